Background: an optimization exercise with open tools, aiming at small area and a short achievable clock period. Do not read the settings as production practice.
Where RTL was checked, it was by simulation tests only, not by an equivalence proof against the original.
Runs are listed by start time; runs that overlapped did not see each other's results, and the first one shown may already differ from the original design.
The series may have gaps, and a smaller design here may also do less where the tests do not look.
The RTL of runs 2 to 7, 9, 15 and 17 to 21 was laid out without a check of its function.
Power figures rest on the tool's default switching activity, not on a simulated workload. No driver is modelled on the clock port, so clocking that relies on it looks cheaper here than on a real chip.

--- flow/config.mk ---
export PLATFORM = sky130hd
export DESIGN_NAME = eth_readout
export DESIGN_NICKNAME = eth_readout
export VERILOG_FILES = /design/flow/design.v
export SDC_FILE = /design/flow/constraint.sdc
export NUM_CORES = 4
export LEC_CHECK = 0
export CAP_MARGIN = 20
export CORE_MARGIN = 2
export CORE_UTILIZATION = 40
export SLEW_MARGIN = 20
--- flow/constraint.sdc ---
create_clock -name core_clock -period 3.0 [get_ports {RCLK}]
set_input_delay 0.6000 -clock core_clock [delete_from_list [all_inputs] [get_ports {RCLK}]]
set_output_delay 0.6000 -clock core_clock [all_outputs]
set_load 0.01 [all_outputs]
--- flow/run.sh ---
#!/bin/bash
# synth_recipe.tcl (not shown) runs the flow's synth.tcl, then flattens the netlist and writes it again
# the make line also repeats each setting of config.mk as NAME=value (left out here)
make -C /OpenROAD-flow-scripts/flow DESIGN_CONFIG=/design/flow/config.mk WORK_HOME=/design/flow/orfs CLKGATE_MAP_FILE= SYNTH_SCRIPT=/design/flow/synth_recipe.tcl finish
--- flow/design.v ---
package readout_pkg;
	localparam logic [1:0] IDLE = 2'd0;
	localparam logic [1:0] SEND = 2'd1;
	localparam logic [1:0] DONE = 2'd2;
	localparam logic [15:0] MARKER_WORD = 16'h700C;
	localparam logic [15:0] CLOSE_WORD = 16'h7FFF;
	localparam logic [3:0] STATUS_NIBBLE = 4'h7;
	localparam int HDR_WORDS = 2;  
	localparam int TRL_WORDS = 4;  
	function automatic logic [14:0] crc15_d13(input logic [12:0] d, input logic [14:0] c);
		logic [14:0] n;
		integer i;
		n[0] = d[0] ^ c[2];
		for (i = 1; i <= 12; i = i + 1) begin
			n[i] = d[i-1] ^ d[i] ^ c[i+1] ^ c[i+2];
		end
		n[13] = d[12] ^ c[14] ^ c[0];
		n[14] = c[1];
		crc15_d13 = n;
	endfunction
endpackage
`timescale 1ns/10ps
module sync_fifo #(
	parameter int WIDTH = 13,
	parameter int DEPTH_LOG2 = 5,
	parameter int AMT_LEVEL = 4,
	parameter int AFL_LEVEL = 28
)(
	input  logic                  RCLK,
	input  logic                  RST_RESYNC,
	input  logic                  wr_en_i,
	input  logic [WIDTH-1:0]      din_i,
	input  logic                  rd_en_i,
	output logic [WIDTH-1:0]      dout_o,
	output logic [DEPTH_LOG2:0]   count_o,
	output logic                  amt_o,
	output logic                  afl_o
);
	localparam int DEPTH = 2**DEPTH_LOG2;
	logic [WIDTH-1:0] mem [DEPTH];
	logic [DEPTH_LOG2-1:0] wr_ptr;
	logic [DEPTH_LOG2-1:0] rd_ptr;
	logic full;
	logic do_wr;
	logic do_rd;
	assign full = (count_o == DEPTH);
	assign do_rd = rd_en_i && (count_o != '0);
	assign do_wr = wr_en_i && (!full || do_rd);  
	always_ff @(posedge RCLK) begin
		if (do_wr) begin
			mem[wr_ptr] <= din_i;
		end
	end
	always_ff @(posedge RCLK or posedge RST_RESYNC) begin
		if (RST_RESYNC) begin
			wr_ptr <= '0;
			rd_ptr <= '0;
			count_o <= '0;
		end else begin
			if (do_wr) wr_ptr <= wr_ptr + 1'b1;
			if (do_rd) rd_ptr <= rd_ptr + 1'b1;
			case ({do_wr, do_rd})
				2'b10: count_o <= count_o + 1'b1;
				2'b01: count_o <= count_o - 1'b1;
				default: count_o <= count_o;
			endcase
		end
	end
	assign dout_o = mem[rd_ptr];  
	assign amt_o = (count_o <= AMT_LEVEL);
	assign afl_o = (count_o >= AFL_LEVEL);
endmodule
`timescale 1ns/10ps
module frame_seq #(
	parameter int SAMPLES_PER_EVT = 8,
	parameter int SMP_DEPTH_LOG2 = 5,
	parameter int L1A_DEPTH_LOG2 = 4
)(
	input  logic                      RCLK,
	input  logic                      RST_RESYNC,
	input  logic [SMP_DEPTH_LOG2:0]   smp_count_i,
	input  logic [L1A_DEPTH_LOG2:0]   l1a_count_i,
	input  logic                      txack_i,
	output logic                      adv_o,
	output logic [6:0]                slot_o,
	output logic                      first_slot_o,
	output logic                      smp_rd_o,
	output logic                      l1a_rd_o
);
	localparam logic [6:0] SMP_FIRST = readout_pkg::HDR_WORDS;
	localparam logic [6:0] SMP_END = readout_pkg::HDR_WORDS + SAMPLES_PER_EVT;
	localparam logic [6:0] LAST_SLOT = readout_pkg::HDR_WORDS + SAMPLES_PER_EVT + readout_pkg::TRL_WORDS - 1;
	logic [1:0] state;
	logic [1:0] state_nxt;
	logic [6:0] slot;
	logic start;
	logic last;
	assign start = (l1a_count_i != '0) && (smp_count_i >= SAMPLES_PER_EVT);
	assign last = (slot == LAST_SLOT);
	always_comb begin
		state_nxt = state;
		case (state)
			readout_pkg::IDLE: begin
				if (start) state_nxt = readout_pkg::SEND;
			end
			readout_pkg::SEND: begin
				if (adv_o && last) state_nxt = readout_pkg::DONE;
			end
			readout_pkg::DONE: begin
				state_nxt = readout_pkg::IDLE;  
			end
			default: begin
				state_nxt = readout_pkg::IDLE;
			end
		endcase
	end
	always_ff @(posedge RCLK or posedge RST_RESYNC) begin
		if (RST_RESYNC) begin
			state <= readout_pkg::IDLE;
			slot <= '0;
		end else begin
			state <= state_nxt;
			if (state != readout_pkg::SEND) begin
				slot <= '0;
			end else if (adv_o) begin
				slot <= slot + 1'b1;
			end
		end
	end
	assign adv_o = (state == readout_pkg::SEND) && txack_i;
	assign slot_o = slot;
	assign first_slot_o = (slot == '0);
	assign smp_rd_o = adv_o && (slot >= SMP_FIRST) && (slot < SMP_END);
	assign l1a_rd_o = (state == readout_pkg::DONE);
endmodule
`timescale 1ns/10ps
module frame_builder #(
	parameter int SAMPLES_PER_EVT = 8
)(
	input  logic                  RCLK,
	input  logic                  RST_RESYNC,
	input  logic                  txack_i,
	input  logic                  adv_i,
	input  logic [6:0]            slot_i,
	input  logic                  first_slot_i,
	input  logic [23:0]           l1a_num_i,
	input  logic                  warn_i,
	input  logic [4:0]            l1a_occ_i,
	input  logic [11:0]           smp_data_i,
	input  logic                  smp_ovlp_i,
	output logic [15:0]           txd_o,
	output logic                  txd_valid_o
);
	localparam logic [6:0] HDR_LOW = readout_pkg::HDR_WORDS - 1;
	localparam logic [6:0] TRL_CRC = readout_pkg::HDR_WORDS + SAMPLES_PER_EVT;
	localparam logic [6:0] TRL_MARK = readout_pkg::HDR_WORDS + SAMPLES_PER_EVT + 1;
	localparam logic [6:0] TRL_STAT = readout_pkg::HDR_WORDS + SAMPLES_PER_EVT + 2;
	localparam logic [6:0] TRL_CLOSE = readout_pkg::HDR_WORDS + SAMPLES_PER_EVT + 3;
	logic [15:0] word1;
	logic [6:0] slot1;
	logic [14:0] crc;
	logic valid1;
	always_ff @(posedge RCLK) begin
		if (adv_i) begin
			slot1 <= slot_i;
			if (slot_i == '0) begin
				word1 <= {4'h0, l1a_num_i[23:12]};
			end else if (slot_i == HDR_LOW) begin
				word1 <= {4'h0, l1a_num_i[11:0]};
			end else begin
				word1 <= {1'b0, ~smp_ovlp_i, 2'b00, smp_data_i};
			end
			if (first_slot_i) begin
				crc <= '0;
			end else begin
				crc <= readout_pkg::crc15_d13(word1[12:0], crc);
			end
		end
	end
	always_ff @(posedge RCLK) begin
		if (txack_i) begin
			case (slot1)
				TRL_CRC:   txd_o <= {1'b0, crc};
				TRL_MARK:  txd_o <= readout_pkg::MARKER_WORD;
				TRL_STAT:  txd_o <= {readout_pkg::STATUS_NIBBLE, l1a_num_i[5:0], l1a_occ_i, warn_i};
				TRL_CLOSE: txd_o <= readout_pkg::CLOSE_WORD;
				default:   txd_o <= word1;
			endcase
		end
	end
	always_ff @(posedge RCLK or posedge RST_RESYNC) begin
		if (RST_RESYNC) begin
			valid1 <= 1'b0;
			txd_valid_o <= 1'b0;
		end else if (txack_i) begin
			valid1 <= adv_i;
			txd_valid_o <= valid1;
		end else begin
			txd_valid_o <= 1'b0;  
		end
	end
endmodule
`timescale 1ns/10ps
module eth_readout #(
	parameter int SAMPLES_PER_EVT = 8,
	parameter int SMP_DEPTH_LOG2 = 5,
	parameter int L1A_DEPTH_LOG2 = 4,
	parameter int AMT_LEVEL = 4,
	parameter int AFL_LEVEL = 28
)(
	input  logic                  RCLK,
	input  logic                  RST_RESYNC,
	input  logic                  smp_wr_en_i,
	input  logic [11:0]           smp_data_i,
	input  logic                  smp_ovlp_i,
	input  logic                  l1a_wr_en_i,
	input  logic [23:0]           l1a_num_i,
	input  logic                  warn_i,
	input  logic                  txack_i,
	output logic [15:0]           txd_o,
	output logic                  txd_valid_o,
	output logic                  evt_buf_amt_o,
	output logic                  evt_buf_afl_o
);
	logic [SMP_DEPTH_LOG2:0] smp_count;
	logic [L1A_DEPTH_LOG2:0] l1a_count;
	logic [11:0] smp_head_data;
	logic smp_head_ovlp;
	logic [23:0] l1a_head_num;
	logic l1a_head_warn;
	logic adv;
	logic [6:0] slot;
	logic first_slot;
	logic smp_rd;
	logic l1a_rd;
	sync_fifo #(
		.WIDTH(13),
		.DEPTH_LOG2(SMP_DEPTH_LOG2),
		.AMT_LEVEL(AMT_LEVEL),
		.AFL_LEVEL(AFL_LEVEL)
	) smp_fifo (
		.RCLK(RCLK),
		.RST_RESYNC(RST_RESYNC),
		.wr_en_i(smp_wr_en_i),
		.din_i({smp_ovlp_i, smp_data_i}),
		.rd_en_i(smp_rd),
		.dout_o({smp_head_ovlp, smp_head_data}),
		.count_o(smp_count),
		.amt_o(evt_buf_amt_o),
		.afl_o(evt_buf_afl_o)
	);
	sync_fifo #(
		.WIDTH(25),
		.DEPTH_LOG2(L1A_DEPTH_LOG2),
		.AMT_LEVEL(0),
		.AFL_LEVEL(2**L1A_DEPTH_LOG2)
	) l1a_fifo (
		.RCLK(RCLK),
		.RST_RESYNC(RST_RESYNC),
		.wr_en_i(l1a_wr_en_i),
		.din_i({warn_i, l1a_num_i}),
		.rd_en_i(l1a_rd),
		.dout_o({l1a_head_warn, l1a_head_num}),
		.count_o(l1a_count),  
		.amt_o(),
		.afl_o()
	);
	frame_seq #(
		.SAMPLES_PER_EVT(SAMPLES_PER_EVT),
		.SMP_DEPTH_LOG2(SMP_DEPTH_LOG2),
		.L1A_DEPTH_LOG2(L1A_DEPTH_LOG2)
	) seq_i (
		.RCLK(RCLK),
		.RST_RESYNC(RST_RESYNC),
		.smp_count_i(smp_count),
		.l1a_count_i(l1a_count),
		.txack_i(txack_i),
		.adv_o(adv),
		.slot_o(slot),
		.first_slot_o(first_slot),
		.smp_rd_o(smp_rd),
		.l1a_rd_o(l1a_rd)
	);
	frame_builder #(
		.SAMPLES_PER_EVT(SAMPLES_PER_EVT)
	) bld_i (
		.RCLK(RCLK),
		.RST_RESYNC(RST_RESYNC),
		.txack_i(txack_i),
		.adv_i(adv),
		.slot_i(slot),
		.first_slot_i(first_slot),
		.l1a_num_i(l1a_head_num),
		.warn_i(l1a_head_warn),
		.l1a_occ_i(l1a_count),
		.smp_data_i(smp_head_data),
		.smp_ovlp_i(smp_head_ovlp),
		.txd_o(txd_o),
		.txd_valid_o(txd_valid_o)
	);
endmodule
==> results.py, run 1 <==
metrics = {
    "synth": {
        "yosysMostFrequentCell": "edfxtp_1",
        "async_reset_ff_frac": 0.0442,
        "yosys_warnings": 4,
        "synth-edff-count": 866,
        "yosysUniqueCellTypes": 71,
        "ys_ff_latch": 906,
        "synth.top_cells.by_area": "edfxtp_1 72%, mux4_2 11%, dfrtp_1 2.8%, mux2i_1 1.7%, mux4_1 1.1%",
        "synth_area_leader_cell": "edfxtp_1",
        "syn_area_sq_mm": 0.0360,
        "syn-mean-instance-area_sq_um": 20.0,
        "synthCells": 1800,
        "netlist_top_cells_count": "866 x edfxtp_1, 171 x mux4_2, 98 x nor2_1",
        "ys.flop_type": "edfxtp_1",
        "yosysTopAreaCellShare": 0.723,
        "ys_seq_area_frac": 0.751,
    },
    "placed_design": {
        "port-buffer-count": 60,
        "dp_hpwl_um": 52500,
        "postPlaceCellArea_sq_mm": 0.0394,
        "globalplace.congestion": 0.878,
        "dpl.cell_count": 3095,
    },
    "finish": {
        "nets": 2085,
        "fillCellCount": 7233,
        "n_antenna_cell": 0,
        "final_core_util": 0.477,
        "final_cell_count_no_fill": 3255,
        "final_area_sq_mm": 0.0424,
        "layout-drive-gt1-share": 0.247,
        "area_delta_synth_final_pct": 17.7,
    },
    "global_route": {
        "grt-ovfl-total": 0,
        "grt_max_degree": 49,
        "antenna_found_initial": 0,
        "grt_pass1_vias": 18400,
        "grt_use_total": 0.180,
        "grt_pass1_wl_um": 122000,
    },
    "drt": {
        "vias": 18000,
        "viasPerCell": 5.54,
        "dr_wl_met2_um": 40300,
        "first_pass_iters": 5,
        "top_layer_used": "met4",
        "wl_per_cell_um": 25.6,
        "drc": 0,
        "drtAntennaViolNets": 0,
        "drt_iter0_drc": 1666,
        "met3_length_um": 5520,
        "wl_um": 83300,
        "drt-met1-wl_um": 35100,
    },
    "sta": {
        "finalMaxSlewViolations": 0,
        "worstMarginPinSlew_ns": 0.970,
        "finalSetupViolCount": 0,
        "period_minus_slack_ns": 2.82,
        "post-route-period-util": 0.939,
        "clock_skew_ns": 0.0337,
        "fmax_ghz": 0.355,
        "final_hold_viol_count": 0,
        "hold-worst-slack_ns": 0.417,
        "rsz0062_at_grt": "false",
        "slew_headroom": 0.344,
    },
    "job": {
        "cap_violations": 0,
    },
    "critical_path": {
        "crit_chain": "buf_12 -> buf_4 -> mux2i_1 -> o22ai_1 -> a211oi_1 -> a21oi_1 -> a21o_1",
        "cp-end-kind": "flop",
        "cp_top_family": "compound AO/OA/AOI/OAI gates",
        "start_kind": "flop",
        "r2r-end": "bld_i.word1[5]",
        "r2r_setup_slack_ns": 0.18,
        "cp.arrival_ns": 3.22,
        "reg2regPathDepth": 7,
        "cp.required_ns": 3.40,
        "crit_buf_inv": 2,
        "crit_type": "flop to flop",
        "reg2reg_from": "smp_fifo.rd_ptr[0]",
        "cp_max_fo": 48,
        "slowest_delay_ns": 0.65,
        "slowest_stage": "dfrtp_4",
    },
    "power": {
        "peakVddDrop_mv": 0.493,
        "p_per_area_mw_per_mm2": 872,
        "total_power_uw": 36900,
        "p_leak_uw": 0.0138,
    },
    "clocking": {
        "cts_max_level": 3,
        "numCtsBuffers": 88,
        "root_buffer": "clkbuf_16",
        "clock_sinks": 906,
        "clock_path_buffers": 3,
        "cts_resized": 0,
        "cts_hold_buf": 0,
        "clk_pin_slew_ns": 0.06,
        "post_cts_buffers": 0,
        "clkLatencyLatePin_ns": 0.66,
        "cts_tree": "done",
    },
    "die": {
        "die_w_um": 304,
        "fp.dieH_um": 304,
        "dieArea_sq_mm": 0.0924,
        "initial_utilization": 0.405,
        "rows": 109,
        "ios": 62,
        "core_area_sq_mm": 0.0888,
    },
    "min_path": {
        "hold_path.class": "primary input to async pin",
    },
    "run_status": {
        "status": "complete, no violations",
    },
}
==> registers in the layout (all words and copies together), names as in the netlist <==
register           cells
bld_i.slot1            7
smp_fifo.mem         416
seq_i.state            2
bld_i.valid1           1
bld_i.txd_valid_o      1
seq_i.slot             7
l1a_fifo.wr_ptr        4
l1a_fifo.mem         400
l1a_fifo.count_o       5
l1a_fifo.rd_ptr        4
smp_fifo.rd_ptr        5
bld_i.txd_o           15
bld_i.word1           13
bld_i.crc             15
smp_fifo.count_o       6
smp_fifo.wr_ptr        5
==> metrics by stage <==
stage	setup TNS (ns)	setup slack, ns
after floorplan	-42.26	-0.422
after global placement	-6.35	-0.253
after detailed placement	-8.81	-0.221
after CTS	0	0.142
after global routing	0	0.0328
final	0	0.184
==> where the power goes <==
part / leakage [uW] / switching [uW] / internal [uW]
combinational: 0.00400 / 5040 / 4070
sequential: 0.00834 / 969 / 15600
clock: 0.00144 / 4620 / 6670
total: 0.0138 / 10600 / 26300
==> cells in the final DEF, fill, tap and decap left out, types with 11 or more instances in the layout <==
| cell type | instances |
|---|---|
| a21oi_1 | 31 |
| buf_12 | 51 |
| nor2b_1 | 12 |
| nand2b_1 | 12 |
| clkinv_2 | 16 |
| o22ai_1 | 25 |
| ha_1 | 20 |
| mux4_1 | 15 |
| a21o_1 | 12 |
| dfrtp_1 | 35 |
| nor2_1 | 70 |
| clkinv_1 | 24 |
| xnor2_1 | 43 |
| and2_1 | 12 |
| mux2i_1 | 60 |
| a211oi_1 | 18 |
| nand3_1 | 11 |
| buf_4 | 108 |
| a22oi_1 | 34 |
| inv_1 | 26 |
| nand4_1 | 13 |
| a22o_1 | 14 |
| bufinv_16 | 14 |
| nand2_1 | 57 |
| nor2_2 | 24 |
| clkdlybuf4s50_1 | 60 |
| mux4_2 | 171 |
| o21ai_0 | 17 |
| edfxtp_1 | 866 |
| clkbuf_16 | 90 |
==> how the worst max path moves through the flow <==
stage,end,from,slack [ns],cells after the start
5_1_grt,evt_buf_amt_o,smp_fifo.count_o[3],0.03,4
4_1_cts,evt_buf_amt_o,smp_fifo.count_o[3],0.14,4
6_report,bld_i.word1[5],smp_fifo.rd_ptr[0],0.18,7
2_1_floorplan,l1a_fifo.mem[5][0],l1a_wr_en_i,-0.42,4
3_3_place_gp,smp_fifo.count_o[5],txack_i,-0.25,10
3_5_place_dp,smp_fifo.count_o[5],txack_i,-0.22,10
==> metal layers <==
metal	vias up	track usage
met1	9432	0.246
li1	7829	-
met4	0	0.0646
met3	122	0.0331
met5	-	0
met2	648	0.291
==> cell type report <==
| class | instances | area (sq um) | share of cell area |
|---|---|---|---|
| Sequential cell | 906 | 27000 | 0.638 |
| Multi-Input combinational cell | 778 | 8410 | 0.198 |
| Timing Repair Buffer | 219 | 2430 | 0.0574 |
| Clock buffer | 99 | 2290 | 0.0540 |
| Tap cell | 1165 | 1460 | 0.0344 |
| Clock inverter | 61 | 656 | 0.0155 |
| Inverter | 27 | 101 | 0.00239 |
==> cell families after synthesis <==
group	count (synthesis)	share of synthesized area
mux	255	0.138
other cells	1	0.000104
compound gates	194	0.0378
fa+ha+maj	22	0.00807
buf+inv	116	0.0190
flops	906	0.751
xor+xnor	51	0.0124
simple gates	255	0.0344
==> run 2, diff against run 1 <==
==> flow/design.v (replaced) <==
package readout_pkg;
	localparam logic [1:0] IDLE = 2'd0;
	localparam logic [1:0] SEND = 2'd1;
	localparam logic [1:0] DONE = 2'd2;
	localparam logic [15:0] MARKER_WORD = 16'h700C;
	localparam logic [15:0] CLOSE_WORD = 16'h7FFF;
	localparam logic [3:0] STATUS_NIBBLE = 4'h7;
	localparam int HDR_WORDS = 2;  
	localparam int TRL_WORDS = 4;  
	function automatic logic [14:0] crc15_d13(input logic [12:0] d, input logic [14:0] c);
		logic [14:0] n;
		integer i;
		n[0] = d[0] ^ c[2];
		for (i = 1; i <= 12; i = i + 1) begin
			n[i] = d[i-1] ^ d[i] ^ c[i+1] ^ c[i+2];
		end
		n[13] = d[12] ^ c[14] ^ c[0];
		n[14] = c[1];
		crc15_d13 = n;
	endfunction
endpackage
`timescale 1ns/10ps
module sync_fifo #(
	parameter int WIDTH = 13,
	parameter int DEPTH_LOG2 = 5
)(
	input  logic                  RCLK,
	input  logic                  RST_RESYNC,
	input  logic                  do_wr_i,
	input  logic [WIDTH-1:0]      din_i,
	input  logic                  do_rd_i,
	output logic [WIDTH-1:0]      dout_o
);
	localparam int DEPTH = 2**DEPTH_LOG2;
	localparam int NHI = DEPTH / 4;
	logic [DEPTH-1:0][WIDTH-1:0] mem;
	logic [DEPTH_LOG2-1:0] wr_ptr;
	logic [DEPTH_LOG2-1:0] wr_ptr_inc;
	logic [3:0] rd_lo;
	logic [NHI-1:0] rd_hi;
	logic [NHI-1:0][WIDTH-1:0] grp;
	always_ff @(posedge RCLK) begin
		for (int i = 0; i < DEPTH; i++) begin
			if (do_wr_i && wr_ptr == i) mem[i] <= din_i;
		end
	end
	always_comb begin
		logic c;
		c = 1'b1;
		for (int b = 0; b < DEPTH_LOG2; b++) begin
			wr_ptr_inc[b] = wr_ptr[b] ^ c;
			c = c & wr_ptr[b];
		end
	end
	always_ff @(posedge RCLK or posedge RST_RESYNC) begin
		if (RST_RESYNC) begin
			wr_ptr <= '0;
			rd_lo <= 4'b0001;
			rd_hi <= {{(NHI-1){1'b0}}, 1'b1};
		end else begin
			if (do_wr_i) begin
				wr_ptr <= wr_ptr_inc;
			end
			if (do_rd_i) begin
				rd_lo <= {rd_lo[2:0], rd_lo[3]};
				if (rd_lo[3]) rd_hi <= {rd_hi[NHI-2:0], rd_hi[NHI-1]};
			end
		end
	end
	always_comb begin
		dout_o = '0;
		for (int g = 0; g < NHI; g++) begin
			grp[g] = '0;
			for (int j = 0; j < 4; j++) begin
				grp[g] = grp[g] | ({WIDTH{rd_lo[j]}} & mem[4*g+j]);
			end
			dout_o = dout_o | ({WIDTH{rd_hi[g]}} & grp[g]);
		end
	end
endmodule
`timescale 1ns/10ps
`timescale 1ns/10ps
`timescale 1ns/10ps
module eth_readout (
	input  logic                  RCLK,
	input  logic                  RST_RESYNC,
	input  logic                  smp_wr_en_i,
	input  logic [11:0]           smp_data_i,
	input  logic                  smp_ovlp_i,
	input  logic                  l1a_wr_en_i,
	input  logic [23:0]           l1a_num_i,
	input  logic                  warn_i,
	input  logic                  txack_i,
	output logic [15:0]           txd_o,
	output logic                  txd_valid_o,
	output logic                  evt_buf_amt_o,
	output logic                  evt_buf_afl_o
);
	function automatic logic [5:0] inc6(input logic [5:0] v);
		logic c;
		c = 1'b1;
		for (int b = 0; b < 6; b++) begin
			inc6[b] = v[b] ^ c;
			c = c & v[b];
		end
	endfunction
	function automatic logic [5:0] dec6(input logic [5:0] v);
		logic c;
		c = 1'b1;
		for (int b = 0; b < 6; b++) begin
			dec6[b] = v[b] ^ c;
			c = c & ~v[b];
		end
	endfunction
	logic send;         
	logic done;         
	logic [3:0] slot;
	logic rd_phase;     
	logic adv;
	logic smp_rd;
	assign adv = send && txack_i;
	assign smp_rd = rd_phase && txack_i;
	logic [5:0] smp_count;
	logic smp_do_wr;
	logic smp_inc;
	logic smp_dec;
	logic [12:0] smp_head;
	assign smp_do_wr = smp_wr_en_i && (!smp_count[5] || smp_rd);
	assign smp_inc = smp_do_wr && !smp_rd;
	assign smp_dec = smp_rd && !smp_do_wr;
	always_ff @(posedge RCLK or posedge RST_RESYNC) begin
		if (RST_RESYNC) begin
			smp_count <= '0;
			evt_buf_amt_o <= 1'b1;
			evt_buf_afl_o <= 1'b0;
		end else begin
			if (smp_inc) smp_count <= inc6(smp_count);
			else if (smp_dec) smp_count <= dec6(smp_count);
			evt_buf_amt_o <= smp_inc ? (smp_count <= 6'd3) : smp_dec ? (smp_count <= 6'd5) : (smp_count <= 6'd4);
			evt_buf_afl_o <= smp_inc ? (smp_count >= 6'd27) : smp_dec ? (smp_count >= 6'd29) : (smp_count >= 6'd28);
		end
	end
	sync_fifo #(.WIDTH(13), .DEPTH_LOG2(5)) smp_fifo (
		.RCLK(RCLK), .RST_RESYNC(RST_RESYNC),
		.do_wr_i(smp_do_wr), .din_i({smp_ovlp_i, smp_data_i}),
		.do_rd_i(smp_rd), .dout_o(smp_head)
	);
	logic [4:0] l1a_count;
	logic l1a_do_wr;
	logic [24:0] l1a_head;
	assign l1a_do_wr = l1a_wr_en_i && (!l1a_count[4] || done);
	always_ff @(posedge RCLK or posedge RST_RESYNC) begin
		if (RST_RESYNC) begin
			l1a_count <= '0;
		end else begin
			if (l1a_do_wr && !done) l1a_count <= 5'(inc6({1'b0, l1a_count}));
			else if (done && !l1a_do_wr) l1a_count <= 5'(dec6({1'b0, l1a_count}));
		end
	end
	sync_fifo #(.WIDTH(25), .DEPTH_LOG2(4)) l1a_fifo (
		.RCLK(RCLK), .RST_RESYNC(RST_RESYNC),
		.do_wr_i(l1a_do_wr), .din_i({warn_i, l1a_num_i}),
		.do_rd_i(done), .dout_o(l1a_head)
	);
	always_ff @(posedge RCLK or posedge RST_RESYNC) begin
		if (RST_RESYNC) begin
			send <= 1'b0;
			done <= 1'b0;
			slot <= '0;
			rd_phase <= 1'b0;
		end else begin
			done <= adv && (slot == 4'd13);
			if (send) begin
				if (adv && slot == 4'd13) send <= 1'b0;
			end else if (!done) begin
				send <= (l1a_count != '0) && (smp_count[5:3] != '0);
			end
			if (!send) slot <= '0;
			else if (txack_i) slot <= 4'(inc6({2'b00, slot}));
			rd_phase <= send && (txack_i ? (slot >= 4'd1 && slot <= 4'd8) : (slot >= 4'd2 && slot <= 4'd9));
		end
	end
	logic [12:0] word1;  
	logic [3:0] slot1;
	logic [14:0] crc;
	logic valid1;
	always_ff @(posedge RCLK) begin
		if (adv) begin
			slot1 <= slot;
			if (slot == 4'd0) word1 <= {1'b0, l1a_head[23:12]};
			else if (slot == 4'd1) word1 <= {1'b0, l1a_head[11:0]};
			else word1 <= {~smp_head[12], smp_head[11:0]};
			if (slot == 4'd0) crc <= '0;
			else crc <= readout_pkg::crc15_d13({1'b0, word1[11:0]}, crc);
		end
	end
	always_ff @(posedge RCLK) begin
		case (slot1)
			4'd10: txd_o <= {1'b0, crc};
			4'd11: txd_o <= readout_pkg::MARKER_WORD;
			4'd12: txd_o <= {readout_pkg::STATUS_NIBBLE, l1a_head[5:0], l1a_count, l1a_head[24]};
			4'd13: txd_o <= readout_pkg::CLOSE_WORD;
			default: txd_o <= {1'b0, word1[12], 2'b00, word1[11:0]};
		endcase
	end
	always_ff @(posedge RCLK or posedge RST_RESYNC) begin
		if (RST_RESYNC) begin
			valid1 <= 1'b0;
			txd_valid_o <= 1'b0;
		end else begin
			if (txack_i) valid1 <= adv;
			txd_valid_o <= txack_i && valid1;
		end
	end
endmodule
--- a/flow/config.mk
+++ b/flow/config.mk
@@ -8,4 +8,5 @@
 export CAP_MARGIN = 20
 export CORE_MARGIN = 2
-export CORE_UTILIZATION = 40
+export CORE_UTILIZATION = 60
+export SETUP_SLACK_MARGIN = 1.3
 export SLEW_MARGIN = 20
==> run 2 against run 1 <==
- still clean on timing, DRC and antenna
- maximum frequency up 16%
- cell area increased by 4.8%
- synthesized cell count grew 16%
- setup slack gained 0.39 ns
- critical path type unchanged
- largest cell class unchanged
- highest routed layer is now met5
==> results.py, run 2 <==
metrics = {
    "sta": {
        "clock_skew_ns": 0.0248,
        "finalSetupViolCount": 0,
        "finalMaxSlewViolations": 0,
        "period_minus_slack_ns": 2.42,
        "rsz0062_at_grt": "true",
        "final_hold_viol_count": 0,
        "worst_slack_ns": 0.577,
        "post-route-period-util": 0.808,
        "fmax_ghz": 0.413,
        "worstMarginPinSlew_ns": 0.991,
        "slew_headroom": 0.339,
        "setup_tns_ns": 0,
    },
    "critical_path": {
        "cp.arrival_ns": 2.82,
        "cp_max_fo": 13,
        "r2r_setup_slack_ns": 0.58,
        "cp.required_ns": 3.39,
        "start_kind": "flop",
        "reg2reg_from": "l1a_fifo.rd_lo[1]",
        "r2r-end": "word1[5]",
        "crit_start": "l1a_fifo.rd_lo[1]",
        "crit_type": "flop to flop",
        "cp-end-kind": "flop",
        "reg2regPathDepth": 7,
    },
    "die": {
        "core_area_sq_mm": 0.0566,
        "dieArea_sq_mm": 0.0593,
        "initial_utilization": 0.609,
        "rows": 87,
        "ios": 62,
        "die_w_um": 244,
        "fp.dieH_um": 244,
    },
    "synth": {
        "syn_area_sq_mm": 0.0344,
        "syn-mean-instance-area_sq_um": 16.6,
        "synthCells": 2081,
        "synth_area_leader_cell": "edfxtp_1",
        "yosysMostFrequentCell": "edfxtp_1",
        "synth-edff-count": 848,
        "synth.top_cells.by_area": "edfxtp_1 74%, a22oi_1 9.7%, dfrtp_1 3.3%, a21oi_1 1.7%, nand2_1 1.6%",
        "yosys_warnings": 3,
        "ys_ff_latch": 914,
        "ys_seq_area_frac": 0.785,
        "netlist_top_cells_count": "848 x edfxtp_1, 445 x a22oi_1, 146 x nand2_1",
        "yosysTopAreaCellShare": 0.739,
        "async_reset_ff_frac": 0.0558,
        "ys.flop_type": "edfxtp_1",
        "yosysUniqueCellTypes": 47,
    },
    "clocking": {
        "clock_sinks": 914,
        "cts_max_level": 3,
        "cts_tree": "done",
        "clock_path_buffers": 3,
        "clk_pin_slew_ns": 0.06,
        "clkLatencyLatePin_ns": 0.66,
        "numCtsBuffers": 89,
        "root_buffer": "clkbuf_16",
    },
    "power": {
        "p_leak_uw": 0.0145,
        "total_power_uw": 31200,
        "peakVddDrop_mv": 0.687,
        "p_per_area_mw_per_mm2": 703,
    },
    "finish": {
        "nets": 2487,
        "largest_reg_flops": 416,
        "final_core_util": 0.784,
        "reg_top3": "smp_fifo.mem: 416 flops, l1a_fifo.mem: 400 flops",
        "final_cell_count_no_fill": 3255,
        "final_cell_mix": "848 x edfxtp_1, 347 x a22oi_1, 117 x nand2_1, 113 x clkbuf_16, 112 x a22oi_2",
        "largest_register": "smp_fifo.mem",
        "area_delta_synth_final_pct": 28.9,
        "layout-drive-gt1-share": 0.309,
        "final_common_cell": "edfxtp_1",
    },
    "global_route": {
        "antenna_found_initial": 3,
        "grt-ovfl-total": 0,
        "grt_use_total": 0.331,
        "grt_max_degree": 45,
        "grt_pass1_wl_um": 142000,
        "grt_pass1_vias": 21000,
    },
    "drt": {
        "vias": 21900,
        "wl_um": 103000,
        "viasPerCell": 6.73,
        "drt_iter0_drc": 3463,
        "wl_per_cell_um": 31.8,
        "drc": 0,
        "drtAntennaViolNets": 0,
        "first_pass_iters": 6,
    },
    "placed_design": {
        "dpl.cell_count": 2879,
        "port-buffer-count": 60,
        "globalplace.congestion": 0.853,
        "dp_slack_ns": 0.115,
        "dp_hpwl_um": 51600,
    },
    "min_path": {
        "hold_path.class": "primary input to async pin",
    },
    "run_status": {
        "status": "complete, no violations",
    },
    "job": {
        "cap_violations": 0,
    },
}
-- run 2: routing by layer --
metal / part of all wire / global-route usage / vias to the layer above
met5: 0.00013 / 0 / -
met4: 0.025 / 0.0895 / 2
met3: 0.13 / 0.0774 / 198
met2: 0.45 / 0.483 / 1519
met1: 0.39 / 0.506 / 11100
li1: - / - / 9107
-- run 2: worst max-delay path, stage by stage, from the launching register on --
cell and delay [ns]:
dfrtp_4 0.52, buf_6 0.16, buf_12 0.13, buf_16 0.15, a22oi_1 0.22, a21oi_1 0.14
or4_4 0.48, a221o_1 0.36
-- run 2: layout make-up --
class	instances	area [sq um]
sequential	914	27100
fill	3055	12200
multi-input combinational	1017	8270
timing repair buffer	383	5190
clock buffer	109	2320
tap	756	946
clock inverter	54	497
inverter	21	82.6
antenna	1	2.50
-- run 2: worst max path at each step --
stage	end	slack (ns)	depth (start not counted)
5_1_grt	word1[5]	0.53	7
2_1_floorplan	smp_count[5]	0.70	11
6_report	word1[5]	0.58	7
3_5_place_dp	smp_fifo.mem[254]	0.12	5
3_3_place_gp	smp_fifo.mem[216]	0.18	5
4_1_cts	word1[9]	0.67	8
-- run 2: kinds of logic after synthesis --
logic type / after synthesis / share of synthesized area
mux: 19 / 0.00614
compound gates: 638 / 0.133
flops: 914 / 0.785
fa+ha+maj: 18 / 0.00654
buf+inv: 150 / 0.0201
simple gates: 297 / 0.0378
xor+xnor: 44 / 0.0112
other cells: 1 / 0.000109
-- run 2: power by group --
| part | switching (uW) | internal (uW) |
|---|---|---|
| clock | 4790 | 6150 |
| combinational | 2600 | 1890 |
| sequential | 733 | 15100 |
| total | 8130 | 23100 |
-- run 2: timing repair --
action,4_1_cts,5_1_grt
endpoints found under the setup margin,879,732
hold endpoints to repair,0,0
pin swaps,101,64
gates cloned,29,28
setup buffers,111,44
resized for setup,311,124
hold buffers,0,0
-- run 2: stage by stage --
step                      instance area [sq um]  hold WS, ns
final                                     44400        0.289
after global routing                      44400        0.297
after CTS                                 42800        0.281
after detailed placement                  37100        0.477
after global placement                    37100        0.471
after floorplan                           34900        0.457
==> run 3, diff against run 2 <==
--- a/flow/config.mk
+++ b/flow/config.mk
@@ -9,4 +9,3 @@
 export CORE_MARGIN = 2
 export CORE_UTILIZATION = 60
-export SETUP_SLACK_MARGIN = 1.3
 export SLEW_MARGIN = 20
==> run 3 against run 2 <==
- clock power is essentially flat
- core utilization decreased by 7.9 points
- synthesized cell count did not move
- power is 4.0% lower
- critical path depth is 2 lower
==> results.py, run 3 <==
metrics = {
    "sta": {
        "slew_headroom": 0.180,
        "final_hold_viol_count": 0,
        "finalMaxSlewViolations": 0,
        "hold-worst-slack_ns": 0.266,
        "clock_skew_ns": 0.0151,
        "post-route-period-util": 0.919,
        "fmax_ghz": 0.363,
        "finalSetupViolCount": 0,
        "worstMarginPinSlew_ns": 1.22,
        "rsz0062_at_grt": "false",
        "period_minus_slack_ns": 2.76,
    },
    "global_route": {
        "grt_max_degree": 67,
        "grt_pass1_wl_um": 130000,
        "grt_pass1_vias": 19600,
        "antenna_found_initial": 2,
        "grt_use_total": 0.301,
        "grt-ovfl-total": 0,
    },
    "power": {
        "internal-power_uw": 22800,
        "p_comb_frac": 0.102,
        "switching_share": 0.239,
        "p_seq_frac": 0.523,
        "peakVddDrop_mv": 0.689,
        "p_leak_uw": 0.0130,
        "p_clk_frac": 0.375,
        "p_per_area_mw_per_mm2": 751,
        "p_switching_uw": 7170,
    },
    "placed_design": {
        "dp_hpwl_um": 53200,
        "port-buffer-count": 60,
        "globalplace.congestion": 0.889,
        "dpl.cell_count": 2927,
    },
    "critical_path": {
        "slowest_delay_ns": 1.03,
        "cp.arrival_ns": 3.28,
        "slowest_stage": "nor4_1",
        "start_kind": "flop",
        "crit_type": "flop to flop",
        "crit_chain": "a22oi_1 -> a21oi_1 -> nor4_1 -> a21oi_1 -> a221o_1",
        "critPathMostFrequentCell": "a21oi_1",
        "cp_max_fo": 49,
        "cp-end-kind": "flop",
        "cp.required_ns": 3.53,
    },
    "finish": {
        "layout-drive-gt1-share": 0.151,
        "reg_top3": "smp_fifo.mem: 416 flops, l1a_fifo.mem: 400 flops",
        "final_cell_mix": "848 x edfxtp_1, 445 x a22oi_1, 146 x nand2_1, 142 x buf_4, 114 x a21oi_1",
        "final_cell_count_no_fill": 3093,
        "largest_register": "smp_fifo.mem",
        "final_common_cell": "edfxtp_1",
        "area_delta_synth_final_pct": 15.9,
        "fillCellCount": 3697,
        "largest_reg_flops": 416,
        "nets": 2324,
    },
    "clocking": {
        "clock_sinks": 914,
        "cts_hold_buf": 0,
        "post_cts_buffers": 0,
        "root_buffer": "clkbuf_16",
        "clock_path_buffers": 3,
        "numCtsBuffers": 90,
        "clkLatencyLatePin_ns": 0.64,
        "cts_tree": "done",
        "cts_max_level": 3,
        "cts_resized": 0,
        "clk_pin_slew_ns": 0.07,
    },
    "synth": {
        "synth.top_cells.by_area": "edfxtp_1 74%, a22oi_1 9.7%, dfrtp_1 3.3%, a21oi_1 1.7%, nand2_1 1.6%",
        "ys_seq_area_frac": 0.785,
        "synth-edff-count": 848,
        "synth_area_leader_cell": "edfxtp_1",
        "yosysMostFrequentCell": "edfxtp_1",
        "synthCells": 2081,
        "ys_ff_latch": 914,
        "yosysUniqueCellTypes": 47,
        "yosys_warnings": 3,
        "syn-mean-instance-area_sq_um": 16.6,
        "netlist_top_cells_count": "848 x edfxtp_1, 445 x a22oi_1, 146 x nand2_1",
        "async_reset_ff_frac": 0.0558,
        "syn_area_sq_mm": 0.0344,
        "yosysTopAreaCellShare": 0.739,
        "ys.flop_type": "edfxtp_1",
    },
    "run_status": {
        "status": "complete, no violations",
    },
    "die": {
        "ios": 62,
        "die_w_um": 244,
        "rows": 87,
        "dieArea_sq_mm": 0.0593,
        "fp.dieH_um": 244,
        "initial_utilization": 0.609,
        "core_area_sq_mm": 0.0566,
    },
    "job": {
        "cap_violations": 0,
    },
    "drt": {
        "vias": 20100,
        "drtAntennaViolNets": 0,
        "drt_iter0_drc": 2774,
        "wl_um": 88300,
        "viasPerCell": 6.51,
        "drc": 0,
        "wl_per_cell_um": 28.5,
        "first_pass_iters": 6,
    },
    "min_path": {
        "hold_path.class": "primary input to async pin",
    },
}
## run 3: per-layer routing
metal  up-vias  routed length (um)  GRT usage
met1     10300               37800      0.460
met2      1011               39500      0.432
met5         -                   0          0
met4         0                2390     0.0898
li1       8721                   -          -
met3       142                8550     0.0758
## run 3: final timing paths
check	from	endpoint	slack [ns]	depth (start not counted)
max in group asynchronous	RST_RESYNC	smp_fifo.rd_lo[0]	2.06	3
min in group core_clock	l1a_fifo.rd_hi[0]	l1a_fifo.rd_hi[0]	0.48	2
hold reg to reg	l1a_fifo.rd_hi[0]	l1a_fifo.rd_hi[0]	0.48	2
setup / recovery	l1a_fifo.rd_lo[3]	txd_o[0]	0.24	5
hold / removal	RST_RESYNC	slot[2]	0.27	2
setup reg to reg	l1a_fifo.rd_lo[3]	txd_o[0]	0.24	5
## run 3: layout make-up
class | instances | area (sq um) | area share
Multi-Input combinational cell | 1017 | 6850 | 0.171
Sequential cell | 914 | 27100 | 0.678
Timing Repair Buffer | 219 | 2010 | 0.0503
Inverter | 21 | 78.8 | 0.00197
Tap cell | 756 | 946 | 0.0237
Antenna cell | 1 | 2.50 | 0.0000627
Clock inverter | 33 | 375 | 0.00940
Clock buffer | 132 | 2590 | 0.0648
## run 3: kinds of logic (layout without fill, tap and decap cells)
kind of cell / Yosys count / in the layout / synth area share
other: 1 / 2 / 0.000109
xor gates and xnor gates: 44 / 44 / 0.0112
buffers and inverters: 150 / 405 / 0.0201
DFF: 914 / 914 / 0.785
adders and majority gates: 18 / 18 / 0.00654
AOI/OAI and AO/OA: 638 / 638 / 0.133
and+or+nand+nor: 297 / 297 / 0.0378
muxes: 19 / 19 / 0.00614
## run 3: through the flow
step | power (uW) | worst slack [ns] | TNS [ns] | cell area [sq um] | util
after floorplan | 17400 | 0.195 | 0 | 34500 | -
after global placement | 18900 | -0.0388 | -1.10 | 37000 | 0.653
after detailed placement | 18900 | -0.0601 | -4.50 | 37000 | 0.653
after CTS | 30100 | 0.368 | 0 | 39900 | 0.705
after global routing | 30900 | 0.223 | 0 | 39900 | 0.705
final | 30000 | 0.242 | 0 | 39900 | 0.705
## run 3: power groups by stage
| stage | clock (uW) | sequential (uW) | combinational, uW |
|---|---|---|---|
| after global routing | 11800 | 15800 | 3310 |
| after floorplan | 0 | 15700 | 1690 |
| final | 11200 | 15700 | 3060 |
| after CTS | 11400 | 15700 | 3030 |
| after detailed placement | 0 | 15900 | 3010 |
| after global placement | 0 | 15900 | 2960 |
## run 3: critical path: cells and delay by family, from the launching register on
kind             cells  cell delay, ns
flip-flops           1            0.73
AND/OR/NAND/NOR      1            1.03
AO/OA/AOI/OAI        4            0.84
==> run 4, diff against run 3 <==
--- a/flow/design.v
+++ b/flow/design.v
@@ -33,11 +33,8 @@
 );
 	localparam int DEPTH = 2**DEPTH_LOG2;
-	localparam int NHI = DEPTH / 4;
 	logic [DEPTH-1:0][WIDTH-1:0] mem;
 	logic [DEPTH_LOG2-1:0] wr_ptr;
 	logic [DEPTH_LOG2-1:0] wr_ptr_inc;
-	logic [3:0] rd_lo;
-	logic [NHI-1:0] rd_hi;
-	logic [NHI-1:0][WIDTH-1:0] grp;
+	logic [DEPTH-1:0] rd_sel;  
 	always_ff @(posedge RCLK) begin
 		for (int i = 0; i < DEPTH; i++) begin
@@ -56,24 +53,14 @@
 		if (RST_RESYNC) begin
 			wr_ptr <= '0;
-			rd_lo <= 4'b0001;
-			rd_hi <= {{(NHI-1){1'b0}}, 1'b1};
-		end else begin
-			if (do_wr_i) begin
-				wr_ptr <= wr_ptr_inc;
-			end
-			if (do_rd_i) begin
-				rd_lo <= {rd_lo[2:0], rd_lo[3]};
-				if (rd_lo[3]) rd_hi <= {rd_hi[NHI-2:0], rd_hi[NHI-1]};
-			end
+			rd_sel <= {{(DEPTH-1){1'b0}}, 1'b1};
+		end else begin
+			if (do_wr_i) wr_ptr <= wr_ptr_inc;
+			if (do_rd_i) rd_sel <= {rd_sel[DEPTH-2:0], rd_sel[DEPTH-1]};
 		end
 	end
 	always_comb begin
 		dout_o = '0;
-		for (int g = 0; g < NHI; g++) begin
-			grp[g] = '0;
-			for (int j = 0; j < 4; j++) begin
-				grp[g] = grp[g] | ({WIDTH{rd_lo[j]}} & mem[4*g+j]);
-			end
-			dout_o = dout_o | ({WIDTH{rd_hi[g]}} & grp[g]);
+		for (int i = 0; i < DEPTH; i++) begin
+			dout_o = dout_o | ({WIDTH{rd_sel[i]}} & mem[i]);
 		end
 	end
@@ -126,4 +113,6 @@
 	logic smp_dec;
 	logic [12:0] smp_head;
+	logic amt_n;        
+	assign evt_buf_amt_o = ~amt_n;
 	assign smp_do_wr = smp_wr_en_i && (!smp_count[5] || smp_rd);
 	assign smp_inc = smp_do_wr && !smp_rd;
@@ -132,10 +121,10 @@
 		if (RST_RESYNC) begin
 			smp_count <= '0;
-			evt_buf_amt_o <= 1'b1;
+			amt_n <= 1'b0;
 			evt_buf_afl_o <= 1'b0;
 		end else begin
 			if (smp_inc) smp_count <= inc6(smp_count);
 			else if (smp_dec) smp_count <= dec6(smp_count);
-			evt_buf_amt_o <= smp_inc ? (smp_count <= 6'd3) : smp_dec ? (smp_count <= 6'd5) : (smp_count <= 6'd4);
+			amt_n <= smp_inc ? (smp_count > 6'd3) : smp_dec ? (smp_count > 6'd5) : (smp_count > 6'd4);
 			evt_buf_afl_o <= smp_inc ? (smp_count >= 6'd27) : smp_dec ? (smp_count >= 6'd29) : (smp_count >= 6'd28);
 		end
==> flow/flow/run.sh (new file) <==
#!/bin/bash
# Standard ORFS layout (standard.sh) with a few ORFS variables changed:
#  - sizing may change a cell's footprint (port buffers can be resized),
#  - CTS without dummy loads and with larger sink clusters.
set -euo pipefail
bash standard.sh synth > synth.log 2>&1
bash standard.sh MATCH_CELL_FOOTPRINT=0 \
  "CTS_ARGS=-sink_clustering_enable -repair_clock_nets -dont_use_dummy_load -sink_clustering_size 30 -sink_clustering_max_diameter 100" \
  finish > layout.log 2>&1
==> flow/standard.sh (new file) <==
#!/bin/bash
# synth_recipe.tcl (not shown) runs the flow's synth.tcl, then flattens the netlist and writes it again
# the make line also repeats each setting of config.mk as NAME=value (left out here)
make -C /OpenROAD-flow-scripts/flow DESIGN_CONFIG=/design/flow/config.mk WORK_HOME=/design/flow/orfs CLKGATE_MAP_FILE= SYNTH_SCRIPT=/design/flow/synth_recipe.tcl "${@:-finish}"
--- a/flow/config.mk
+++ b/flow/config.mk
@@ -9,3 +9,4 @@
 export CORE_MARGIN = 2
 export CORE_UTILIZATION = 60
+export SETUP_SLACK_MARGIN = 1.3
 export SLEW_MARGIN = 20
removed: flow/run.sh
==> run 4 against run 3 <==
- critical path type unchanged
- register-to-register slack gained 0.46 ns
- sequential share of layout area shrank 2.0 points
- wire length grew 25%
- synthesized area grew 0.44%
- clock skew grew 0.032 ns
- critical path depth is the same
- cell count shrank 2.4%
- first-iteration DRC count grew 37%
- cell area grew 6.1%
- combinational power grew 37%
- critical endpoint is now word1[0]
- count of clock-buffer cells in the layout shrank 95
- sequential power grew 3%
==> results.py, run 4 <==
metrics = {
    "synth": {
        "yosys_warnings": 3,
        "ys_ff_latch": 942,
        "netlist_top_cells_count": "848 x edfxtp_1, 237 x a22oi_1, 86 x a221oi_1",
        "syn-mean-instance-area_sq_um": 18.0,
        "synth_comb_area_leader": "compound AO/OA/AOI/OAI gates",
        "yosysTopAreaCellShare": 0.736,
        "muxShareOfSynthArea": 0.0172,
        "async_reset_ff_frac": 0.0839,
        "synthAdderAreaFrac": 0.00651,
        "synth.top_cells.by_area": "edfxtp_1 74%, dfrtp_1 5.6%, a22oi_1 5.1%, a221oi_1 2.2%, a22o_1 2.2%",
        "synthCells": 1921,
        "synth-simple-area-share": 0.0372,
        "synth_xor_area_frac": 0.0111,
        "synth-edff-count": 848,
        "ys_seq_area_frac": 0.802,
        "syn_area_sq_mm": 0.0346,
        "yosysMostFrequentCell": "edfxtp_1",
        "ys.flop_type": "edfxtp_1",
        "synth-compound-area-share": 0.110,
        "synth_area_leader_cell": "edfxtp_1",
        "yosysUniqueCellTypes": 56,
    },
    "critical_path": {
        "start_kind": "flop",
        "cp_max_fo": 8,
        "reg2reg_from": "smp_fifo.rd_sel[1]",
        "cp.required_ns": 3.34,
        "r2r_setup_slack_ns": 0.70,
        "crit_type": "flop to flop",
        "reg2regPathDepth": 5,
        "r2r-end": "word1[0]",
        "cp.arrival_ns": 2.64,
        "cp-end-kind": "flop",
    },
    "sta": {
        "final_hold_viol_count": 0,
        "worst_slack_ns": 0.703,
        "setup_tns_ns": 0,
        "period_minus_slack_ns": 2.30,
        "post-route-period-util": 0.766,
        "finalMaxSlewViolations": 0,
        "worstMarginPinSlew_ns": 0.881,
        "clock_skew_ns": 0.0473,
        "hold-worst-slack_ns": 0.462,
        "slew_headroom": 0.413,
        "rsz0062_at_grt": "true",
        "finalSetupViolCount": 0,
        "fmax_ghz": 0.435,
    },
    "power": {
        "p_leak_uw": 0.0140,
        "p_per_area_mw_per_mm2": 619,
        "total_power_uw": 26200,
        "peakVddDrop_mv": 0.521,
    },
    "placed_design": {
        "dp_hpwl_um": 66200,
        "dp_slack_ns": 0.101,
        "globalplace.congestion": 0.995,
        "port-buffer-count": 60,
    },
    "finish": {
        "nets": 2316,
        "largest_register": "smp_fifo.mem",
        "fillCellCount": 3441,
        "final_common_cell": "edfxtp_1",
        "largest_reg_flops": 416,
        "layout-drive-gt1-share": 0.337,
        "area_delta_synth_final_pct": 22.4,
        "reg_top3": "smp_fifo.mem: 416 flops, l1a_fifo.mem: 400 flops, smp_fifo.rd_sel: 32 flops",
        "final_cell_mix": "848 x edfxtp_1, 188 x a22oi_1, 168 x buf_4, 88 x buf_6, 83 x a22o_1",
        "n_antenna_cell": 0,
    },
    "drt": {
        "viasPerCell": 7.11,
        "vias": 21500,
        "wl_per_cell_um": 36.5,
        "first_pass_iters": 8,
        "drc": 0,
        "drt_iter0_drc": 3806,
        "drtAntennaViolNets": 0,
        "wl_um": 110000,
    },
    "clocking": {
        "cts_hold_buf": 0,
        "cts_max_level": 2,
        "cts_tree": "done",
        "numCtsBuffers": 37,
        "clk_pin_slew_ns": 0.11,
        "clock_sinks": 942,
        "clock_path_buffers": 3,
        "clkLatencyLatePin_ns": 0.62,
        "root_buffer": "clkbuf_16",
    },
    "global_route": {
        "grt-ovfl-total": 0,
        "grt_max_degree": 80,
        "top_usage_layer": "met1",
        "grt_pass1_vias": 20000,
        "antenna_found_initial": 1,
        "met3_usage": 0.121,
        "grtUsageMet2": 0.507,
        "grt_pass1_wl_um": 152000,
        "grt_use_total": 0.367,
        "grt_use_met1": 0.567,
    },
    "die": {
        "core_area_sq_mm": 0.0574,
        "ios": 62,
        "initial_utilization": 0.603,
        "fp.dieH_um": 244,
        "die_w_um": 244,
        "rows": 88,
        "dieArea_sq_mm": 0.0596,
    },
    "run_status": {
        "status": "complete, no violations",
    },
    "job": {
        "cap_violations": 0,
    },
    "min_path": {
        "hold_path.class": "primary input to async pin",
    },
}
==> run 4: cell count changes after synthesis, sizes merged, moves of 21 or more <==
| cell | previous run | this run |
|---|---|---|
| nand2 | 146 | 30 |
| nand3 | 7 | 38 |
| a22o | 0 | 85 |
| a221oi | 0 | 86 |
| mux2 | 17 | 51 |
| clkbuf | 64 | 43 |
| dfrtp | 46 | 77 |
| a22oi | 459 | 237 |
| a21oi | 114 | 19 |
| nand4 | 6 | 52 |
==> run 4: cells by family after synthesis <==
family                     count (synthesis)
and+or+nand+nor                          253
adders and majority gates                 18
DFF                                      942
other                                      1
buffers and inverters                    122
xor gates and xnor gates                  44
AOI/OAI and AO/OA                        488
muxes                                     53
==> run 4: worst max-delay path by stage <==
stage	cells after the start	slack, ns	from	end
2_1_floorplan	3	0.47	l1a_wr_en_i	l1a_fifo.mem[325]
3_3_place_gp	6	0.10	smp_fifo.rd_sel[23]	word1[1]
3_5_place_dp	6	0.10	smp_fifo.rd_sel[23]	word1[1]
4_1_cts	6	0.80	smp_fifo.rd_sel[20]	word1[1]
5_1_grt	6	0.73	smp_fifo.rd_sel[24]	word1[1]
6_report	5	0.70	smp_fifo.rd_sel[1]	word1[0]
==> run 4: power by group <==
| part | switching (uW) | internal (uW) | total, uW | leakage [uW] |
|---|---|---|---|---|
| sequential | 683 | 15400 | 16100 | 0.00874 |
| clock | 3710 | 2240 | 5960 | 0.000456 |
| combinational | 2500 | 1690 | 4200 | 0.00481 |
==> run 4: worst max-delay path: stages, from the launching register on <==
cell      delay [ns]
dfrtp_4         0.60
a22oi_2         0.39
nand4_1         0.36
nor4_4          0.36
buf_4           0.22
o221ai_4        0.10
==> run 4: final cells by class <==
type,instances,area (sq um),share of cell area
sequential,942,27900,0.658
multi-input combinational,857,8020,0.189
timing repair buffer,401,4530,0.107
tap,765,957,0.0226
clock buffer,37,926,0.0219
inverter,16,67.6,0.00160
==> run 4: timing repair <==
action / in CTS / in global routing
gates cloned: 22 / 3
setup endpoints to repair: 875 / 789
pin swaps: 79 / 73
resized for setup: 443 / 194
setup buffers: 100 / 44
==> run 4: per-layer routing <==
layer / share of wire / wire length (um)
met1: 0.39 / 43100
met2: 0.42 / 46700
met3: 0.15 / 17100
met4: 0.030 / 3270
met5: 0.00012 / 13
==> run 4: stage by stage <==
stage | std cells | area, sq um | utilization
2_1_floorplan | 1921 | 34600 | -
3_3_place_gp | 2812 | 37400 | 0.651
3_5_place_dp | 2812 | 37400 | 0.651
4_1_cts | 2971 | 41100 | 0.716
5_1_grt | 3018 | 42400 | 0.738
6_report | 3018 | 42400 | 0.738
==> run 5, diff against run 4 <==
==> flow/run.sh (new file) <==
#!/bin/bash
# synth_recipe.tcl (not shown) runs the flow's synth.tcl, then flattens the netlist and writes it again
# the make line also repeats each setting of config.mk as NAME=value (left out here)
make -C /OpenROAD-flow-scripts/flow DESIGN_CONFIG=/design/flow/config.mk WORK_HOME=/design/flow/orfs CLKGATE_MAP_FILE= SYNTH_SCRIPT=/design/flow/synth_recipe.tcl finish
removed: flow/flow/run.sh
removed: flow/standard.sh
==> run 5 against run 4 <==
- critical endpoint unchanged
- synthesized area did not move
- core utilization is 6.1 points higher
- cell area increased by 8.2%
==> results.py, run 5 <==
metrics = {
    "run_status": {
        "status": "complete, no violations",
    },
    "die": {
        "rows": 88,
        "ios": 62,
        "initial_utilization": 0.603,
        "core_area_sq_mm": 0.0574,
        "fp.dieH_um": 244,
        "die_w_um": 244,
        "dieArea_sq_mm": 0.0596,
    },
    "clocking": {
        "numCtsBuffers": 92,
        "clock_path_buffers": 3,
        "cts_hold_buf": 0,
        "clk_pin_slew_ns": 0.06,
        "clkLatencyLatePin_ns": 0.67,
        "clock_sinks": 942,
        "cts_tree": "done",
        "root_buffer": "clkbuf_16",
        "cts_max_level": 3,
    },
    "global_route": {
        "grt_pass1_wl_um": 163000,
        "grt_pass1_vias": 21400,
        "grt_max_degree": 80,
        "grt_use_total": 0.397,
        "antenna_found_initial": 1,
        "grt-ovfl-total": 0,
    },
    "drt": {
        "drtAntennaViolNets": 0,
        "wl_um": 123000,
        "drt-met1-wl_um": 44500,
        "met3_length_um": 22200,
        "vias": 23100,
        "top_layer_used": "met5",
        "drc": 0,
        "drt_iter0_drc": 4241,
        "first_pass_iters": 6,
        "dr_wl_met2_um": 51500,
        "viasPerCell": 7.18,
        "wl_per_cell_um": 38.2,
    },
    "sta": {
        "fmax_ghz": 0.431,
        "worstMarginPinSlew_ns": 0.884,
        "finalMaxSlewViolations": 0,
        "period_minus_slack_ns": 2.32,
        "rsz0062_at_grt": "true",
        "setup_tns_ns": 0,
        "post-route-period-util": 0.773,
        "final_hold_viol_count": 0,
        "clock_skew_ns": 0.0411,
        "slew_headroom": 0.411,
        "finalSetupViolCount": 0,
    },
    "synth": {
        "synth_xor_area_frac": 0.0111,
        "synth_area_leader_cell": "edfxtp_1",
        "synth-simple-area-share": 0.0372,
        "synth-compound-area-share": 0.110,
        "yosysUniqueCellTypes": 56,
        "ys_ff_latch": 942,
        "synthAdderAreaFrac": 0.00651,
        "ys_seq_area_frac": 0.802,
        "synthCells": 1921,
        "yosys_warnings": 3,
        "syn-mean-instance-area_sq_um": 18.0,
        "synth-edff-count": 848,
        "synth.top_cells.by_area": "edfxtp_1 74%, dfrtp_1 5.6%, a22oi_1 5.1%, a221oi_1 2.2%, a22o_1 2.2%",
        "async_reset_ff_frac": 0.0839,
        "synth_comb_area_leader": "compound AO/OA/AOI/OAI gates",
        "ys.flop_type": "edfxtp_1",
        "netlist_top_cells_count": "848 x edfxtp_1, 237 x a22oi_1, 86 x a221oi_1",
        "syn_area_sq_mm": 0.0346,
        "yosysMostFrequentCell": "edfxtp_1",
        "yosysTopAreaCellShare": 0.736,
        "muxShareOfSynthArea": 0.0172,
    },
    "finish": {
        "layout-drive-gt1-share": 0.365,
        "final_core_util": 0.799,
        "fillCellCount": 2942,
        "final_common_cell": "edfxtp_1",
        "reg_top3": "smp_fifo.mem: 416 flops, l1a_fifo.mem: 400 flops, smp_fifo.rd_sel: 32 flops",
        "nets": 2448,
        "largest_reg_flops": 416,
        "area_delta_synth_final_pct": 32.5,
        "n_antenna_cell": 0,
        "final_cell_mix": "848 x edfxtp_1, 201 x a22oi_1, 175 x buf_4, 107 x buf_6, 104 x clkbuf_16",
        "largest_register": "smp_fifo.mem",
    },
    "critical_path": {
        "start_kind": "flop",
        "cp.arrival_ns": 2.69,
        "crit_type": "flop to flop",
        "cp-end-kind": "flop",
        "cp_max_fo": 7,
        "cp.required_ns": 3.37,
    },
    "power": {
        "p_leak_uw": 0.0156,
        "peakVddDrop_mv": 0.592,
        "p_per_area_mw_per_mm2": 712,
    },
    "placed_design": {
        "globalplace.congestion": 0.995,
        "dp_hpwl_um": 66200,
        "port-buffer-count": 60,
    },
    "min_path": {
        "hold_path.class": "primary input to async pin",
    },
    "job": {
        "cap_violations": 0,
    },
}
==> run 5: cell counts after synthesis <==
No cell type changed its count.
==> run 5: cells by family after synthesis <==
kind of cell | Yosys count
flops | 942
buf+inv | 122
other cells | 1
fa+ha+maj | 18
simple gates | 253
mux | 53
compound gates | 488
xor+xnor | 44
==> run 5: area by class of cell <==
type	count	area (sq um)	area share
clock inverters	45	467	0.0102
inverters	16	63.8	0.00139
repair buffers	478	6090	0.133
well taps	765	957	0.0209
clock buffers	122	2500	0.0545
multi-input cells	857	7900	0.172
flip-flops and latches	942	27900	0.608
==> run 5: worst paths after layout <==
kind | from | end | slack [ns] | cells after the start
min reg2reg | valid1 | valid1 | 0.49 | 1
max reg2reg | smp_fifo.rd_sel[31] | word1[0] | 0.68 | 6
max | smp_fifo.rd_sel[31] | word1[0] | 0.68 | 6
min in group core_clock | valid1 | valid1 | 0.49 | 1
max in group asynchronous | RST_RESYNC | smp_fifo.rd_sel[15] | 2.17 | 3
min | RST_RESYNC | done | 0.45 | 3
==> run 5: worst max-delay path, stage by stage, from the launching register on <==
cell	delay, ns
dfrtp_2	0.47
buf_8	0.18
a22oi_2	0.37
nand4_1	0.33
nor4_4	0.39
buf_4	0.21
o221ai_4	0.09
==> run 5: what timing repair did <==
action                     in CTS  in global routing
setup endpoints to repair     858                850
pin swaps                      82                 75
gates cloned                   43                 18
resized for setup             504                184
setup buffers                 135                 50
==> run 5: routing by layer <==
| layer | global-route usage | up-vias |
|---|---|---|
| met5 | 0 | - |
| met4 | 0.124 | 4 |
| met3 | 0.156 | 336 |
| met2 | 0.548 | 2229 |
| met1 | 0.586 | 11700 |
| li1 | - | 8881 |
==> run 5: through the flow <==
stage               total power [uW]  hold slack, ns  cell area [sq um]  std cells  worst slack (ns)
CTS                            31800           0.459              44200       3157             0.797
finish                         32600           0.447              45800       3225             0.680
floorplan                      17800           0.446              34600       1921             0.471
global route                   33400           0.460              45800       3225             0.741
global placement               19200           0.458              37400       2812             0.105
detailed placement             19300           0.477              37400       2812             0.101
==> run 5: report_power, final <==
group | leakage (uW) | switching, uW | internal, uW
clock network | 0.00145 | 4920 | 6630
registers | 0.00874 | 709 | 15400
logic | 0.00537 | 2820 | 2130
total | 0.0156 | 8450 | 24200
==> run 6, diff against run 5 <==
==> flow/flow/run.sh (new file) <==
#!/bin/bash
# Standard ORFS layout (standard.sh) with a few ORFS variables changed:
#  - sizing may change a cell's footprint (port buffers can be resized),
#  - CTS without dummy loads and with larger sink clusters.
set -euo pipefail
bash standard.sh synth > synth.log 2>&1
bash standard.sh MATCH_CELL_FOOTPRINT=0 \
  "CTS_ARGS=-sink_clustering_enable -repair_clock_nets -dont_use_dummy_load -sink_clustering_size 30 -sink_clustering_max_diameter 100" \
  finish > layout.log 2>&1
==> flow/standard.sh (new file) <==
#!/bin/bash
# synth_recipe.tcl (not shown) runs the flow's synth.tcl, then flattens the netlist and writes it again
# the make line also repeats each setting of config.mk as NAME=value (left out here)
make -C /OpenROAD-flow-scripts/flow DESIGN_CONFIG=/design/flow/config.mk WORK_HOME=/design/flow/orfs CLKGATE_MAP_FILE= SYNTH_SCRIPT=/design/flow/synth_recipe.tcl "${@:-finish}"
--- a/flow/config.mk
+++ b/flow/config.mk
@@ -6,7 +6,8 @@
 export NUM_CORES = 4
 export LEC_CHECK = 0
+export ABC_CLOCK_PERIOD_IN_PS = 1500
 export CAP_MARGIN = 20
 export CORE_MARGIN = 2
-export CORE_UTILIZATION = 60
-export SETUP_SLACK_MARGIN = 1.3
+export CORE_UTILIZATION = 70
+export SETUP_SLACK_MARGIN = 1.0
 export SLEW_MARGIN = 20
removed: flow/run.sh
==> run 6 against run 5 <==
- power shrank 23%
- sequential power about the same
- synthesized cell count unchanged
- wire length is 15% lower
- clock power shrank 49%
- cell area down 12%
- still clean
- critical endpoint is now word1[4]
- largest cell class unchanged
- register-to-register slack improved by 0.03 ns
- cell count fell by 12%
==> results.py, run 6 <==
metrics = {
    "critical_path": {
        "start_kind": "flop",
        "crit_type": "flop to flop",
        "crit_chain": "buf_6 -> a22oi_1 -> nand4_1 -> nor4_4 -> buf_4 -> o221ai_2",
        "cp_max_fo": 8,
        "reg2reg_from": "smp_fifo.rd_sel[23]",
        "cp.arrival_ns": 2.64,
        "cp.required_ns": 3.34,
        "cp-end-kind": "flop",
        "crit_start": "smp_fifo.rd_sel[23]",
        "cp_top_family": "simple AND/OR/NAND/NOR gates",
        "slowest_stage": "dfrtp_2",
        "crit_buf_inv": 2,
        "slowest_delay_ns": 0.53,
    },
    "clocking": {
        "clkLatencyLatePin_ns": 0.60,
        "numCtsBuffers": 37,
        "cts_max_level": 2,
        "clk_pin_slew_ns": 0.11,
        "clock_path_buffers": 3,
        "root_buffer": "clkbuf_16",
        "cts_tree": "done",
        "clock_sinks": 942,
    },
    "sta": {
        "fmax_ghz": 0.436,
        "rsz0062_at_grt": "true",
        "worstMarginPinSlew_ns": 0.848,
        "finalMaxSlewViolations": 0,
        "slew_headroom": 0.435,
        "clock_skew_ns": 0.0259,
        "finalSetupViolCount": 0,
        "period_minus_slack_ns": 2.29,
        "post-route-period-util": 0.764,
        "final_hold_viol_count": 0,
        "setup_tns_ns": 0,
    },
    "synth": {
        "muxShareOfSynthArea": 0.0172,
        "synth_xor_area_frac": 0.0111,
        "synth_comb_area_leader": "compound AO/OA/AOI/OAI gates",
        "ys_ff_latch": 942,
        "yosys_warnings": 3,
        "synth_area_leader_cell": "edfxtp_1",
        "yosysMostFrequentCell": "edfxtp_1",
        "syn_area_sq_mm": 0.0346,
        "synth-compound-area-share": 0.110,
        "synth-edff-count": 848,
        "ys_seq_area_frac": 0.802,
        "synthAdderAreaFrac": 0.00651,
        "ys.flop_type": "edfxtp_1",
        "yosysUniqueCellTypes": 56,
        "syn-mean-instance-area_sq_um": 18.0,
        "synth-simple-area-share": 0.0372,
        "async_reset_ff_frac": 0.0839,
        "yosysTopAreaCellShare": 0.736,
        "netlist_top_cells_count": "848 x edfxtp_1, 237 x a22oi_1, 86 x a221oi_1",
        "synth.top_cells.by_area": "edfxtp_1 74%, dfrtp_1 5.6%, a22oi_1 5.1%, a221oi_1 2.2%, a22o_1 2.2%",
        "synthCells": 1921,
    },
    "drt": {
        "viasPerCell": 7.53,
        "drt_iter0_drc": 3890,
        "wl_um": 104000,
        "first_pass_iters": 6,
        "drc": 0,
        "drtAntennaViolNets": 0,
        "wl_per_cell_um": 36.7,
        "vias": 21400,
    },
    "finish": {
        "final_common_cell": "edfxtp_1",
        "nets": 2240,
        "area_delta_synth_final_pct": 16.4,
        "reg_top3": "smp_fifo.mem: 416 flops, l1a_fifo.mem: 400 flops, smp_fifo.rd_sel: 32 flops",
        "largest_reg_flops": 416,
        "largest_register": "smp_fifo.mem",
        "final_cell_mix": "848 x edfxtp_1, 193 x a22oi_1, 183 x buf_4, 83 x a22o_1, 54 x a221oi_1",
        "layout-drive-gt1-share": 0.262,
    },
    "die": {
        "ios": 62,
        "rows": 81,
        "core_area_sq_mm": 0.0488,
        "fp.dieH_um": 226,
        "die_w_um": 226,
        "dieArea_sq_mm": 0.0512,
        "initial_utilization": 0.708,
    },
    "min_path": {
        "hold_path.class": "primary input to async pin",
    },
    "placed_design": {
        "dp_hpwl_um": 63000,
        "globalplace.congestion": 1.01,
        "port-buffer-count": 60,
    },
    "global_route": {
        "grt_max_degree": 80,
        "grt_use_total": 0.407,
        "antenna_found_initial": 3,
        "grt-ovfl-total": 0,
        "grt_pass1_wl_um": 143000,
        "grt_pass1_vias": 19600,
    },
    "power": {
        "peakVddDrop_mv": 0.555,
        "p_per_area_mw_per_mm2": 626,
        "total_power_uw": 25200,
        "p_leak_uw": 0.0135,
    },
    "run_status": {
        "status": "complete, no violations",
    },
    "job": {
        "cap_violations": 0,
    },
}
-- run 6: through the flow --
| step | setup slack, ns | hold WS [ns] | area (sq um) | cells | utilization |
|---|---|---|---|---|---|
| 2_1_floorplan | 0.471 | 0.446 | 34700 | 1921 | - |
| 3_3_place_gp | 0.190 | 0.460 | 37000 | 2692 | 0.758 |
| 3_5_place_dp | 0.0886 | 0.464 | 37000 | 2692 | 0.758 |
| 4_1_cts | 0.826 | 0.490 | 39600 | 2799 | 0.810 |
| 5_1_grt | 0.741 | 0.507 | 40300 | 2841 | 0.824 |
| 6_report | 0.707 | 0.459 | 40300 | 2842 | 0.824 |
-- run 6: worst paths after layout --
path	slack [ns]	depth (start not counted)	endpoint
max	0.71	6	word1[4]
min	0.46	3	amt_n
max reg2reg	0.71	6	word1[4]
min reg2reg	0.49	1	valid1
max in group asynchronous	2.09	3	l1a_fifo.rd_sel[7]
min in group core_clock	0.49	1	valid1
-- run 6: logic make-up after synthesis --
group                      count (synthesis)
AOI/OAI and AO/OA                        488
xor gates and xnor gates                  44
adders and majority gates                 18
buffers and inverters                    122
DFF                                      942
muxes                                     53
other                                      1
and+or+nand+nor                          253
-- run 6: where the power goes --
part	leakage (uW)	internal, uW	switching, uW
Sequential	0.00875	15400	629
Combinational	0.00425	1190	2110
Clock	0.000456	2240	3650
Total	0.0135	18800	6390
-- run 6: layout make-up --
class                           instances  area (sq um)
Inverter                               16          63.8
Multi-Input combinational cell        857          7370
Antenna cell                            1          2.50
Fill cell                            2432          8580
Clock buffer                           37           926
Sequential cell                       942         27800
Tap cell                              664           831
Timing Repair Buffer                  325          3230
-- run 6: timing repair --
item	in CTS	in global routing
hold buffers	0	0
setup endpoints to repair	410	573
setup buffers	68	40
gates cloned	2	2
resized for setup	241	71
pin swaps	50	51
-- run 6: metal layers --
layer / GRT usage / up-vias / share of wire
met5: 0.0156 / - / 0.0014
met4: 0.116 / 6 / 0.033
met3: 0.179 / 247 / 0.18
met2: 0.571 / 2025 / 0.43
met1: 0.585 / 10800 / 0.35
li1: - / 8355 / -
-- run 6: worst reg2reg max path, stage by stage (launching register included) --
cell      delay, ns
dfrtp_2        0.53
buf_6          0.20
a22oi_1        0.24
nand4_1        0.38
nor4_4         0.42
buf_4          0.19
o221ai_2       0.09
==> run 7, diff against run 6 <==
--- a/flow/config.mk
+++ b/flow/config.mk
@@ -10,4 +10,4 @@
 export CORE_MARGIN = 2
 export CORE_UTILIZATION = 70
-export SETUP_SLACK_MARGIN = 1.0
+export SETUP_SLACK_MARGIN = 1.3
 export SLEW_MARGIN = 20
==> run 7 against run 6 <==
- cell area up 5.5%
- largest power group unchanged
- synthesized cell count unchanged
- core utilization up 4.5 points
- critical path type unchanged
- count of clock-buffer cells in the layout unchanged
- still clean on timing, DRC and antenna
- via count up 5.6%
==> results.py, run 7 <==
metrics = {
    "critical_path": {
        "cp_max_fo": 5,
        "cp.required_ns": 3.37,
        "cp-end-kind": "flop",
        "crit_type": "flop to flop",
        "slowest_stage": "dfrtp_2",
        "slowest_delay_ns": 0.54,
        "r2r_setup_slack_ns": 0.68,
        "reg2regPathDepth": 7,
        "crit_chain": "buf_4 -> buf_6 -> a22oi_1 -> nand4_1 -> nor4_2 -> buf_4 -> o221ai_2",
        "cp.arrival_ns": 2.69,
        "critPathMostFrequentCell": "buf_4",
        "start_kind": "flop",
    },
    "run_status": {
        "status": "complete, no violations",
    },
    "finish": {
        "largest_register": "smp_fifo.mem",
        "area_delta_synth_final_pct": 22.7,
        "reg_top3": "smp_fifo.mem: 416 flops, l1a_fifo.mem: 400 flops, smp_fifo.rd_sel: 32 flops",
        "layout-drive-gt1-share": 0.335,
        "n_antenna_cell": 0,
        "final_cell_mix": "848 x edfxtp_1, 193 x a22oi_1, 158 x buf_4, 90 x buf_6, 82 x a22o_1",
        "largest_reg_flops": 416,
        "final_cell_count_no_fill": 2927,
        "final_common_cell": "edfxtp_1",
        "nets": 2326,
    },
    "sta": {
        "period_minus_slack_ns": 2.32,
        "finalSetupViolCount": 0,
        "hold-worst-slack_ns": 0.476,
        "final_hold_viol_count": 0,
        "fmax_ghz": 0.432,
        "finalMaxSlewViolations": 0,
        "clock_skew_ns": 0.0532,
        "setup_tns_ns": 0,
        "rsz0062_at_grt": "true",
        "worstMarginPinSlew_ns": 0.869,
        "post-route-period-util": 0.772,
        "slew_headroom": 0.421,
    },
    "synth": {
        "syn-mean-instance-area_sq_um": 18.0,
        "syn_area_sq_mm": 0.0346,
        "synthCells": 1921,
        "yosysMostFrequentCell": "edfxtp_1",
        "netlist_top_cells_count": "848 x edfxtp_1, 237 x a22oi_1, 86 x a221oi_1",
        "ys_ff_latch": 942,
        "yosys_warnings": 3,
        "yosysTopAreaCellShare": 0.736,
        "ys_seq_area_frac": 0.802,
        "synth-edff-count": 848,
        "synth_area_leader_cell": "edfxtp_1",
        "ys.flop_type": "edfxtp_1",
        "yosysUniqueCellTypes": 56,
        "synth.top_cells.by_area": "edfxtp_1 74%, dfrtp_1 5.6%, a22oi_1 5.1%, a221oi_1 2.2%, a22o_1 2.2%",
        "async_reset_ff_frac": 0.0839,
    },
    "power": {
        "p_per_area_mw_per_mm2": 629,
        "p_leak_uw": 0.0141,
        "p_clk_frac": 0.223,
        "switching_share": 0.270,
        "peakVddDrop_mv": 0.547,
        "internal-power_uw": 19500,
        "p_seq_frac": 0.604,
        "p_switching_uw": 7220,
        "p_comb_frac": 0.173,
    },
    "drt": {
        "wl_um": 117000,
        "vias": 22600,
        "drtAntennaViolNets": 0,
        "drc": 0,
        "drt_iter0_drc": 4835,
        "first_pass_iters": 13,
        "viasPerCell": 7.72,
        "wl_per_cell_um": 39.8,
    },
    "min_path": {
        "hold_path.class": "primary input to async pin",
    },
    "job": {
        "cap_violations": 0,
    },
    "die": {
        "dieArea_sq_mm": 0.0512,
        "core_area_sq_mm": 0.0488,
        "die_w_um": 226,
        "initial_utilization": 0.708,
        "ios": 62,
        "fp.dieH_um": 226,
        "rows": 81,
    },
    "global_route": {
        "antenna_found_initial": 2,
        "grt_pass1_vias": 20500,
        "grt_max_degree": 35,
        "grt-ovfl-total": 0,
        "grt_use_total": 0.433,
        "grt_pass1_wl_um": 151000,
    },
    "clocking": {
        "cts_tree": "done",
        "clock_path_buffers": 3,
        "numCtsBuffers": 37,
        "cts_max_level": 2,
        "cts_hold_buf": 0,
        "clk_pin_slew_ns": 0.12,
        "clkLatencyLatePin_ns": 0.63,
        "clock_sinks": 942,
        "root_buffer": "clkbuf_16",
    },
    "placed_design": {
        "port-buffer-count": 60,
        "dpl.cell_count": 2680,
        "globalplace.congestion": 1.13,
        "dp_hpwl_um": 63100,
    },
}
-- run 7: cell counts after synthesis --
Identical to the previous run, type by type.
-- run 7: kinds of logic after synthesis --
family                     Yosys count  share of synthesized area
other                                1                   0.000108
muxes                               53                     0.0172
xor gates and xnor gates            44                     0.0111
buffers and inverters              122                     0.0160
and+or+nand+nor                    253                     0.0372
DFF                                942                      0.802
AOI/OAI and AO/OA                  488                      0.110
adders and majority gates           18                    0.00651
-- run 7: cell type report --
type / count / area, sq um
sequential: 942 / 27900
multi-input combinational: 857 / 7980
fill: 2035 / 6380
timing repair buffer: 411 / 4810
clock buffer: 37 / 926
tap: 664 / 831
inverter: 16 / 63.8
-- run 7: final timing paths --
path                                          start                 end
worst max-delay path            smp_fifo.rd_sel[20]            word1[2]
min in group core_clock                      valid1              valid1
worst max register to register  smp_fifo.rd_sel[20]            word1[2]
max in group asynchronous                RST_RESYNC  smp_fifo.rd_sel[0]
worst min register to register               valid1              valid1
worst min-delay path                     RST_RESYNC        smp_count[2]
-- run 7: through the flow --
step	setup WS (ns)	area, sq um	utilization	power, uW
final	0.684	42500	0.869	26700
after global routing	0.726	42500	0.869	27300
after CTS	0.893	40800	0.835	25600
after detailed placement	0.170	36900	0.756	19300
after global placement	0.226	36900	0.756	19200
after floorplan	0.471	34600	-	17800
-- run 7: power groups by stage --
stage          Combinational, uW  Clock (uW)  Sequential [uW]
6_report                    4620        5970            16100
5_1_grt                     4790        6290            16200
4_1_cts                     3730        5860            16000
3_5_place_dp                3020           0            16300
3_3_place_gp                2920           0            16200
2_1_floorplan               1720           0            16100
-- run 7: timing repair --
item | in CTS | in global routing
setup buffers | 106 | 43
resized for setup | 455 | 183
gates cloned | 28 | 33
endpoints found under the setup margin | 867 | 680
endpoints found under the hold margin | 0 | 0
pin swaps | 77 | 75
-- run 7: worst max-delay path, delay by kind of cell, from the launching register on --
| family | cells | cell delay (ns) |
|---|---|---|
| flip-flops | 1 | 0.54 |
| AND/OR/NAND/NOR | 2 | 0.82 |
| AO/OA/AOI/OAI | 2 | 0.24 |
| buffers and inverters | 3 | 0.48 |
-- run 7: metal layers --
metal	routed length, um	vias to the layer above	global-route usage
met3	24000	470	0.192
li1	-	8563	-
met1	37800	11100	0.620
met2	48900	2474	0.602
met5	203	-	0
met4	5700	8	0.143
==> run 8, diff against run 7 <==
--- a/flow/design.v
+++ b/flow/design.v
@@ -23,45 +23,73 @@
 module sync_fifo #(
 	parameter int WIDTH = 13,
-	parameter int DEPTH_LOG2 = 5
+	parameter int DEPTH = 32,
+	parameter int CW = 6
 )(
 	input  logic                  RCLK,
-	input  logic                  RST_RESYNC,
+	input  logic                  phase_i,   
 	input  logic                  do_wr_i,
 	input  logic [WIDTH-1:0]      din_i,
 	input  logic                  do_rd_i,
-	output logic [WIDTH-1:0]      dout_o
-);
-	localparam int DEPTH = 2**DEPTH_LOG2;
+	input  logic [CW-1:0]         count_i,   
+	output logic [WIDTH-1:0]      dout_o     
+);
 	logic [DEPTH-1:0][WIDTH-1:0] mem;
-	logic [DEPTH_LOG2-1:0] wr_ptr;
-	logic [DEPTH_LOG2-1:0] wr_ptr_inc;
-	logic [DEPTH-1:0] rd_sel;  
-	always_ff @(posedge RCLK) begin
+	logic [DEPTH:0] at;        
+	logic [DEPTH-1:0] ld;      
+	logic [DEPTH-1:0] sh;      
+	logic [DEPTH-1:0] hd;      
+	logic [WIDTH-1:0] din_x;
+	localparam int NHI = DEPTH / 8 + 1;
+	logic [7:0] at_lo;
+	logic [NHI-1:0] at_hi;
+	sync_fifo_dec #(.CW(CW), .NHI(NHI)) dec (
+		.count_i(count_i), .lo_o(at_lo), .hi_o(at_hi)
+	);
+	always_comb begin
+		for (int i = 0; i <= DEPTH; i++) at[i] = at_lo[i % 8] && at_hi[i / 8];
 		for (int i = 0; i < DEPTH; i++) begin
-			if (do_wr_i && wr_ptr == i) mem[i] <= din_i;
-		end
-	end
+			ld[i] = do_wr_i && (do_rd_i ? at[i+1] : at[i]);
+			sh[i] = do_rd_i && !ld[i] && (i < DEPTH - 1);
+			hd[i] = !ld[i] && !sh[i];
+		end
+	end
+	assign din_x = din_i ^ {WIDTH{phase_i}};
+	logic [DEPTH-1:0][WIDTH-1:0] mem_d;
+	for (genvar i = 0; i < DEPTH; i++) begin : g_row
+		sync_fifo_row #(.WIDTH(WIDTH)) row (
+			.ld_i(ld[i]), .sh_i(sh[i]), .hd_i(hd[i]),
+			.din_i(din_x), .next_i(mem[(i + 1) % DEPTH]), .self_i(mem[i]),
+			.d_o(mem_d[i])
+		);
+	end
+	always_ff @(posedge RCLK) begin
+		mem <= mem_d;
+	end
+	assign dout_o = mem[0] ^ {WIDTH{phase_i}};
+endmodule
+module sync_fifo_row #(
+	parameter int WIDTH = 13
+)(
+	input  logic             ld_i,
+	input  logic             sh_i,
+	input  logic             hd_i,
+	input  logic [WIDTH-1:0] din_i,
+	input  logic [WIDTH-1:0] next_i,
+	input  logic [WIDTH-1:0] self_i,
+	output logic [WIDTH-1:0] d_o
+);
+	assign d_o = ~(({WIDTH{ld_i}} & din_i) | ({WIDTH{sh_i}} & next_i) | ({WIDTH{hd_i}} & self_i));
+endmodule
+module sync_fifo_dec #(
+	parameter int CW = 6,
+	parameter int NHI = 5
+)(
+	input  logic [CW-1:0]  count_i,
+	output logic [7:0]     lo_o,
+	output logic [NHI-1:0] hi_o
+);
 	always_comb begin
-		logic c;
-		c = 1'b1;
-		for (int b = 0; b < DEPTH_LOG2; b++) begin
-			wr_ptr_inc[b] = wr_ptr[b] ^ c;
-			c = c & wr_ptr[b];
-		end
-	end
-	always_ff @(posedge RCLK or posedge RST_RESYNC) begin
-		if (RST_RESYNC) begin
-			wr_ptr <= '0;
-			rd_sel <= {{(DEPTH-1){1'b0}}, 1'b1};
-		end else begin
-			if (do_wr_i) wr_ptr <= wr_ptr_inc;
-			if (do_rd_i) rd_sel <= {rd_sel[DEPTH-2:0], rd_sel[DEPTH-1]};
-		end
-	end
-	always_comb begin
-		dout_o = '0;
-		for (int i = 0; i < DEPTH; i++) begin
-			dout_o = dout_o | ({WIDTH{rd_sel[i]}} & mem[i]);
-		end
+		for (int k = 0; k < 8; k++) lo_o[k] = (count_i[2:0] == k);
+		for (int k = 0; k < NHI; k++) hi_o[k] = (count_i[CW-1:3] == k);
 	end
 endmodule
@@ -100,4 +128,8 @@
 		end
 	endfunction
+	logic phase;
+	always_ff @(posedge RCLK) begin
+		phase <= ~phase;
+	end
 	logic send;         
 	logic done;         
@@ -130,8 +162,8 @@
 		end
 	end
-	sync_fifo #(.WIDTH(13), .DEPTH_LOG2(5)) smp_fifo (
-		.RCLK(RCLK), .RST_RESYNC(RST_RESYNC),
+	sync_fifo #(.WIDTH(13), .DEPTH(32), .CW(6)) smp_fifo (
+		.RCLK(RCLK), .phase_i(phase),
 		.do_wr_i(smp_do_wr), .din_i({smp_ovlp_i, smp_data_i}),
-		.do_rd_i(smp_rd), .dout_o(smp_head)
+		.do_rd_i(smp_rd), .count_i(smp_count), .dout_o(smp_head)
 	);
 	logic [4:0] l1a_count;
@@ -147,8 +179,8 @@
 		end
 	end
-	sync_fifo #(.WIDTH(25), .DEPTH_LOG2(4)) l1a_fifo (
-		.RCLK(RCLK), .RST_RESYNC(RST_RESYNC),
+	sync_fifo #(.WIDTH(25), .DEPTH(16), .CW(5)) l1a_fifo (
+		.RCLK(RCLK), .phase_i(phase),
 		.do_wr_i(l1a_do_wr), .din_i({warn_i, l1a_num_i}),
-		.do_rd_i(done), .dout_o(l1a_head)
+		.do_rd_i(done), .count_i(l1a_count), .dout_o(l1a_head)
 	);
 	always_ff @(posedge RCLK or posedge RST_RESYNC) begin
==> flow/run.sh (new file) <==
#!/bin/bash
# synth_recipe.tcl (not shown) runs the flow's synth.tcl, then flattens the netlist and writes it again
# the make line also repeats each setting of config.mk as NAME=value (left out here)
make -C /OpenROAD-flow-scripts/flow DESIGN_CONFIG=/design/flow/config.mk WORK_HOME=/design/flow/orfs CLKGATE_MAP_FILE= SYNTH_SCRIPT=/design/flow/synth_recipe.tcl finish
--- a/flow/config.mk
+++ b/flow/config.mk
@@ -6,8 +6,9 @@
 export NUM_CORES = 4
 export LEC_CHECK = 0
-export ABC_CLOCK_PERIOD_IN_PS = 1500
 export CAP_MARGIN = 20
 export CORE_MARGIN = 2
 export CORE_UTILIZATION = 70
-export SETUP_SLACK_MARGIN = 1.3
+export SETUP_SLACK_MARGIN = 1.0
 export SLEW_MARGIN = 20
+export SYNTH_HIERARCHICAL = 1
+export SYNTH_MINIMUM_KEEP_SIZE = 0
removed: flow/flow/run.sh
removed: flow/standard.sh
==> run 8 against run 7 <==
- sequential share of layout area is 19 points lower
- count of clock-buffer cells in the layout is 83 higher
- clock power is 84% higher
- core utilization is 1.9 points lower
- non-clock buffer count is 106 lower
- worst hold slack worse by 0.14 ns
- first-iteration DRC count is 62% higher
- via count is 23% higher
- sequential cell count is 56 lower
- register-to-register slack worse by 0.29 ns
- critical path type unchanged
- highest routed layer unchanged
==> results.py, run 8 <==
metrics = {
    "finish": {
        "seq_area_sq_mm": 0.0182,
        "final_core_util": 0.850,
        "fillCellCount": 2268,
        "layout-drive-gt1-share": 0.236,
        "n_antenna_cell": 0,
        "reg_top3": "smp_fifo.mem: 416 flops, l1a_fifo.mem: 400 flops",
        "multi_input_area_sq_mm": 0.0137,
        "largest_reg_flops": 416,
        "final_common_cell": "dfxtp_1",
        "final_area_sq_mm": 0.0387,
        "largest_register": "smp_fifo.mem",
        "final_cell_mix": "831 x dfxtp_1, 816 x a222oi_1, 161 x buf_4, 90 x clkbuf_16, 81 x nor2_1",
        "area_delta_synth_final_pct": 19.4,
        "nets": 2660,
    },
    "power": {
        "p_leak_uw": 0.0154,
        "total_power_uw": 47800,
        "p_per_area_mw_per_mm2": 1240,
        "peakVddDrop_mv": 0.935,
    },
    "global_route": {
        "grt_pass1_wl_um": 149000,
        "grt_use_total": 0.400,
        "grt-ovfl-total": 0,
        "grt_pass1_vias": 25700,
        "antenna_found_initial": 1,
        "grt_max_degree": 55,
    },
    "synth": {
        "ys.flop_type": "dfxtp_1",
        "yosysUniqueCellTypes": 60,
        "syn_area_sq_mm": 0.0324,
        "yosys_warnings": 11,
        "synth.top_cells.by_area": "dfxtp_1 51%, a222oi_1 25%, buf_6 6.1%, edfxtp_1 3.0%, xor2_1 2.4%",
        "syn-mean-instance-area_sq_um": 13.0,
        "synthCells": 2494,
        "yosysMostFrequentCell": "dfxtp_1",
        "ys_ff_latch": 886,
        "synth_area_leader_cell": "dfxtp_1",
        "async_reset_ff_frac": 0.0248,
        "synth-edff-count": 32,
        "yosysTopAreaCellShare": 0.515,
        "netlist_top_cells_count": "832 x dfxtp_1, 816 x a222oi_1, 174 x buf_6",
        "ys_seq_area_frac": 0.561,
    },
    "drt": {
        "first_pass_iters": 22,
        "drtAntennaViolNets": 0,
        "drc": 0,
        "wl_um": 108000,
        "drt_iter0_drc": 7817,
        "wl_per_cell_um": 33.0,
        "vias": 27800,
        "viasPerCell": 8.48,
    },
    "critical_path": {
        "cp_top_family": "compound AO/OA/AOI/OAI gates",
        "cp.arrival_ns": 3.02,
        "slowest_delay_ns": 1.01,
        "cp_max_fo": 25,
        "cp.required_ns": 3.42,
        "start_kind": "flop",
        "slowest_stage": "a222oi_1",
        "crit_chain": "and3b_4 -> mux2i_1 -> nor2_1 -> buf_4 -> a222oi_1",
        "crit_type": "flop to flop",
        "r2r_setup_slack_ns": 0.40,
        "cp-end-kind": "flop",
        "crit_buf_inv": 1,
    },
    "sta": {
        "hold-worst-slack_ns": 0.335,
        "worstMarginPinSlew_ns": 1.25,
        "post-route-period-util": 0.868,
        "clock_skew_ns": 0.0217,
        "slew_headroom": 0.166,
        "finalSetupViolCount": 0,
        "fmax_ghz": 0.384,
        "rsz0062_at_grt": "true",
        "final_hold_viol_count": 0,
        "period_minus_slack_ns": 2.60,
        "finalMaxSlewViolations": 0,
    },
    "clocking": {
        "cts_tree": "done",
        "clock_sinks": 886,
        "clock_path_buffers": 3,
        "numCtsBuffers": 83,
        "cts_hold_buf": 0,
        "cts_max_level": 3,
        "root_buffer": "clkbuf_16",
        "clk_pin_slew_ns": 0.07,
        "clkLatencyLatePin_ns": 0.64,
    },
    "placed_design": {
        "globalplace.congestion": 0.933,
        "port-buffer-count": 60,
        "dp_hpwl_um": 57800,
        "postPlaceCellArea_sq_mm": 0.0331,
    },
    "die": {
        "dieArea_sq_mm": 0.0480,
        "core_area_sq_mm": 0.0455,
        "ios": 62,
        "die_w_um": 219,
        "fp.dieH_um": 219,
        "rows": 78,
        "initial_utilization": 0.712,
    },
    "job": {
        "cap_violations": 0,
    },
    "min_path": {
        "hold_path.class": "primary input to async pin",
    },
    "run_status": {
        "status": "complete, no violations",
    },
}
## run 8: repair_timing
item	4_1_cts	5_1_grt
pin swaps	22	107
endpoints found under the setup margin	807	794
cloned	11	13
setup buffers	35	87
gates resized for setup	139	112
## run 8: cell type report
cell class | count | share of cell area
clock buffer | 120 | 0.0655
multi-input combinational | 1322 | 0.354
clock inverter | 32 | 0.00955
tap | 600 | 0.0194
inverter | 11 | 0.00139
sequential | 886 | 0.470
timing repair buffer | 305 | 0.0796
## run 8: through the flow
stage          setup slack, ns  TNS [ns]  instances
4_1_cts                  0.959         0       3176
3_5_place_dp           -0.0984     -2.04       2978
3_3_place_gp           -0.0337    -0.344       2978
5_1_grt                  0.462         0       3276
2_1_floorplan            0.904         0       2497
6_report                 0.396         0       3276
## run 8: cell families after synthesis
group                    share of synthesized area
AO/OA/AOI/OAI                                0.284
flip-flops                                   0.561
buffers and inverters                       0.0826
AND/OR/NAND/NOR                             0.0281
XOR/XNOR                                    0.0314
multiplexers                               0.00966
adder cells (fa/ha/maj)                    0.00309
other                                     0.000348
## run 8: report_power, final
| group | internal, uW | leakage, uW | switching (uW) | total, uW |
|---|---|---|---|---|
| sequential | 18400 | 0.00763 | 5020 | 23400 |
| combinational | 6210 | 0.00631 | 7150 | 13400 |
| clock | 6420 | 0.00144 | 4620 | 11000 |
## run 8: path summary, 6_finish.rpt
kind / from / to / cells past startpoint
min: RST_RESYNC / txd_valid_o / 3
max: l1a_count[2] / l1a_fifo.mem[355] / 5
max in group asynchronous: RST_RESYNC / smp_count[2] / 3
min reg2reg: l1a_fifo.mem[227] / l1a_fifo.mem[227] / 1
min in group core_clock: l1a_fifo.mem[227] / l1a_fifo.mem[227] / 1
max reg2reg: l1a_count[2] / l1a_fifo.mem[355] / 5
## run 8: layer usage
| metal | vias up | wire length, um | global-route usage |
|---|---|---|---|
| met1 | 13500 | 36500 | 0.483 |
| met5 | - | 13 | 0 |
| met2 | 2535 | 52100 | 0.669 |
| li1 | 11200 | - | - |
| met3 | 593 | 12100 | 0.0710 |
| met4 | 2 | 7450 | 0.243 |
## run 8: worst register-to-register path: cells and delay by family, from the launching register on
kind | cells | cell delay [ns]
compound gates | 1 | 1.03
buf+inv | 1 | 0.24
simple gates | 2 | 0.39
mux | 1 | 0.21
flops | 1 | 0.51
==> run 9, diff against run 8 <==
--- a/flow/design.v
+++ b/flow/design.v
@@ -40,4 +40,5 @@
 	logic [DEPTH-1:0] hd;      
 	logic [WIDTH-1:0] din_x;
+	logic wr_rd, wr_nrd, rd_nwr, nrd_nwr;
 	localparam int NHI = DEPTH / 8 + 1;
 	logic [7:0] at_lo;
@@ -48,9 +49,15 @@
 	always_comb begin
 		for (int i = 0; i <= DEPTH; i++) at[i] = at_lo[i % 8] && at_hi[i / 8];
-		for (int i = 0; i < DEPTH; i++) begin
-			ld[i] = do_wr_i && (do_rd_i ? at[i+1] : at[i]);
-			sh[i] = do_rd_i && !ld[i] && (i < DEPTH - 1);
-			hd[i] = !ld[i] && !sh[i];
-		end
+	end
+	assign wr_rd = do_wr_i && do_rd_i;
+	assign wr_nrd = do_wr_i && !do_rd_i;
+	assign rd_nwr = do_rd_i && !do_wr_i;
+	assign nrd_nwr = !do_rd_i && !do_wr_i;
+	for (genvar i = 0; i < DEPTH; i++) begin : g_ctl
+		sync_fifo_ctl ctl (
+			.wr_rd_i(wr_rd), .wr_nrd_i(wr_nrd), .rd_nwr_i(rd_nwr), .nrd_nwr_i(nrd_nwr),
+			.at_i(at[i]), .at_next_i(at[i+1]),
+			.ld_o(ld[i]), .sh_o(sh[i]), .hd_o(hd[i])
+		);
 	end
 	assign din_x = din_i ^ {WIDTH{phase_i}};
@@ -93,4 +100,19 @@
 		for (int k = 0; k < NHI; k++) hi_o[k] = (count_i[CW-1:3] == k);
 	end
+endmodule
+module sync_fifo_ctl (
+	input  logic wr_rd_i,     
+	input  logic wr_nrd_i,    
+	input  logic rd_nwr_i,    
+	input  logic nrd_nwr_i,   
+	input  logic at_i,        
+	input  logic at_next_i,   
+	output logic ld_o,
+	output logic sh_o,
+	output logic hd_o
+);
+	assign ld_o = (wr_rd_i && at_next_i) || (wr_nrd_i && at_i);
+	assign sh_o = rd_nwr_i || (wr_rd_i && !at_next_i);
+	assign hd_o = nrd_nwr_i || (wr_nrd_i && !at_i);
 endmodule
 `timescale 1ns/10ps
==> flow/flow/run.sh (new file) <==
#!/bin/bash
# Standard ORFS layout (standard.sh, standard synthesis) with a few
# ORFS variables changed:
#  - port buffers are buf_4 cells, and sizing may change a cell's footprint,
#  - CTS without dummy loads and with larger sink clusters.
# Each step's full output is in synth.log / layout.log here and in orfs/logs.
set -euo pipefail
bash standard.sh synth > synth.log 2>&1
bash standard.sh MATCH_CELL_FOOTPRINT=0 \
  "BUFFER_PORTS_ARGS=-buffer_cell sky130_fd_sc_hd__buf_4" \
  "CTS_ARGS=-sink_clustering_enable -repair_clock_nets -dont_use_dummy_load -sink_clustering_size 24 -sink_clustering_max_diameter 80" \
  finish > layout.log 2>&1
==> flow/standard.sh (new file) <==
#!/bin/bash
# synth_recipe.tcl (not shown) runs the flow's synth.tcl, then flattens the netlist and writes it again
# the make line also repeats each setting of config.mk as NAME=value (left out here)
make -C /OpenROAD-flow-scripts/flow DESIGN_CONFIG=/design/flow/config.mk WORK_HOME=/design/flow/orfs CLKGATE_MAP_FILE= SYNTH_SCRIPT=/design/flow/synth_recipe.tcl "${@:-finish}"
--- a/flow/config.mk
+++ b/flow/config.mk
@@ -8,6 +8,6 @@
 export CAP_MARGIN = 20
 export CORE_MARGIN = 2
-export CORE_UTILIZATION = 70
-export SETUP_SLACK_MARGIN = 1.0
+export CORE_UTILIZATION = 65
+export SETUP_SLACK_MARGIN = 1.2
 export SLEW_MARGIN = 20
 export SYNTH_HIERARCHICAL = 1
removed: flow/run.sh
==> run 9 against run 8 <==
- clock power fell by 44%
- clock skew increased by 0.034 ns
- sequential share of layout area decreased by 0.26 points
- power down 4.7%
- sequential cell count stayed put
- worst hold slack got worse by 0.29 ns
- largest power group unchanged
==> results.py, run 9 <==
metrics = {
    "die": {
        "rows": 82,
        "core_area_sq_mm": 0.0501,
        "die_w_um": 229,
        "fp.dieH_um": 229,
        "initial_utilization": 0.658,
        "ios": 62,
        "dieArea_sq_mm": 0.0525,
    },
    "global_route": {
        "grt_pass1_wl_um": 161000,
        "grt_pass1_vias": 26600,
        "grt_use_total": 0.392,
        "grt_max_degree": 41,
        "antenna_found_initial": 1,
        "grt-ovfl-total": 0,
    },
    "min_path": {
        "hold_path.class": "primary input to async pin",
    },
    "power": {
        "total_power_uw": 45600,
        "p_leak_uw": 0.0162,
        "peakVddDrop_mv": 0.731,
        "p_per_area_mw_per_mm2": 1170,
    },
    "critical_path": {
        "start_kind": "flop",
        "crit_type": "flop to flop",
        "cp.arrival_ns": 2.68,
        "cp_max_fo": 8,
        "cp.required_ns": 3.55,
        "cp-end-kind": "flop",
    },
    "drt": {
        "first_pass_iters": 12,
        "wl_um": 115000,
        "viasPerCell": 8.37,
        "wl_per_cell_um": 34.0,
        "drtAntennaViolNets": 0,
        "drt_iter0_drc": 8662,
        "drc": 0,
        "vias": 28300,
    },
    "sta": {
        "clock_skew_ns": 0.0559,
        "hold-worst-slack_ns": 0.0422,
        "worstMarginPinSlew_ns": 0.904,
        "fmax_ghz": 0.469,
        "period_minus_slack_ns": 2.13,
        "finalMaxSlewViolations": 0,
        "setup_tns_ns": 0,
        "final_hold_viol_count": 0,
        "rsz0062_at_grt": "true",
        "worst_slack_ns": 0.869,
        "finalSetupViolCount": 0,
        "post-route-period-util": 0.710,
        "slew_headroom": 0.396,
    },
    "placed_design": {
        "dp_slack_ns": 0.0278,
        "port-buffer-count": 60,
        "dp_hpwl_um": 58600,
        "globalplace.congestion": 0.860,
    },
    "synth": {
        "yosysMostFrequentCell": "dfxtp_1",
        "synth.top_cells.by_area": "dfxtp_1 51%, a222oi_1 25%, buf_6 5.6%, edfxtp_1 2.9%, xor2_1 2.4%",
        "syn-mean-instance-area_sq_um": 12.8,
        "yosys_warnings": 11,
        "yosysUniqueCellTypes": 54,
        "ys_seq_area_frac": 0.552,
        "ys_ff_latch": 886,
        "async_reset_ff_frac": 0.0248,
        "synth_area_leader_cell": "dfxtp_1",
        "synth-edff-count": 32,
        "syn_area_sq_mm": 0.0329,
        "netlist_top_cells_count": "832 x dfxtp_1, 816 x a222oi_1, 165 x buf_6",
        "ys.flop_type": "dfxtp_1",
        "synthCells": 2583,
        "yosysTopAreaCellShare": 0.506,
    },
    "finish": {
        "area_delta_synth_final_pct": 18.0,
        "n_antenna_cell": 0,
        "largest_register": "smp_fifo.mem",
        "final_cell_mix": "831 x dfxtp_1, 816 x a222oi_1, 138 x buf_4, 94 x inv_1, 82 x clkbuf_16",
        "reg_top3": "smp_fifo.mem: 416 flops, l1a_fifo.mem: 400 flops",
        "largest_reg_flops": 416,
        "layout-drive-gt1-share": 0.251,
        "final_common_cell": "dfxtp_1",
        "nets": 2766,
    },
    "clocking": {
        "cts_tree": "done",
        "clock_path_buffers": 3,
        "clk_pin_slew_ns": 0.10,
        "clock_sinks": 886,
        "cts_hold_buf": 0,
        "root_buffer": "clkbuf_16",
        "cts_max_level": 2,
        "numCtsBuffers": 43,
        "clkLatencyLatePin_ns": 0.63,
    },
    "run_status": {
        "status": "complete, no violations",
    },
    "job": {
        "cap_violations": 0,
    },
}
==> run 9: changes by cell type after synthesis, sizes merged, moves of 27 or more <==
cell	change
nor2	-42
a21o	+96
a22o	+48
and2	+45
buf	-27
inv	+95
a21oi	-65
==> run 9: per-module statistics from Yosys (local to each module, per instance), excerpt <==
module	area, sq um	cells inside	flip-flops and latches
sync_fifo_ctl	31.3	5	0
eth_readout	3390	304	70
==> run 9: area by class of cell <==
| cell class | instances | area, sq um |
|---|---|---|
| Sequential cell | 886 | 18200 |
| Multi-Input combinational cell | 1381 | 14600 |
| Fill cell | 3109 | 11200 |
| Timing Repair Buffer | 295 | 3800 |
| Clock buffer | 43 | 1080 |
| Tap cell | 672 | 841 |
| Inverter | 106 | 402 |
| Timing Repair inverter | 2 | 15.0 |
==> run 9: what timing repair did <==
| action | 4_1_cts | 5_1_grt |
|---|---|---|
| gates resized for setup | 465 | 163 |
| pin swaps | 130 | 149 |
| setup buffers | 45 | 32 |
| cloned | 74 | 46 |
| setup endpoints to repair | 842 | 844 |
==> run 9: through the flow <==
stage	instances	util	cell area [sq um]
after floorplan	2583	-	33200
after global placement	3145	0.658	33000
after detailed placement	3145	0.659	33000
after CTS	3307	0.745	37300
after global routing	3385	0.776	38900
final	3385	0.776	38900
==> run 9: cells by family after synthesis <==
kind of cell    share of synthesized area
mux                               0.00456
other cells                      0.000114
fa+ha+maj                         0.00304
buf+inv                            0.0858
compound gates                      0.294
flops                               0.552
simple gates                       0.0305
xor+xnor                           0.0308
==> run 9: critical path, stage by stage, from the launching register on <==
cell     delay [ns]
dfrtp_2        0.52
nand2_4        0.11
and2_4         0.20
ha_2           0.27
nand4_1        0.35
o32ai_2        0.40
xor2_1         0.19
==> run 9: layer usage <==
metal,GRT usage,part of all wire,vias to the layer above
li1,-,-,11600
met1,0.467,0.35,13900
met2,0.648,0.47,2345
met3,0.0728,0.11,507
met4,0.262,0.070,0
met5,0,0,-
==> run 9: power by group <==
| group | leakage, uW | internal [uW] | total (uW) | switching (uW) |
|---|---|---|---|---|
| Combinational | 0.00813 | 7750 | 15700 | 7930 |
| Clock | 0.000530 | 2570 | 6200 | 3630 |
| Sequential | 0.00757 | 18600 | 23700 | 5140 |
| Total | 0.0162 | 28900 | 45600 | 16700 |
==> run 9: final timing paths <==
check | from | endpoint | slack, ns | cells past startpoint
worst min-delay path | RST_RESYNC | evt_buf_afl_o | 0.04 | 3
worst max register to register | smp_count[5] | smp_count[5] | 0.87 | 6
worst min register to register | smp_fifo.mem[345] | smp_fifo.mem[332] | 0.42 | 1
max in group asynchronous | RST_RESYNC | done | 2.63 | 3
min in group core_clock | txack_i | valid1 | 0.41 | 3
worst max-delay path | smp_count[5] | smp_count[5] | 0.87 | 6
==> run 10, diff against run 9 <==
--- a/flow/design.v
+++ b/flow/design.v
@@ -40,5 +40,4 @@
 	logic [DEPTH-1:0] hd;      
 	logic [WIDTH-1:0] din_x;
-	logic wr_rd, wr_nrd, rd_nwr, nrd_nwr;
 	localparam int NHI = DEPTH / 8 + 1;
 	logic [7:0] at_lo;
@@ -49,15 +48,9 @@
 	always_comb begin
 		for (int i = 0; i <= DEPTH; i++) at[i] = at_lo[i % 8] && at_hi[i / 8];
-	end
-	assign wr_rd = do_wr_i && do_rd_i;
-	assign wr_nrd = do_wr_i && !do_rd_i;
-	assign rd_nwr = do_rd_i && !do_wr_i;
-	assign nrd_nwr = !do_rd_i && !do_wr_i;
-	for (genvar i = 0; i < DEPTH; i++) begin : g_ctl
-		sync_fifo_ctl ctl (
-			.wr_rd_i(wr_rd), .wr_nrd_i(wr_nrd), .rd_nwr_i(rd_nwr), .nrd_nwr_i(nrd_nwr),
-			.at_i(at[i]), .at_next_i(at[i+1]),
-			.ld_o(ld[i]), .sh_o(sh[i]), .hd_o(hd[i])
-		);
+		for (int i = 0; i < DEPTH; i++) begin
+			ld[i] = do_wr_i && (do_rd_i ? at[i+1] : at[i]);
+			sh[i] = do_rd_i && !ld[i] && (i < DEPTH - 1);
+			hd[i] = !ld[i] && !sh[i];
+		end
 	end
 	assign din_x = din_i ^ {WIDTH{phase_i}};
@@ -100,19 +93,4 @@
 		for (int k = 0; k < NHI; k++) hi_o[k] = (count_i[CW-1:3] == k);
 	end
-endmodule
-module sync_fifo_ctl (
-	input  logic wr_rd_i,     
-	input  logic wr_nrd_i,    
-	input  logic rd_nwr_i,    
-	input  logic nrd_nwr_i,   
-	input  logic at_i,        
-	input  logic at_next_i,   
-	output logic ld_o,
-	output logic sh_o,
-	output logic hd_o
-);
-	assign ld_o = (wr_rd_i && at_next_i) || (wr_nrd_i && at_i);
-	assign sh_o = rd_nwr_i || (wr_rd_i && !at_next_i);
-	assign hd_o = nrd_nwr_i || (wr_nrd_i && !at_i);
 endmodule
 `timescale 1ns/10ps
--- a/flow/config.mk
+++ b/flow/config.mk
@@ -8,6 +8,6 @@
 export CAP_MARGIN = 20
 export CORE_MARGIN = 2
-export CORE_UTILIZATION = 65
-export SETUP_SLACK_MARGIN = 1.2
+export CORE_UTILIZATION = 70
+export SETUP_SLACK_MARGIN = 1.0
 export SLEW_MARGIN = 20
 export SYNTH_HIERARCHICAL = 1
==> run 10 against run 9 <==
- clock power about the same
- wire length down 13%
- worst hold slack better by 0.15 ns
- first-iteration DRC count down 13%
- core utilization up 1.8 points
- synthesized area down 1.7%
- maximum frequency down 1.7%
- combinational power down 18%
- cell count down 7.6%
- setup slack worse by 0.037 ns
- sequential cell count unchanged
- die area down 8.6%
- critical endpoint is now smp_fifo.mem[308]
==> results.py, run 10 <==
metrics = {
    "run_status": {
        "status": "complete, no violations",
    },
    "drt": {
        "vias": 26500,
        "drc": 0,
        "first_pass_iters": 17,
        "drtAntennaViolNets": 0,
        "viasPerCell": 8.47,
        "drt_iter0_drc": 7540,
        "wl_um": 101000,
        "wl_per_cell_um": 32.2,
    },
    "finish": {
        "final_cell_mix": "831 x dfxtp_1, 816 x a222oi_1, 205 x buf_4, 75 x nor2_1, 57 x a21oi_4",
        "final_common_cell": "dfxtp_1",
        "final_core_util": 0.794,
        "reg_top3": "smp_fifo.mem: 416 flops, l1a_fifo.mem: 400 flops",
        "n_antenna_cell": 0,
        "layout-drive-gt1-share": 0.217,
        "largest_register": "smp_fifo.mem",
        "seq_area_sq_mm": 0.0182,
        "nets": 2582,
        "largest_reg_flops": 416,
        "multi_input_area_sq_mm": 0.0136,
        "fillCellCount": 2700,
        "area_delta_synth_final_pct": 11.6,
    },
    "critical_path": {
        "cp.required_ns": 3.50,
        "cp-end-kind": "flop",
        "crit_type": "flop to flop",
        "start_kind": "flop",
        "cp_max_fo": 13,
        "cp.arrival_ns": 2.66,
    },
    "global_route": {
        "grt-ovfl-total": 0,
        "grt_pass1_vias": 24900,
        "grt_use_total": 0.380,
        "grt_pass1_wl_um": 143000,
        "grt_max_degree": 33,
        "antenna_found_initial": 1,
    },
    "die": {
        "initial_utilization": 0.712,
        "dieArea_sq_mm": 0.0480,
        "core_area_sq_mm": 0.0455,
        "ios": 62,
        "fp.dieH_um": 219,
        "rows": 78,
        "die_w_um": 219,
    },
    "clocking": {
        "clock_sinks": 886,
        "clk_pin_slew_ns": 0.10,
        "cts_tree": "done",
        "root_buffer": "clkbuf_16",
        "clkLatencyLatePin_ns": 0.62,
        "cts_hold_buf": 0,
        "clock_path_buffers": 3,
        "numCtsBuffers": 44,
        "cts_max_level": 2,
    },
    "synth": {
        "synth.top_cells.by_area": "dfxtp_1 51%, a222oi_1 25%, buf_6 6.1%, edfxtp_1 3.0%, xor2_1 2.4%",
        "ys.flop_type": "dfxtp_1",
        "syn-mean-instance-area_sq_um": 13.0,
        "synthCells": 2494,
        "yosys_warnings": 11,
        "async_reset_ff_frac": 0.0248,
        "ys_ff_latch": 886,
        "yosysMostFrequentCell": "dfxtp_1",
        "netlist_top_cells_count": "832 x dfxtp_1, 816 x a222oi_1, 174 x buf_6",
        "synth-edff-count": 32,
        "syn_area_sq_mm": 0.0324,
        "synth_area_leader_cell": "dfxtp_1",
        "yosysTopAreaCellShare": 0.515,
        "yosysUniqueCellTypes": 60,
        "ys_seq_area_frac": 0.561,
    },
    "power": {
        "p_per_area_mw_per_mm2": 1170,
        "peakVddDrop_mv": 0.849,
        "p_leak_uw": 0.0142,
    },
    "placed_design": {
        "globalplace.congestion": 0.943,
        "dp_hpwl_um": 57000,
        "port-buffer-count": 60,
        "dp_slack_ns": 0.165,
    },
    "sta": {
        "worstMarginPinSlew_ns": 1.24,
        "fmax_ghz": 0.461,
        "setup_tns_ns": 0,
        "final_hold_viol_count": 0,
        "slew_headroom": 0.175,
        "finalMaxSlewViolations": 0,
        "clock_skew_ns": 0.0421,
        "worst_slack_ns": 0.832,
        "finalSetupViolCount": 0,
        "post-route-period-util": 0.723,
        "rsz0062_at_grt": "true",
        "period_minus_slack_ns": 2.17,
    },
    "job": {
        "cap_violations": 0,
    },
    "min_path": {
        "hold_path.class": "primary input to async pin",
    },
}
-- run 10: changes by cell type in the layout (fill, tap and decap cells not counted), moves of 16 or more --
cell and change:
a21o_1 -16, a22o_4 -68, buf_4 +67, a21oi_4 +56, nor2_1 +20, clkbuf_16 -37, a21o_4 -76, inv_1 -86
buf_12 -25, buf_6 -40, nor2_4 +22, and2_4 -50
-- run 10: cell families after synthesis --
group	share of synthesized area
DFF	0.561
buffers and inverters	0.0826
adders and majority gates	0.00309
AOI/OAI and AO/OA	0.284
other	0.000348
xor gates and xnor gates	0.0314
and+or+nand+nor	0.0281
muxes	0.00966
-- run 10: worst max-delay path: stages, from the launching register on --
cell,delay (ns)
dfrtp_1,0.40
nand2_4,0.17
nand2_4,0.09
and2_4,0.22
nand2_2,0.35
o22ai_1,0.20
buf_4,0.23
a222oi_1,0.38
-- run 10: per-stage QoR --
stage | cells | total power (uW) | area, sq um | hold WS, ns
floorplan | 2497 | 29900 | 33000 | 0.366
global placement | 2962 | 32600 | 32600 | 0.425
detailed placement | 2962 | 33400 | 32700 | 0.431
CTS | 3056 | 40400 | 35000 | 0.200
global route | 3129 | 43800 | 36100 | 0.288
finish | 3129 | 42200 | 36100 | 0.189
-- run 10: area by class of cell --
type                            count  share of cell area
Inverter                           11             0.00170
Clock buffer                       44              0.0305
Multi-Input combinational cell   1331               0.377
Sequential cell                   886               0.503
Timing Repair Buffer              257              0.0665
Tap cell                          600              0.0208
-- run 10: timing repair --
item | 4_1_cts | 5_1_grt
pin swaps | 10 | 59
cloned | 9 | 20
setup endpoints to repair | 827 | 796
gates resized for setup | 141 | 86
setup buffers | 41 | 51
-- run 10: worst paths after layout --
kind	cells after the start	to	from	slack, ns
max	7	smp_fifo.mem[308]	rd_phase	0.83
min	2	evt_buf_afl_o	RST_RESYNC	0.19
max reg2reg	7	smp_fifo.mem[308]	rd_phase	0.83
min reg2reg	1	smp_fifo.mem[77]	smp_fifo.mem[90]	0.42
max in group asynchronous	2	l1a_count[2]	RST_RESYNC	2.15
min in group core_clock	2	valid1	txack_i	0.32
-- run 10: power by group --
group	internal (uW)	leakage, uW	switching, uW	total, uW
clock network	2620	0.000542	3600	6220
registers	18400	0.00763	4720	23100
logic	6010	0.00605	6900	12900
total	27000	0.0142	15200	42200
-- run 10: routing by layer --
| layer | global-route usage | share of wire |
|---|---|---|
| met5 | 0 | 0 |
| met4 | 0.236 | 0.064 |
| met3 | 0.0492 | 0.11 |
| met2 | 0.641 | 0.48 |
| met1 | 0.464 | 0.35 |
==> run 11, diff against run 10 <==
--- a/flow/design.v
+++ b/flow/design.v
@@ -24,5 +24,5 @@
 	parameter int WIDTH = 13,
 	parameter int DEPTH = 32,
-	parameter int CW = 6
+	parameter int NHI = DEPTH / 8 + 1
 )(
 	input  logic                  RCLK,
@@ -31,5 +31,6 @@
 	input  logic [WIDTH-1:0]      din_i,
 	input  logic                  do_rd_i,
-	input  logic [CW-1:0]         count_i,   
+	input  logic [7:0]            cnt_lo_i,  
+	input  logic [NHI-1:0]        cnt_hi_i,  
 	output logic [WIDTH-1:0]      dout_o     
 );
@@ -40,17 +41,18 @@
 	logic [DEPTH-1:0] hd;      
 	logic [WIDTH-1:0] din_x;
-	localparam int NHI = DEPTH / 8 + 1;
-	logic [7:0] at_lo;
-	logic [NHI-1:0] at_hi;
-	sync_fifo_dec #(.CW(CW), .NHI(NHI)) dec (
-		.count_i(count_i), .lo_o(at_lo), .hi_o(at_hi)
-	);
+	logic wr_rd, wr_nrd, rd_nwr, nrd_nwr;
 	always_comb begin
-		for (int i = 0; i <= DEPTH; i++) at[i] = at_lo[i % 8] && at_hi[i / 8];
-		for (int i = 0; i < DEPTH; i++) begin
-			ld[i] = do_wr_i && (do_rd_i ? at[i+1] : at[i]);
-			sh[i] = do_rd_i && !ld[i] && (i < DEPTH - 1);
-			hd[i] = !ld[i] && !sh[i];
-		end
+		for (int i = 0; i <= DEPTH; i++) at[i] = cnt_lo_i[i % 8] && cnt_hi_i[i / 8];
+	end
+	assign wr_rd = do_wr_i && do_rd_i;
+	assign wr_nrd = do_wr_i && !do_rd_i;
+	assign rd_nwr = do_rd_i && !do_wr_i;
+	assign nrd_nwr = !do_rd_i && !do_wr_i;
+	for (genvar i = 0; i < DEPTH; i++) begin : g_ctl
+		sync_fifo_ctl ctl (
+			.wr_rd_i(wr_rd), .wr_nrd_i(wr_nrd), .rd_nwr_i(rd_nwr), .nrd_nwr_i(nrd_nwr),
+			.at_i(at[i]), .at_next_i(at[i+1]),
+			.ld_o(ld[i]), .sh_o(sh[i]), .hd_o(hd[i])
+		);
 	end
 	assign din_x = din_i ^ {WIDTH{phase_i}};
@@ -81,16 +83,18 @@
 	assign d_o = ~(({WIDTH{ld_i}} & din_i) | ({WIDTH{sh_i}} & next_i) | ({WIDTH{hd_i}} & self_i));
 endmodule
-module sync_fifo_dec #(
-	parameter int CW = 6,
-	parameter int NHI = 5
-)(
-	input  logic [CW-1:0]  count_i,
-	output logic [7:0]     lo_o,
-	output logic [NHI-1:0] hi_o
-);
-	always_comb begin
-		for (int k = 0; k < 8; k++) lo_o[k] = (count_i[2:0] == k);
-		for (int k = 0; k < NHI; k++) hi_o[k] = (count_i[CW-1:3] == k);
-	end
+module sync_fifo_ctl (
+	input  logic wr_rd_i,     
+	input  logic wr_nrd_i,    
+	input  logic rd_nwr_i,    
+	input  logic nrd_nwr_i,   
+	input  logic at_i,        
+	input  logic at_next_i,   
+	output logic ld_o,
+	output logic sh_o,
+	output logic hd_o
+);
+	assign ld_o = (wr_rd_i && at_next_i) || (wr_nrd_i && at_i);
+	assign sh_o = rd_nwr_i || (wr_rd_i && !at_next_i);
+	assign hd_o = nrd_nwr_i || (wr_nrd_i && !at_i);
 endmodule
 `timescale 1ns/10ps
@@ -112,20 +116,4 @@
 	output logic                  evt_buf_afl_o
 );
-	function automatic logic [5:0] inc6(input logic [5:0] v);
-		logic c;
-		c = 1'b1;
-		for (int b = 0; b < 6; b++) begin
-			inc6[b] = v[b] ^ c;
-			c = c & v[b];
-		end
-	endfunction
-	function automatic logic [5:0] dec6(input logic [5:0] v);
-		logic c;
-		c = 1'b1;
-		for (int b = 0; b < 6; b++) begin
-			dec6[b] = v[b] ^ c;
-			c = c & ~v[b];
-		end
-	endfunction
 	logic phase;
 	always_ff @(posedge RCLK) begin
@@ -140,5 +128,7 @@
 	assign adv = send && txack_i;
 	assign smp_rd = rd_phase && txack_i;
-	logic [5:0] smp_count;
+	logic [7:0] smp_lo;
+	logic [4:0] smp_hi;
+	logic smp_full;
 	logic smp_do_wr;
 	logic smp_inc;
@@ -147,40 +137,63 @@
 	logic amt_n;        
 	assign evt_buf_amt_o = ~amt_n;
-	assign smp_do_wr = smp_wr_en_i && (!smp_count[5] || smp_rd);
+	assign smp_full = smp_hi[4];
+	assign smp_do_wr = smp_wr_en_i && (!smp_full || smp_rd);
 	assign smp_inc = smp_do_wr && !smp_rd;
 	assign smp_dec = smp_rd && !smp_do_wr;
 	always_ff @(posedge RCLK or posedge RST_RESYNC) begin
 		if (RST_RESYNC) begin
-			smp_count <= '0;
+			smp_lo <= 8'b0000_0001;
+			smp_hi <= 5'b0_0001;
 			amt_n <= 1'b0;
 			evt_buf_afl_o <= 1'b0;
 		end else begin
-			if (smp_inc) smp_count <= inc6(smp_count);
-			else if (smp_dec) smp_count <= dec6(smp_count);
-			amt_n <= smp_inc ? (smp_count > 6'd3) : smp_dec ? (smp_count > 6'd5) : (smp_count > 6'd4);
-			evt_buf_afl_o <= smp_inc ? (smp_count >= 6'd27) : smp_dec ? (smp_count >= 6'd29) : (smp_count >= 6'd28);
-		end
-	end
-	sync_fifo #(.WIDTH(13), .DEPTH(32), .CW(6)) smp_fifo (
+			if (smp_inc) begin
+				smp_lo <= {smp_lo[6:0], smp_lo[7]};
+				if (smp_lo[7]) smp_hi <= {smp_hi[3:0], 1'b0};
+			end else if (smp_dec) begin
+				smp_lo <= {smp_lo[0], smp_lo[7:1]};
+				if (smp_lo[0]) smp_hi <= {1'b0, smp_hi[4:1]};
+			end
+			amt_n <= !smp_hi[0] || (smp_inc ? (|smp_lo[7:4]) : smp_dec ? (|smp_lo[7:6]) : (|smp_lo[7:5]));
+			evt_buf_afl_o <= smp_hi[4] || (smp_hi[3] && (smp_inc ? (|smp_lo[7:3]) : smp_dec ? (|smp_lo[7:5]) : (|smp_lo[7:4])));
+		end
+	end
+	sync_fifo #(.WIDTH(13), .DEPTH(32)) smp_fifo (
 		.RCLK(RCLK), .phase_i(phase),
 		.do_wr_i(smp_do_wr), .din_i({smp_ovlp_i, smp_data_i}),
-		.do_rd_i(smp_rd), .count_i(smp_count), .dout_o(smp_head)
+		.do_rd_i(smp_rd), .cnt_lo_i(smp_lo), .cnt_hi_i(smp_hi), .dout_o(smp_head)
 	);
+	logic [7:0] l1a_lo;
+	logic [2:0] l1a_hi;
 	logic [4:0] l1a_count;
 	logic l1a_do_wr;
+	logic l1a_inc;
+	logic l1a_dec;
 	logic [24:0] l1a_head;
-	assign l1a_do_wr = l1a_wr_en_i && (!l1a_count[4] || done);
-	always_ff @(posedge RCLK or posedge RST_RESYNC) begin
-		if (RST_RESYNC) begin
-			l1a_count <= '0;
-		end else begin
-			if (l1a_do_wr && !done) l1a_count <= 5'(inc6({1'b0, l1a_count}));
-			else if (done && !l1a_do_wr) l1a_count <= 5'(dec6({1'b0, l1a_count}));
-		end
-	end
-	sync_fifo #(.WIDTH(25), .DEPTH(16), .CW(5)) l1a_fifo (
+	assign l1a_do_wr = l1a_wr_en_i && (!l1a_hi[2] || done);
+	assign l1a_inc = l1a_do_wr && !done;
+	assign l1a_dec = done && !l1a_do_wr;
+	always_ff @(posedge RCLK or posedge RST_RESYNC) begin
+		if (RST_RESYNC) begin
+			l1a_lo <= 8'b0000_0001;
+			l1a_hi <= 3'b001;
+		end else begin
+			if (l1a_inc) begin
+				l1a_lo <= {l1a_lo[6:0], l1a_lo[7]};
+				if (l1a_lo[7]) l1a_hi <= {l1a_hi[1:0], 1'b0};
+			end else if (l1a_dec) begin
+				l1a_lo <= {l1a_lo[0], l1a_lo[7:1]};
+				if (l1a_lo[0]) l1a_hi <= {1'b0, l1a_hi[2:1]};
+			end
+		end
+	end
+	assign l1a_count = {l1a_hi[2], l1a_hi[1],
+		l1a_lo[4] | l1a_lo[5] | l1a_lo[6] | l1a_lo[7],
+		l1a_lo[2] | l1a_lo[3] | l1a_lo[6] | l1a_lo[7],
+		l1a_lo[1] | l1a_lo[3] | l1a_lo[5] | l1a_lo[7]};
+	sync_fifo #(.WIDTH(25), .DEPTH(16)) l1a_fifo (
 		.RCLK(RCLK), .phase_i(phase),
 		.do_wr_i(l1a_do_wr), .din_i({warn_i, l1a_num_i}),
-		.do_rd_i(done), .count_i(l1a_count), .dout_o(l1a_head)
+		.do_rd_i(done), .cnt_lo_i(l1a_lo), .cnt_hi_i(l1a_hi), .dout_o(l1a_head)
 	);
 	always_ff @(posedge RCLK or posedge RST_RESYNC) begin
@@ -195,8 +208,8 @@
 				if (adv && slot == 4'd13) send <= 1'b0;
 			end else if (!done) begin
-				send <= (l1a_count != '0) && (smp_count[5:3] != '0);
+				send <= !(l1a_lo[0] && l1a_hi[0]) && !smp_hi[0];
 			end
 			if (!send) slot <= '0;
-			else if (txack_i) slot <= 4'(inc6({2'b00, slot}));
+			else if (txack_i) slot <= slot + 4'd1;
 			rd_phase <= send && (txack_i ? (slot >= 4'd1 && slot <= 4'd8) : (slot >= 4'd2 && slot <= 4'd9));
 		end
--- a/flow/config.mk
+++ b/flow/config.mk
@@ -8,5 +8,5 @@
 export CAP_MARGIN = 20
 export CORE_MARGIN = 2
-export CORE_UTILIZATION = 70
+export CORE_UTILIZATION = 65
 export SETUP_SLACK_MARGIN = 1.0
 export SLEW_MARGIN = 20
==> run 11 against run 10 <==
- cell count rose by 3.7%
- sequential power about the same
- worst hold slack worse by 0.0062 ns
- core utilization decreased by 10 points
- setup slack better by 0.21 ns
- critical path depth is 4 lower
- power down 8.4%
- critical path type unchanged
==> results.py, run 11 <==
metrics = {
    "run_status": {
        "status": "complete, no violations",
    },
    "die": {
        "ios": 62,
        "dieArea_sq_mm": 0.0535,
        "fp.dieH_um": 231,
        "die_w_um": 231,
        "core_area_sq_mm": 0.0512,
        "rows": 83,
        "initial_utilization": 0.656,
    },
    "clocking": {
        "clock_path_buffers": 3,
        "clkLatencyLatePin_ns": 0.62,
        "root_buffer": "clkbuf_16",
        "clk_pin_slew_ns": 0.10,
        "numCtsBuffers": 43,
        "clock_sinks": 899,
        "cts_max_level": 2,
        "cts_tree": "done",
    },
    "finish": {
        "final_cell_mix": "831 x dfxtp_1, 816 x a222oi_1, 133 x buf_4, 112 x inv_1, 75 x a21o_1",
        "largest_register": "smp_fifo.mem",
        "nets": 2615,
        "layout-drive-gt1-share": 0.139,
        "reg_top3": "smp_fifo.mem: 416 flops, l1a_fifo.mem: 400 flops",
        "final_common_cell": "dfxtp_1",
        "largest_reg_flops": 416,
        "final_core_util": 0.691,
        "fillCellCount": 3711,
        "area_delta_synth_final_pct": 5.34,
    },
    "drt": {
        "drt_iter0_drc": 6082,
        "drtAntennaViolNets": 0,
        "wl_per_cell_um": 29.6,
        "wl_um": 95900,
        "drc": 0,
        "first_pass_iters": 17,
        "viasPerCell": 7.94,
        "vias": 25800,
    },
    "synth": {
        "synth.top_cells.by_area": "dfxtp_1 50%, a222oi_1 24%, buf_6 5.5%, edfxtp_1 2.9%, dfrtp_1 2.3%",
        "yosysTopAreaCellShare": 0.496,
        "ys_seq_area_frac": 0.551,
        "synth-edff-count": 32,
        "yosysMostFrequentCell": "dfxtp_1",
        "synth_area_leader_cell": "dfxtp_1",
        "ys.flop_type": "dfxtp_1",
        "synthCells": 2626,
        "syn_area_sq_mm": 0.0336,
        "yosysUniqueCellTypes": 56,
        "async_reset_ff_frac": 0.0389,
        "netlist_top_cells_count": "832 x dfxtp_1, 816 x a222oi_1, 165 x buf_6",
        "yosys_warnings": 9,
        "ys_ff_latch": 899,
        "syn-mean-instance-area_sq_um": 12.8,
    },
    "job": {
        "cap_violations": 0,
    },
    "sta": {
        "worstMarginPinSlew_ns": 1.22,
        "post-route-period-util": 0.654,
        "worst_slack_ns": 1.04,
        "clock_skew_ns": 0.0396,
        "rsz0062_at_grt": "true",
        "finalMaxSlewViolations": 0,
        "finalSetupViolCount": 0,
        "setup_tns_ns": 0,
        "fmax_ghz": 0.510,
        "hold-worst-slack_ns": 0.182,
        "final_hold_viol_count": 0,
        "period_minus_slack_ns": 1.96,
        "slew_headroom": 0.184,
    },
    "global_route": {
        "grt_pass1_vias": 24500,
        "grt-ovfl-total": 0,
        "grt_pass1_wl_um": 144000,
        "grt_max_degree": 49,
        "antenna_found_initial": 1,
        "grt_use_total": 0.341,
    },
    "placed_design": {
        "globalplace.congestion": 0.861,
        "dp_hpwl_um": 58600,
        "port-buffer-count": 60,
        "dp_slack_ns": 0.465,
    },
    "critical_path": {
        "reg2reg_from": "phase",
        "crit_type": "flop to flop",
        "cp_max_fo": 16,
        "start_kind": "flop",
        "cp-end-kind": "flop",
        "cp.required_ns": 3.43,
        "cp.arrival_ns": 2.39,
        "crit_start": "phase",
    },
    "min_path": {
        "hold_path.class": "primary input to async pin",
    },
    "power": {
        "total_power_uw": 38700,
        "peakVddDrop_mv": 0.748,
        "p_leak_uw": 0.0144,
        "p_per_area_mw_per_mm2": 1090,
    },
}
[run 11: cell type report]
cell class / count / area [sq um] / share of cell area
sequential: 899 / 18500 / 0.523
inverter: 113 / 424 / 0.0120
antenna: 1 / 2.50 / 0.0000707
multi-input combinational: 1346 / 13000 / 0.368
tap: 680 / 851 / 0.0240
timing repair buffer: 162 / 1500 / 0.0423
clock buffer: 43 / 1080 / 0.0304
[run 11: layer usage]
metal / up-vias / wire length, um / track usage
li1: 11200 / - / -
met1: 12900 / 36500 / 0.433
met2: 1473 / 46600 / 0.565
met3: 239 / 7670 / 0.0427
met4: 0 / 5080 / 0.188
met5: - / 0 / 0
[run 11: stage by stage]
step                      instance area (sq um)  instances
after CTS                                 35000       3238
after floorplan                           33800       2626
after global routing                      35400       3243
final                                     35400       3244
after global placement                    33600       3183
after detailed placement                  33600       3183
[run 11: modules after synthesis (local to each module, per instance), a selection]
| module | cells inside | flops+latches |
|---|---|---|
| sync_fifo_ctl | 5 | 0 |
| eth_readout | 371 | 83 |
[run 11: report_power, final]
group / leakage (uW) / switching (uW) / internal (uW)
clock: 0.000530 / 3590 / 2570
combinational: 0.00606 / 4810 / 4770
sequential: 0.00782 / 4550 / 18400
total: 0.0144 / 12900 / 25700
[run 11: final timing paths]
path / end / slack, ns / depth (start not counted)
max reg2reg: l1a_fifo.mem[246] / 1.04 / 3
max in group asynchronous: l1a_lo[0] / 2.01 / 3
min reg2reg: smp_fifo.mem[164] / 0.44 / 1
min: smp_hi[3] / 0.18 / 2
min in group core_clock: valid1 / 0.32 / 2
max: l1a_fifo.mem[246] / 1.04 / 3
[run 11: cells by family (layout without fill, tap and decap cells)]
family | count (synthesis) | after routing | synth area share
xor+xnor | 104 | 104 | 0.0271
fa+ha+maj | 7 | 7 | 0.00261
compound gates | 1041 | 1043 | 0.297
buf+inv | 384 | 318 | 0.0865
other cells | 1 | 2 | 0.000112
simple gates | 152 | 153 | 0.0245
mux | 38 | 38 | 0.0115
flops | 899 | 899 | 0.551
[run 11: critical path, cell delays in order (launching register included)]
cell	delay, ns
dfxtp_4	0.38
buf_12	0.15
xor2_2	0.96
a222oi_1	0.30
[run 11: what timing repair did]
action	in CTS	in global routing
endpoints found under the setup margin	756	752
setup buffers	11	2
pin swaps	7	30
gates resized for setup	47	78
hold buffers	0	0
cloned	1	3
hold endpoints to repair	0	0
==> run 12, diff against run 11 <==
--- a/flow/config.mk
+++ b/flow/config.mk
@@ -8,6 +8,6 @@
 export CAP_MARGIN = 20
 export CORE_MARGIN = 2
-export CORE_UTILIZATION = 65
-export SETUP_SLACK_MARGIN = 1.0
+export CORE_UTILIZATION = 55
+export SETUP_SLACK_MARGIN = 1.25
 export SLEW_MARGIN = 20
 export SYNTH_HIERARCHICAL = 1
==> run 12 against run 11 <==
- cell area increased by 9.8%
- still clean
- global-route usage shrank 2.2 points
- core utilization shrank 4.8 points
- maximum frequency is 5.3% lower
- non-clock buffer count rose by 100
- synthesized cell count unchanged
- combinational power is 12% higher
- clock power increased by 3%
- synthesized area is the same
- largest cell class unchanged
- setup slack worse by 0.11 ns
==> results.py, run 12 <==
metrics = {
    "placed_design": {
        "dpl.cell_count": 3286,
        "globalplace.congestion": 0.852,
        "dp_hpwl_um": 60300,
        "port-buffer-count": 60,
    },
    "job": {
        "cap_violations": 0,
    },
    "finish": {
        "largest_reg_flops": 416,
        "seq_area_sq_mm": 0.0185,
        "final_cell_mix": "831 x dfxtp_1, 816 x a222oi_1, 120 x buf_4, 110 x inv_1, 76 x clkbuf_16",
        "final_core_util": 0.644,
        "largest_register": "smp_fifo.mem",
        "final_common_cell": "dfxtp_1",
        "reg_top3": "smp_fifo.mem: 416 flops, l1a_fifo.mem: 400 flops",
        "n_antenna_cell": 0,
        "final_cell_count_no_fill": 3480,
        "multi_input_area_sq_mm": 0.0145,
        "layout-drive-gt1-share": 0.216,
        "fillCellCount": 4516,
        "nets": 2750,
        "area_delta_synth_final_pct": 15.6,
    },
    "sta": {
        "clock_skew_ns": 0.0284,
        "final_hold_viol_count": 0,
        "fmax_ghz": 0.483,
        "finalMaxSlewViolations": 0,
        "period_minus_slack_ns": 2.07,
        "finalSetupViolCount": 0,
        "slew_headroom": 0.499,
        "rsz0062_at_grt": "true",
        "post-route-period-util": 0.690,
        "worstMarginPinSlew_ns": 0.750,
        "setup_tns_ns": 0,
    },
    "clocking": {
        "clk_pin_slew_ns": 0.10,
        "clock_path_buffers": 3,
        "root_buffer": "clkbuf_16",
        "cts_tree": "done",
        "clock_sinks": 899,
        "cts_max_level": 2,
        "cts_hold_buf": 0,
        "clkLatencyLatePin_ns": 0.62,
        "numCtsBuffers": 44,
    },
    "global_route": {
        "grt_pass1_vias": 25800,
        "grt_max_degree": 41,
        "grt-ovfl-total": 0,
        "grt_pass1_wl_um": 158000,
        "antenna_found_initial": 0,
        "grt_use_met1": 0.404,
        "grtUsageMet2": 0.542,
        "top_usage_layer": "met2",
        "met3_usage": 0.0355,
        "grt_use_total": 0.319,
    },
    "critical_path": {
        "cp_max_fo": 13,
        "cp.required_ns": 3.47,
        "cp-end-kind": "flop",
        "slowest_stage": "a222oi_1",
        "cp.arrival_ns": 2.54,
        "crit_type": "flop to flop",
        "slowest_delay_ns": 0.46,
        "start_kind": "flop",
        "crit_chain": "o21ai_4 -> inv_4 -> and2_4 -> buf_8 -> a22o_4 -> buf_12 -> a222oi_1",
    },
    "drt": {
        "wl_per_cell_um": 31.7,
        "vias": 27100,
        "drc": 0,
        "first_pass_iters": 13,
        "viasPerCell": 7.77,
        "wl_um": 110000,
        "drtAntennaViolNets": 0,
        "drt_iter0_drc": 6915,
    },
    "synth": {
        "synth-edff-count": 32,
        "ys_seq_area_frac": 0.551,
        "yosysUniqueCellTypes": 56,
        "ys_ff_latch": 899,
        "synthCells": 2626,
        "synth_area_leader_cell": "dfxtp_1",
        "async_reset_ff_frac": 0.0389,
        "ys.flop_type": "dfxtp_1",
        "yosys_warnings": 9,
        "netlist_top_cells_count": "832 x dfxtp_1, 816 x a222oi_1, 165 x buf_6",
        "yosysTopAreaCellShare": 0.496,
        "synth.top_cells.by_area": "dfxtp_1 50%, a222oi_1 24%, buf_6 5.5%, edfxtp_1 2.9%, dfrtp_1 2.3%",
        "syn-mean-instance-area_sq_um": 12.8,
        "syn_area_sq_mm": 0.0336,
        "yosysMostFrequentCell": "dfxtp_1",
    },
    "die": {
        "die_w_um": 251,
        "initial_utilization": 0.557,
        "rows": 90,
        "fp.dieH_um": 251,
        "dieArea_sq_mm": 0.0631,
        "ios": 62,
        "core_area_sq_mm": 0.0604,
    },
    "power": {
        "p_leak_uw": 0.0158,
        "peakVddDrop_mv": 0.653,
        "total_power_uw": 40100,
        "p_per_area_mw_per_mm2": 1030,
    },
    "run_status": {
        "status": "complete, no violations",
    },
    "min_path": {
        "hold_path.class": "primary input to async pin",
    },
}
[run 12: what timing repair did]
action | 4_1_cts | 5_1_grt
gates resized for setup | 326 | 136
pin swaps | 97 | 119
setup buffers | 26 | 27
endpoints found under the setup margin | 876 | 867
gates cloned | 53 | 44
[run 12: where the power goes]
part	total, uW	leakage (uW)	internal (uW)	switching, uW
clock	6340	0.000542	2630	3710
combinational	10700	0.00746	5500	5220
sequential	23000	0.00781	18400	4630
[run 12: cell type report]
type,count,area share
sequential,899,0.477
tap,782,0.0252
multi-input combinational,1380,0.373
inverter,113,0.0110
timing repair buffer,262,0.0862
clock buffer,44,0.0283
[run 12: critical path, delay by kind of cell (launching register included)]
| kind | cells | cell delay [ns] |
|---|---|---|
| AO/OA/AOI/OAI | 3 | 0.95 |
| AND/OR/NAND/NOR | 1 | 0.18 |
| flip-flops | 1 | 0.43 |
| buffers and inverters | 3 | 0.38 |
[run 12: worst paths after layout]
kind / endpoint / start / cells after the start / slack (ns)
min in group core_clock: valid1 / txack_i / 2 / 0.30
worst min-delay path: txd_valid_o / RST_RESYNC / 3 / 0.13
worst max register to register: l1a_fifo.mem[348] / done / 7 / 0.93
worst min register to register: l1a_fifo.mem[121] / l1a_fifo.mem[121] / 1 / 0.44
max in group asynchronous: l1a_lo[7] / RST_RESYNC / 3 / 2.46
worst max-delay path: l1a_fifo.mem[348] / done / 7 / 0.93
[run 12: routing by layer]
layer  share of wire  vias up
li1                -    11600
met1            0.37    13600
met2            0.49     1607
met3           0.081      311
met4           0.059        0
met5               0        -
[run 12: kinds of logic (layout without fill, tap and decap cells)]
logic type | Yosys count | after routing | share of synthesized area
adders and majority gates | 7 | 7 | 0.00261
muxes | 38 | 38 | 0.0115
buffers and inverters | 384 | 419 | 0.0865
DFF | 899 | 899 | 0.551
other | 1 | 1 | 0.000112
and+or+nand+nor | 152 | 157 | 0.0245
xor gates and xnor gates | 104 | 104 | 0.0271
AOI/OAI and AO/OA | 1041 | 1073 | 0.297
[run 12: per-stage QoR]
step	hold slack [ns]	setup WS [ns]	cell area, sq um
floorplan	0.390	0.564	33900
global placement	0.427	0.558	33700
detailed placement	0.430	0.483	33700
CTS	0.121	1.09	37300
global route	0.182	0.950	38800
finish	0.127	0.929	38800
[run 12: Yosys stat by module, one instance, submodules excluded, excerpt]
| module | cell area [sq um] | times used |
|---|---|---|
| sync_fifo_ctl | 31.3 | 48 |
| eth_readout | 4230 | 1 |
==> run 13, diff against run 12 <==
--- a/flow/config.mk
+++ b/flow/config.mk
@@ -9,5 +9,5 @@
 export CORE_MARGIN = 2
 export CORE_UTILIZATION = 55
-export SETUP_SLACK_MARGIN = 1.25
+export SETUP_SLACK_MARGIN = 1.45
 export SLEW_MARGIN = 20
 export SYNTH_HIERARCHICAL = 1
==> run 13 against run 12 <==
- global-route usage is 0.41 points higher
- critical path depth did not move
- clock skew increased by 0.0067 ns
==> results.py, run 13 <==
metrics = {
    "run_status": {
        "status": "complete, no violations",
    },
    "power": {
        "switching_share": 0.340,
        "peakVddDrop_mv": 0.653,
        "internal-power_uw": 26900,
        "p_clk_frac": 0.156,
        "p_leak_uw": 0.0159,
        "p_per_area_mw_per_mm2": 1040,
        "p_seq_frac": 0.566,
        "p_comb_frac": 0.279,
        "total_power_uw": 40800,
        "p_switching_uw": 13900,
    },
    "critical_path": {
        "start_kind": "flop",
        "crit_chain": "nand2_4 -> nand2_2 -> and2_4 -> and2_4 -> clkbuf_16 -> a22o_4 -> a222oi_1",
        "crit_start": "rd_phase",
        "cp.required_ns": 3.46,
        "crit_type": "flop to flop",
        "cp-end-kind": "flop",
        "cp_top_family": "compound AO/OA/AOI/OAI gates",
        "slowest_stage": "a222oi_1",
        "critPathMostFrequentCell": "and2_4",
        "reg2reg_from": "rd_phase",
        "slowest_delay_ns": 0.45,
        "crit_buf_inv": 1,
        "cp.arrival_ns": 2.48,
        "cp_max_fo": 8,
    },
    "placed_design": {
        "dp_hpwl_um": 60300,
        "globalplace.congestion": 0.852,
        "port-buffer-count": 60,
        "postPlaceCellArea_sq_mm": 0.0337,
    },
    "clocking": {
        "cts_max_level": 2,
        "numCtsBuffers": 44,
        "clock_path_buffers": 3,
        "clk_pin_slew_ns": 0.10,
        "root_buffer": "clkbuf_16",
        "clkLatencyLatePin_ns": 0.62,
        "clock_sinks": 899,
        "cts_tree": "done",
    },
    "synth": {
        "netlist_top_cells_count": "832 x dfxtp_1, 816 x a222oi_1, 165 x buf_6",
        "synth_xor_area_frac": 0.0271,
        "ys_seq_area_frac": 0.551,
        "synth-compound-area-share": 0.297,
        "async_reset_ff_frac": 0.0389,
        "synth_area_leader_cell": "dfxtp_1",
        "synthAdderAreaFrac": 0.00261,
        "synth.top_cells.by_area": "dfxtp_1 50%, a222oi_1 24%, buf_6 5.5%, edfxtp_1 2.9%, dfrtp_1 2.3%",
        "muxShareOfSynthArea": 0.0115,
        "ys_ff_latch": 899,
        "synth_comb_area_leader": "compound AO/OA/AOI/OAI gates",
        "yosysUniqueCellTypes": 56,
        "synthCells": 2626,
        "yosysMostFrequentCell": "dfxtp_1",
        "yosysTopAreaCellShare": 0.496,
        "synth-simple-area-share": 0.0245,
        "syn-mean-instance-area_sq_um": 12.8,
        "yosys_warnings": 9,
        "syn_area_sq_mm": 0.0336,
        "ys.flop_type": "dfxtp_1",
        "synth-edff-count": 32,
    },
    "sta": {
        "setup_tns_ns": 0,
        "period_minus_slack_ns": 2.02,
        "finalSetupViolCount": 0,
        "fmax_ghz": 0.496,
        "finalMaxSlewViolations": 0,
        "slew_headroom": 0.498,
        "worstMarginPinSlew_ns": 0.752,
        "final_hold_viol_count": 0,
        "post-route-period-util": 0.672,
        "rsz0062_at_grt": "true",
        "clock_skew_ns": 0.0351,
    },
    "drt": {
        "wl_per_cell_um": 31.8,
        "first_pass_iters": 12,
        "drc": 0,
        "wl_um": 111000,
        "drtAntennaViolNets": 0,
        "vias": 27400,
        "drt_iter0_drc": 6917,
        "viasPerCell": 7.83,
    },
    "finish": {
        "final_cell_mix": "816 x a222oi_1, 816 x dfxtp_1, 121 x buf_4, 109 x inv_1, 79 x clkbuf_16",
        "largest_reg_flops": 416,
        "seq_area_sq_mm": 0.0185,
        "reg_top3": "smp_fifo.mem: 416 flops, l1a_fifo.mem: 400 flops",
        "multi_input_area_sq_mm": 0.0147,
        "layout-drive-gt1-share": 0.238,
        "n_antenna_cell": 0,
        "fillCellCount": 4440,
        "area_delta_synth_final_pct": 16.9,
        "nets": 2767,
        "final_area_sq_mm": 0.0393,
        "largest_register": "smp_fifo.mem",
    },
    "global_route": {
        "met3_usage": 0.0382,
        "grt_use_total": 0.323,
        "grtUsageMet2": 0.548,
        "grt_use_met1": 0.408,
        "antenna_found_initial": 0,
        "grt_max_degree": 36,
        "top_usage_layer": "met2",
        "grt_pass1_wl_um": 160000,
        "grt_pass1_vias": 26000,
        "grt-ovfl-total": 0,
    },
    "min_path": {
        "hold_path.class": "primary input to async pin",
    },
    "die": {
        "fp.dieH_um": 251,
        "rows": 90,
        "ios": 62,
        "die_w_um": 251,
        "initial_utilization": 0.557,
        "core_area_sq_mm": 0.0604,
        "dieArea_sq_mm": 0.0631,
    },
    "job": {
        "cap_violations": 0,
    },
}
run 13: routing by layer:
| layer | vias to the layer above | share of wire |
|---|---|---|
| li1 | 11600 | - |
| met4 | 0 | 0.057 |
| met2 | 1697 | 0.49 |
| met1 | 13800 | 0.37 |
| met3 | 325 | 0.086 |
| met5 | - | 0 |
run 13: through the flow:
step           setup slack, ns  cells  utilization  hold WS (ns)
6_report                 0.984   3497        0.651         0.127
5_1_grt                  0.957   3497        0.651         0.180
4_1_cts                   1.09   3434        0.628         0.121
3_5_place_dp             0.483   3286        0.559         0.430
3_3_place_gp             0.558   3286        0.559         0.427
2_1_floorplan            0.564   2626            -         0.390
run 13: cell families (layout without fill, tap and decap cells):
| logic type | count (synthesis) | count (layout) |
|---|---|---|
| mux | 38 | 38 |
| xor+xnor | 104 | 104 |
| fa+ha+maj | 7 | 7 |
| buf+inv | 384 | 431 |
| other cells | 1 | 1 |
| simple gates | 152 | 157 |
| compound gates | 1041 | 1078 |
| flops | 899 | 899 |
run 13: final timing paths:
path / end / slack [ns] / cells past startpoint
worst min register to register: l1a_fifo.mem[312] / 0.44 / 1
worst min-delay path: valid1 / 0.13 / 3
min in group core_clock: valid1 / 0.29 / 2
worst max register to register: smp_fifo.mem[372] / 0.98 / 7
worst max-delay path: smp_fifo.mem[372] / 0.98 / 7
max in group asynchronous: l1a_hi[1] / 2.45 / 3
run 13: what timing repair did:
item                       CTS  global route
setup endpoints to repair  901           908
gates cloned                63            41
resized for setup          390           144
hold buffers                 0             0
setup buffers               41            22
pin swaps                  104           116
run 13: Yosys stat by module (local to each module, per instance), a selection:
module	area, sq um	cells	copies in the design	flip-flops and latches
sync_fifo_ctl	31.3	5	48	0
eth_readout	4230	371	1	83
run 13: cell type report:
type	instances	area share
Sequential cell	899	0.472
Multi-Input combinational cell	1385	0.375
Timing Repair Buffer	274	0.0894
Clock buffer	44	0.0280
Tap cell	782	0.0249
Inverter	113	0.0109
run 13: power by group through the flow:
stage / clock network, uW / logic (uW) / registers [uW]
floorplan: 0 / 8110 / 21000
global placement: 0 / 8780 / 23000
detailed placement: 0 / 9260 / 22900
CTS: 6430 / 10300 / 22800
global route: 6840 / 12300 / 23500
finish: 6350 / 11400 / 23100
run 13: worst register-to-register path: stages, from the launching register on:
cell,delay (ns)
dfrtp_1,0.41
nand2_4,0.10
nand2_2,0.06
and2_4,0.18
and2_4,0.22
clkbuf_16,0.18
a22o_4,0.30
a222oi_1,0.45
==> run 14, diff against run 13 <==
--- a/flow/config.mk
+++ b/flow/config.mk
@@ -9,5 +9,5 @@
 export CORE_MARGIN = 2
 export CORE_UTILIZATION = 55
-export SETUP_SLACK_MARGIN = 1.45
+export SETUP_SLACK_MARGIN = 1.0
 export SLEW_MARGIN = 20
 export SYNTH_HIERARCHICAL = 1
==> run 14 against run 13 <==
- critical path type unchanged
- cell area decreased by 9.5%
- cell count decreased by 4.2%
- highest routed layer unchanged
- register-to-register slack improved by 0.05 ns
- largest power group unchanged
==> results.py, run 14 <==
metrics = {
    "global_route": {
        "grt-ovfl-total": 0,
        "grt_pass1_wl_um": 145000,
        "grt_pass1_vias": 24100,
        "antenna_found_initial": 0,
        "grt_use_total": 0.291,
        "grt_max_degree": 65,
    },
    "critical_path": {
        "start_kind": "flop",
        "reg2regPathDepth": 3,
        "r2r-end": "l1a_fifo.mem[123]",
        "slowest_stage": "xor2_4",
        "cp.arrival_ns": 2.41,
        "cp.required_ns": 3.44,
        "crit_type": "flop to flop",
        "cp-end-kind": "flop",
        "r2r_setup_slack_ns": 1.03,
        "crit_chain": "buf_12 -> xor2_4 -> a222oi_1",
        "reg2reg_from": "phase",
        "cp_max_fo": 21,
        "slowest_delay_ns": 0.68,
    },
    "sta": {
        "clock_skew_ns": 0.0352,
        "setup_tns_ns": 0,
        "post-route-period-util": 0.656,
        "finalSetupViolCount": 0,
        "slew_headroom": 0.467,
        "period_minus_slack_ns": 1.97,
        "rsz0062_at_grt": "true",
        "finalMaxSlewViolations": 0,
        "worstMarginPinSlew_ns": 0.799,
        "final_hold_viol_count": 0,
        "fmax_ghz": 0.508,
    },
    "drt": {
        "drc": 0,
        "drtAntennaViolNets": 0,
        "wl_um": 97600,
        "first_pass_iters": 12,
        "viasPerCell": 7.61,
        "wl_per_cell_um": 29.1,
        "vias": 25500,
        "drt_iter0_drc": 5830,
    },
    "synth": {
        "synth.top_cells.by_area": "dfxtp_1 50%, a222oi_1 24%, buf_6 5.5%, edfxtp_1 2.9%, dfrtp_1 2.3%",
        "ys_ff_latch": 899,
        "yosysTopAreaCellShare": 0.496,
        "yosys_warnings": 9,
        "synthCells": 2626,
        "syn_area_sq_mm": 0.0336,
        "ys.flop_type": "dfxtp_1",
        "yosysMostFrequentCell": "dfxtp_1",
        "ys_seq_area_frac": 0.551,
        "yosysUniqueCellTypes": 56,
        "synth_area_leader_cell": "dfxtp_1",
        "synth-edff-count": 32,
        "netlist_top_cells_count": "832 x dfxtp_1, 816 x a222oi_1, 165 x buf_6",
        "syn-mean-instance-area_sq_um": 12.8,
        "async_reset_ff_frac": 0.0389,
    },
    "clocking": {
        "cts_max_level": 2,
        "root_buffer": "clkbuf_16",
        "clkLatencyLatePin_ns": 0.61,
        "cts_tree": "done",
        "clock_sinks": 899,
        "numCtsBuffers": 44,
        "clock_path_buffers": 3,
        "clk_pin_slew_ns": 0.08,
    },
    "min_path": {
        "min_to": "valid1",
        "min-delay-start": "txack_i",
        "whs_path_depth": 2,
        "hold_path.class": "primary input to flop",
    },
    "placed_design": {
        "globalplace.congestion": 0.852,
        "dp_hpwl_um": 60300,
        "port-buffer-count": 60,
    },
    "finish": {
        "largest_register": "smp_fifo.mem",
        "nets": 2621,
        "layout-drive-gt1-share": 0.149,
        "reg_top3": "smp_fifo.mem: 416 flops, l1a_fifo.mem: 400 flops",
        "final_cell_mix": "831 x dfxtp_1, 816 x a222oi_1, 145 x buf_4, 111 x inv_1, 54 x a21o_1",
        "largest_reg_flops": 416,
        "n_antenna_cell": 0,
        "area_delta_synth_final_pct": 5.83,
        "final_core_util": 0.589,
        "final_common_cell": "dfxtp_1",
    },
    "run_status": {
        "status": "complete, no violations",
    },
    "die": {
        "fp.dieH_um": 251,
        "rows": 90,
        "initial_utilization": 0.557,
        "core_area_sq_mm": 0.0604,
        "dieArea_sq_mm": 0.0631,
        "ios": 62,
        "die_w_um": 251,
    },
    "power": {
        "p_leak_uw": 0.0144,
        "p_per_area_mw_per_mm2": 1090,
        "peakVddDrop_mv": 0.506,
    },
    "job": {
        "cap_violations": 0,
    },
}
-- run 14: cell types whose count changed in the layout (fill, tap and decap cells not counted), sizes merged --
cell         delta
a21o            -5
and2            -3
a22o           -30
clkbuf         -34
inv             -1
dlygate4sd3     +1
buf            -74
nor2b           -1
clkinv          +1
-- run 14: critical path: cells and delay by family (launching register included) --
| family | cells | cell delay (ns) |
|---|---|---|
| DFF | 1 | 0.56 |
| xor gates and xnor gates | 1 | 0.68 |
| AOI/OAI and AO/OA | 1 | 0.23 |
| buffers and inverters | 1 | 0.32 |
-- run 14: layout make-up --
type                    count  area, sq um
fillers                  4824        24800
flip-flops and latches    899        18500
multi-input cells        1346        13100
repair buffers            167         1440
clock buffers              44         1100
well taps                 782          978
inverters                 113          424
-- run 14: how the worst max path moves through the flow --
stage	start	endpoint	slack, ns	cells past startpoint
6_report	phase	l1a_fifo.mem[123]	1.03	3
3_3_place_gp	txack_i	smp_fifo.mem[76]	0.57	8
2_1_floorplan	txack_i	smp_fifo.mem[100]	0.56	8
4_1_cts	rd_phase	smp_fifo.mem[44]	0.97	7
5_1_grt	smp_hi[0]	smp_fifo.mem[44]	0.97	4
3_5_place_dp	txack_i	smp_fifo.mem[55]	0.53	8
-- run 14: where the power goes --
part | switching, uW | internal, uW | total, uW
Combinational | 4720 | 4790 | 9520
Sequential | 4550 | 18400 | 22900
Clock | 3650 | 2630 | 6280
-- run 14: cell families after synthesis --
group | after synthesis | share of synthesized area
other cells | 1 | 0.000112
simple gates | 152 | 0.0245
xor+xnor | 104 | 0.0271
flops | 899 | 0.551
fa+ha+maj | 7 | 0.00261
mux | 38 | 0.0115
buf+inv | 384 | 0.0865
compound gates | 1041 | 0.297
-- run 14: repair_timing --
item	in CTS	in global routing
endpoints found under the hold margin	4	0
gates cloned	1	5
setup endpoints to repair	630	734
setup buffers	4	6
gates resized for setup	45	82
pin swaps	0	26
hold buffers	1	0
-- run 14: Yosys stat by module, one instance, submodules excluded, excerpt --
module         flip-flops and latches  copies in the design
eth_readout                        83                     1
sync_fifo_ctl                       0                    48
-- run 14: metrics by stage --
stage | worst slack [ns] | instance area [sq um] | instances | hold slack (ns) | power (uW)
after floorplan | 0.564 | 33800 | 2626 | 0.390 | 29000
after global placement | 0.569 | 33800 | 3288 | 0.427 | 31700
after detailed placement | 0.526 | 33800 | 3290 | 0.431 | 32200
after CTS | 0.972 | 35200 | 3340 | 0.322 | 38500
after global routing | 0.972 | 35600 | 3351 | 0.347 | 40700
final | 1.03 | 35600 | 3351 | 0.339 | 38700
-- run 14: metal layers --
layer | track usage | routed length [um]
met2 | 0.499 | 48800
met4 | 0.134 | 4300
met1 | 0.365 | 37500
met5 | 0 | 0
met3 | 0.0400 | 7030
==> run 15, diff against run 14 <==
--- a/flow/design.v
+++ b/flow/design.v
@@ -24,44 +24,49 @@
 	parameter int WIDTH = 13,
 	parameter int DEPTH = 32,
-	parameter int NHI = DEPTH / 8 + 1
+	parameter int NHI = DEPTH / 8 + 1,
+	parameter bit RD2 = 1'b1                
 )(
 	input  logic                  RCLK,
 	input  logic                  phase_i,   
-	input  logic                  do_wr_i,
+	input  logic                  wr_en_i,   
 	input  logic [WIDTH-1:0]      din_i,
-	input  logic                  do_rd_i,
+	input  logic                  rd_a_i,
+	input  logic                  rd_b_i,
 	input  logic [7:0]            cnt_lo_i,  
 	input  logic [NHI-1:0]        cnt_hi_i,  
 	output logic [WIDTH-1:0]      dout_o     
 );
+	localparam int NGRP = DEPTH / 8;
+	localparam int NSPLIT = (WIDTH > 16) ? 2 : 1;
+	localparam int W0 = (WIDTH + NSPLIT - 1) / NSPLIT;
 	logic [DEPTH-1:0][WIDTH-1:0] mem;
-	logic [DEPTH:0] at;        
-	logic [DEPTH-1:0] ld;      
-	logic [DEPTH-1:0] sh;      
-	logic [DEPTH-1:0] hd;      
+	logic [DEPTH-1:0][WIDTH-1:0] mem_d;
 	logic [WIDTH-1:0] din_x;
-	logic wr_rd, wr_nrd, rd_nwr, nrd_nwr;
-	always_comb begin
-		for (int i = 0; i <= DEPTH; i++) at[i] = cnt_lo_i[i % 8] && cnt_hi_i[i / 8];
-	end
-	assign wr_rd = do_wr_i && do_rd_i;
-	assign wr_nrd = do_wr_i && !do_rd_i;
-	assign rd_nwr = do_rd_i && !do_wr_i;
-	assign nrd_nwr = !do_rd_i && !do_wr_i;
-	for (genvar i = 0; i < DEPTH; i++) begin : g_ctl
-		sync_fifo_ctl ctl (
-			.wr_rd_i(wr_rd), .wr_nrd_i(wr_nrd), .rd_nwr_i(rd_nwr), .nrd_nwr_i(nrd_nwr),
-			.at_i(at[i]), .at_next_i(at[i+1]),
-			.ld_o(ld[i]), .sh_o(sh[i]), .hd_o(hd[i])
+	logic [NGRP-1:0] wr_rd, wr_nrd, rd_nwr, nrd_nwr;
+	for (genvar g = 0; g < NGRP; g++) begin : g_grp
+		sync_fifo_glob #(.RD2(RD2)) glob (
+			.wr_i(wr_en_i), .rd_a_i(rd_a_i), .rd_b_i(rd_b_i),
+			.wr_rd_o(wr_rd[g]), .wr_nrd_o(wr_nrd[g]), .rd_nwr_o(rd_nwr[g]), .nrd_nwr_o(nrd_nwr[g])
 		);
 	end
 	assign din_x = din_i ^ {WIDTH{phase_i}};
-	logic [DEPTH-1:0][WIDTH-1:0] mem_d;
 	for (genvar i = 0; i < DEPTH; i++) begin : g_row
-		sync_fifo_row #(.WIDTH(WIDTH)) row (
-			.ld_i(ld[i]), .sh_i(sh[i]), .hd_i(hd[i]),
-			.din_i(din_x), .next_i(mem[(i + 1) % DEPTH]), .self_i(mem[i]),
-			.d_o(mem_d[i])
-		);
+		for (genvar p = 0; p < NSPLIT; p++) begin : g_part
+			localparam int LO = p * W0;
+			localparam int HI = (p == NSPLIT - 1) ? WIDTH - 1 : LO + W0 - 1;
+			logic ld, sh, hd;
+			sync_fifo_ctl ctl (
+				.wr_rd_i(wr_rd[i / 8]), .wr_nrd_i(wr_nrd[i / 8]),
+				.rd_nwr_i(rd_nwr[i / 8]), .nrd_nwr_i(nrd_nwr[i / 8]),
+				.lo_i(cnt_lo_i[i % 8]), .hi_i(cnt_hi_i[i / 8]),
+				.lo_next_i(cnt_lo_i[(i + 1) % 8]), .hi_next_i(cnt_hi_i[(i + 1) / 8]),
+				.ld_o(ld), .sh_o(sh), .hd_o(hd)
+			);
+			sync_fifo_row #(.WIDTH(HI - LO + 1)) row (
+				.ld_i(ld), .sh_i(sh), .hd_i(hd),
+				.din_i(din_x[HI:LO]), .next_i(mem[(i + 1) % DEPTH][HI:LO]), .self_i(mem[i][HI:LO]),
+				.d_o(mem_d[i][HI:LO])
+			);
+		end
 	end
 	always_ff @(posedge RCLK) begin
@@ -69,4 +74,22 @@
 	end
 	assign dout_o = mem[0] ^ {WIDTH{phase_i}};
+endmodule
+module sync_fifo_glob #(
+	parameter bit RD2 = 1'b1
+)(
+	input  logic wr_i,
+	input  logic rd_a_i,
+	input  logic rd_b_i,
+	output logic wr_rd_o,
+	output logic wr_nrd_o,
+	output logic rd_nwr_o,
+	output logic nrd_nwr_o
+);
+	logic rd;
+	assign rd = RD2 ? (rd_a_i && rd_b_i) : rd_a_i;
+	assign wr_rd_o = wr_i && rd;
+	assign wr_nrd_o = wr_i && !rd;
+	assign rd_nwr_o = !wr_i && rd;
+	assign nrd_nwr_o = !wr_i && !rd;
 endmodule
 module sync_fifo_row #(
@@ -88,13 +111,18 @@
 	input  logic rd_nwr_i,    
 	input  logic nrd_nwr_i,   
-	input  logic at_i,        
-	input  logic at_next_i,   
+	input  logic lo_i,        
+	input  logic hi_i,        
+	input  logic lo_next_i,   
+	input  logic hi_next_i,
 	output logic ld_o,
 	output logic sh_o,
 	output logic hd_o
 );
-	assign ld_o = (wr_rd_i && at_next_i) || (wr_nrd_i && at_i);
-	assign sh_o = rd_nwr_i || (wr_rd_i && !at_next_i);
-	assign hd_o = nrd_nwr_i || (wr_nrd_i && !at_i);
+	logic at, at_next;
+	assign at = lo_i && hi_i;
+	assign at_next = lo_next_i && hi_next_i;
+	assign ld_o = (wr_rd_i && at_next) || (wr_nrd_i && at);
+	assign sh_o = rd_nwr_i || (wr_rd_i && !at_next);
+	assign hd_o = nrd_nwr_i || (wr_nrd_i && !at);
 endmodule
 `timescale 1ns/10ps
@@ -159,8 +187,8 @@
 		end
 	end
-	sync_fifo #(.WIDTH(13), .DEPTH(32)) smp_fifo (
+	sync_fifo #(.WIDTH(13), .DEPTH(32), .RD2(1'b1)) smp_fifo (
 		.RCLK(RCLK), .phase_i(phase),
-		.do_wr_i(smp_do_wr), .din_i({smp_ovlp_i, smp_data_i}),
-		.do_rd_i(smp_rd), .cnt_lo_i(smp_lo), .cnt_hi_i(smp_hi), .dout_o(smp_head)
+		.wr_en_i(smp_wr_en_i), .din_i({smp_ovlp_i, smp_data_i}),
+		.rd_a_i(rd_phase), .rd_b_i(txack_i), .cnt_lo_i(smp_lo), .cnt_hi_i(smp_hi), .dout_o(smp_head)
 	);
 	logic [7:0] l1a_lo;
@@ -192,8 +220,8 @@
 		l1a_lo[2] | l1a_lo[3] | l1a_lo[6] | l1a_lo[7],
 		l1a_lo[1] | l1a_lo[3] | l1a_lo[5] | l1a_lo[7]};
-	sync_fifo #(.WIDTH(25), .DEPTH(16)) l1a_fifo (
+	sync_fifo #(.WIDTH(25), .DEPTH(16), .RD2(1'b0)) l1a_fifo (
 		.RCLK(RCLK), .phase_i(phase),
-		.do_wr_i(l1a_do_wr), .din_i({warn_i, l1a_num_i}),
-		.do_rd_i(done), .cnt_lo_i(l1a_lo), .cnt_hi_i(l1a_hi), .dout_o(l1a_head)
+		.wr_en_i(l1a_wr_en_i), .din_i({warn_i, l1a_num_i}),
+		.rd_a_i(done), .rd_b_i(1'b1), .cnt_lo_i(l1a_lo), .cnt_hi_i(l1a_hi), .dout_o(l1a_head)
 	);
 	always_ff @(posedge RCLK or posedge RST_RESYNC) begin
@@ -216,10 +244,10 @@
 	end
 	logic [12:0] word1;  
-	logic [3:0] slot1;
+	logic [4:0] kind1;   
 	logic [14:0] crc;
 	logic valid1;
 	always_ff @(posedge RCLK) begin
 		if (adv) begin
-			slot1 <= slot;
+			kind1 <= {slot == 4'd13, slot == 4'd12, slot == 4'd11, slot == 4'd10, slot <= 4'd9};
 			if (slot == 4'd0) word1 <= {1'b0, l1a_head[23:12]};
 			else if (slot == 4'd1) word1 <= {1'b0, l1a_head[11:0]};
@@ -230,11 +258,9 @@
 	end
 	always_ff @(posedge RCLK) begin
-		case (slot1)
-			4'd10: txd_o <= {1'b0, crc};
-			4'd11: txd_o <= readout_pkg::MARKER_WORD;
-			4'd12: txd_o <= {readout_pkg::STATUS_NIBBLE, l1a_head[5:0], l1a_count, l1a_head[24]};
-			4'd13: txd_o <= readout_pkg::CLOSE_WORD;
-			default: txd_o <= {1'b0, word1[12], 2'b00, word1[11:0]};
-		endcase
+		txd_o <= ({16{kind1[0]}} & {1'b0, word1[12], 2'b00, word1[11:0]}) |
+		         ({16{kind1[1]}} & {1'b0, crc}) |
+		         ({16{kind1[2]}} & readout_pkg::MARKER_WORD) |
+		         ({16{kind1[3]}} & {readout_pkg::STATUS_NIBBLE, l1a_head[5:0], l1a_count, l1a_head[24]}) |
+		         ({16{kind1[4]}} & readout_pkg::CLOSE_WORD);
 	end
 	always_ff @(posedge RCLK or posedge RST_RESYNC) begin
--- a/flow/config.mk
+++ b/flow/config.mk
@@ -9,5 +9,5 @@
 export CORE_MARGIN = 2
 export CORE_UTILIZATION = 55
-export SETUP_SLACK_MARGIN = 1.0
+export SETUP_SLACK_MARGIN = 1.3
 export SLEW_MARGIN = 20
 export SYNTH_HIERARCHICAL = 1
==> run 15 against run 14 <==
- critical path depth is 2 higher
- register-to-register slack better by 0.07 ns
- non-clock buffer count grew 78
- synthesized area is 0.13% higher
- cell count rose by 12%
- still clean
- count of clock-buffer cells in the layout did not move
==> results.py, run 15 <==
metrics = {
    "run_status": {
        "status": "complete, no violations",
    },
    "placed_design": {
        "port-buffer-count": 60,
        "postPlaceCellArea_sq_mm": 0.0337,
        "globalplace.congestion": 0.836,
        "dp_slack_ns": 0.445,
        "dp_hpwl_um": 59300,
        "dpl.cell_count": 3419,
    },
    "drt": {
        "vias": 30300,
        "drt_iter0_drc": 8219,
        "viasPerCell": 8.07,
        "wl_um": 126000,
        "drc": 0,
        "wl_per_cell_um": 33.6,
        "first_pass_iters": 14,
        "drtAntennaViolNets": 0,
    },
    "critical_path": {
        "reg2reg_from": "rd_phase",
        "r2r-end": "smp_fifo.mem[77]",
        "cp.required_ns": 3.49,
        "start_kind": "flop",
        "cp.arrival_ns": 2.38,
        "r2r_setup_slack_ns": 1.10,
        "crit_type": "flop to flop",
        "reg2regPathDepth": 5,
        "cp_max_fo": 7,
        "cp-end-kind": "flop",
    },
    "global_route": {
        "grt_max_degree": 39,
        "grt_pass1_vias": 27600,
        "grt-ovfl-total": 0,
        "grt_use_total": 0.345,
        "grt_pass1_wl_um": 171000,
        "antenna_found_initial": 0,
    },
    "die": {
        "ios": 62,
        "core_area_sq_mm": 0.0605,
        "dieArea_sq_mm": 0.0632,
        "rows": 90,
        "initial_utilization": 0.556,
        "fp.dieH_um": 251,
        "die_w_um": 251,
    },
    "synth": {
        "syn-mean-instance-area_sq_um": 12.2,
        "syn_area_sq_mm": 0.0336,
        "synthCells": 2753,
        "yosys_warnings": 9,
    },
    "sta": {
        "period_minus_slack_ns": 1.90,
        "slew_headroom": 0.398,
        "clock_skew_ns": 0.0549,
        "worstMarginPinSlew_ns": 0.902,
        "fmax_ghz": 0.527,
        "finalMaxSlewViolations": 0,
        "setup_tns_ns": 0,
        "post-route-period-util": 0.633,
        "rsz0062_at_grt": "true",
        "finalSetupViolCount": 0,
        "worst_slack_ns": 1.10,
        "final_hold_viol_count": 0,
    },
    "finish": {
        "final_common_cell": "dfxtp_1",
        "final_area_sq_mm": 0.0416,
        "reg_top3": "smp_fifo.mem: 416 flops, l1a_fifo.mem: 400 flops",
        "n_antenna_cell": 0,
        "largest_register": "smp_fifo.mem",
        "layout-drive-gt1-share": 0.295,
        "nets": 3023,
        "largest_reg_flops": 416,
        "area_delta_synth_final_pct": 23.6,
        "final_cell_mix": "831 x dfxtp_1, 816 x a222oi_1, 156 x a21o_4, 154 x nand2_1, 140 x buf_4",
        "fillCellCount": 4233,
        "final_cell_count_no_fill": 3752,
    },
    "power": {
        "p_leak_uw": 0.0166,
        "total_power_uw": 37700,
        "peakVddDrop_mv": 0.646,
        "p_per_area_mw_per_mm2": 907,
    },
    "clocking": {
        "numCtsBuffers": 44,
        "cts_tree": "done",
        "cts_max_level": 2,
        "clock_sinks": 900,
        "clk_pin_slew_ns": 0.10,
        "cts_hold_buf": 0,
        "clkLatencyLatePin_ns": 0.64,
        "clock_path_buffers": 3,
        "root_buffer": "clkbuf_16",
    },
    "job": {
        "cap_violations": 0,
    },
    "min_path": {
        "hold_path.class": "primary input to async pin",
    },
}
## run 15: how the worst max path moves through the flow
stage | startpoint | endpoint | cells past startpoint
6_report | rd_phase | smp_fifo.mem[77] | 5
5_1_grt | rd_phase | smp_fifo.mem[268] | 5
4_1_cts | rd_phase | smp_fifo.mem[140] | 5
3_5_place_dp | txack_i | smp_hi[3] | 8
3_3_place_gp | txack_i | smp_hi[2] | 8
2_1_floorplan | txack_i | smp_hi[3] | 9
## run 15: layout make-up
class,count,area (sq um),share of cell area
inverters,15,60.1,0.00144
repair inverters,1,7.51,0.000181
clock buffers,44,1100,0.0265
repair buffers,245,2860,0.0688
flip-flops and latches,900,18600,0.448
multi-input cells,1765,17900,0.432
well taps,782,978,0.0235
## run 15: through the flow
| step | hold slack, ns | util |
|---|---|---|
| after floorplan | 0.390 | - |
| after global placement | 0.427 | 0.558 |
| after detailed placement | 0.430 | 0.558 |
| after CTS | 0.0972 | 0.640 |
| after global routing | 0.145 | 0.688 |
| final | 0.0812 | 0.688 |
## run 15: worst max-delay path, stage by stage (launching register included)
cell	delay, ns
dfrtp_4	0.55
buf_4	0.20
and3_4	0.24
nand3_4	0.15
nand2_4	0.11
a222oi_1	0.49
## run 15: report_power, final
group,internal [uW],leakage [uW],switching [uW]
clock network,2630,0.000542,3770
registers,17500,0.00773,3970
logic,4900,0.00835,4930
total,25000,0.0166,12700
## run 15: per-layer routing
metal / GRT usage / wire length [um] / vias to the layer above
met3: 0.0525 / 13800 / 400
met5: 0 / 0 / -
met2: 0.557 / 58900 / 2318
met1: 0.456 / 46600 / 15000
li1: - / - / 12600
met4: 0.160 / 6650 / 0
## run 15: timing repair
| item | CTS | global route |
|---|---|---|
| resized for setup | 551 | 323 |
| setup buffers | 69 | 46 |
| gates cloned | 83 | 91 |
| endpoints found under the setup margin | 913 | 849 |
| pin swaps | 254 | 397 |
| hold endpoints to repair | 0 | 0 |
==> run 16, diff against run 15 <==
--- a/flow/design.v
+++ b/flow/design.v
@@ -244,10 +244,10 @@
 	end
 	logic [12:0] word1;  
-	logic [4:0] kind1;   
+	logic [3:0] slot1;
 	logic [14:0] crc;
 	logic valid1;
 	always_ff @(posedge RCLK) begin
 		if (adv) begin
-			kind1 <= {slot == 4'd13, slot == 4'd12, slot == 4'd11, slot == 4'd10, slot <= 4'd9};
+			slot1 <= slot;
 			if (slot == 4'd0) word1 <= {1'b0, l1a_head[23:12]};
 			else if (slot == 4'd1) word1 <= {1'b0, l1a_head[11:0]};
@@ -258,9 +258,11 @@
 	end
 	always_ff @(posedge RCLK) begin
-		txd_o <= ({16{kind1[0]}} & {1'b0, word1[12], 2'b00, word1[11:0]}) |
-		         ({16{kind1[1]}} & {1'b0, crc}) |
-		         ({16{kind1[2]}} & readout_pkg::MARKER_WORD) |
-		         ({16{kind1[3]}} & {readout_pkg::STATUS_NIBBLE, l1a_head[5:0], l1a_count, l1a_head[24]}) |
-		         ({16{kind1[4]}} & readout_pkg::CLOSE_WORD);
+		case (slot1)
+			4'd10: txd_o <= {1'b0, crc};
+			4'd11: txd_o <= readout_pkg::MARKER_WORD;
+			4'd12: txd_o <= {readout_pkg::STATUS_NIBBLE, l1a_head[5:0], l1a_count, l1a_head[24]};
+			4'd13: txd_o <= readout_pkg::CLOSE_WORD;
+			default: txd_o <= {1'b0, word1[12], 2'b00, word1[11:0]};
+		endcase
 	end
 	always_ff @(posedge RCLK or posedge RST_RESYNC) begin
--- a/flow/config.mk
+++ b/flow/config.mk
@@ -9,5 +9,5 @@
 export CORE_MARGIN = 2
 export CORE_UTILIZATION = 55
-export SETUP_SLACK_MARGIN = 1.3
+export SETUP_SLACK_MARGIN = 1.2
 export SLEW_MARGIN = 20
 export SYNTH_HIERARCHICAL = 1
==> run 16 against run 15 <==
- cell count is 6.4% lower
- critical path depth is 4 lower
- register-to-register slack better by 0.11 ns
- critical endpoint is now txd_valid_o
- combinational power is 15% lower
- sequential power hardly changed
==> results.py, run 16 <==
metrics = {
    "drt": {
        "wl_um": 98200,
        "drc": 0,
        "drt_iter0_drc": 5812,
        "drtAntennaViolNets": 0,
        "wl_per_cell_um": 27.9,
        "vias": 27000,
        "first_pass_iters": 11,
        "viasPerCell": 7.68,
    },
    "finish": {
        "layout-drive-gt1-share": 0.161,
        "largest_register": "smp_fifo.mem",
        "fillCellCount": 4900,
        "final_cell_mix": "830 x dfxtp_1, 816 x a222oi_1, 164 x nand2_1, 130 x nand3_1, 117 x buf_4",
        "reg_top3": "smp_fifo.mem: 416 flops, l1a_fifo.mem: 400 flops",
        "area_delta_synth_final_pct": 7.54,
        "largest_reg_flops": 416,
        "nets": 2783,
        "n_antenna_cell": 0,
        "final_common_cell": "dfxtp_1",
    },
    "critical_path": {
        "crit_chain": "buf_6",
        "r2r_setup_slack_ns": 1.21,
        "crit_buf_inv": 1,
        "slowest_stage": "dfrtp_1",
        "start_kind": "flop",
        "cp.arrival_ns": 1.21,
        "cp-end-kind": "primary output",
        "cp_max_fo": 1,
        "slowest_delay_ns": 0.45,
        "cp_top_family": "flip-flops",
        "crit_type": "flop to primary output",
        "cp.required_ns": 2.40,
    },
    "sta": {
        "finalMaxSlewViolations": 0,
        "worst_slack_ns": 1.19,
        "rsz0062_at_grt": "true",
        "post-route-period-util": 0.604,
        "slew_headroom": 0.620,
        "final_hold_viol_count": 0,
        "fmax_ghz": 0.552,
        "period_minus_slack_ns": 1.81,
        "setup_tns_ns": 0,
        "clock_skew_ns": 0.0337,
        "worstMarginPinSlew_ns": 0.571,
        "hold-worst-slack_ns": 0.113,
        "finalSetupViolCount": 0,
    },
    "job": {
        "cap_violations": 0,
    },
    "global_route": {
        "grtUsageMet2": 0.479,
        "grt_max_degree": 41,
        "grt_pass1_wl_um": 149000,
        "grt-ovfl-total": 0,
        "grt_use_total": 0.292,
        "grt_use_met1": 0.404,
        "met3_usage": 0.0376,
        "grt_pass1_vias": 25200,
        "top_usage_layer": "met2",
        "antenna_found_initial": 0,
    },
    "die": {
        "fp.dieH_um": 251,
        "dieArea_sq_mm": 0.0631,
        "initial_utilization": 0.557,
        "core_area_sq_mm": 0.0604,
        "die_w_um": 251,
        "rows": 90,
        "ios": 62,
    },
    "clocking": {
        "numCtsBuffers": 44,
        "cts_max_level": 2,
        "root_buffer": "clkbuf_16",
        "cts_hold_buf": 0,
        "cts_tree": "done",
        "clock_path_buffers": 3,
        "clk_pin_slew_ns": 0.10,
        "clock_sinks": 899,
        "clkLatencyLatePin_ns": 0.62,
    },
    "placed_design": {
        "dp_hpwl_um": 59600,
        "port-buffer-count": 60,
        "dp_slack_ns": 0.428,
        "globalplace.congestion": 0.826,
    },
    "power": {
        "peakVddDrop_mv": 0.605,
        "p_per_area_mw_per_mm2": 994,
        "p_leak_uw": 0.0147,
    },
    "min_path": {
        "hold_path.class": "primary input to async pin",
    },
    "synth": {
        "syn_area_sq_mm": 0.0336,
        "synthCells": 2752,
        "syn-mean-instance-area_sq_um": 12.2,
        "yosys_warnings": 9,
    },
    "run_status": {
        "status": "complete, no violations",
    },
}
run 16: what timing repair did:
item | 4_1_cts | 5_1_grt
setup endpoints to repair | 865 | 844
setup buffers | 24 | 7
gates resized for setup | 122 | 170
pin swaps | 8 | 36
gates cloned | 3 | 4
run 16: cell type report:
class | count | area [sq um] | area share
sequential | 899 | 18600 | 0.513
multi-input combinational | 1618 | 14000 | 0.388
timing repair buffer | 151 | 1420 | 0.0392
clock buffer | 44 | 1100 | 0.0304
tap | 782 | 978 | 0.0271
inverter | 18 | 71.3 | 0.00197
timing repair inverter | 1 | 7.51 | 0.000208
run 16: final timing paths:
check,end,cells past startpoint,from
setup / recovery,txd_valid_o,1,txd_valid_o
hold / removal,smp_lo[2],3,RST_RESYNC
setup reg to reg,l1a_fifo.mem[48],4,done
hold reg to reg,smp_fifo.mem[284],1,smp_fifo.mem[297]
max in group asynchronous,l1a_lo[7],3,RST_RESYNC
min in group core_clock,smp_fifo.mem[284],1,smp_fifo.mem[297]
run 16: metrics by stage:
stage	cells	utilization	cell area (sq um)	total power, uW
after floorplan	2752	-	33700	26200
after global placement	3431	0.561	33800	28600
after detailed placement	3431	0.561	33800	29000
after CTS	3502	0.589	35500	35500
after global routing	3513	0.599	36200	37700
final	3513	0.599	36200	36000
run 16: per-layer routing:
layer / wire, um / up-vias
met4: 2420 / 0
li1: - / 11900
met2: 46800 / 1442
met5: 0 / -
met3: 8310 / 164
met1: 40600 / 13500
run 16: report_power, final:
part	leakage [uW]	switching (uW)	internal, uW
logic	0.00639	4190	4160
registers	0.00773	3800	17500
clock network	0.000542	3650	2630
==> run 17, diff against run 16 <==
--- a/flow/design.v
+++ b/flow/design.v
@@ -244,10 +244,10 @@
 	end
 	logic [12:0] word1;  
-	logic [3:0] slot1;
+	logic [4:0] kind1;   
 	logic [14:0] crc;
 	logic valid1;
 	always_ff @(posedge RCLK) begin
 		if (adv) begin
-			slot1 <= slot;
+			kind1 <= {slot == 4'd13, slot == 4'd12, slot == 4'd11, slot == 4'd10, slot <= 4'd9};
 			if (slot == 4'd0) word1 <= {1'b0, l1a_head[23:12]};
 			else if (slot == 4'd1) word1 <= {1'b0, l1a_head[11:0]};
@@ -258,11 +258,9 @@
 	end
 	always_ff @(posedge RCLK) begin
-		case (slot1)
-			4'd10: txd_o <= {1'b0, crc};
-			4'd11: txd_o <= readout_pkg::MARKER_WORD;
-			4'd12: txd_o <= {readout_pkg::STATUS_NIBBLE, l1a_head[5:0], l1a_count, l1a_head[24]};
-			4'd13: txd_o <= readout_pkg::CLOSE_WORD;
-			default: txd_o <= {1'b0, word1[12], 2'b00, word1[11:0]};
-		endcase
+		txd_o <= ({16{kind1[0]}} & {1'b0, word1[12], 2'b00, word1[11:0]}) |
+		         ({16{kind1[1]}} & {1'b0, crc}) |
+		         ({16{kind1[2]}} & readout_pkg::MARKER_WORD) |
+		         ({16{kind1[3]}} & {readout_pkg::STATUS_NIBBLE, l1a_head[5:0], l1a_count, l1a_head[24]}) |
+		         ({16{kind1[4]}} & readout_pkg::CLOSE_WORD);
 	end
 	always_ff @(posedge RCLK or posedge RST_RESYNC) begin
==> run 17 against run 16 <==
- first-iteration DRC count grew 7.8%
- maximum frequency shrank 0.24%
- setup slack lost 0.0043 ns
- synthesized cell count is essentially flat
- die area is essentially flat
- clock skew grew 0.011 ns
- critical endpoint is now l1a_fifo.mem[373]
- largest power group unchanged
==> results.py, run 17 <==
metrics = {
    "finish": {
        "final_common_cell": "dfxtp_1",
        "layout-drive-gt1-share": 0.169,
        "final_cell_count_no_fill": 3510,
        "area_delta_synth_final_pct": 7.82,
        "largest_reg_flops": 416,
        "final_core_util": 0.600,
        "nets": 2781,
        "fillCellCount": 4874,
        "final_cell_mix": "831 x dfxtp_1, 816 x a222oi_1, 173 x nand2_1, 126 x nand3_1, 113 x buf_4",
        "n_antenna_cell": 0,
        "reg_top3": "smp_fifo.mem: 416 flops, l1a_fifo.mem: 400 flops",
        "largest_register": "smp_fifo.mem",
    },
    "sta": {
        "rsz0062_at_grt": "true",
        "clock_skew_ns": 0.0445,
        "worst_slack_ns": 1.18,
        "finalMaxSlewViolations": 0,
        "slew_headroom": 0.585,
        "post-route-period-util": 0.605,
        "fmax_ghz": 0.551,
        "worstMarginPinSlew_ns": 0.622,
        "period_minus_slack_ns": 1.82,
        "finalSetupViolCount": 0,
        "final_hold_viol_count": 0,
        "setup_tns_ns": 0,
    },
    "critical_path": {
        "cp.arrival_ns": 2.25,
        "crit_type": "flop to flop",
        "start_kind": "flop",
        "cp_max_fo": 16,
        "cp-end-kind": "flop",
        "cp.required_ns": 3.43,
    },
    "clocking": {
        "cts_max_level": 2,
        "numCtsBuffers": 45,
        "cts_tree": "done",
        "clock_path_buffers": 3,
        "clk_pin_slew_ns": 0.10,
        "clkLatencyLatePin_ns": 0.62,
        "cts_hold_buf": 0,
        "clock_sinks": 900,
        "root_buffer": "clkbuf_16",
    },
    "placed_design": {
        "port-buffer-count": 60,
        "dpl.cell_count": 3425,
        "globalplace.congestion": 0.830,
        "dp_slack_ns": 0.423,
        "dp_hpwl_um": 58000,
    },
    "job": {
        "cap_violations": 0,
    },
    "global_route": {
        "grt-ovfl-total": 0,
        "grt_max_degree": 51,
        "grt_use_total": 0.286,
        "antenna_found_initial": 0,
        "grt_pass1_wl_um": 146000,
        "grt_pass1_vias": 25100,
    },
    "drt": {
        "drt-met1-wl_um": 39700,
        "met3_length_um": 8260,
        "vias": 26700,
        "top_layer_used": "met4",
        "wl_um": 97000,
        "drt_iter0_drc": 6263,
        "dr_wl_met2_um": 46800,
        "drc": 0,
        "first_pass_iters": 14,
        "drtAntennaViolNets": 0,
        "viasPerCell": 7.62,
        "wl_per_cell_um": 27.6,
    },
    "synth": {
        "syn_area_sq_mm": 0.0336,
        "syn-mean-instance-area_sq_um": 12.2,
        "synthCells": 2753,
        "yosys_warnings": 9,
    },
    "run_status": {
        "status": "complete, no violations",
    },
    "die": {
        "initial_utilization": 0.556,
        "ios": 62,
        "dieArea_sq_mm": 0.0632,
        "rows": 90,
        "fp.dieH_um": 251,
        "core_area_sq_mm": 0.0605,
        "die_w_um": 251,
    },
    "power": {
        "p_leak_uw": 0.0147,
        "peakVddDrop_mv": 0.641,
        "p_per_area_mw_per_mm2": 989,
        "total_power_uw": 35900,
    },
    "min_path": {
        "hold_path.class": "primary input to async pin",
    },
}
## run 17: per-stage QoR
step	cell area, sq um	hold WS [ns]
finish	36300	0.122
global route	36300	0.169
CTS	35400	0.115
detailed placement	33800	0.431
global placement	33800	0.427
floorplan	33700	0.390
## run 17: what timing repair did
action	4_1_cts	5_1_grt
gates resized for setup	142	174
setup endpoints to repair	852	790
endpoints found under the hold margin	0	0
gates cloned	4	6
pin swaps	4	43
setup buffers	12	18
## run 17: final timing paths
| kind | from | endpoint | slack, ns | cells past startpoint |
|---|---|---|---|---|
| worst max-delay path | done | l1a_fifo.mem[373] | 1.18 | 4 |
| worst min-delay path | RST_RESYNC | smp_lo[1] | 0.12 | 3 |
| min in group core_clock | smp_fifo.mem[287] | smp_fifo.mem[274] | 0.44 | 1 |
| worst min register to register | smp_fifo.mem[287] | smp_fifo.mem[274] | 0.44 | 1 |
| worst max register to register | done | l1a_fifo.mem[373] | 1.18 | 4 |
| max in group asynchronous | RST_RESYNC | l1a_lo[6] | 2.42 | 3 |
## run 17: layer usage
layer / track usage / up-vias
met4: 0.0983 / 0
li1: - / 11900
met5: 0 / -
met1: 0.393 / 13400
met2: 0.469 / 1371
met3: 0.0350 / 143
## run 17: area by class of cell
| cell class | count | area [sq um] | area share |
|---|---|---|---|
| tap | 782 | 978 | 0.0270 |
| multi-input combinational | 1622 | 14200 | 0.391 |
| timing repair buffer | 145 | 1340 | 0.0368 |
| clock buffer | 45 | 1130 | 0.0310 |
| timing repair inverter | 1 | 7.51 | 0.000207 |
| sequential | 900 | 18600 | 0.512 |
| inverter | 15 | 62.6 | 0.00172 |
## run 17: critical path, cell delays in order (launching register included)
cell and delay [ns]:
dfrtp_2 0.44, buf_12 0.14, and2b_4 0.46, a21o_1 0.43, a222oi_1 0.16
## run 17: report_power, final
group	internal (uW)	leakage, uW	total (uW)	switching [uW]
combinational	4140	0.00639	8230	4090
clock	2680	0.000555	6350	3670
sequential	17500	0.00774	21300	3780
==> run 18, diff against run 17 <==
--- a/flow/design.v
+++ b/flow/design.v
@@ -37,5 +37,5 @@
 	output logic [WIDTH-1:0]      dout_o     
 );
-	localparam int NGRP = DEPTH / 8;
+	localparam int NGRP = DEPTH / 4;
 	localparam int NSPLIT = (WIDTH > 16) ? 2 : 1;
 	localparam int W0 = (WIDTH + NSPLIT - 1) / NSPLIT;
@@ -57,6 +57,6 @@
 			logic ld, sh, hd;
 			sync_fifo_ctl ctl (
-				.wr_rd_i(wr_rd[i / 8]), .wr_nrd_i(wr_nrd[i / 8]),
-				.rd_nwr_i(rd_nwr[i / 8]), .nrd_nwr_i(nrd_nwr[i / 8]),
+				.wr_rd_i(wr_rd[i / 4]), .wr_nrd_i(wr_nrd[i / 4]),
+				.rd_nwr_i(rd_nwr[i / 4]), .nrd_nwr_i(nrd_nwr[i / 4]),
 				.lo_i(cnt_lo_i[i % 8]), .hi_i(cnt_hi_i[i / 8]),
 				.lo_next_i(cnt_lo_i[(i + 1) % 8]), .hi_next_i(cnt_hi_i[(i + 1) / 8]),
@@ -159,5 +159,4 @@
 	logic [4:0] smp_hi;
 	logic smp_full;
-	logic smp_do_wr;
 	logic smp_inc;
 	logic smp_dec;
@@ -166,7 +165,6 @@
 	assign evt_buf_amt_o = ~amt_n;
 	assign smp_full = smp_hi[4];
-	assign smp_do_wr = smp_wr_en_i && (!smp_full || smp_rd);
-	assign smp_inc = smp_do_wr && !smp_rd;
-	assign smp_dec = smp_rd && !smp_do_wr;
+	assign smp_inc = smp_wr_en_i && !smp_full && !smp_rd;
+	assign smp_dec = smp_rd && !smp_wr_en_i;
 	always_ff @(posedge RCLK or posedge RST_RESYNC) begin
 		if (RST_RESYNC) begin
@@ -195,11 +193,9 @@
 	logic [2:0] l1a_hi;
 	logic [4:0] l1a_count;
-	logic l1a_do_wr;
 	logic l1a_inc;
 	logic l1a_dec;
 	logic [24:0] l1a_head;
-	assign l1a_do_wr = l1a_wr_en_i && (!l1a_hi[2] || done);
-	assign l1a_inc = l1a_do_wr && !done;
-	assign l1a_dec = done && !l1a_do_wr;
+	assign l1a_inc = l1a_wr_en_i && !l1a_hi[2] && !done;
+	assign l1a_dec = done && !l1a_wr_en_i;
 	always_ff @(posedge RCLK or posedge RST_RESYNC) begin
 		if (RST_RESYNC) begin
==> run 18 against run 17 <==
- synthesized area rose by 0.63%
- worst hold slack gained 0.0080 ns
- largest cell class unchanged
- sequential share of layout area is 0.30 points lower
- still clean on timing, DRC and antenna
- count of clock-buffer cells in the layout shrank 1
- sequential power is essentially flat
- register-to-register slack improved by 0.04 ns
- wire length rose by 4.0%
- die area rose by 0.62%
- critical endpoint is now txd_valid_o
- cell area up 0.62%
- clock power fell by 0.8%
- non-clock buffer count fell by 5
- power up 1.7%
==> results.py, run 18 <==
metrics = {
    "finish": {
        "final_cell_mix": "831 x dfxtp_1, 816 x a222oi_1, 152 x nand2_1, 126 x nand3_1, 115 x buf_4",
        "n_antenna_cell": 0,
        "layout-drive-gt1-share": 0.180,
        "largest_register": "smp_fifo.mem",
        "nets": 2798,
        "fillCellCount": 4831,
        "reg_top3": "smp_fifo.mem: 416 flops, l1a_fifo.mem: 400 flops",
        "final_common_cell": "dfxtp_1",
        "area_delta_synth_final_pct": 7.80,
        "multi_input_area_sq_mm": 0.0145,
        "largest_reg_flops": 416,
        "seq_area_sq_mm": 0.0186,
    },
    "run_status": {
        "status": "complete, no violations",
    },
    "critical_path": {
        "crit_buf_inv": 1,
        "slowest_stage": "dfrtp_1",
        "cp-end-kind": "primary output",
        "crit_type": "flop to primary output",
        "start_kind": "flop",
        "crit_start": "txd_valid_o",
        "cp_top_family": "flip-flops",
        "cp_max_fo": 1,
        "cp.required_ns": 2.40,
        "slowest_delay_ns": 0.46,
        "crit_chain": "buf_6",
        "reg2reg_from": "rd_phase",
        "cp.arrival_ns": 1.24,
    },
    "drt": {
        "wl_um": 101000,
        "top_layer_used": "met5",
        "met3_length_um": 8910,
        "drt-met1-wl_um": 40400,
        "drtAntennaViolNets": 0,
        "dr_wl_met2_um": 48700,
        "viasPerCell": 7.73,
        "wl_per_cell_um": 28.6,
        "drc": 0,
        "drt_iter0_drc": 6463,
        "first_pass_iters": 14,
        "vias": 27300,
    },
    "die": {
        "fp.dieH_um": 252,
        "rows": 90,
        "ios": 62,
        "initial_utilization": 0.559,
        "core_area_sq_mm": 0.0606,
        "dieArea_sq_mm": 0.0636,
        "die_w_um": 252,
    },
    "power": {
        "total_power_uw": 36500,
        "p_per_area_mw_per_mm2": 999,
        "p_leak_uw": 0.0149,
        "peakVddDrop_mv": 0.502,
    },
    "min_path": {
        "hold_path.class": "primary input to async pin",
    },
    "clocking": {
        "clkLatencyLatePin_ns": 0.64,
        "numCtsBuffers": 44,
        "cts_tree": "done",
        "root_buffer": "clkbuf_16",
        "clock_path_buffers": 3,
        "cts_max_level": 2,
        "clock_sinks": 900,
        "clk_pin_slew_ns": 0.10,
    },
    "synth": {
        "syn_area_sq_mm": 0.0339,
        "synthCells": 2778,
        "syn-mean-instance-area_sq_um": 12.2,
        "yosys_warnings": 9,
    },
    "global_route": {
        "grt-ovfl-total": 0,
        "grt_pass1_vias": 25500,
        "grt_pass1_wl_um": 149000,
        "antenna_found_initial": 1,
        "grt_use_total": 0.294,
        "grt_max_degree": 56,
    },
    "sta": {
        "post-route-period-util": 0.614,
        "clock_skew_ns": 0.0580,
        "worstMarginPinSlew_ns": 0.848,
        "slew_headroom": 0.434,
        "finalSetupViolCount": 0,
        "rsz0062_at_grt": "true",
        "fmax_ghz": 0.543,
        "period_minus_slack_ns": 1.84,
        "finalMaxSlewViolations": 0,
        "final_hold_viol_count": 0,
        "setup_tns_ns": 0,
    },
    "placed_design": {
        "port-buffer-count": 60,
        "globalplace.congestion": 0.851,
        "dp_hpwl_um": 59900,
    },
    "job": {
        "cap_violations": 0,
    },
}
-- run 18: area by class of cell --
class                   instances  area share
flip-flops and latches        900       0.509
multi-input cells            1651       0.398
repair buffers                140      0.0342
clock buffers                  44      0.0302
well taps                     782      0.0268
inverters                      14     0.00154
-- run 18: final timing paths --
path,slack (ns),cells past startpoint,end
max reg2reg,1.22,4,smp_fifo.mem[345]
min,0.13,3,evt_buf_afl_o
max,1.16,1,txd_valid_o
max in group asynchronous,2.40,3,l1a_lo[7]
min reg2reg,0.42,1,smp_fifo.mem[115]
min in group core_clock,0.42,1,smp_fifo.mem[115]
-- run 18: tightest hold or removal path, stage by stage --
cell	delay, ns
buf_4	0.11
inv_1	0.07
buf_4	0.44
-- run 18: metal layers --
layer  global-route usage  vias to the layer above
li1                     -                    12000
met1                0.400                    13700
met2                0.487                     1492
met3               0.0373                      158
met4                0.100                        2
met5                    0                        -
-- run 18: power by group --
| group | internal, uW | switching (uW) | leakage, uW |
|---|---|---|---|
| clock network | 2630 | 3670 | 0.000542 |
| registers | 17500 | 4150 | 0.00774 |
| logic | 4170 | 4390 | 0.00658 |
-- run 18: stage by stage --
stage	utilization	worst slack (ns)	hold WS [ns]	std cells	instance area (sq um)
2_1_floorplan	-	1.28	0.390	2778	34100
3_3_place_gp	0.560	0.682	0.427	3447	33900
3_5_place_dp	0.560	0.626	0.430	3447	33900
4_1_cts	0.587	1.10	0.111	3510	35500
5_1_grt	0.602	1.14	0.183	3531	36500
6_report	0.602	1.16	0.130	3531	36500
-- run 18: repair_timing --
action,4_1_cts,5_1_grt
pin swaps,7,61
gates resized for setup,145,217
setup endpoints to repair,838,735
setup buffers,14,11
gates cloned,5,9
hold buffers,0,0
==> run 19, diff against run 18 <==
--- a/flow/flow/run.sh
+++ b/flow/flow/run.sh
@@ -9,4 +9,4 @@
 bash standard.sh MATCH_CELL_FOOTPRINT=0 \
   "BUFFER_PORTS_ARGS=-buffer_cell sky130_fd_sc_hd__buf_4" \
-  "CTS_ARGS=-sink_clustering_enable -repair_clock_nets -dont_use_dummy_load -sink_clustering_size 24 -sink_clustering_max_diameter 80" \
+  "CTS_ARGS=-sink_clustering_enable -repair_clock_nets -dont_use_dummy_load -sink_clustering_size 16 -sink_clustering_max_diameter 60 -buf_list sky130_fd_sc_hd__clkbuf_8 -root_buf sky130_fd_sc_hd__clkbuf_16" \
   finish > layout.log 2>&1
==> run 19 against run 18 <==
- cell count up 0.88%
- register-to-register slack worse by 0.14 ns
- clock power down 3%
- core utilization grew 0.14 points
- largest cell class unchanged
- die area stayed put
- still clean
- largest power group unchanged
- via count grew 0.88%
- highest routed layer is now met4
- sequential cell count stayed put
- maximum frequency decreased by 4.0%
==> results.py, run 19 <==
metrics = {
    "placed_design": {
        "port-buffer-count": 60,
        "dp_hpwl_um": 59900,
        "dpl.cell_count": 3447,
        "globalplace.congestion": 0.851,
        "postPlaceCellArea_sq_mm": 0.0339,
    },
    "finish": {
        "final_common_cell": "dfxtp_1",
        "final_cell_count_no_fill": 3562,
        "n_antenna_cell": 0,
        "largest_register": "smp_fifo.mem",
        "area_delta_synth_final_pct": 8.05,
        "nets": 2829,
        "reg_top3": "smp_fifo.mem: 416 flops, l1a_fifo.mem: 400 flops",
        "final_cell_mix": "831 x dfxtp_1, 816 x a222oi_1, 152 x nand2_1, 134 x nand3_1, 119 x buf_4",
        "layout-drive-gt1-share": 0.190,
        "final_area_sq_mm": 0.0366,
        "largest_reg_flops": 416,
        "fillCellCount": 4847,
    },
    "drt": {
        "viasPerCell": 7.73,
        "wl_um": 102000,
        "drc": 0,
        "drt_iter0_drc": 6321,
        "wl_per_cell_um": 28.6,
        "vias": 27500,
        "first_pass_iters": 12,
        "drtAntennaViolNets": 0,
    },
    "sta": {
        "slew_headroom": 0.195,
        "rsz0062_at_grt": "true",
        "finalMaxSlewViolations": 0,
        "period_minus_slack_ns": 1.92,
        "clock_skew_ns": 0.0565,
        "finalSetupViolCount": 0,
        "setup_tns_ns": 0,
        "worstMarginPinSlew_ns": 1.21,
        "post-route-period-util": 0.640,
        "fmax_ghz": 0.521,
        "final_hold_viol_count": 0,
    },
    "clocking": {
        "clock_sinks": 900,
        "clkLatencyLatePin_ns": 0.62,
        "numCtsBuffers": 69,
        "cts_tree": "done",
        "root_buffer": "clkbuf_16",
        "clk_pin_slew_ns": 0.12,
        "cts_max_level": 3,
        "clock_path_buffers": 3,
    },
    "critical_path": {
        "r2r_setup_slack_ns": 1.08,
        "cp.arrival_ns": 2.32,
        "cp.required_ns": 3.40,
        "start_kind": "flop",
        "cp_max_fo": 32,
        "reg2regPathDepth": 2,
        "reg2reg_from": "phase",
        "crit_type": "flop to flop",
        "r2r-end": "smp_fifo.mem[362]",
        "cp-end-kind": "flop",
    },
    "global_route": {
        "grt_max_degree": 56,
        "antenna_found_initial": 0,
        "grt_pass1_vias": 25600,
        "grt_use_total": 0.298,
        "grt_pass1_wl_um": 150000,
        "grt-ovfl-total": 0,
    },
    "power": {
        "p_comb_frac": 0.242,
        "p_switching_uw": 12400,
        "peakVddDrop_mv": 0.571,
        "p_per_area_mw_per_mm2": 999,
        "p_leak_uw": 0.0149,
        "p_clk_frac": 0.167,
        "switching_share": 0.339,
        "internal-power_uw": 24100,
        "p_seq_frac": 0.591,
        "total_power_uw": 36500,
    },
    "synth": {
        "synthCells": 2778,
        "syn-mean-instance-area_sq_um": 12.2,
        "syn_area_sq_mm": 0.0339,
        "yosys_warnings": 9,
    },
    "die": {
        "core_area_sq_mm": 0.0606,
        "dieArea_sq_mm": 0.0636,
        "rows": 90,
        "initial_utilization": 0.559,
        "fp.dieH_um": 252,
        "ios": 62,
        "die_w_um": 252,
    },
    "run_status": {
        "status": "complete, no violations",
    },
    "job": {
        "cap_violations": 0,
    },
    "min_path": {
        "hold_path.class": "primary input to async pin",
    },
}
## run 19: layout make-up
cell class / instances / area [sq um] / share of cell area
timing repair buffer: 147 / 1330 / 0.0364
tap: 782 / 978 / 0.0267
inverter: 14 / 56.3 / 0.00154
sequential: 900 / 18600 / 0.508
multi-input combinational: 1650 / 14600 / 0.399
clock buffer: 69 / 1050 / 0.0287
## run 19: stage by stage
| step | hold slack (ns) | setup slack, ns | utilization |
|---|---|---|---|
| 6_report | 0.142 | 1.08 | 0.604 |
| 5_1_grt | 0.189 | 1.11 | 0.604 |
| 4_1_cts | 0.133 | 1.10 | 0.586 |
| 3_5_place_dp | 0.430 | 0.626 | 0.560 |
| 3_3_place_gp | 0.427 | 0.682 | 0.560 |
| 2_1_floorplan | 0.390 | 1.28 | - |
## run 19: power by group through the flow
stage	sequential (uW)	clock, uW	combinational (uW)
after global routing	21900	6670	9600
after detailed placement	21600	0	7670
after floorplan	19900	0	6640
final	21600	6120	8840
after CTS	21400	6260	8160
after global placement	21700	0	7260
## run 19: worst max path at each step
stage,start,end,slack [ns]
finish,phase,smp_fifo.mem[362],1.08
global route,rd_phase,smp_fifo.mem[409],1.11
CTS,phase,smp_fifo.mem[127],1.10
detailed placement,txack_i,smp_fifo.mem[333],0.63
global placement,txack_i,smp_fifo.mem[128],0.68
floorplan,txack_i,crc[0],1.28
## run 19: worst max-delay path: stages (launching register included)
cell	delay (ns)
dfxtp_4	0.45
xor2_4	0.93
a222oi_1	0.31
## run 19: layer usage
layer,global-route usage,vias to the layer above,routed length (um)
li1,-,12100,-
met1,0.399,13800,41400
met2,0.495,1512,49300
met3,0.0406,163,8650
met4,0.105,0,2540
met5,0,-,0
## run 19: timing repair
action | 4_1_cts | 5_1_grt
hold buffers | 0 | 0
cloned | 5 | 9
gates resized for setup | 159 | 222
setup buffers | 16 | 15
pin swaps | 6 | 98
setup endpoints to repair | 837 | 771
==> run 20, diff against run 19 <==
--- a/flow/design.v
+++ b/flow/design.v
@@ -51,4 +51,8 @@
 	end
 	assign din_x = din_i ^ {WIDTH{phase_i}};
+	logic [DEPTH:0] at;
+	for (genvar i = 0; i <= DEPTH; i++) begin : g_at
+		sync_fifo_at at_dec (.lo_i(cnt_lo_i[i % 8]), .hi_i(cnt_hi_i[i / 8]), .at_o(at[i]));
+	end
 	for (genvar i = 0; i < DEPTH; i++) begin : g_row
 		for (genvar p = 0; p < NSPLIT; p++) begin : g_part
@@ -59,6 +63,5 @@
 				.wr_rd_i(wr_rd[i / 4]), .wr_nrd_i(wr_nrd[i / 4]),
 				.rd_nwr_i(rd_nwr[i / 4]), .nrd_nwr_i(nrd_nwr[i / 4]),
-				.lo_i(cnt_lo_i[i % 8]), .hi_i(cnt_hi_i[i / 8]),
-				.lo_next_i(cnt_lo_i[(i + 1) % 8]), .hi_next_i(cnt_hi_i[(i + 1) / 8]),
+				.at_i(at[i]), .at_next_i(at[i + 1]),
 				.ld_o(ld), .sh_o(sh), .hd_o(hd)
 			);
@@ -111,18 +114,20 @@
 	input  logic rd_nwr_i,    
 	input  logic nrd_nwr_i,   
-	input  logic lo_i,        
-	input  logic hi_i,        
-	input  logic lo_next_i,   
-	input  logic hi_next_i,
+	input  logic at_i,        
+	input  logic at_next_i,   
 	output logic ld_o,
 	output logic sh_o,
 	output logic hd_o
 );
-	logic at, at_next;
-	assign at = lo_i && hi_i;
-	assign at_next = lo_next_i && hi_next_i;
-	assign ld_o = (wr_rd_i && at_next) || (wr_nrd_i && at);
-	assign sh_o = rd_nwr_i || (wr_rd_i && !at_next);
-	assign hd_o = nrd_nwr_i || (wr_nrd_i && !at);
+	assign ld_o = (wr_rd_i && at_next_i) || (wr_nrd_i && at_i);
+	assign sh_o = rd_nwr_i || (wr_rd_i && !at_next_i);
+	assign hd_o = nrd_nwr_i || (wr_nrd_i && !at_i);
+endmodule
+module sync_fifo_at (
+	input  logic lo_i,
+	input  logic hi_i,
+	output logic at_o
+);
+	assign at_o = lo_i && hi_i;
 endmodule
 `timescale 1ns/10ps
--- a/flow/flow/run.sh
+++ b/flow/flow/run.sh
@@ -9,4 +9,4 @@
 bash standard.sh MATCH_CELL_FOOTPRINT=0 \
   "BUFFER_PORTS_ARGS=-buffer_cell sky130_fd_sc_hd__buf_4" \
-  "CTS_ARGS=-sink_clustering_enable -repair_clock_nets -dont_use_dummy_load -sink_clustering_size 16 -sink_clustering_max_diameter 60 -buf_list sky130_fd_sc_hd__clkbuf_8 -root_buf sky130_fd_sc_hd__clkbuf_16" \
+  "CTS_ARGS=-sink_clustering_enable -repair_clock_nets -dont_use_dummy_load -sink_clustering_size 24 -sink_clustering_max_diameter 80" \
   finish > layout.log 2>&1
==> run 20 against run 19 <==
- largest power group unchanged
- synthesized cell count is 2.8% lower
- power is 0.47% lower
- clock skew is 0.017 ns lower
- die area hardly changed
- critical path depth is 2 higher
- sequential power hardly changed
- largest cell class unchanged
==> results.py, run 20 <==
metrics = {
    "critical_path": {
        "crit_type": "flop to flop",
        "start_kind": "flop",
        "cp.arrival_ns": 2.30,
        "cp_top_family": "compound AO/OA/AOI/OAI gates",
        "crit_buf_inv": 1,
        "cp.required_ns": 3.49,
        "crit_chain": "and2_1 -> inv_1 -> a21o_2 -> a222oi_1",
        "slowest_delay_ns": 0.54,
        "slowest_stage": "dfrtp_1",
        "cp-end-kind": "flop",
        "cp_max_fo": 13,
    },
    "global_route": {
        "antenna_found_initial": 0,
        "grt_max_degree": 49,
        "grt_pass1_vias": 24800,
        "grt_use_total": 0.290,
        "grt-ovfl-total": 0,
        "grt_pass1_wl_um": 147000,
    },
    "finish": {
        "largest_reg_flops": 416,
        "final_common_cell": "dfxtp_1",
        "nets": 2717,
        "layout-drive-gt1-share": 0.187,
        "final_cell_mix": "831 x dfxtp_1, 816 x a222oi_1, 140 x inv_1, 108 x buf_4, 98 x a21o_2",
        "final_core_util": 0.604,
        "reg_top3": "smp_fifo.mem: 416 flops, l1a_fifo.mem: 400 flops",
        "largest_register": "smp_fifo.mem",
        "area_delta_synth_final_pct": 8.02,
        "n_antenna_cell": 0,
    },
    "synth": {
        "yosys_warnings": 9,
        "syn_area_sq_mm": 0.0338,
        "synthCells": 2700,
        "syn-mean-instance-area_sq_um": 12.5,
    },
    "drt": {
        "wl_um": 98700,
        "met3_length_um": 7670,
        "drc": 0,
        "first_pass_iters": 14,
        "drtAntennaViolNets": 0,
        "viasPerCell": 7.63,
        "dr_wl_met2_um": 48200,
        "wl_per_cell_um": 28.6,
        "drt_iter0_drc": 5463,
        "drt-met1-wl_um": 40200,
        "top_layer_used": "met4",
        "vias": 26300,
    },
    "clocking": {
        "root_buffer": "clkbuf_16",
        "clk_pin_slew_ns": 0.09,
        "cts_hold_buf": 0,
        "clock_sinks": 900,
        "cts_max_level": 2,
        "clock_path_buffers": 3,
        "numCtsBuffers": 45,
        "clkLatencyLatePin_ns": 0.62,
        "cts_tree": "done",
    },
    "sta": {
        "final_hold_viol_count": 0,
        "setup_tns_ns": 0,
        "slew_headroom": 0.368,
        "fmax_ghz": 0.552,
        "finalSetupViolCount": 0,
        "rsz0062_at_grt": "true",
        "finalMaxSlewViolations": 0,
        "clock_skew_ns": 0.0392,
        "period_minus_slack_ns": 1.81,
        "worstMarginPinSlew_ns": 0.947,
        "post-route-period-util": 0.604,
    },
    "power": {
        "peakVddDrop_mv": 0.726,
        "p_per_area_mw_per_mm2": 995,
        "p_leak_uw": 0.0151,
    },
    "placed_design": {
        "port-buffer-count": 60,
        "dp_hpwl_um": 60100,
        "globalplace.congestion": 0.876,
    },
    "die": {
        "core_area_sq_mm": 0.0606,
        "ios": 62,
        "dieArea_sq_mm": 0.0635,
        "rows": 90,
        "die_w_um": 252,
        "fp.dieH_um": 252,
        "initial_utilization": 0.559,
    },
    "min_path": {
        "hold_path.class": "primary input to async pin",
    },
    "run_status": {
        "status": "complete, no violations",
    },
    "job": {
        "cap_violations": 0,
    },
}
run 20: cell type report:
cell class,count,area (sq um)
Fill cell,4865,24000
Sequential cell,900,18500
Multi-Input combinational cell,1447,14200
Timing Repair Buffer,134,1210
Clock buffer,45,1130
Tap cell,782,978
Inverter,142,537
run 20: final timing paths:
path / from / to / slack (ns) / cells after the start
max in group asynchronous: RST_RESYNC / l1a_lo[0] / 2.04 / 3
min in group core_clock: l1a_fifo.mem[94] / l1a_fifo.mem[94] / 0.44 / 1
max reg2reg: smp_lo[3] / smp_fifo.mem[362] / 1.19 / 4
max: smp_lo[3] / smp_fifo.mem[362] / 1.19 / 4
min reg2reg: l1a_fifo.mem[94] / l1a_fifo.mem[94] / 0.44 / 1
min: RST_RESYNC / smp_hi[2] / 0.17 / 2
run 20: power breakdown:
part           switching, uW  internal, uW
clock                   3700          2680
sequential              3840         17400
combinational           4420          4280
run 20: metal layers:
layer | up-vias | global-route usage
met4 | 0 | 0.108
met1 | 13200 | 0.386
met3 | 161 | 0.0314
met2 | 1300 | 0.487
met5 | - | 0
li1 | 11600 | -
run 20: timing repair:
| action | in CTS | in global routing |
|---|---|---|
| cloned | 4 | 12 |
| resized for setup | 126 | 251 |
| setup buffers | 9 | 9 |
| setup endpoints to repair | 844 | 785 |
| pin swaps | 1 | 67 |
| endpoints found under the hold margin | 0 | 0 |
run 20: through the flow:
step	power [uW]	std cells	hold slack, ns	area [sq um]	worst slack (ns)
6_report	36400	3450	0.171	36600	1.19
5_1_grt	38000	3450	0.216	36600	1.13
2_1_floorplan	26400	2700	0.390	34100	1.28
3_5_place_dp	29000	3371	0.430	33900	0.657
3_3_place_gp	28600	3369	0.427	33900	0.707
4_1_cts	35700	3429	0.163	35500	1.12
==> run 21, diff against run 20 <==
--- a/flow/design.v
+++ b/flow/design.v
@@ -38,5 +38,5 @@
 );
 	localparam int NGRP = DEPTH / 4;
-	localparam int NSPLIT = (WIDTH > 16) ? 2 : 1;
+	localparam int NSPLIT = 1;
 	localparam int W0 = (WIDTH + NSPLIT - 1) / NSPLIT;
 	logic [DEPTH-1:0][WIDTH-1:0] mem;
==> run 21 against run 20 <==
- sequential cell count is the same
- register-to-register slack lost 0.03 ns
- largest power group unchanged
- maximum frequency shrank 1.8%
- count of clock-buffer cells in the layout is the same
- still clean
- critical path type unchanged
- non-clock buffer count grew 15
- clock power is essentially flat
- sequential share of layout area grew 0.62 points
==> results.py, run 21 <==
metrics = {
    "clocking": {
        "cts_tree": "done",
        "cts_max_level": 2,
        "clkLatencyLatePin_ns": 0.61,
        "clk_pin_slew_ns": 0.09,
        "root_buffer": "clkbuf_16",
        "clock_path_buffers": 3,
        "clock_sinks": 900,
        "numCtsBuffers": 45,
    },
    "power": {
        "p_comb_frac": 0.233,
        "p_switching_uw": 12000,
        "p_clk_frac": 0.176,
        "p_seq_frac": 0.591,
        "peakVddDrop_mv": 0.624,
        "internal-power_uw": 24300,
        "p_leak_uw": 0.0148,
        "switching_share": 0.330,
        "p_per_area_mw_per_mm2": 1000,
    },
    "drt": {
        "viasPerCell": 7.72,
        "vias": 26100,
        "drt_iter0_drc": 6632,
        "wl_um": 101000,
        "first_pass_iters": 14,
        "drtAntennaViolNets": 0,
        "wl_per_cell_um": 29.8,
        "drc": 0,
    },
    "sta": {
        "final_hold_viol_count": 0,
        "rsz0062_at_grt": "true",
        "finalMaxSlewViolations": 0,
        "fmax_ghz": 0.542,
        "worstMarginPinSlew_ns": 0.924,
        "post-route-period-util": 0.615,
        "setup_tns_ns": 0,
        "period_minus_slack_ns": 1.85,
        "slew_headroom": 0.376,
        "clock_skew_ns": 0.0360,
        "hold-worst-slack_ns": 0.133,
        "finalSetupViolCount": 0,
    },
    "finish": {
        "n_antenna_cell": 0,
        "largest_register": "smp_fifo.mem",
        "largest_reg_flops": 416,
        "final_cell_mix": "831 x dfxtp_1, 816 x a222oi_1, 114 x buf_4, 107 x inv_1, 54 x a21o_2",
        "final_common_cell": "dfxtp_1",
        "layout-drive-gt1-share": 0.177,
        "final_area_sq_mm": 0.0361,
        "area_delta_synth_final_pct": 6.93,
        "nets": 2650,
        "final_core_util": 0.596,
        "reg_top3": "smp_fifo.mem: 416 flops, l1a_fifo.mem: 400 flops",
    },
    "critical_path": {
        "r2r-end": "l1a_fifo.mem[264]",
        "reg2regPathDepth": 4,
        "slowest_delay_ns": 0.47,
        "start_kind": "flop",
        "cp_max_fo": 25,
        "r2r_setup_slack_ns": 1.15,
        "crit_type": "flop to flop",
        "cp.arrival_ns": 2.33,
        "cp.required_ns": 3.49,
        "crit_chain": "buf_12 -> and2_2 -> a22o_2 -> a222oi_1",
        "cp-end-kind": "flop",
        "slowest_stage": "a22o_2",
        "reg2reg_from": "done",
    },
    "die": {
        "core_area_sq_mm": 0.0606,
        "ios": 62,
        "initial_utilization": 0.558,
        "fp.dieH_um": 252,
        "dieArea_sq_mm": 0.0634,
        "rows": 90,
        "die_w_um": 252,
    },
    "synth": {
        "syn-mean-instance-area_sq_um": 12.7,
        "yosys_warnings": 9,
        "synthCells": 2668,
        "syn_area_sq_mm": 0.0338,
    },
    "run_status": {
        "status": "complete, no violations",
    },
    "global_route": {
        "grt-ovfl-total": 0,
        "grt_pass1_wl_um": 149000,
        "grtUsageMet2": 0.505,
        "grt_pass1_vias": 24500,
        "grt_use_total": 0.298,
        "met3_usage": 0.0318,
        "grt_use_met1": 0.386,
        "top_usage_layer": "met2",
        "grt_max_degree": 49,
        "antenna_found_initial": 1,
    },
    "placed_design": {
        "postPlaceCellArea_sq_mm": 0.0337,
        "globalplace.congestion": 0.898,
        "port-buffer-count": 60,
        "dp_hpwl_um": 61100,
    },
    "job": {
        "cap_violations": 0,
    },
    "min_path": {
        "hold_path.class": "primary input to async pin",
    },
}
## run 21: final cells by class
| cell class | instances | area [sq um] |
|---|---|---|
| Tap cell | 782 | 978 |
| Fill cell | 4808 | 24500 |
| Timing Repair Buffer | 149 | 1320 |
| Inverter | 110 | 417 |
| Sequential cell | 900 | 18600 |
| Clock buffer | 45 | 1130 |
| Multi-Input combinational cell | 1397 | 13700 |
## run 21: repair_timing
| action | CTS | global route |
|---|---|---|
| setup buffers | 12 | 8 |
| gates cloned | 2 | 11 |
| setup endpoints to repair | 845 | 703 |
| hold buffers | 0 | 0 |
| gates resized for setup | 125 | 172 |
| pin swaps | 1 | 64 |
## run 21: power groups by stage
stage | clock network (uW) | logic [uW] | registers [uW]
after floorplan | 0 | 6680 | 19700
after global placement | 0 | 7210 | 21500
after detailed placement | 0 | 7610 | 21500
after CTS | 6490 | 7980 | 21200
after global routing | 6900 | 9280 | 21800
final | 6370 | 8460 | 21400
## run 21: layer usage
| layer | part of all wire | vias up |
|---|---|---|
| li1 | - | 11400 |
| met1 | 0.39 | 13200 |
| met2 | 0.50 | 1392 |
| met3 | 0.077 | 195 |
| met4 | 0.038 | 0 |
| met5 | 0 | - |
## run 21: worst max path at each step
stage	from	slack, ns	depth (start not counted)	end
final	done	1.15	4	l1a_fifo.mem[264]
after global routing	done	1.11	4	l1a_fifo.mem[230]
after CTS	rd_phase	1.16	4	smp_fifo.mem[250]
after detailed placement	l1a_wr_en_i	0.53	4	l1a_fifo.mem[264]
after global placement	l1a_wr_en_i	0.61	4	l1a_fifo.mem[128]
after floorplan	txack_i	1.28	3	crc[0]
## run 21: critical path: cells and delay by family, from the launching register on
kind                   cells  cell delay [ns]
buffers and inverters      1             0.14
and+or+nand+nor            1             0.22
AOI/OAI and AO/OA          2             0.91
DFF                        1             0.43
## run 21: per-stage QoR
step / worst slack (ns) / total power (uW) / std cells
after detailed placement: 0.531 / 29100 / 3305
final: 1.15 / 36300 / 3383
after global placement: 0.610 / 28700 / 3305
after CTS: 1.16 / 35700 / 3364
after global routing: 1.11 / 38000 / 3383
after floorplan: 1.28 / 26400 / 2668
==> run 22, diff against run 21 <==
--- a/flow/design.v
+++ b/flow/design.v
@@ -37,6 +37,6 @@
 	output logic [WIDTH-1:0]      dout_o     
 );
-	localparam int NGRP = DEPTH / 4;
-	localparam int NSPLIT = 1;
+	localparam int NGRP = DEPTH / 8;
+	localparam int NSPLIT = (WIDTH > 16) ? 2 : 1;
 	localparam int W0 = (WIDTH + NSPLIT - 1) / NSPLIT;
 	logic [DEPTH-1:0][WIDTH-1:0] mem;
@@ -51,8 +51,4 @@
 	end
 	assign din_x = din_i ^ {WIDTH{phase_i}};
-	logic [DEPTH:0] at;
-	for (genvar i = 0; i <= DEPTH; i++) begin : g_at
-		sync_fifo_at at_dec (.lo_i(cnt_lo_i[i % 8]), .hi_i(cnt_hi_i[i / 8]), .at_o(at[i]));
-	end
 	for (genvar i = 0; i < DEPTH; i++) begin : g_row
 		for (genvar p = 0; p < NSPLIT; p++) begin : g_part
@@ -61,7 +57,8 @@
 			logic ld, sh, hd;
 			sync_fifo_ctl ctl (
-				.wr_rd_i(wr_rd[i / 4]), .wr_nrd_i(wr_nrd[i / 4]),
-				.rd_nwr_i(rd_nwr[i / 4]), .nrd_nwr_i(nrd_nwr[i / 4]),
-				.at_i(at[i]), .at_next_i(at[i + 1]),
+				.wr_rd_i(wr_rd[i / 8]), .wr_nrd_i(wr_nrd[i / 8]),
+				.rd_nwr_i(rd_nwr[i / 8]), .nrd_nwr_i(nrd_nwr[i / 8]),
+				.lo_i(cnt_lo_i[i % 8]), .hi_i(cnt_hi_i[i / 8]),
+				.lo_next_i(cnt_lo_i[(i + 1) % 8]), .hi_next_i(cnt_hi_i[(i + 1) / 8]),
 				.ld_o(ld), .sh_o(sh), .hd_o(hd)
 			);
@@ -114,20 +111,18 @@
 	input  logic rd_nwr_i,    
 	input  logic nrd_nwr_i,   
-	input  logic at_i,        
-	input  logic at_next_i,   
+	input  logic lo_i,        
+	input  logic hi_i,        
+	input  logic lo_next_i,   
+	input  logic hi_next_i,
 	output logic ld_o,
 	output logic sh_o,
 	output logic hd_o
 );
-	assign ld_o = (wr_rd_i && at_next_i) || (wr_nrd_i && at_i);
-	assign sh_o = rd_nwr_i || (wr_rd_i && !at_next_i);
-	assign hd_o = nrd_nwr_i || (wr_nrd_i && !at_i);
-endmodule
-module sync_fifo_at (
-	input  logic lo_i,
-	input  logic hi_i,
-	output logic at_o
-);
-	assign at_o = lo_i && hi_i;
+	logic at, at_next;
+	assign at = lo_i && hi_i;
+	assign at_next = lo_next_i && hi_next_i;
+	assign ld_o = (wr_rd_i && at_next) || (wr_nrd_i && at);
+	assign sh_o = rd_nwr_i || (wr_rd_i && !at_next);
+	assign hd_o = nrd_nwr_i || (wr_nrd_i && !at);
 endmodule
 `timescale 1ns/10ps
--- a/flow/config.mk
+++ b/flow/config.mk
@@ -9,5 +9,5 @@
 export CORE_MARGIN = 2
 export CORE_UTILIZATION = 55
-export SETUP_SLACK_MARGIN = 1.2
+export SETUP_SLACK_MARGIN = 1.1
 export SLEW_MARGIN = 20
 export SYNTH_HIERARCHICAL = 1
==> run 22 against run 21 <==
- via count is 1.3% higher
- core utilization shrank 1.0 points
- first-iteration DRC count shrank 10%
- die area is 0.32% lower
- count of clock-buffer cells in the layout decreased by 1
- setup slack got worse by 0.0012 ns
- combinational power down 5.7%
- critical endpoint is now smp_fifo.mem[89]
- largest cell class unchanged
==> results.py, run 22 <==
metrics = {
    "sta": {
        "finalMaxSlewViolations": 0,
        "clock_skew_ns": 0.0255,
        "worstMarginPinSlew_ns": 0.603,
        "final_hold_viol_count": 0,
        "fmax_ghz": 0.541,
        "rsz0062_at_grt": "true",
        "post-route-period-util": 0.616,
        "finalSetupViolCount": 0,
        "worst_slack_ns": 1.15,
        "period_minus_slack_ns": 1.85,
        "slew_headroom": 0.598,
        "setup_tns_ns": 0,
    },
    "drt": {
        "drc": 0,
        "vias": 26500,
        "drtAntennaViolNets": 0,
        "viasPerCell": 7.58,
        "drt_iter0_drc": 5945,
        "wl_per_cell_um": 27.3,
        "wl_um": 95400,
        "first_pass_iters": 15,
    },
    "critical_path": {
        "crit_chain": "a21boi_4 -> a21o_1 -> a222oi_1",
        "cp.required_ns": 3.46,
        "crit_type": "flop to flop",
        "start_kind": "flop",
        "cp_top_family": "compound AO/OA/AOI/OAI gates",
        "crit_buf_inv": 0,
        "cp-end-kind": "flop",
        "reg2regPathDepth": 3,
        "r2r-end": "smp_fifo.mem[89]",
        "slowest_delay_ns": 0.63,
        "cp_max_fo": 21,
        "slowest_stage": "dfrtp_4",
        "cp.arrival_ns": 2.31,
        "reg2reg_from": "rd_phase",
        "r2r_setup_slack_ns": 1.15,
    },
    "finish": {
        "final_common_cell": "dfxtp_1",
        "largest_register": "smp_fifo.mem",
        "largest_reg_flops": 416,
        "reg_top3": "smp_fifo.mem: 416 flops, l1a_fifo.mem: 400 flops",
        "fillCellCount": 4950,
        "nets": 2756,
        "layout-drive-gt1-share": 0.134,
        "n_antenna_cell": 0,
        "final_cell_mix": "831 x dfxtp_1, 816 x a222oi_1, 159 x nand2_1, 136 x nand3_1, 117 x buf_4",
        "area_delta_synth_final_pct": 5.27,
    },
    "placed_design": {
        "port-buffer-count": 60,
        "dp_hpwl_um": 59100,
        "globalplace.congestion": 0.845,
        "dp_slack_ns": 0.604,
    },
    "power": {
        "peakVddDrop_mv": 0.527,
        "p_leak_uw": 0.0147,
        "p_per_area_mw_per_mm2": 1010,
    },
    "run_status": {
        "status": "complete, no violations",
    },
    "die": {
        "dieArea_sq_mm": 0.0632,
        "rows": 90,
        "fp.dieH_um": 251,
        "ios": 62,
        "die_w_um": 251,
        "core_area_sq_mm": 0.0605,
        "initial_utilization": 0.557,
    },
    "clocking": {
        "clkLatencyLatePin_ns": 0.61,
        "clock_path_buffers": 3,
        "root_buffer": "clkbuf_16",
        "clock_sinks": 900,
        "clk_pin_slew_ns": 0.09,
        "numCtsBuffers": 44,
        "cts_hold_buf": 0,
        "cts_max_level": 2,
        "cts_tree": "done",
    },
    "global_route": {
        "grt_pass1_vias": 25000,
        "antenna_found_initial": 0,
        "grt_max_degree": 38,
        "grt_pass1_wl_um": 146000,
        "grt-ovfl-total": 0,
        "grt_use_total": 0.286,
    },
    "synth": {
        "syn_area_sq_mm": 0.0337,
        "synthCells": 2754,
        "yosys_warnings": 9,
        "syn-mean-instance-area_sq_um": 12.2,
    },
    "min_path": {
        "hold_path.class": "primary input to async pin",
    },
    "job": {
        "cap_violations": 0,
    },
}
==> run 22: cell types whose count changed in the layout (fill, tap and decap cells not counted), moves of 21 or more <==
cell and change:
inv_1 -93, a22o_4 -37, buf_6 -21, a21o_4 -27, nand2_2 +57, nand3_1 +128
xor2_1 +23, nand2_1 +135, a21o_1 +71, and2_1 -33
==> run 22: layer usage <==
| metal | part of all wire | track usage |
|---|---|---|
| met3 | 0.081 | 0.0336 |
| met5 | 0 | 0 |
| met2 | 0.48 | 0.471 |
| met1 | 0.42 | 0.389 |
| met4 | 0.024 | 0.102 |
==> run 22: repair_timing <==
item                       CTS  global route
gates resized for setup     62            99
pin swaps                    1            10
setup endpoints to repair  766           772
setup buffers                2             4
cloned                       3             3
==> run 22: through the flow <==
step / power, uW / util / instances / instance area (sq um) / hold slack, ns
after global routing: 37600 / 0.586 / 3489 / 35500 / 0.158
after floorplan: 26500 / - / 2754 / 33700 / 0.390
after detailed placement: 29200 / 0.559 / 3433 / 33800 / 0.430
after CTS: 35600 / 0.581 / 3482 / 35200 / 0.102
after global placement: 28900 / 0.559 / 3433 / 33800 / 0.427
final: 35800 / 0.586 / 3489 / 35500 / 0.119
==> run 22: worst min-delay path: stages <==
cell	delay [ns]
buf_4	0.11
inv_1	0.04
buf_4	0.43
==> run 22: worst max-delay path by stage <==
stage                   start                end  slack [ns]  cells past startpoint
floorplan               phase  smp_fifo.mem[100]        0.76                      4
global placement      txack_i  smp_fifo.mem[128]        0.67                      5
detailed placement    txack_i  smp_fifo.mem[125]        0.60                      5
CTS                 l1a_lo[6]  l1a_fifo.mem[335]        1.10                      3
global route          slot[1]           word1[2]        1.09                      6
finish               rd_phase   smp_fifo.mem[89]        1.15                      3
==> run 22: layout make-up <==
cell class / instances / area [sq um] / share of cell area
multi-input combinational: 1619 / 13600 / 0.384
clock buffer: 44 / 1100 / 0.0311
tap: 782 / 978 / 0.0276
sequential: 900 / 18600 / 0.524
timing repair buffer: 130 / 1130 / 0.0319
inverter: 14 / 52.6 / 0.00148
==> run 22: power by group <==
part	switching [uW]	total, uW	internal, uW
clock	3610	6240	2630
sequential	4140	21600	17500
combinational	4060	7980	3920
total	11800	35800	24000
==> run 23, diff against run 22 <==
--- a/flow/config.mk
+++ b/flow/config.mk
@@ -9,5 +9,5 @@
 export CORE_MARGIN = 2
 export CORE_UTILIZATION = 55
-export SETUP_SLACK_MARGIN = 1.1
+export SETUP_SLACK_MARGIN = 1.15
 export SLEW_MARGIN = 20
 export SYNTH_HIERARCHICAL = 1
==> run 23 against run 22 <==
- non-clock buffer count is 11 higher
- sequential share of layout area is 0.25 points lower
- highest routed layer unchanged
- synthesized cell count stayed put
- clock skew is 0.013 ns higher
- critical endpoint is now smp_fifo.mem[336]
- first-iteration DRC count is 4.0% lower
- critical path type unchanged
- setup slack better by 0.0028 ns
- cell count is 0.37% higher
- sequential cell count stayed put
- still clean on timing, DRC and antenna
- wire length is 0.28% higher
- maximum frequency is 0.15% higher
==> results.py, run 23 <==
metrics = {
    "run_status": {
        "status": "complete, no violations",
    },
    "die": {
        "ios": 62,
        "rows": 90,
        "dieArea_sq_mm": 0.0632,
        "core_area_sq_mm": 0.0605,
        "initial_utilization": 0.557,
        "fp.dieH_um": 251,
        "die_w_um": 251,
    },
    "critical_path": {
        "cp_top_family": "compound AO/OA/AOI/OAI gates",
        "start_kind": "flop",
        "cp_max_fo": 13,
        "crit_start": "rd_phase",
        "crit_buf_inv": 1,
        "slowest_delay_ns": 0.51,
        "crit_chain": "buf_6 -> a21oi_2 -> a21o_1 -> a222oi_1",
        "cp-end-kind": "flop",
        "cp.arrival_ns": 2.30,
        "crit_type": "flop to flop",
        "cp.required_ns": 3.45,
        "reg2reg_from": "rd_phase",
        "slowest_stage": "dfrtp_4",
    },
    "min_path": {
        "hold_path.class": "primary input to async pin",
    },
    "sta": {
        "post-route-period-util": 0.615,
        "fmax_ghz": 0.542,
        "finalSetupViolCount": 0,
        "final_hold_viol_count": 0,
        "rsz0062_at_grt": "true",
        "clock_skew_ns": 0.0389,
        "worstMarginPinSlew_ns": 0.822,
        "worst_slack_ns": 1.16,
        "finalMaxSlewViolations": 0,
        "period_minus_slack_ns": 1.84,
        "setup_tns_ns": 0,
        "slew_headroom": 0.449,
    },
    "clocking": {
        "clkLatencyLatePin_ns": 0.61,
        "clock_sinks": 900,
        "numCtsBuffers": 44,
        "cts_max_level": 2,
        "cts_hold_buf": 0,
        "clock_path_buffers": 3,
        "clk_pin_slew_ns": 0.09,
        "cts_tree": "done",
        "root_buffer": "clkbuf_16",
    },
    "synth": {
        "syn_area_sq_mm": 0.0337,
        "syn-mean-instance-area_sq_um": 12.2,
        "yosys_warnings": 9,
        "synthCells": 2754,
    },
    "finish": {
        "final_core_util": 0.589,
        "nets": 2767,
        "fillCellCount": 4873,
        "final_area_sq_mm": 0.0356,
        "largest_register": "smp_fifo.mem",
        "final_common_cell": "dfxtp_1",
        "final_cell_mix": "831 x dfxtp_1, 816 x a222oi_1, 160 x nand2_1, 136 x nand3_1, 118 x buf_4",
        "layout-drive-gt1-share": 0.138,
        "reg_top3": "smp_fifo.mem: 416 flops, l1a_fifo.mem: 400 flops",
        "area_delta_synth_final_pct": 5.82,
        "largest_reg_flops": 416,
    },
    "power": {
        "p_leak_uw": 0.0147,
        "p_per_area_mw_per_mm2": 1010,
        "peakVddDrop_mv": 0.602,
    },
    "global_route": {
        "grt-ovfl-total": 0,
        "grt_use_total": 0.284,
        "grt_max_degree": 54,
        "grt_pass1_vias": 25200,
        "antenna_found_initial": 0,
        "grt_pass1_wl_um": 145000,
    },
    "drt": {
        "drc": 0,
        "drtAntennaViolNets": 0,
        "dr_wl_met2_um": 46200,
        "viasPerCell": 7.58,
        "wl_per_cell_um": 27.3,
        "vias": 26500,
        "drt-met1-wl_um": 39000,
        "top_layer_used": "met4",
        "met3_length_um": 7990,
        "first_pass_iters": 12,
        "drt_iter0_drc": 5705,
        "wl_um": 95700,
    },
    "job": {
        "cap_violations": 0,
    },
    "placed_design": {
        "globalplace.congestion": 0.832,
        "port-buffer-count": 60,
        "postPlaceCellArea_sq_mm": 0.0338,
        "dp_hpwl_um": 59300,
        "dp_slack_ns": 0.599,
    },
}
run 23: final timing paths:
path / slack, ns / depth (start not counted) / end
hold / removal: 0.05 / 2 / slot[3]
hold reg to reg: 0.43 / 1 / l1a_fifo.mem[361]
max in group asynchronous: 2.22 / 3 / smp_hi[0]
min in group core_clock: 0.39 / 3 / l1a_lo[2]
setup reg to reg: 1.16 / 4 / smp_fifo.mem[336]
setup / recovery: 1.16 / 4 / smp_fifo.mem[336]
run 23: layout make-up:
type	instances	area [sq um]	share of cell area
Clock buffer	44	1100	0.0309
Multi-Input combinational cell	1619	13700	0.383
Antenna cell	2	5.00	0.000140
Sequential cell	900	18600	0.521
Inverter	14	56.3	0.00158
Tap cell	782	978	0.0275
Timing Repair Buffer	141	1250	0.0352
run 23: power breakdown:
| part | internal, uW | switching (uW) | leakage, uW |
|---|---|---|---|
| Sequential | 17500 | 4080 | 0.00774 |
| Combinational | 4040 | 4200 | 0.00646 |
| Clock | 2630 | 3630 | 0.000542 |
run 23: per-stage QoR:
stage / power, uW / hold slack (ns) / instances
3_3_place_gp: 28900 / 0.426 / 3435
3_5_place_dp: 29200 / 0.431 / 3435
5_1_grt: 37800 / 0.0692 / 3500
6_report: 36000 / 0.0454 / 3502
4_1_cts: 35700 / 0.0362 / 3486
2_1_floorplan: 26500 / 0.390 / 2754
run 23: what timing repair did:
item / in CTS / in global routing
setup buffers: 4 / 11
resized for setup: 106 / 72
pin swaps: 4 / 12
gates cloned: 3 / 3
endpoints found under the setup margin: 794 / 749
run 23: metal layers:
layer	up-vias	global-route usage
met2	1299	0.472
li1	11800	-
met5	-	0
met1	13200	0.384
met4	0	0.102
met3	153	0.0343
==> run 24, diff against run 23 <==
--- a/flow/config.mk
+++ b/flow/config.mk
@@ -9,5 +9,5 @@
 export CORE_MARGIN = 2
 export CORE_UTILIZATION = 55
-export SETUP_SLACK_MARGIN = 1.15
+export SETUP_SLACK_MARGIN = 1.2
 export SLEW_MARGIN = 20
 export SYNTH_HIERARCHICAL = 1
==> run 24 against run 23 <==
- register-to-register slack gained 0.04 ns
- maximum frequency grew 2.2%
- power grew 0.84%
- setup slack gained 0.039 ns
- combinational power grew 3.6%
- sequential share of layout area shrank 0.73 points
- clock skew shrank 0.0024 ns
- worst hold slack gained 0.023 ns
- count of clock-buffer cells in the layout is the same
- wire length grew 2.4%
- cell count grew 0.51%
- synthesized cell count is the same
==> results.py, run 24 <==
metrics = {
    "sta": {
        "fmax_ghz": 0.554,
        "post-route-period-util": 0.602,
        "rsz0062_at_grt": "true",
        "setup_tns_ns": 0,
        "slew_headroom": 0.512,
        "period_minus_slack_ns": 1.81,
        "clock_skew_ns": 0.0364,
        "worstMarginPinSlew_ns": 0.730,
        "finalMaxSlewViolations": 0,
        "final_hold_viol_count": 0,
        "finalSetupViolCount": 0,
    },
    "synth": {
        "syn-mean-instance-area_sq_um": 12.2,
        "synthCells": 2754,
        "yosys_warnings": 9,
        "syn_area_sq_mm": 0.0337,
    },
    "drt": {
        "vias": 26900,
        "viasPerCell": 7.64,
        "drc": 0,
        "drtAntennaViolNets": 0,
        "first_pass_iters": 11,
        "wl_per_cell_um": 27.8,
        "wl_um": 98000,
        "drt_iter0_drc": 5850,
    },
    "critical_path": {
        "crit_type": "flop to flop",
        "reg2reg_from": "rd_phase",
        "r2r-end": "smp_fifo.mem[72]",
        "reg2regPathDepth": 4,
        "cp.arrival_ns": 2.30,
        "cp-end-kind": "flop",
        "cp.required_ns": 3.49,
        "cp_max_fo": 13,
        "start_kind": "flop",
        "r2r_setup_slack_ns": 1.19,
    },
    "finish": {
        "multi_input_area_sq_mm": 0.0140,
        "largest_reg_flops": 416,
        "seq_area_sq_mm": 0.0186,
        "final_core_util": 0.598,
        "fillCellCount": 4834,
        "final_area_sq_mm": 0.0361,
        "final_cell_mix": "831 x dfxtp_1, 816 x a222oi_1, 155 x nand2_1, 134 x nand3_1, 129 x buf_4",
        "area_delta_synth_final_pct": 7.33,
        "final_common_cell": "dfxtp_1",
        "reg_top3": "smp_fifo.mem: 416 flops, l1a_fifo.mem: 400 flops",
        "largest_register": "smp_fifo.mem",
        "nets": 2787,
        "layout-drive-gt1-share": 0.168,
        "n_antenna_cell": 0,
    },
    "die": {
        "dieArea_sq_mm": 0.0632,
        "die_w_um": 251,
        "fp.dieH_um": 251,
        "initial_utilization": 0.557,
        "rows": 90,
        "core_area_sq_mm": 0.0605,
        "ios": 62,
    },
    "clocking": {
        "clkLatencyLatePin_ns": 0.61,
        "cts_tree": "done",
        "cts_max_level": 2,
        "numCtsBuffers": 44,
        "clock_sinks": 900,
        "cts_hold_buf": 0,
        "root_buffer": "clkbuf_16",
        "clock_path_buffers": 3,
        "clk_pin_slew_ns": 0.10,
    },
    "global_route": {
        "antenna_found_initial": 2,
        "grt_use_total": 0.288,
        "grt_pass1_vias": 25400,
        "grt_max_degree": 37,
        "grt_pass1_wl_um": 147000,
        "grt-ovfl-total": 0,
    },
    "placed_design": {
        "postPlaceCellArea_sq_mm": 0.0339,
        "port-buffer-count": 60,
        "globalplace.congestion": 0.823,
        "dp_hpwl_um": 59400,
    },
    "power": {
        "p_leak_uw": 0.0148,
        "total_power_uw": 36300,
        "p_per_area_mw_per_mm2": 1010,
        "peakVddDrop_mv": 0.492,
    },
    "min_path": {
        "hold_path.class": "primary input to async pin",
    },
    "run_status": {
        "status": "complete, no violations",
    },
    "job": {
        "cap_violations": 0,
    },
}
[run 24: area by class of cell]
| cell class | instances | area share |
|---|---|---|
| multi-input cells | 1623 | 0.387 |
| well taps | 782 | 0.0271 |
| clock buffers | 44 | 0.0305 |
| repair buffers | 157 | 0.0394 |
| inverters | 14 | 0.00156 |
| flip-flops and latches | 900 | 0.514 |
[run 24: metrics by stage]
stage,worst slack [ns],hold slack (ns),std cells
after detailed placement,0.568,0.431,3437
after floorplan,0.760,0.390,2754
after global routing,1.14,0.100,3520
final,1.19,0.0688,3520
after CTS,1.12,0.104,3498
after global placement,0.666,0.428,3437
[run 24: timing repair]
action / in CTS / in global routing
gates resized for setup: 150 / 131
pin swaps: 4 / 21
setup endpoints to repair: 841 / 816
setup buffers: 14 / 15
endpoints found under the hold margin: 0 / 0
gates cloned: 3 / 7
[run 24: worst max path at each step]
| stage | from | end | depth (start not counted) |
|---|---|---|---|
| after detailed placement | txack_i | smp_fifo.mem[129] | 5 |
| after global placement | txack_i | smp_fifo.mem[128] | 5 |
| after floorplan | phase | smp_fifo.mem[100] | 4 |
| final | rd_phase | smp_fifo.mem[72] | 4 |
| after CTS | done | l1a_fifo.mem[340] | 5 |
| after global routing | done | l1a_fifo.mem[170] | 5 |
[run 24: worst max-delay path, stage by stage (launching register included)]
cell,delay [ns]
dfrtp_4,0.51
buf_12,0.16
and3b_1,0.30
a21o_2,0.35
a222oi_1,0.36
[run 24: where the power goes]
part | internal [uW] | switching, uW
Clock | 2630 | 3650
Sequential | 17500 | 4060
Combinational | 4200 | 4330
Total | 24300 | 12000
[run 24: layer usage]
layer / GRT usage / up-vias / part of all wire
met5: 0 / - / 0
met2: 0.475 / 1387 / 0.48
li1: - / 11900 / -
met3: 0.0417 / 199 / 0.085
met1: 0.386 / 13400 / 0.40
met4: 0.109 / 0 / 0.031
==> run 25, diff against run 24 <==
--- a/flow/config.mk
+++ b/flow/config.mk
@@ -8,5 +8,5 @@
 export CAP_MARGIN = 20
 export CORE_MARGIN = 2
-export CORE_UTILIZATION = 55
+export CORE_UTILIZATION = 50
 export SETUP_SLACK_MARGIN = 1.2
 export SLEW_MARGIN = 20
==> run 25 against run 24 <==
- count of clock-buffer cells in the layout rose by 1
- clock power rose by 1%
- critical path depth fell by 3
- setup slack improved by 0.010 ns
- non-clock buffer count fell by 3
- cell count rose by 2.7%
- synthesized area did not move
- worst hold slack improved by 0.063 ns
==> results.py, run 25 <==
metrics = {
    "finish": {
        "largest_register": "smp_fifo.mem",
        "n_antenna_cell": 0,
        "fillCellCount": 5624,
        "layout-drive-gt1-share": 0.179,
        "area_delta_synth_final_pct": 9.11,
        "nets": 2791,
        "final_common_cell": "dfxtp_1",
        "final_cell_count_no_fill": 3615,
        "reg_top3": "smp_fifo.mem: 416 flops, l1a_fifo.mem: 400 flops",
        "final_cell_mix": "831 x dfxtp_1, 816 x a222oi_1, 152 x nand2_1, 128 x nand3_1, 114 x buf_4",
        "largest_reg_flops": 416,
    },
    "sta": {
        "slew_headroom": 0.530,
        "clock_skew_ns": 0.0460,
        "rsz0062_at_grt": "true",
        "setup_tns_ns": 0,
        "final_hold_viol_count": 0,
        "worstMarginPinSlew_ns": 0.704,
        "worst_slack_ns": 1.20,
        "fmax_ghz": 0.557,
        "period_minus_slack_ns": 1.80,
        "post-route-period-util": 0.598,
        "finalSetupViolCount": 0,
        "finalMaxSlewViolations": 0,
        "hold-worst-slack_ns": 0.131,
    },
    "power": {
        "switching_share": 0.332,
        "p_leak_uw": 0.0149,
        "p_per_area_mw_per_mm2": 992,
        "internal-power_uw": 24400,
        "p_seq_frac": 0.592,
        "peakVddDrop_mv": 0.527,
        "p_clk_frac": 0.175,
        "total_power_uw": 36400,
        "p_comb_frac": 0.234,
        "p_switching_uw": 12100,
    },
    "drt": {
        "drt_iter0_drc": 5781,
        "viasPerCell": 7.47,
        "vias": 27000,
        "first_pass_iters": 11,
        "drc": 0,
        "wl_um": 98600,
        "wl_per_cell_um": 27.3,
        "drtAntennaViolNets": 0,
    },
    "critical_path": {
        "r2r-end": "l1a_fifo.mem[234]",
        "cp.arrival_ns": 1.20,
        "start_kind": "flop",
        "reg2regPathDepth": 5,
        "r2r_setup_slack_ns": 1.22,
        "cp.required_ns": 2.40,
        "cp-end-kind": "primary output",
        "cp_max_fo": 1,
        "crit_type": "flop to primary output",
        "crit_buf_inv": 1,
        "cp_top_family": "flip-flops",
        "slowest_stage": "dfrtp_1",
        "reg2reg_from": "done",
        "crit_chain": "buf_6",
        "slowest_delay_ns": 0.45,
    },
    "clocking": {
        "cts_hold_buf": 0,
        "clock_path_buffers": 3,
        "cts_tree": "done",
        "cts_max_level": 2,
        "numCtsBuffers": 45,
        "clkLatencyLatePin_ns": 0.62,
        "clk_pin_slew_ns": 0.10,
        "clock_sinks": 900,
        "root_buffer": "clkbuf_16",
    },
    "run_status": {
        "status": "complete, no violations",
    },
    "die": {
        "fp.dieH_um": 264,
        "dieArea_sq_mm": 0.0694,
        "rows": 95,
        "die_w_um": 264,
        "core_area_sq_mm": 0.0669,
        "initial_utilization": 0.503,
        "ios": 62,
    },
    "min_path": {
        "hold_path.class": "primary input to async pin",
    },
    "global_route": {
        "grt_use_total": 0.262,
        "antenna_found_initial": 0,
        "grt_max_degree": 37,
        "grt_pass1_wl_um": 148000,
        "grt-ovfl-total": 0,
        "grt_pass1_vias": 25700,
    },
    "synth": {
        "yosys_warnings": 9,
        "syn-mean-instance-area_sq_um": 12.2,
        "syn_area_sq_mm": 0.0337,
        "synthCells": 2754,
    },
    "placed_design": {
        "globalplace.congestion": 0.830,
        "dp_slack_ns": 0.563,
        "dpl.cell_count": 3519,
        "port-buffer-count": 60,
        "dp_hpwl_um": 58900,
    },
    "job": {
        "cap_violations": 0,
    },
}
run 25: tightest hold or removal path, delay by kind of cell:
kind     cells  cell delay, ns
buf+inv      3            0.57
run 25: power by group through the flow:
stage	Combinational, uW	Clock [uW]	Sequential (uW)
2_1_floorplan	6610	0	19900
3_3_place_gp	7220	0	21600
3_5_place_dp	7620	0	21600
4_1_cts	7940	6520	21400
5_1_grt	9330	6940	22000
6_report	8510	6370	21600
run 25: per-stage QoR:
step                      utilization  area, sq um
after global routing            0.549        36700
after CTS                       0.533        35700
after detailed placement        0.507        33900
after global placement          0.507        33900
final                           0.549        36700
after floorplan                     -        33700
run 25: worst max path at each step:
stage | start | to | slack (ns) | depth (start not counted)
3_5_place_dp | txack_i | smp_fifo.mem[284] | 0.56 | 5
5_1_grt | rd_phase | smp_fifo.mem[221] | 1.17 | 4
4_1_cts | rd_phase | smp_fifo.mem[69] | 1.16 | 4
6_report | txd_valid_o | txd_valid_o | 1.20 | 1
3_3_place_gp | l1a_wr_en_i | l1a_fifo.mem[111] | 0.64 | 5
2_1_floorplan | phase | smp_fifo.mem[100] | 0.76 | 4
run 25: repair_timing:
action | in CTS | in global routing
setup buffers | 15 | 17
gates cloned | 4 | 15
resized for setup | 150 | 219
setup endpoints to repair | 839 | 812
pin swaps | 3 | 121
run 25: cell type report:
type | count | area (sq um) | area share
repair buffers | 154 | 1510 | 0.0412
flip-flops and latches | 900 | 18600 | 0.506
well taps | 873 | 1090 | 0.0297
multi-input cells | 1629 | 14400 | 0.391
inverters | 14 | 56.3 | 0.00153
clock buffers | 45 | 1130 | 0.0306
run 25: layer usage:
| metal | wire length (um) | share of wire | up-vias | track usage |
|---|---|---|---|---|
| met3 | 7750 | 0.079 | 161 | 0.0305 |
| met4 | 2530 | 0.026 | 0 | 0.0859 |
| met1 | 40700 | 0.41 | 13600 | 0.356 |
| li1 | - | - | 11900 | - |
| met2 | 47600 | 0.48 | 1358 | 0.434 |
| met5 | 0 | 0 | - | 0 |
==> run 26, diff against run 25 <==
==> flow/flow/run.sh (replaced) <==
#!/bin/bash
# Standard ORFS layout (standard.sh, standard synthesis) with a few
# ORFS variables changed:
#  - port buffers are buf_2 cells, and sizing may change a cell's footprint,
#  - CTS without dummy loads and with larger sink clusters.
# Each step's full output is in synth.log / layout.log here and in orfs/logs.
set -euo pipefail
bash standard.sh synth > synth.log 2>&1
bash standard.sh MATCH_CELL_FOOTPRINT=0 \
  "BUFFER_PORTS_ARGS=-buffer_cell sky130_fd_sc_hd__buf_2" \
  "CTS_ARGS=-sink_clustering_enable -repair_clock_nets -dont_use_dummy_load -sink_clustering_size 28 -sink_clustering_max_diameter 200 -distance_between_buffers 200" \
  finish > layout.log 2>&1
--- a/flow/config.mk
+++ b/flow/config.mk
@@ -8,5 +8,5 @@
 export CAP_MARGIN = 20
 export CORE_MARGIN = 2
-export CORE_UTILIZATION = 50
+export CORE_UTILIZATION = 55
 export SETUP_SLACK_MARGIN = 1.2
 export SLEW_MARGIN = 20
==> run 26 against run 25 <==
- still clean
- clock skew up 0.017 ns
- non-clock buffer count up 9
- die area fell by 9.0%
- sequential cell count stayed put
- global-route usage increased by 2.9 points
- synthesized cell count unchanged
- critical path depth did not move
- count of clock-buffer cells in the layout fell by 7
- cell count is 2.7% lower
==> results.py, run 26 <==
metrics = {
    "power": {
        "p_per_area_mw_per_mm2": 997,
        "p_seq_frac": 0.600,
        "p_leak_uw": 0.0147,
        "peakVddDrop_mv": 0.629,
        "p_comb_frac": 0.236,
        "p_clk_frac": 0.164,
        "switching_share": 0.334,
        "p_switching_uw": 12000,
        "internal-power_uw": 23900,
    },
    "job": {
        "cap_violations": 0,
    },
    "critical_path": {
        "cp.arrival_ns": 1.19,
        "start_kind": "flop",
        "cp.required_ns": 2.40,
        "crit_buf_inv": 1,
        "cp_top_family": "flip-flops",
        "slowest_delay_ns": 0.43,
        "crit_type": "flop to primary output",
        "slowest_stage": "dfrtp_1",
        "cp-end-kind": "primary output",
        "crit_chain": "buf_2",
        "cp_max_fo": 1,
        "reg2reg_from": "rd_phase",
        "crit_start": "txd_valid_o",
    },
    "finish": {
        "multi_input_area_sq_mm": 0.0140,
        "final_common_cell": "dfxtp_1",
        "largest_reg_flops": 416,
        "final_area_sq_mm": 0.0360,
        "fillCellCount": 4935,
        "largest_register": "smp_fifo.mem",
        "layout-drive-gt1-share": 0.171,
        "area_delta_synth_final_pct": 6.78,
        "n_antenna_cell": 0,
        "final_cell_mix": "831 x dfxtp_1, 816 x a222oi_1, 152 x nand2_1, 136 x nand3_1, 76 x a21o_2",
        "reg_top3": "smp_fifo.mem: 416 flops, l1a_fifo.mem: 400 flops",
        "nets": 2786,
        "seq_area_sq_mm": 0.0186,
    },
    "global_route": {
        "grt_use_total": 0.290,
        "grt_pass1_vias": 25300,
        "grt-ovfl-total": 0,
        "grt_pass1_wl_um": 148000,
        "grt_max_degree": 38,
        "antenna_found_initial": 2,
    },
    "die": {
        "fp.dieH_um": 251,
        "die_w_um": 251,
        "ios": 62,
        "dieArea_sq_mm": 0.0632,
        "rows": 90,
        "core_area_sq_mm": 0.0605,
        "initial_utilization": 0.557,
    },
    "sta": {
        "post-route-period-util": 0.598,
        "period_minus_slack_ns": 1.79,
        "worst_slack_ns": 1.21,
        "fmax_ghz": 0.557,
        "worstMarginPinSlew_ns": 0.586,
        "clock_skew_ns": 0.0625,
        "setup_tns_ns": 0,
        "finalMaxSlewViolations": 0,
        "final_hold_viol_count": 0,
        "slew_headroom": 0.609,
        "finalSetupViolCount": 0,
        "rsz0062_at_grt": "true",
    },
    "drt": {
        "vias": 26900,
        "first_pass_iters": 12,
        "viasPerCell": 7.65,
        "wl_um": 98400,
        "drc": 0,
        "wl_per_cell_um": 28.0,
        "drt_iter0_drc": 5844,
        "drtAntennaViolNets": 0,
    },
    "min_path": {
        "min-delay-start": "smp_fifo.mem[276]",
        "hold_path.class": "flop to flop",
    },
    "clocking": {
        "cts_tree": "done",
        "clkLatencyLatePin_ns": 0.61,
        "clock_sinks": 900,
        "root_buffer": "clkbuf_16",
        "clk_pin_slew_ns": 0.10,
        "cts_max_level": 2,
        "numCtsBuffers": 38,
        "clock_path_buffers": 3,
    },
    "run_status": {
        "status": "complete, no violations",
    },
    "synth": {
        "syn_area_sq_mm": 0.0337,
        "syn-mean-instance-area_sq_um": 12.2,
        "yosys_warnings": 9,
        "synthCells": 2754,
    },
    "placed_design": {
        "dp_slack_ns": 0.641,
        "dp_hpwl_um": 59700,
        "postPlaceCellArea_sq_mm": 0.0337,
        "globalplace.congestion": 0.825,
        "port-buffer-count": 60,
    },
}
-- run 26: path summary, 6_finish.rpt --
| kind | endpoint | slack [ns] | depth (start not counted) |
|---|---|---|---|
| worst min-delay path | smp_fifo.mem[263] | 0.41 | 1 |
| worst max-delay path | txd_valid_o | 1.21 | 1 |
| max in group asynchronous | smp_hi[0] | 1.78 | 4 |
| min in group asynchronous | l1a_lo[4] | 0.50 | 3 |
| worst min register to register | smp_fifo.mem[263] | 0.41 | 1 |
| worst max register to register | smp_fifo.mem[137] | 1.22 | 4 |
-- run 26: stage by stage --
step	instances	power [uW]	hold WS, ns	utilization
6_report	3519	35900	0.407	0.595
5_1_grt	3519	37600	0.401	0.595
4_1_cts	3494	35400	0.405	0.583
3_5_place_dp	3440	29200	0.430	0.558
3_3_place_gp	3440	28800	0.427	0.558
2_1_floorplan	2754	26500	0.390	-
-- run 26: cell type report --
type / instances / share of cell area
Clock buffer: 38 / 0.0264
Inverter: 14 / 0.00157
Sequential cell: 900 / 0.517
Timing Repair Buffer: 163 / 0.0375
Tap cell: 782 / 0.0272
Multi-Input combinational cell: 1622 / 0.391
-- run 26: worst reg2reg max path, delay by kind of cell (launching register included) --
family / cells / cell delay, ns
AOI/OAI and AO/OA: 2 / 0.71
DFF: 1 / 0.51
and+or+nand+nor: 1 / 0.28
buffers and inverters: 1 / 0.16
-- run 26: power by group through the flow --
stage                     Combinational (uW)  Sequential (uW)  Clock [uW]
after floorplan                         6610            19900           0
final                                   8460            21500        5880
after global routing                    9240            21900        6410
after detailed placement                7630            21600           0
after CTS                               7970            21400        6020
after global placement                  7230            21600           0
-- run 26: per-layer routing --
layer / GRT usage / wire (um)
met1: 0.395 / 39600
met3: 0.0348 / 8410
met5: 0 / 26
met4: 0.108 / 3230
met2: 0.477 / 47100
-- run 26: what timing repair did --
action                                  CTS  global route
setup buffers                            11            19
endpoints found under the setup margin  832           788
hold buffers                              1             0
cloned                                    4             6
pin swaps                                 2            32
resized for setup                       158           158
hold endpoints to repair                 10             0
==> run 27, diff against run 26 <==
--- a/flow/config.mk
+++ b/flow/config.mk
@@ -8,5 +8,5 @@
 export CAP_MARGIN = 20
 export CORE_MARGIN = 2
-export CORE_UTILIZATION = 55
+export CORE_UTILIZATION = 50
 export SETUP_SLACK_MARGIN = 1.2
 export SLEW_MARGIN = 20
==> run 27 against run 26 <==
- still clean
- register-to-register slack got worse by 0.14 ns
- via count rose by 0.90%
- non-clock buffer count is 4 higher
- core utilization shrank 5.0 points
- critical path depth increased by 5
- wire length is 0.62% higher
- setup slack worse by 0.12 ns
- first-iteration DRC count is 7.5% higher
- sequential cell count unchanged
- critical endpoint is now smp_fifo.mem[351]
- highest routed layer unchanged
==> results.py, run 27 <==
metrics = {
    "run_status": {
        "status": "complete, no violations",
    },
    "critical_path": {
        "cp_max_fo": 9,
        "cp-end-kind": "flop",
        "start_kind": "flop",
        "crit_type": "flop to flop",
        "cp.required_ns": 3.49,
        "cp.arrival_ns": 2.40,
    },
    "global_route": {
        "grt-ovfl-total": 0,
        "grt_pass1_wl_um": 148000,
        "grt_pass1_vias": 25400,
        "top_usage_layer": "met2",
        "grt_use_total": 0.261,
        "antenna_found_initial": 1,
        "met3_usage": 0.0283,
        "grt_max_degree": 37,
        "grt_use_met1": 0.357,
        "grtUsageMet2": 0.436,
    },
    "power": {
        "p_leak_uw": 0.0149,
        "p_per_area_mw_per_mm2": 990,
        "total_power_uw": 36100,
        "peakVddDrop_mv": 0.552,
    },
    "finish": {
        "area_delta_synth_final_pct": 8.32,
        "final_core_util": 0.545,
        "final_cell_count_no_fill": 3634,
        "fillCellCount": 5627,
        "seq_area_sq_mm": 0.0186,
        "reg_top3": "smp_fifo.mem: 416 flops, l1a_fifo.mem: 400 flops",
        "largest_register": "smp_fifo.mem",
        "n_antenna_cell": 0,
        "layout-drive-gt1-share": 0.176,
        "multi_input_area_sq_mm": 0.0144,
        "final_cell_mix": "831 x dfxtp_1, 816 x a222oi_1, 157 x nand2_1, 135 x nand3_1, 83 x buf_4",
        "final_common_cell": "dfxtp_1",
        "nets": 2810,
        "largest_reg_flops": 416,
    },
    "die": {
        "rows": 95,
        "die_w_um": 264,
        "fp.dieH_um": 264,
        "dieArea_sq_mm": 0.0694,
        "initial_utilization": 0.503,
        "core_area_sq_mm": 0.0669,
        "ios": 62,
    },
    "drt": {
        "viasPerCell": 7.48,
        "drt_iter0_drc": 6285,
        "drtAntennaViolNets": 0,
        "first_pass_iters": 12,
        "wl_um": 99000,
        "wl_per_cell_um": 27.2,
        "drc": 0,
        "vias": 27200,
    },
    "sta": {
        "worstMarginPinSlew_ns": 0.592,
        "post-route-period-util": 0.638,
        "fmax_ghz": 0.522,
        "hold-worst-slack_ns": 0.102,
        "clock_skew_ns": 0.0630,
        "setup_tns_ns": 0,
        "slew_headroom": 0.606,
        "finalMaxSlewViolations": 0,
        "finalSetupViolCount": 0,
        "final_hold_viol_count": 0,
        "rsz0062_at_grt": "true",
        "period_minus_slack_ns": 1.92,
    },
    "placed_design": {
        "port-buffer-count": 60,
        "dpl.cell_count": 3526,
        "globalplace.congestion": 0.854,
        "dp_hpwl_um": 58600,
    },
    "clocking": {
        "root_buffer": "clkbuf_16",
        "cts_max_level": 2,
        "clock_sinks": 900,
        "clock_path_buffers": 3,
        "cts_hold_buf": 0,
        "clkLatencyLatePin_ns": 0.60,
        "cts_tree": "done",
        "clk_pin_slew_ns": 0.11,
        "numCtsBuffers": 38,
    },
    "min_path": {
        "hold_path.class": "primary input to async pin",
    },
    "synth": {
        "syn-mean-instance-area_sq_um": 12.2,
        "syn_area_sq_mm": 0.0337,
        "yosys_warnings": 9,
        "synthCells": 2754,
    },
    "job": {
        "cap_violations": 0,
    },
}
==> run 27: critical path, cell delays in order (launching register included) <==
cell,delay (ns)
dfrtp_4,0.52
buf_6,0.13
buf_12,0.14
buf_4,0.15
and3b_4,0.23
a21o_4,0.23
a222oi_1,0.39
==> run 27: per-stage QoR <==
stage	worst slack [ns]	cell area [sq um]
after global routing	1.05	36500
final	1.08	36500
after CTS	1.14	35700
after floorplan	0.760	33700
after global placement	0.632	33800
after detailed placement	0.554	33800
==> run 27: layout make-up <==
class / instances / area share
Sequential cell: 900 / 0.509
Multi-Input combinational cell: 1641 / 0.395
Timing Repair Buffer: 167 / 0.0375
Tap cell: 873 / 0.0299
Clock buffer: 38 / 0.0261
Inverter: 14 / 0.00154
Timing Repair inverter: 1 / 0.000206
==> run 27: power by group <==
| part | switching [uW] | leakage [uW] | internal [uW] |
|---|---|---|---|
| sequential | 4010 | 0.00774 | 17500 |
| clock | 3600 | 0.000468 | 2290 |
| combinational | 4410 | 0.00668 | 4370 |
==> run 27: worst paths after layout <==
path / from / to / slack [ns] / cells after the start
max: rd_phase / smp_fifo.mem[351] / 1.08 / 6
min: RST_RESYNC / l1a_lo[3] / 0.10 / 3
max reg2reg: rd_phase / smp_fifo.mem[351] / 1.08 / 6
min reg2reg: smp_fifo.mem[283] / smp_fifo.mem[270] / 0.39 / 1
max in group asynchronous: RST_RESYNC / smp_hi[3] / 2.47 / 3
min in group core_clock: smp_fifo.mem[283] / smp_fifo.mem[270] / 0.39 / 1
==> run 27: what timing repair did <==
item / CTS / global route
setup buffers: 33 / 10
gates resized for setup: 185 / 144
endpoints found under the setup margin: 852 / 804
cloned: 6 / 21
pin swaps: 18 / 201
==> run 27: layer usage <==
| metal | share of wire | vias up |
|---|---|---|
| li1 | - | 12000 |
| met1 | 0.42 | 13700 |
| met2 | 0.48 | 1381 |
| met3 | 0.078 | 164 |
| met4 | 0.025 | 2 |
| met5 | 0.00013 | - |
==> run 28, diff against run 27 <==
--- a/flow/config.mk
+++ b/flow/config.mk
@@ -8,7 +8,8 @@
 export CAP_MARGIN = 20
 export CORE_MARGIN = 2
-export CORE_UTILIZATION = 50
+export CORE_UTILIZATION = 55
 export SETUP_SLACK_MARGIN = 1.2
 export SLEW_MARGIN = 20
 export SYNTH_HIERARCHICAL = 1
 export SYNTH_MINIMUM_KEEP_SIZE = 0
+export TNS_END_PERCENT = 20
==> run 28 against run 27 <==
- register-to-register slack better by 0.07 ns
- first-iteration DRC count down 6.4%
- cell area down 2.8%
- cell count down 3.6%
- largest power group unchanged
- still clean on timing, DRC and antenna
- sequential cell count unchanged
- clock skew up 0.0025 ns
- via count down 2.1%
- synthesized cell count unchanged
- die area down 9.0%
- power down 1.9%
==> results.py, run 28 <==
metrics = {
    "drt": {
        "drt-met1-wl_um": 38800,
        "dr_wl_met2_um": 46100,
        "met3_length_um": 7880,
        "viasPerCell": 7.59,
        "drt_iter0_drc": 5880,
        "drtAntennaViolNets": 0,
        "wl_per_cell_um": 27.2,
        "top_layer_used": "met5",
        "drc": 0,
        "wl_um": 95300,
        "first_pass_iters": 14,
        "vias": 26600,
    },
    "critical_path": {
        "start_kind": "flop",
        "crit_chain": "buf_12 -> and3b_1 -> a21o_1 -> a222oi_1",
        "slowest_delay_ns": 0.55,
        "slowest_stage": "dfrtp_4",
        "reg2regPathDepth": 4,
        "cp_top_family": "compound AO/OA/AOI/OAI gates",
        "crit_type": "flop to flop",
        "reg2reg_from": "rd_phase",
        "r2r_setup_slack_ns": 1.16,
        "cp-end-kind": "flop",
        "crit_buf_inv": 1,
        "cp.arrival_ns": 2.32,
        "cp.required_ns": 3.47,
        "cp_max_fo": 13,
        "r2r-end": "smp_fifo.mem[163]",
    },
    "placed_design": {
        "postPlaceCellArea_sq_mm": 0.0338,
        "dp_hpwl_um": 59400,
        "globalplace.congestion": 0.819,
        "port-buffer-count": 60,
        "dp_slack_ns": 0.600,
    },
    "power": {
        "p_leak_uw": 0.0146,
        "peakVddDrop_mv": 0.659,
        "p_per_area_mw_per_mm2": 1000,
        "total_power_uw": 35400,
    },
    "clocking": {
        "clkLatencyLatePin_ns": 0.61,
        "clock_sinks": 900,
        "root_buffer": "clkbuf_16",
        "cts_hold_buf": 0,
        "numCtsBuffers": 38,
        "cts_tree": "done",
        "cts_max_level": 2,
        "clk_pin_slew_ns": 0.11,
        "clock_path_buffers": 3,
    },
    "synth": {
        "synthCells": 2754,
        "syn_area_sq_mm": 0.0337,
        "yosys_warnings": 9,
        "syn-mean-instance-area_sq_um": 12.2,
    },
    "finish": {
        "largest_register": "smp_fifo.mem",
        "area_delta_synth_final_pct": 5.29,
        "reg_top3": "smp_fifo.mem: 416 flops, l1a_fifo.mem: 400 flops",
        "largest_reg_flops": 416,
        "nets": 2770,
        "final_core_util": 0.586,
        "final_area_sq_mm": 0.0355,
        "final_cell_mix": "831 x dfxtp_1, 816 x a222oi_1, 156 x nand2_1, 136 x nand3_1, 76 x buf_4",
        "layout-drive-gt1-share": 0.146,
        "final_common_cell": "dfxtp_1",
    },
    "sta": {
        "clock_skew_ns": 0.0655,
        "post-route-period-util": 0.615,
        "slew_headroom": 0.605,
        "period_minus_slack_ns": 1.84,
        "worstMarginPinSlew_ns": 0.593,
        "setup_tns_ns": 0,
        "fmax_ghz": 0.542,
        "rsz0062_at_grt": "true",
        "final_hold_viol_count": 0,
        "worst_slack_ns": 1.16,
        "finalMaxSlewViolations": 0,
        "finalSetupViolCount": 0,
    },
    "die": {
        "rows": 90,
        "fp.dieH_um": 251,
        "die_w_um": 251,
        "ios": 62,
        "initial_utilization": 0.557,
        "core_area_sq_mm": 0.0605,
        "dieArea_sq_mm": 0.0632,
    },
    "global_route": {
        "grt-ovfl-total": 0,
        "grt_use_total": 0.284,
        "grt_pass1_wl_um": 145000,
        "antenna_found_initial": 3,
        "grt_pass1_vias": 25200,
        "grt_max_degree": 37,
    },
    "min_path": {
        "hold_path.class": "primary input to async pin",
    },
    "run_status": {
        "status": "complete, no violations",
    },
    "job": {
        "cap_violations": 0,
    },
}
## run 28: what timing repair did
item / 4_1_cts / 5_1_grt
pin swaps: 0 / 30
gates resized for setup: 74 / 136
gates cloned: 0 / 3
setup buffers: 7 / 9
setup endpoints to repair: 832 / 854
## run 28: layout make-up
cell class,count,area [sq um]
Antenna cell,1,2.50
Clock buffer,38,951
Fill cell,4929,25000
Inverter,14,52.6
Multi-Input combinational cell,1618,13800
Sequential cell,900,18600
Tap cell,782,978
Timing Repair Buffer,151,1120
## run 28: metrics by stage
step	std cells	hold slack, ns
floorplan	2754	0.390
global placement	3446	0.427
detailed placement	3446	0.431
CTS	3491	0.0998
global route	3504	0.145
finish	3504	0.101
## run 28: routing by layer
layer  vias up  global-route usage
met5         -                   0
met4         2              0.0959
met3       151              0.0379
met2      1261               0.476
met1     13300               0.379
li1      11900                   -
## run 28: worst max path at each step
stage / from / endpoint / slack (ns) / cells past startpoint
6_report: rd_phase / smp_fifo.mem[163] / 1.16 / 4
5_1_grt: rd_phase / smp_fifo.mem[37] / 1.06 / 4
4_1_cts: done / l1a_fifo.mem[235] / 1.03 / 5
3_5_place_dp: txack_i / smp_fifo.mem[333] / 0.60 / 5
3_3_place_gp: smp_wr_en_i / smp_fifo.mem[345] / 0.67 / 5
2_1_floorplan: phase / smp_fifo.mem[100] / 0.76 / 4
## run 28: worst register-to-register path, stage by stage, from the launching register on
cell and delay, ns:
dfrtp_4 0.55, buf_12 0.16, and3b_1 0.27, a21o_1 0.34, a222oi_1 0.41
## run 28: where the power goes
part | switching, uW | total, uW | internal, uW | leakage [uW]
Combinational | 4140 | 8090 | 3950 | 0.00640
Clock | 3560 | 5850 | 2290 | 0.000468
Sequential | 4050 | 21500 | 17500 | 0.00774

[re-timing with driven ports]
Ports are ideal in the flow. The routed layouts listed here were re-timed in OpenROAD.
Step 1: set_driving_cell puts a clkbuf_16 on RCLK and a buf_2 on each other input, an assumption about the parent block.
Step 2 moves the port delays by t, midway between the first and last clock arrival at a register: inputs arrive t later, outputs are due t later. That takes back most of the time a late clock gives input paths.
Slacks: ideal ports / drivers / drivers and shift; pairs: ideal ports / drivers.
run | t, ns | slack for setup (ns) | worst register clock-pin slew, ns
run 1 | 0.702 | 0.184 / 0.136 / -0.192 | 0.07 / 0.07
run 2 | 0.715 | 0.577 / 0.577 / 0.230 | 0.07 / 0.07
run 3 | 0.696 | 0.242 / 0.242 / -0.173 | 0.07 / 0.07
run 4 | 0.662 | 0.703 / 0.703 / 0.580 | 0.12 / 0.12
run 5 | 0.720 | 0.680 / 0.680 / 0.307 | 0.07 / 0.07
run 6 | 0.643 | 0.707 / 0.707 / 0.357 | 0.12 / 0.12
run 7 | 0.663 | 0.684 / 0.684 / 0.684 | 0.12 / 0.12
run 8 | 0.686 | 0.396 / 0.396 / -0.219 | 0.07 / 0.07
run 9 | 0.665 | 0.869 / 0.869 / 0.622 | 0.10 / 0.10
run 10 | 0.662 | 0.832 / 0.832 / 0.428 | 0.10 / 0.10
run 11 | 0.661 | 1.039 / 1.039 / 0.654 | 0.10 / 0.10
run 12 | 0.665 | 0.929 / 0.929 / 0.578 | 0.10 / 0.10
run 13 | 0.664 | 0.984 / 0.984 / 0.574 | 0.10 / 0.10
run 14 | 0.651 | 1.031 / 1.031 / 0.619 | 0.10 / 0.10
run 15 | 0.682 | 1.101 / 1.101 / 0.470 | 0.10 / 0.10
run 16 | 0.665 | 1.189 / 1.124 / 0.688 | 0.10 / 0.10
run 17 | 0.656 | 1.184 / 1.153 / 0.685 | 0.10 / 0.10
run 18 | 0.674 | 1.158 / 1.092 / 0.704 | 0.10 / 0.10
run 19 | 0.655 | 1.081 / 1.081 / 0.744 | 0.12 / 0.12
run 20 | 0.669 | 1.187 / 1.150 / 0.654 | 0.10 / 0.10
run 21 | 0.658 | 1.154 / 1.154 / 0.724 | 0.10 / 0.10
run 22 | 0.667 | 1.152 / 1.099 / 0.792 | 0.10 / 0.10
run 23 | 0.655 | 1.155 / 1.111 / 0.806 | 0.10 / 0.10
run 24 | 0.663 | 1.194 / 1.134 / 0.813 | 0.10 / 0.10
run 25 | 0.659 | 1.205 / 1.140 / 0.776 | 0.10 / 0.10
run 26 | 0.643 | 1.206 / 1.143 / 0.675 | 0.12 / 0.12
run 27 | 0.637 | 1.085 / 1.085 / 0.677 | 0.11 / 0.11
run 28 | 0.639 | 1.156 / 1.139 / 0.728 | 0.12 / 0.12
With both steps, setup timing fails in run 1, run 3 and run 8, where it was met with ideal ports. The setup slack of run 15, which loses most, moves by 0.000 ns with the drivers and by -0.631 ns with both steps.
